What follows belongs to an exercise in optimizing a design on an open flow for small area; a production flow would make more cautious choices.
Only simulation tests tie the RTL to the original design; equivalence was not proved.
Runs are listed by start time; runs that overlapped did not see each other's results, and the first one shown may already differ from the original design.
Not every run is shown, and edits may drop behaviour that the tests do not exercise.
The flow treats the clock pin as an ideal source, which a real chip does not have.
Power is estimated from default activity; no workload was simulated.

[design/flow/run.sh]
#!/bin/bash
# synth_recipe.tcl (not shown) runs the flow's synth.tcl, then flattens the netlist and writes it again
# the make line also repeats each setting of config.mk as NAME=value (left out here)
make -C /OpenROAD-flow-scripts/flow DESIGN_CONFIG=/design/flow/config.mk WORK_HOME=/design/flow/orfs CLKGATE_MAP_FILE= SYNTH_SCRIPT=/design/flow/synth_recipe.tcl finish
[design/flow/config.mk]
export PLATFORM = sky130hd
export DESIGN_NAME = leveltwo_top
export DESIGN_NICKNAME = leveltwo_top
export VERILOG_FILES = /design/flow/design.v
export SDC_FILE = /design/flow/constraint.sdc
export NUM_CORES = 4
export LEC_CHECK = 0
export CAP_MARGIN = 20
export CORE_MARGIN = 2
export CORE_UTILIZATION = 40
export SLEW_MARGIN = 20
[design/flow/constraint.sdc]
create_clock -name core_clock -period 3.0 [get_ports {clk_i}]
set_input_delay 0.6000 -clock core_clock [delete_from_list [all_inputs] [get_ports {clk_i}]]
set_output_delay 0.6000 -clock core_clock [all_outputs]
set_load 0.01 [all_outputs]
[design/flow/design.v]
`default_nettype none
package l2_pkg;
    localparam int NTIO    = 4;
    localparam int NPOL    = 2;
    localparam int NSECT   = 12;
    localparam int NREGION = 4;
    localparam int NSLOT   = 6;
    localparam int META_W = 64;
    localparam int TRIG_W = 8;
    localparam int SLOT_W = 8;
    localparam int LF_BIT  = 6;
    localparam int AUX_BIT = 7;
    localparam int MASK_LF_LSB = NPOL*NSECT + 2;
    localparam int SECT_BITS = NSECT*NREGION;
endpackage
`default_nettype wire
`default_nettype none
module delay_line #(
    parameter int WIDTH = 1,
    parameter int DEPTH = 1
) (
    input  wire              clk_i,
    input  wire              arst_n_i,
    input  wire  [WIDTH-1:0] d_i,
    output logic [WIDTH-1:0] q_o
);
    logic [WIDTH-1:0] stage_q [DEPTH];
    always_ff @(posedge clk_i or negedge arst_n_i) begin
        if (!arst_n_i) begin
            for (int i = 0; i < DEPTH; i++) begin
                stage_q[i] <= '0;
            end
        end else begin
            stage_q[0] <= d_i;
            for (int i = 1; i < DEPTH; i++) begin
                stage_q[i] <= stage_q[i-1];
            end
        end
    end
    assign q_o = stage_q[DEPTH-1];
endmodule
`default_nettype wire
`default_nettype none
module rf_coincidence
(
    input  wire  logic                          clk_i,
    input  wire  logic                          arst_n_i,
    input  wire  logic [l2_pkg::META_W-1:0]     meta_rev_i,
    input  wire  logic [l2_pkg::META_W-1:0]     meta_fwd_i,
    input  wire  logic [l2_pkg::NSECT-1:0]      sector_mask_i,
    input  wire  logic                          logictype_i,
    output logic [l2_pkg::NSECT-1:0]            sector_hit_o,
    output logic                                pol_trig_o
);
    localparam int NSECT   = l2_pkg::NSECT;
    localparam int NREGION = l2_pkg::NREGION;
    localparam int NSLOT   = l2_pkg::NSLOT;
    localparam int SLOT_W  = l2_pkg::SLOT_W;
    localparam int SB      = l2_pkg::SECT_BITS;
    logic [SB-1:0] map_lo_d,     map_hi_d;
    logic [SB-1:0] map_lo_q,     map_hi_q;
    logic [SB-1:0] map_lo_qq,    map_hi_qq;
    logic [SB-1:0] stretch_lo_q, stretch_hi_q;
    logic [SB-1:0] high_rot;
    logic [SB-1:0] mask_bits;
    logic [SB-1:0] coinc_d;
    logic [SB-1:0] coinc_q;
    always_comb begin
        for (int i = 0; i < NSECT; i++) begin
            if (i < NSLOT) begin
                map_lo_d[NREGION*i +: NREGION] = meta_rev_i[SLOT_W*(NSLOT-1-i) +: NREGION];
                map_hi_d[NREGION*i +: NREGION] = meta_rev_i[SLOT_W*(NSLOT-1-i) + NREGION +: NREGION];
            end else begin
                map_lo_d[NREGION*i +: NREGION] = meta_fwd_i[SLOT_W*(i-NSLOT) +: NREGION];
                map_hi_d[NREGION*i +: NREGION] = meta_fwd_i[SLOT_W*(i-NSLOT) + NREGION +: NREGION];
            end
        end
    end
    assign high_rot = {stretch_hi_q[NREGION-1:0], stretch_hi_q[SB-1:NREGION]};
    always_comb begin
        for (int i = 0; i < NSECT; i++) begin
            mask_bits[NREGION*i +: NREGION] = {NREGION{sector_mask_i[i]}};
        end
    end
    assign coinc_d = (logictype_i ? (stretch_lo_q | high_rot)
                                  : (stretch_lo_q & high_rot)) & ~mask_bits;
    always_ff @(posedge clk_i or negedge arst_n_i) begin
        if (!arst_n_i) begin
            map_lo_q     <= '0;
            map_hi_q     <= '0;
            map_lo_qq    <= '0;
            map_hi_qq    <= '0;
            stretch_lo_q <= '0;
            stretch_hi_q <= '0;
            coinc_q      <= '0;
        end else begin
            map_lo_q     <= map_lo_d;
            map_hi_q     <= map_hi_d;
            map_lo_qq    <= map_lo_q;
            map_hi_qq    <= map_hi_q;
            stretch_lo_q <= map_lo_q | map_lo_qq;
            stretch_hi_q <= map_hi_q | map_hi_qq;
            coinc_q      <= coinc_d;
        end
    end
    always_comb begin
        for (int i = 0; i < NSECT; i++) begin
            sector_hit_o[i] = |coinc_q[NREGION*i +: NREGION];
        end
    end
    assign pol_trig_o = |coinc_q;
endmodule
`default_nettype wire
`default_nettype none
module sector_scaler
(
    input  wire  logic                                 clk_i,
    input  wire  logic                                 arst_n_i,
    input  wire  logic [l2_pkg::NPOL*l2_pkg::NSECT-1:0] sector_hit_i,
    output logic [l2_pkg::NPOL*l2_pkg::NSECT-1:0]       leveltwo_o
);
    logic [l2_pkg::NPOL*l2_pkg::NSECT-1:0] hit_q;
    logic [l2_pkg::NPOL*l2_pkg::NSECT-1:0] hit_qq;
    always_ff @(posedge clk_i or negedge arst_n_i) begin
        if (!arst_n_i) begin
            hit_q      <= '0;
            hit_qq     <= '0;
            leveltwo_o <= '0;
        end else begin
            hit_q      <= sector_hit_i;
            hit_qq     <= hit_q;
            leveltwo_o <= hit_q & ~hit_qq;
        end
    end
endmodule
`default_nettype wire
`default_nettype none
module trigger_combiner
(
    input  wire  logic                                   clk_i,
    input  wire  logic                                   arst_n_i,
    input  wire  logic [l2_pkg::NPOL-1:0]                pol_trig_i,
    input  wire  logic [l2_pkg::NTIO*l2_pkg::TRIG_W-1:0] tio_trig_i,
    input  wire  logic                                   rf_en_i,
    input  wire  logic [1:0]                             lf_mask_i,
    input  wire  logic                                   holdoff_i,
    input  wire  logic                                   dead_i,
    output logic [l2_pkg::NPOL-1:0]                      mie_o,
    output logic [1:0]                                   lf_o,
    output logic                                         aux_o,
    output logic                                         trig_o,
    output logic                                         levelthree_o
);
    localparam int POR_LEN = 4;
    localparam int NPOL    = l2_pkg::NPOL;
    localparam int NTIO    = l2_pkg::NTIO;
    localparam int TRIG_W  = l2_pkg::TRIG_W;
    localparam int LF_BIT  = l2_pkg::LF_BIT;
    localparam int AUX_BIT = l2_pkg::AUX_BIT;
    logic [POR_LEN-1:0] por_q;
    logic               por_done;
    logic [NPOL-1:0]    leveltwo_q;
    logic [2:0]         side_d;
    logic [2:0]         side_q;
    logic [2:0]         side_dly;
    logic               trig_q;
    assign por_done = por_q[POR_LEN-1];
    always_comb begin
        side_d[2] = 1'b0;
        for (int t = 0; t < NTIO; t++) begin
            side_d[2] = side_d[2] | tio_trig_i[TRIG_W*t + AUX_BIT];
        end
        side_d[0] = (tio_trig_i[TRIG_W*0 + LF_BIT] | tio_trig_i[TRIG_W*2 + LF_BIT]) & rf_en_i & ~lf_mask_i[0];
        side_d[1] = (tio_trig_i[TRIG_W*1 + LF_BIT] | tio_trig_i[TRIG_W*3 + LF_BIT]) & rf_en_i & ~lf_mask_i[1];
    end
    always_ff @(posedge clk_i or negedge arst_n_i) begin
        if (!arst_n_i) begin
            por_q      <= '0;
            leveltwo_q <= '0;
            side_q     <= '0;
            trig_q     <= 1'b0;
        end else begin
            por_q      <= {por_q[POR_LEN-2:0], 1'b1};
            leveltwo_q <= pol_trig_i & {NPOL{por_done & rf_en_i}};
            side_q     <= side_d;
            trig_q     <= ~holdoff_i & ~dead_i
                          & (side_dly[2] | (|side_dly[1:0]) | (|leveltwo_q));
        end
    end
    delay_line #(
        .WIDTH (3),
        .DEPTH (2)
    ) u_side_dly (
        .clk_i    (clk_i),
        .arst_n_i (arst_n_i),
        .d_i      (side_q),
        .q_o      (side_dly)
    );
    assign trig_o       = trig_q;
    assign levelthree_o = trig_q;
    assign mie_o = leveltwo_q & {NPOL{~holdoff_i}};
    assign lf_o  = side_dly[1:0] & {2{~holdoff_i}};
    assign aux_o = side_dly[2] & ~holdoff_i;
endmodule
`default_nettype wire
`default_nettype none
module leveltwo_top
#(
    parameter int META_DELAY = 4
) (
    input  wire  logic                                    clk_i,
    input  wire  logic                                    arst_n_i,
    input  wire  logic [l2_pkg::NTIO*l2_pkg::TRIG_W-1:0]  tio_trig_i,
    input  wire  logic [l2_pkg::NTIO*l2_pkg::META_W-1:0]  tio_meta_i,
    input  wire  logic                                    holdoff_i,
    input  wire  logic                                    dead_i,
    input  wire  logic                                    logictype_i,
    input  wire  logic                                    rf_en_i,
    input  wire  logic [l2_pkg::MASK_LF_LSB+1:0]          mask_i,
    output logic [l2_pkg::NTIO*l2_pkg::META_W-1:0]        tio_meta_o,
    output logic [l2_pkg::NPOL*l2_pkg::NSECT-1:0]         leveltwo_o,
    output logic [l2_pkg::NPOL-1:0]                       mie_o,
    output logic [1:0]                                    lf_o,
    output logic                                          aux_o,
    output logic                                          levelthree_o,
    output logic                                          trig_o
);
    localparam int NSECT       = l2_pkg::NSECT;
    localparam int NPOL        = l2_pkg::NPOL;
    localparam int META_W      = l2_pkg::META_W;
    localparam int MASK_LF_LSB = l2_pkg::MASK_LF_LSB;
    logic [NPOL*NSECT-1:0] sector_hit;
    logic [NPOL-1:0]       pol_trig;
    delay_line #(
        .WIDTH (l2_pkg::NTIO*META_W),
        .DEPTH (META_DELAY)
    ) u_meta_dly (
        .clk_i    (clk_i),
        .arst_n_i (arst_n_i),
        .d_i      (tio_meta_i),
        .q_o      (tio_meta_o)
    );
    rf_coincidence u_hpol (
        .clk_i         (clk_i),
        .arst_n_i      (arst_n_i),
        .meta_rev_i    (tio_meta_i[META_W*0 +: META_W]),
        .meta_fwd_i    (tio_meta_i[META_W*1 +: META_W]),
        .sector_mask_i (mask_i[NSECT-1:0]),
        .logictype_i   (logictype_i),
        .sector_hit_o  (sector_hit[NSECT-1:0]),
        .pol_trig_o    (pol_trig[0])
    );
    rf_coincidence u_vpol (
        .clk_i         (clk_i),
        .arst_n_i      (arst_n_i),
        .meta_rev_i    (tio_meta_i[META_W*3 +: META_W]),
        .meta_fwd_i    (tio_meta_i[META_W*2 +: META_W]),
        .sector_mask_i (mask_i[2*NSECT-1:NSECT]),
        .logictype_i   (logictype_i),
        .sector_hit_o  (sector_hit[2*NSECT-1:NSECT]),
        .pol_trig_o    (pol_trig[1])
    );
    sector_scaler u_scaler (
        .clk_i        (clk_i),
        .arst_n_i     (arst_n_i),
        .sector_hit_i (sector_hit),
        .leveltwo_o   (leveltwo_o)
    );
    trigger_combiner u_combiner (
        .clk_i        (clk_i),
        .arst_n_i     (arst_n_i),
        .pol_trig_i   (pol_trig),
        .tio_trig_i   (tio_trig_i),
        .rf_en_i      (rf_en_i),
        .lf_mask_i    (mask_i[MASK_LF_LSB +: 2]),
        .holdoff_i    (holdoff_i),
        .dead_i       (dead_i),
        .mie_o        (mie_o),
        .lf_o         (lf_o),
        .aux_o        (aux_o),
        .trig_o       (trig_o),
        .levelthree_o (levelthree_o)
    );
endmodule
`default_nettype wire
==> parameters.txt, run 1 <==
Parameter                              Value

Outcome
  Outcome  timing/DRC/antenna clean

Yosys
  Gate count after technology mapping    1963
  Number of distinct standard cells referenced by the synthesized netlist    18
  Most area-hungry cell type in the Yosys netlist    dfrtp_1
  Largest cells by area after synthesis    dfrtp_1, or2_2, a21oi_1, o21ai_0, nand2_1
  Synthesized netlist net count    2285
  Fraction of post-synthesis cell area in the top cell type by area    91.8%
  Sequential area share after synthesis    91.8%
  Number of flip-flops and latches in the synthesized netlist    1400
  Cell area after technology mapping    0.0382 mm²
  Average size of a mapped cell    19.4 µm²
  Warning count from the yosys run    7

Worst setup path
  Kind of end point of the critical path    output pin
  Biggest fanout along the worst timing path    2
  Critical Path Start Type    register
  Worst Path Required    2.40 ns
  Start-to-end type of the worst setup path    reg -> out
  Arrival time of the worst setup path    2.04 ns

Final layout
  Fraction of final layout cells sized beyond drive strength 1    16.3%
  Final #Nets    3033
  Final Non-Filler Cells    4086
  Synthesis-to-layout area growth    32.4%

STA
  Hold Fails Final Rpt    0
  RSZ-0062 raised after global routing    no
  Highest achievable clock rate    0.379 GHz
  Final Critical Period    2.64 ns
  Final worst path period share    88.0%
  Worst-Margin Slew    0.656 ns
  Finish-stage setup viols    0
  Total negative setup slack    0 ns
  Clock Skews    0.0242 ns
  Worst relative slew slack    56.3%
  Count of final max-slew check failures    0

Clock network
  Number of H-tree levels    4
  Clock transition at the register clock pins on the worst setup and hold paths after CTS    0.06 ns
  Clock insertion delay at the later pin of the skew report    0.73 ns
  Gates resized, CTS repair    0
  CTS Root Buffer Type    clkbuf_16
  Clock tree from TritonCTS    built
  Total CTS buffers    138
  Max clock buf depth    3
  Clock Sinks    1400

Route
  Detailed-route wire length    73000 µm
  Vias per Instance    4.32
  Number of remaining DRC errors    0
  Wire length per cell    17.9 µm
  Routed via count    17658
  First-pass detailed-route iteration total    4
  Number of violations reported at the end of detailed-routing iteration 0    1032
  Antenna-violating nets left    0

Pwr
  Switching fraction of total power    21.0%
  Worst voltage drop across the vdd grid    621 µV
  Power dissipated by switching net loads    8.12 mW
  Int Power    30.6 mW
  Final total power    38.7 mW
  Proportion of power drawn by flip-flops and latches    52.3%
  Clock group share of total power    43.2%
  Power density of the placed cells    767 mW/mm²
  Combinational fraction of design power    4.5%
  Static leakage    22.1 nW

Die
  Starting density of the core    40.3%
  Area of the die    0.0979 mm²
  Ports placed on the boundary    609
  Height of the die    313 µm
  Die boundary width    313 µm
  Std-Cell Core Area    0.0947 mm²
  Site row count    113

Run
  Max-cap violations    0

Global route
  Met2 layer usage reported by global route    23.8%
  Grt peak-use layer    met2
  Global routing met1 resource utilization    19.1%
  Global router's overall resource usage    15.3%
  First-pass GRT wire length    113000 µm
  Pin count of the biggest net entering global routing    111
  Global routing met3 resource utilization    7.12%
  Antenna violations before repair    17
  Via count of the first global-routing pass    19450
  GRT Residual Overflow    0

Placed design
  Gp weighted congestion    0.793
  HPWL after detailed placement    49200 µm
  Total placed cells including tap cells    3835
  Port Buffer Count    582

Hold path
  Tightest Hold Check Type    in -> reg
sequential cells by signal, summed over array words and instances, names as in the netlist, 48 cells and up:
register             count
u_meta_dly.stage_q     648
u_hpol.coinc_q          48
u_hpol.stretch_hi_q     48
u_hpol.stretch_lo_q     48
u_vpol.coinc_q          48
u_vpol.stretch_hi_q     48
u_vpol.stretch_lo_q     48
layout make-up:
class / count / area, µm²
Antenna cell: 5 / 12.5
Sequential cell: 1400 / 35000
Tap cell: 1265 / 1580
Clock inverter: 37 / 408
Clock buffer: 208 / 4090
Timing Repair Buffer: 620 / 6320
Fill cell: 7391 / 44200
Multi-Input combinational cell: 551 / 3080
synthesized netlist by cell type:
library cell  count
clkbuf_1          9
dfrtp_1        1400
nor4_2            6
nor3b_1           2
a211oi_1          1
a21oi_1          96
or4_4            14
nor3_1            1
nand2_1          97
nor2_1            3
or4_1            11
buf_2             2
conb_1            1
o21ai_0          96
nor2b_1          29
or2_2           192
buf_4             1
a31oi_1           2
path summary, 6_finish.rpt:
kind                       slack (ns)                                   end  cells after the start                                  from
setup reg to reg                 1.24    u_combiner.leveltwo_q[1]$_DFF_PN0_                      3          u_vpol.coinc_q[17]$_DFF_PN0_
min in group asynchronous        0.45   u_meta_dly.stage_q[1][57]$_DFF_PN0_                      2                              arst_n_i
hold reg to reg                  0.34  u_meta_dly.stage_q[3][107]$_DFF_PN0_                      0  u_meta_dly.stage_q[2][107]$_DFF_PN0_
setup / recovery                 0.36                              mie_o[0]                      2    u_combiner.leveltwo_q[0]$_DFF_PN0_
hold / removal                   0.30         u_vpol.map_lo_q[24]$_DFF_PN0_                      1                       tio_meta_i[128]
max in group asynchronous        1.46        u_vpol.map_hi_qq[34]$_DFF_PN0_                      4                              arst_n_i
cell families (layout without fill, tap and decap cells):
group                  after synthesis  count (layout)  share of synthesized area [%]
buffers and inverters               12             865                          0.134
DFF                               1400            1400                           91.8
other                                1               6                        0.00983
AOI/OAI and AO/OA                  195             195                           2.57
and+or+nand+nor                    355             355                           5.49
timing repair:
| item | 4_1_cts | 5_1_grt |
|---|---|---|
| hold buffers | 1 | 0 |
| setup buffers | 0 | 0 |
| hold endpoints to repair | 55 | 0 |
per-layer routing:
metal / share of wire [%] / vias to the layer above
met5: 0.20 / -
met4: 2.5 / 24
met3: 9.7 / 152
met2: 48 / 544
met1: 40 / 9111
li1: - / 7827
cell usage in the layout, fill, tap and decap left out, types with 23 or more instances in the layout:
cell type,count
clkbuf_1,36
o21ai_0,96
nand2_1,97
buf_4,23
clkdlybuf4s50_1,580
or2_2,192
dfrtp_1,1400
a21oi_1,96
nor2b_1,29
clkbuf_16,141
clkbuf_8,31
worst max-delay path: stages (launching register included):
cell and delay, ns:
dfrtp_1 0.56, nor2b_1 0.20, clkdlybuf4s50_1 0.55
per-stage QoR:
stage	utilization, %	hold slack [ns]	instance area (µm²)	setup slack [ns]
after floorplan	-	0.304	38200	1.59
after global placement	48.6	0.331	46000	0.415
after detailed placement	48.6	0.335	46000	0.435
after CTS	53.3	0.233	50500	0.273
after global routing	53.3	0.250	50500	0.213
final	53.3	0.303	50500	0.361
power by group through the flow:
stage | combinational (mW) | clock [mW] | sequential, mW
floorplan | 0.286 | 0 | 20.6
global placement | 1.77 | 0 | 20.6
detailed placement | 1.79 | 0 | 20.6
CTS | 1.81 | 17.3 | 20.3
global route | 1.94 | 18.1 | 20.4
finish | 1.74 | 16.7 | 20.3
==> run 2: changes to the inputs <==
--- a/design/flow/design.v
+++ b/design/flow/design.v
@@ -226,60 +226,100 @@
     output logic                                          trig_o
 );
+    localparam int NTIO        = l2_pkg::NTIO;
     localparam int NSECT       = l2_pkg::NSECT;
     localparam int NPOL        = l2_pkg::NPOL;
+    localparam int NREGION     = l2_pkg::NREGION;
+    localparam int NSLOT       = l2_pkg::NSLOT;
+    localparam int SLOT_W      = l2_pkg::SLOT_W;
     localparam int META_W      = l2_pkg::META_W;
+    localparam int TRIG_W      = l2_pkg::TRIG_W;
+    localparam int LF_BIT      = l2_pkg::LF_BIT;
+    localparam int AUX_BIT     = l2_pkg::AUX_BIT;
     localparam int MASK_LF_LSB = l2_pkg::MASK_LF_LSB;
-    logic [NPOL*NSECT-1:0] sector_hit;
-    logic [NPOL-1:0]       pol_trig;
-    delay_line #(
-        .WIDTH (l2_pkg::NTIO*META_W),
-        .DEPTH (META_DELAY)
-    ) u_meta_dly (
-        .clk_i    (clk_i),
-        .arst_n_i (arst_n_i),
-        .d_i      (tio_meta_i),
-        .q_o      (tio_meta_o)
-    );
-    rf_coincidence u_hpol (
-        .clk_i         (clk_i),
-        .arst_n_i      (arst_n_i),
-        .meta_rev_i    (tio_meta_i[META_W*0 +: META_W]),
-        .meta_fwd_i    (tio_meta_i[META_W*1 +: META_W]),
-        .sector_mask_i (mask_i[NSECT-1:0]),
-        .logictype_i   (logictype_i),
-        .sector_hit_o  (sector_hit[NSECT-1:0]),
-        .pol_trig_o    (pol_trig[0])
-    );
-    rf_coincidence u_vpol (
-        .clk_i         (clk_i),
-        .arst_n_i      (arst_n_i),
-        .meta_rev_i    (tio_meta_i[META_W*3 +: META_W]),
-        .meta_fwd_i    (tio_meta_i[META_W*2 +: META_W]),
-        .sector_mask_i (mask_i[2*NSECT-1:NSECT]),
-        .logictype_i   (logictype_i),
-        .sector_hit_o  (sector_hit[2*NSECT-1:NSECT]),
-        .pol_trig_o    (pol_trig[1])
-    );
-    sector_scaler u_scaler (
-        .clk_i        (clk_i),
-        .arst_n_i     (arst_n_i),
-        .sector_hit_i (sector_hit),
-        .leveltwo_o   (leveltwo_o)
-    );
-    trigger_combiner u_combiner (
-        .clk_i        (clk_i),
-        .arst_n_i     (arst_n_i),
-        .pol_trig_i   (pol_trig),
-        .tio_trig_i   (tio_trig_i),
-        .rf_en_i      (rf_en_i),
-        .lf_mask_i    (mask_i[MASK_LF_LSB +: 2]),
-        .holdoff_i    (holdoff_i),
-        .dead_i       (dead_i),
-        .mie_o        (mie_o),
-        .lf_o         (lf_o),
-        .aux_o        (aux_o),
-        .trig_o       (trig_o),
-        .levelthree_o (levelthree_o)
-    );
+    localparam int MW          = NTIO*META_W;
+    localparam int NS          = NPOL*NSECT;
+    logic [META_DELAY-1:0] por_q;
+    always_ff @(posedge clk_i or negedge arst_n_i) begin
+        if (!arst_n_i) por_q <= '0;
+        else           por_q <= {por_q[META_DELAY-2:0], 1'b1};
+    end
+    logic [MW-1:0] meta_q [META_DELAY];
+    always_ff @(posedge clk_i) begin
+        meta_q[0] <= tio_meta_i;
+        for (int i = 1; i < META_DELAY; i++) begin
+            meta_q[i] <= meta_q[i-1];
+        end
+    end
+    assign tio_meta_o = meta_q[META_DELAY-1] & {MW{por_q[META_DELAY-1]}};
+    logic          v1, v2;
+    logic [MW-1:0] m1, m2;
+    assign v1 = por_q[1];
+    assign v2 = por_q[2];
+    assign m1 = meta_q[1];
+    assign m2 = meta_q[2];
+    logic [NS-1:0] sec_d;
+    logic [NS-1:0] sec_q, hit_q, hit_qq;
+    for (genvar p = 0; p < NPOL; p++) begin : g_pol
+        for (genvar s = 0; s < NSECT; s++) begin : g_sect
+            localparam int SH    = (s + 1) % NSECT;
+            localparam int LO_LSB = (s < NSLOT)
+                ? META_W*((p == 0) ? 0 : 3) + SLOT_W*(NSLOT-1-s)
+                : META_W*((p == 0) ? 1 : 2) + SLOT_W*(s-NSLOT);
+            localparam int HI_LSB = NREGION + ((SH < NSLOT)
+                ? META_W*((p == 0) ? 0 : 3) + SLOT_W*(NSLOT-1-SH)
+                : META_W*((p == 0) ? 1 : 2) + SLOT_W*(SH-NSLOT));
+            logic [NREGION-1:0] lo, hi, coinc;
+            assign lo    = m1[LO_LSB +: NREGION] | (m2[LO_LSB +: NREGION] & {NREGION{v2}});
+            assign hi    = m1[HI_LSB +: NREGION] | (m2[HI_LSB +: NREGION] & {NREGION{v2}});
+            assign coinc = logictype_i ? (lo | hi) : (lo & hi);
+            assign sec_d[NSECT*p + s] = (|coinc) & v1 & ~mask_i[NSECT*p + s];
+        end
+    end
+    always_ff @(posedge clk_i or negedge arst_n_i) begin
+        if (!arst_n_i) begin
+            sec_q      <= '0;
+            hit_q      <= '0;
+            hit_qq     <= '0;
+            leveltwo_o <= '0;
+        end else begin
+            sec_q      <= sec_d;
+            hit_q      <= sec_q;
+            hit_qq     <= hit_q;
+            leveltwo_o <= hit_q & ~hit_qq;
+        end
+    end
+    logic [NPOL-1:0] pol_q;
+    logic [2:0]      side_d;
+    logic [2:0]      side_q, side_q2, side_q3;
+    logic            trig_q;
+    always_comb begin
+        side_d[2] = 1'b0;
+        for (int t = 0; t < NTIO; t++) begin
+            side_d[2] = side_d[2] | tio_trig_i[TRIG_W*t + AUX_BIT];
+        end
+        side_d[0] = (tio_trig_i[TRIG_W*0 + LF_BIT] | tio_trig_i[TRIG_W*2 + LF_BIT]) & rf_en_i & ~mask_i[MASK_LF_LSB];
+        side_d[1] = (tio_trig_i[TRIG_W*1 + LF_BIT] | tio_trig_i[TRIG_W*3 + LF_BIT]) & rf_en_i & ~mask_i[MASK_LF_LSB+1];
+    end
+    always_ff @(posedge clk_i or negedge arst_n_i) begin
+        if (!arst_n_i) begin
+            pol_q   <= '0;
+            side_q  <= '0;
+            side_q2 <= '0;
+            side_q3 <= '0;
+            trig_q  <= 1'b0;
+        end else begin
+            pol_q[0] <= (|sec_q[NSECT-1:0])  & por_q[META_DELAY-1] & rf_en_i;
+            pol_q[1] <= (|sec_q[NS-1:NSECT]) & por_q[META_DELAY-1] & rf_en_i;
+            side_q   <= side_d;
+            side_q2  <= side_q;
+            side_q3  <= side_q2;
+            trig_q   <= ~holdoff_i & ~dead_i & ((|side_q3) | (|pol_q));
+        end
+    end
+    assign trig_o       = trig_q;
+    assign levelthree_o = trig_q;
+    assign mie_o        = pol_q & {NPOL{~holdoff_i}};
+    assign lf_o         = side_q3[1:0] & {2{~holdoff_i}};
+    assign aux_o        = side_q3[2] & ~holdoff_i;
 endmodule
 `default_nettype wire
==> run 2 against run 1 <==
  * Still clean on timing, DRC and antenna
  * Clock-buffer cell count is 58 lower
  * Die area fell by 26%
  * First-iteration DRC count shrank 17%
  * Clock skew increased by 0.013 ns
  * Sequential cell count shrank 264
  * Power decreased by 18%
  * Critical path depth up 1
  * Register-to-register slack lost 0.30 ns
  * Hold slack better by 0.017 ns
  * Critical path type unchanged
  * Critical endpoint is now tio_meta_o[225]
==> parameters.txt, run 2 <==
Parameter                              Value

Global route
  Antenna violations before repair    11
  Via count of the first global-routing pass    17019
  Pin count of the biggest net entering global routing    111
  First-pass GRT wire length    99600 µm
  GRT Residual Overflow    0
  Global router's overall resource usage    17.9%

Yosys
  Most frequent cell after synthesis    dfxtp_1
  Largest cells by area after synthesis    dfxtp_1, dfrtp_1, and2_1, o32ai_1, a21oi_1
  Number of enable-type register cells in the synthesized netlist    0
  Warning count from the yosys run    2
  Average size of a mapped cell    14.4 µm²
  Sequential area share after synthesis    82.3%
  Cell area after technology mapping    0.0283 mm²
  Synthesized netlist net count    2286
  Most used flip-flop cell after synthesis    dfxtp_1
  Fraction of post-synthesis cell area in the top cell type by area    72.4%
  Most area-hungry cell type in the Yosys netlist    dfxtp_1
  Gate count after technology mapping    1964
  Number of flip-flops and latches in the synthesized netlist    1136
  Share of synthesized flip-flops with an asynchronous set or reset    9.86%
  Commonest cells in the synthesized netlist    dfxtp_1, and2_1, a21oi_1, o21ai_0, dfrtp_1
  Number of distinct standard cells referenced by the synthesized netlist    24

Route
  Number of violations reported at the end of detailed-routing iteration 0    860
  Number of remaining DRC errors    0
  Wire length per cell    18.3 µm
  First-pass detailed-route iteration total    5
  Antenna-violating nets left    0
  Vias per Instance    4.52
  Routed via count    16449
  Detailed-route wire length    66500 µm

Hold path
  Tightest Hold Check Type    reg -> reg

Pwr
  Proportion of power drawn by flip-flops and latches    51.2%
  Power density of the placed cells    816 mW/mm²
  Worst voltage drop across the vdd grid    551 µV
  Combinational fraction of design power    4.9%
  Switching fraction of total power    21.0%
  Power dissipated by switching net loads    6.67 mW
  Static leakage    15.7 nW
  Clock group share of total power    43.8%
  Int Power    25.1 mW

Final layout
  Register with the most flip-flops    meta_q
  Flip-flop count of the largest register after layout    1024
  Fraction of final layout cells sized beyond drive strength 1    7.76%
  Final #Nets    2923
  Most common cell after layout, fill and taps aside    dfxtp_1
  Highest-count cells in the layout ignoring fill and taps    dfxtp_1, clkdlybuf4s50_1, and2_1
  Fin util    55.6%
  Layout filler cell count    5750
  Design area    0.0390 mm²
  Synthesis-to-layout area growth    37.7%

Clock network
  Clock tree from TritonCTS    built
  Clock Sinks    1136
  Max clock buf depth    3
  Number of H-tree levels    3
  CTS Root Buffer Type    clkbuf_16
  Clock transition at the register clock pins on the worst setup and hold paths after CTS    0.07 ns
  Total CTS buffers    105
  Clock insertion delay at the later pin of the skew report    0.66 ns

STA
  Total negative setup slack    0 ns
  Hold_ws    0.320 ns
  Final worst path period share    95.5%
  Finish-stage setup viols    0
  Final Critical Period    2.86 ns
  Count of final max-slew check failures    0
  Worst relative slew slack    22.8%
  RSZ-0062 raised after global routing    no
  Hold Fails Final Rpt    0
  Worst-Margin Slew    1.15 ns
  Highest achievable clock rate    0.349 GHz
  Clock Skews    0.0370 ns

Outcome
  Outcome  timing/DRC/antenna clean

Die
  Starting density of the core    40.4%
  Height of the die    270 µm
  Ports placed on the boundary    609
  Area of the die    0.0729 mm²
  Die boundary width    270 µm
  Site row count    97
  Std-Cell Core Area    0.0700 mm²

Placed design
  HPWL after detailed placement    47200 µm
  Gp weighted congestion    0.835
  Port Buffer Count    582
  DP Area    0.0351 mm²

Run
  Max-cap violations    0

Worst setup path
  Arrival time of the worst setup path    2.26 ns
  Start-to-end type of the worst setup path    reg -> out
  Worst Path Required    2.40 ns
  Biggest fanout along the worst timing path    88
  Kind of end point of the critical path    output pin
  Critical Path Start Type    register
==> run 2: final cells by class <==
| class | instances | area (µm²) | area share, % |
|---|---|---|---|
| Clock buffer | 150 | 3150 | 8.09 |
| Clock inverter | 48 | 636 | 1.63 |
| Inverter | 1 | 6.26 | 0.0161 |
| Sequential cell | 1136 | 23300 | 59.8 |
| Multi-Input combinational cell | 759 | 4650 | 11.9 |
| Tap cell | 940 | 1180 | 3.02 |
| Antenna cell | 8 | 20.0 | 0.0514 |
| Timing Repair Buffer | 598 | 6020 | 15.4 |
==> run 2: layer usage <==
layer | vias up | part of all wire, % | global-route usage [%]
met5 | - | 0.063 | 0
met4 | 6 | 3.9 | 8.96
met3 | 131 | 6.8 | 5.22
met2 | 526 | 49 | 30.0
met1 | 7811 | 40 | 20.8
li1 | 7975 | - | -
==> run 2: worst paths after layout <==
kind                       depth (start not counted)                       to  slack (ns)              startpoint
setup / recovery                                   3          tio_meta_o[225]        0.14      por_q[3]$_DFF_PN0_
hold / removal                                     0   meta_q[1][141]$_DFF_P_        0.32  meta_q[0][141]$_DFF_P_
setup reg to reg                                   5      sec_q[17]$_DFF_PN0_        0.94      por_q[2]$_DFF_PN0_
hold reg to reg                                    0   meta_q[1][141]$_DFF_P_        0.32  meta_q[0][141]$_DFF_P_
max in group asynchronous                          3      sec_q[23]$_DFF_PN0_        1.71                arst_n_i
min in group asynchronous                          2  leveltwo_o[2]$_DFF_PN0_        0.58                arst_n_i
==> run 2: worst max-delay path, cell delays in order, from the launching register on <==
cell and delay [ns]:
dfrtp_4 0.49, buf_12 0.28, and2_1 0.18, clkdlybuf4s50_1 0.63
==> run 2: logic make-up (layout without fill, tap and decap cells) <==
family,count (synthesis),after routing,share of synthesized area (%)
AOI/OAI and AO/OA,339,339,7.34
buffers and inverters,69,797,1.24
DFF,1136,1136,82.3
other,1,9,0.0132
and+or+nand+nor,419,419,9.09
==> run 2: timing repair <==
item / 4_1_cts / 5_1_grt
resized for setup: 0 / 1
setup buffers: 0 / 0
hold endpoints to repair: 30 / 0
endpoints found under the setup margin: 0 / 12
hold buffers: 1 / 0
==> run 2: stage by stage <==
| step | setup slack (ns) | total power [mW] | cells |
|---|---|---|---|
| 6_report | 0.135 | 31.8 | 3640 |
| 5_1_grt | 0.00347 | 33.0 | 3640 |
| 4_1_cts | 0.0174 | 32.1 | 3632 |
| 3_5_place_dp | 0.521 | 18.2 | 3433 |
| 3_3_place_gp | 0.526 | 18.2 | 3433 |
| 2_1_floorplan | 1.24 | 17.0 | 1964 |
==> run 2: power by group through the flow <==
stage               Sequential, mW  Clock [mW]  Combinational [mW]
finish                        16.3        13.9                1.56
global route                  16.4        14.9                1.68
CTS                           16.3        14.3                1.59
detailed placement            16.6           0                1.57
global placement              16.6           0                1.57
floorplan                     16.5           0               0.565
==> run 3: changes to the inputs <==
--- a/design/flow/design.v
+++ b/design/flow/design.v
@@ -252,15 +252,18 @@
     end
     assign tio_meta_o = meta_q[META_DELAY-1] & {MW{por_q[META_DELAY-1]}};
-    logic          v1, v2;
-    logic [MW-1:0] m1, m2;
-    assign v1 = por_q[1];
-    assign v2 = por_q[2];
-    assign m1 = meta_q[1];
+    logic [MW-1:0]   m2, m3;
+    logic [NS-1:0]   mask_q;
+    logic            logictype_q;
+    logic [NS-1:0]   hit_d;
+    logic [NS-1:0]   hit_q, hit_qq;
     assign m2 = meta_q[2];
-    logic [NS-1:0] sec_d;
-    logic [NS-1:0] sec_q, hit_q, hit_qq;
+    assign m3 = tio_meta_o;
+    always_ff @(posedge clk_i) begin
+        mask_q      <= mask_i[NS-1:0];
+        logictype_q <= logictype_i;
+    end
     for (genvar p = 0; p < NPOL; p++) begin : g_pol
         for (genvar s = 0; s < NSECT; s++) begin : g_sect
-            localparam int SH    = (s + 1) % NSECT;
+            localparam int SH     = (s + 1) % NSECT;
             localparam int LO_LSB = (s < NSLOT)
                 ? META_W*((p == 0) ? 0 : 3) + SLOT_W*(NSLOT-1-s)
@@ -270,22 +273,17 @@
                 : META_W*((p == 0) ? 1 : 2) + SLOT_W*(SH-NSLOT));
             logic [NREGION-1:0] lo, hi, coinc;
-            assign lo    = m1[LO_LSB +: NREGION] | (m2[LO_LSB +: NREGION] & {NREGION{v2}});
-            assign hi    = m1[HI_LSB +: NREGION] | (m2[HI_LSB +: NREGION] & {NREGION{v2}});
-            assign coinc = logictype_i ? (lo | hi) : (lo & hi);
-            assign sec_d[NSECT*p + s] = (|coinc) & v1 & ~mask_i[NSECT*p + s];
+            assign lo    = m2[LO_LSB +: NREGION] | m3[LO_LSB +: NREGION];
+            assign hi    = m2[HI_LSB +: NREGION] | m3[HI_LSB +: NREGION];
+            assign coinc = logictype_q ? (lo | hi) : (lo & hi);
+            assign hit_d[NSECT*p + s] = (|coinc) & por_q[2] & ~mask_q[NSECT*p + s];
         end
     end
+    always_ff @(posedge clk_i) begin
+        hit_q  <= hit_d;
+        hit_qq <= hit_q;
+    end
     always_ff @(posedge clk_i or negedge arst_n_i) begin
-        if (!arst_n_i) begin
-            sec_q      <= '0;
-            hit_q      <= '0;
-            hit_qq     <= '0;
-            leveltwo_o <= '0;
-        end else begin
-            sec_q      <= sec_d;
-            hit_q      <= sec_q;
-            hit_qq     <= hit_q;
-            leveltwo_o <= hit_q & ~hit_qq;
-        end
+        if (!arst_n_i) leveltwo_o <= '0;
+        else           leveltwo_o <= hit_q & ~hit_qq & {NS{por_q[0]}};
     end
     logic [NPOL-1:0] pol_q;
@@ -309,6 +307,6 @@
             trig_q  <= 1'b0;
         end else begin
-            pol_q[0] <= (|sec_q[NSECT-1:0])  & por_q[META_DELAY-1] & rf_en_i;
-            pol_q[1] <= (|sec_q[NS-1:NSECT]) & por_q[META_DELAY-1] & rf_en_i;
+            pol_q[0] <= (|hit_d[NSECT-1:0])  & por_q[META_DELAY-1] & rf_en_i;
+            pol_q[1] <= (|hit_d[NS-1:NSECT]) & por_q[META_DELAY-1] & rf_en_i;
             side_q   <= side_d;
             side_q2  <= side_q;
==> run 3 against run 2 <==
  * Combinational power decreased by 3%
  * Global-route usage decreased by 0.46 points
  * Clock skew increased by 0.0031 ns
  * Maximum frequency decreased by 3.8%
  * Register-to-register slack got worse by 0.85 ns
  * Clock-buffer cell count decreased by 1
  * Critical endpoint is now tio_meta_o[227]
  * Final area decreased by 1.6%
==> parameters.txt, run 3 <==
Parameter                              Value

Final layout
  Final #Nets    2805
  Highest-count cells in the layout ignoring fill and taps    dfxtp_1, clkdlybuf4s50_1, and2_1
  Final Non-Filler Cells    3463
  Register with the most flip-flops    meta_q
  Synthesis-to-layout area growth    39.4%
  Most common cell after layout, fill and taps aside    dfxtp_1
  Fraction of final layout cells sized beyond drive strength 1    9.49%
  Fin util    56.1%
  Flip-flop count of the largest register after layout    1024

Route
  First-pass detailed-route iteration total    4
  Number of remaining DRC errors    0
  WL met3    4580 µm
  Detailed-route wire length    63600 µm
  Wire length per cell    18.4 µm
  Routed via count    15270
  Antenna-violating nets left    0
  DRT met1 WL    24400 µm
  Vias per Instance    4.41
  Met2 wirelength from detailed routing    31900 µm
  Top routing layer used    met5
  Number of violations reported at the end of detailed-routing iteration 0    648

Global route
  Global router's overall resource usage    17.4%
  First-pass GRT wire length    92400 µm
  Pin count of the biggest net entering global routing    59
  Antenna violations before repair    13
  GRT Residual Overflow    0
  Via count of the first global-routing pass    15622

Pwr
  Power dissipated by switching net loads    6.51 mW
  Switching fraction of total power    20.5%
  Combinational fraction of design power    4.8%
  Worst voltage drop across the vdd grid    809 µV
  Int Power    25.2 mW
  Proportion of power drawn by flip-flops and latches    51.1%
  Clock group share of total power    44.1%
  Power density of the placed cells    827 mW/mm²
  Static leakage    16.0 nW

STA
  Finish-stage setup viols    0
  RSZ-0062 raised after global routing    yes
  Final worst path period share    99.2%
  Worst relative slew slack    39.6%
  Final Critical Period    2.98 ns
  Clock Skews    0.0401 ns
  Hold_ws    0.299 ns
  Worst-Margin Slew    0.906 ns
  Count of final max-slew check failures    0
  Post-layout worst setup margin    0.0234 ns
  Highest achievable clock rate    0.336 GHz
  Hold Fails Final Rpt    0

Die
  Starting density of the core    40.2%
  Ports placed on the boundary    609
  Height of the die    266 µm
  Area of the die    0.0709 mm²
  Die boundary width    266 µm
  Std-Cell Core Area    0.0683 mm²
  Site row count    96

Placed design
  Port Buffer Count    582
  Total placed cells including tap cells    3253
  Worst slack, placed    -0.0626 ns
  Gp weighted congestion    0.820
  HPWL after detailed placement    45600 µm

Yosys
  Synthesized netlist net count    2140
  Warning count from the yosys run    2
  Share of synthesized flip-flops with an asynchronous set or reset    3.52%
  Number of flip-flops and latches in the synthesized netlist    1137
  Cell area after technology mapping    0.0275 mm²
  Sequential area share after synthesis    83.5%
  Number of distinct standard cells referenced by the synthesized netlist    36
  Gate count after technology mapping    1818
  Most area-hungry cell type in the Yosys netlist    dfxtp_1
  Fraction of post-synthesis cell area in the top cell type by area    79.9%
  Average size of a mapped cell    15.1 µm²
  Most used flip-flop cell after synthesis    dfxtp_1
  Most frequent cell after synthesis    dfxtp_1
  Number of enable-type register cells in the synthesized netlist    0
  Largest cells by area after synthesis    dfxtp_1, and2_1, dfrtp_1, o32ai_1, o32a_1
  Commonest cells in the synthesized netlist    dfxtp_1, and2_1, o32ai_1, a21oi_1, nor4_1

Worst setup path
  Largest stage delay on the critical path    0.56 ns
  Critical Path Start Type    register
  Total buffers and inverters traversed by the critical path    3
  Family with the most delay on the worst path    buffers and inverters
  Biggest fanout along the worst timing path    50
  Worst Path Required    2.40 ns
  Crit path max-delay cell type    clkdlybuf4s50_1
  Critical path cell sequence    buf_12 -> buf_16 -> and2_1 -> clkdlybuf4s50_1
  Arrival time of the worst setup path    2.38 ns
  Kind of end point of the critical path    output pin
  Start-to-end type of the worst setup path    reg -> out

Clock network
  CTS Root Buffer Type    clkbuf_16
  Clock Sinks    1137
  Max clock buf depth    3
  Clock transition at the register clock pins on the worst setup and hold paths after CTS    0.06 ns
  Clock insertion delay at the later pin of the skew report    0.66 ns
  Number of H-tree levels    3
  Clock tree from TritonCTS    built
  Total CTS buffers    105

Hold path
  Tightest Hold Check Type    reg -> reg

Outcome
  Outcome  timing/DRC/antenna clean

Run
  Max-cap violations    0
-- run 3: changes by cell type in the layout (fill, tap and decap cells not counted), moves of 22 or more --
cell,change
o21ai_0,-86
nor4_1,-34
dlygate4sd2_1,+54
a21oi_1,-68
dfxtp_1,+72
and3b_1,+23
clkdlybuf4s50_1,-80
nand2b_1,-22
o32ai_1,-33
dlymetal6s2s_1,+27
o32a_1,+32
dfrtp_1,-72
-- run 3: timing repair --
item                                    in CTS  in global routing
pin swaps                                    1                  4
hold buffers                                 1                  0
endpoints found under the hold margin       10                  0
endpoints found under the setup margin     199                 85
resized for setup                           64                 34
setup buffers                                4                  0
-- run 3: cell type report --
class / count / area [µm²]
Antenna cell: 9 / 22.5
Inverter: 14 / 52.6
Fill cell: 5477 / 30000
Sequential cell: 1137 / 23000
Multi-Input combinational cell: 613 / 4210
Timing Repair Buffer: 612 / 6180
Tap cell: 882 / 1100
Clock buffer: 149 / 3080
Clock inverter: 47 / 721
-- run 3: worst paths after layout --
kind | endpoint | start | depth (start not counted) | slack, ns
setup / recovery | tio_meta_o[227] | por_q[3]$_DFF_PN0_ | 4 | 0.02
hold / removal | meta_q[1][25]$_DFF_P_ | meta_q[0][25]$_DFF_P_ | 0 | 0.30
setup reg to reg | pol_q[1]$_DFF_PN0_ | por_q[3]$_DFF_PN0_ | 9 | 0.09
hold reg to reg | meta_q[1][25]$_DFF_P_ | meta_q[0][25]$_DFF_P_ | 0 | 0.30
max in group asynchronous | por_q[2]$_DFF_PN0_ | arst_n_i | 3 | 1.78
min in group asynchronous | leveltwo_o[20]$_DFF_PN0_ | arst_n_i | 2 | 0.41
-- run 3: layer usage --
metal,GRT usage (%),up-vias
li1,-,7490
met1,18.6,7180
met2,30.5,456
met3,5.94,138
met4,8.67,6
met5,0,-
-- run 3: cells by family after synthesis --
group | count (synthesis) | share of synthesized area [%]
AO/OA/AOI/OAI | 219 | 6.11
buffers and inverters | 68 | 1.32
flip-flops | 1137 | 83.5
other | 1 | 0.0136
AND/OR/NAND/NOR | 393 | 9.05
-- run 3: through the flow --
stage	setup TNS [ns]	area [µm²]	total power [mW]
after CTS	-0.740	38200	32.1
after global placement	-0.0824	34400	18.1
after detailed placement	-0.0626	34400	18.1
after floorplan	0	27500	17.0
final	0	38300	31.7
after global routing	-2.71	38300	32.8
-- run 3: power by group through the flow --
| stage | logic [mW] | clock network [mW] | registers (mW) |
|---|---|---|---|
| detailed placement | 1.54 | 0 | 16.5 |
| CTS | 1.55 | 14.3 | 16.2 |
| global placement | 1.53 | 0 | 16.5 |
| floorplan | 0.556 | 0 | 16.4 |
| finish | 1.52 | 14.0 | 16.2 |
| global route | 1.63 | 14.9 | 16.3 |
==> run 4: changes to the inputs <==
==> design/flow/flow/run.sh (new file) <==
#!/bin/bash
set -euo pipefail
export BUFFER_PORTS_ARGS="-buffer_cell sky130_fd_sc_hd__buf_1"
export CTS_ARGS="-sink_clustering_enable -repair_clock_nets -dont_use_dummy_load -buf_list {sky130_fd_sc_hd__clkbuf_4 sky130_fd_sc_hd__clkbuf_8}"
bash standard.sh finish > standard_flow.log 2>&1
==> design/flow/standard.sh (new file) <==
#!/bin/bash
# synth_recipe.tcl (not shown) runs the flow's synth.tcl, then flattens the netlist and writes it again
# the make line also repeats each setting of config.mk as NAME=value (left out here)
make -C /OpenROAD-flow-scripts/flow DESIGN_CONFIG=/design/flow/config.mk WORK_HOME=/design/flow/orfs CLKGATE_MAP_FILE= SYNTH_SCRIPT=/design/flow/synth_recipe.tcl "${@:-finish}"
--- a/design/flow/config.mk
+++ b/design/flow/config.mk
@@ -8,4 +8,4 @@
 export CAP_MARGIN = 20
 export CORE_MARGIN = 2
-export CORE_UTILIZATION = 40
+export CORE_UTILIZATION = 65
 export SLEW_MARGIN = 20
removed: design/flow/run.sh
==> run 4 against run 3 <==
  * Hold slack worse by 0.22 ns
  * Via count rose by 11%
  * Power fell by 14%
  * Clock-buffer cell count grew 11
  * First-iteration DRC count is 59% higher
  * Still clean on timing, DRC and antenna
==> parameters.txt, run 4 <==
Parameter                              Value

Global route
  Via count of the first global-routing pass    18166
  Antenna violations before repair    13
  GRT Residual Overflow    0
  First-pass GRT wire length    101000 µm
  Pin count of the biggest net entering global routing    110
  Global router's overall resource usage    30.7%

Final layout
  Highest-count cells in the layout ignoring fill and taps    dfxtp_1, buf_1, dlygate4sd3_1
  Sequential standard cell area    0.0230 mm²
  Most common cell after layout, fill and taps aside    dfxtp_1
  Layout filler cell count    2087
  Area of combinational cells with multiple inputs    0.00417 mm²
  Synthesis-to-layout area growth    28.4%
  Design area    0.0353 mm²
  Register with the most flip-flops    meta_q
  Final Non-Filler Cells    3356
  Fraction of final layout cells sized beyond drive strength 1    7.40%
  Flip-flop count of the largest register after layout    1024
  Final #Nets    3133

Worst setup path
  Reg-to-Reg Start    logictype_q$_DFF_P_
  Endpoint of the worst-slack reg-to-reg timing path    pol_q[0]$_DFF_PN0_
  Biggest fanout along the worst timing path    74
  Reg-to-reg setup timing slack    0.15 ns
  Critical path cell sequence    buf_12 -> o32ai_1 -> a21oi_1 -> nor4_1 -> a21boi_0 -> buf_4 -> o2111ai_1 -> o311a_1
  Register-to-Register Path Depth    8
  Worst Path Required    3.62 ns
  Largest stage delay on the critical path    0.50 ns
  Kind of end point of the critical path    register
  Arrival time of the worst setup path    3.48 ns
  Startpoint of the most critical setup path    logictype_q$_DFF_P_
  Crit path max-delay cell type    dfxtp_4
  Critical Path Start Type    register
  Start-to-end type of the worst setup path    reg -> reg

Die
  Die boundary width    210 µm
  Site row count    75
  Ports placed on the boundary    609
  Area of the die    0.0440 mm²
  Starting density of the core    65.7%
  Height of the die    210 µm
  Std-Cell Core Area    0.0419 mm²

Yosys
  Number of enable-type register cells in the synthesized netlist    0
  Post-synthesis adder-cell area fraction    0%
  Average size of a mapped cell    15.1 µm²
  Share of synthesized flip-flops with an asynchronous set or reset    3.52%
  Fraction of the mapped netlist area in simple logic gates    9.05%
  Most used flip-flop cell after synthesis    dfxtp_1
  Number of distinct standard cells referenced by the synthesized netlist    36
  Fraction of synthesized area in multiplexers    0%
  Post-synthesis xor/xnor area fraction    0%
  Gate count after technology mapping    1818
  Most frequent cell after synthesis    dfxtp_1
  Warning count from the yosys run    2
  Main combinational cell family by area after synthesis    simple AND/OR/NAND/NOR gates
  Compound-cell area share of the yosys netlist    6.11%
  Sequential area share after synthesis    83.5%
  Fraction of post-synthesis cell area in the top cell type by area    79.9%
  Most area-hungry cell type in the Yosys netlist    dfxtp_1
  Commonest cells in the synthesized netlist    dfxtp_1, and2_1, o32ai_1, a21oi_1, nor4_1
  Cell area after technology mapping    0.0275 mm²
  Number of flip-flops and latches in the synthesized netlist    1137
  Synthesized netlist net count    2140
  Largest cells by area after synthesis    dfxtp_1, and2_1, dfrtp_1, o32ai_1, o32a_1

Placed design
  DP Area    0.0302 mm²
  Port Buffer Count    582
  Gp weighted congestion    0.864
  HPWL after detailed placement    41300 µm
  Total placed cells including tap cells    2904

Clock network
  Post-CTS setup buffers    0
  Clock tree from TritonCTS    built
  Total CTS buffers    160
  Clock transition at the register clock pins on the worst setup and hold paths after CTS    0.06 ns
  Number of H-tree levels    4
  Clock Sinks    1137
  Clock insertion delay at the later pin of the skew report    0.77 ns
  Max clock buf depth    3
  CTS Root Buffer Type    clkbuf_8

Route
  Antenna-violating nets left    0
  Wire length per cell    20.3 µm
  Number of remaining DRC errors    0
  Detailed-route wire length    68200 µm
  First-pass detailed-route iteration total    5
  Routed via count    16972
  Number of violations reported at the end of detailed-routing iteration 0    1031
  Vias per Instance    5.06

STA
  Hold Fails Final Rpt    0
  Final worst path period share    95.1%
  Highest achievable clock rate    0.350 GHz
  Worst-Margin Slew    0.679 ns
  Worst relative slew slack    54.7%
  RSZ-0062 raised after global routing    no
  Count of final max-slew check failures    0
  Finish-stage setup viols    0
  Clock Skews    0.0539 ns
  Hold_ws    0.0754 ns
  Final Critical Period    2.85 ns

Pwr
  Final total power    27.3 mW
  Power density of the placed cells    772 mW/mm²
  Static leakage    14.4 nW
  Worst voltage drop across the vdd grid    589 µV

Run
  Max-cap violations    0

Outcome
  Outcome  timing/DRC/antenna clean

Hold path
  Worst hold path depth    2
  Worst Hold Launch    mask_i[26]
  Tightest Hold Check Type    in -> reg
  Hold-critical path endpoint    side_q[0]$_DFF_PN0_
[run 4: logic make-up (layout without fill, tap and decap cells)]
| group | Yosys count | count (layout) |
|---|---|---|
| flops | 1137 | 1137 |
| simple gates | 393 | 393 |
| compound gates | 219 | 219 |
| buf+inv | 68 | 1059 |
| other cells | 1 | 9 |
[run 4: how the worst max path moves through the flow]
stage / endpoint / depth (start not counted) / slack, ns
2_1_floorplan: tio_meta_o[100] / 6 / 0.64
3_3_place_gp: pol_q[0]$_DFF_PN0_ / 9 / -0.03
3_5_place_dp: pol_q[0]$_DFF_PN0_ / 9 / -0.07
4_1_cts: tio_meta_o[143] / 4 / 0.02
5_1_grt: pol_q[0]$_DFF_PN0_ / 8 / 0.03
6_report: pol_q[0]$_DFF_PN0_ / 8 / 0.15
[run 4: stage by stage]
step | util (%) | setup WS (ns) | setup TNS [ns]
CTS | 84.3 | 0.0192 | 0
detailed placement | 72.3 | -0.0716 | -0.0716
global placement | 72.3 | -0.0264 | -0.0264
finish | 84.4 | 0.146 | 0
global route | 84.4 | 0.0291 | 0
floorplan | - | 0.638 | 0
[run 4: final cells by class]
cell class | instances | share of cell area, %
inverter | 14 | 0.149
sequential | 1137 | 65.0
multi-input combinational | 613 | 11.8
antenna | 8 | 0.0567
clock buffer | 160 | 6.24
timing repair buffer | 885 | 14.8
tap | 539 | 1.91
[run 4: timing repair]
item	CTS	global route
endpoints found under the hold margin	307	0
setup endpoints to repair	1	6
hold buffers	284	0
gates resized for setup	1	6
gates cloned	0	0
[run 4: layer usage]
metal / global-route usage, % / vias to the layer above / wire, µm
met3: 10.6 / 162 / 5280
met5: 0 / - / 54
met1: 32.1 / 8090 / 25000
met4: 15.6 / 8 / 2810
li1: - / 8034 / -
met2: 54.6 / 678 / 35000
[run 4: critical path, delay by kind of cell, from the launching register on]
family | cells | cell delay [ns]
AOI/OAI and AO/OA | 5 | 1.31
buffers and inverters | 2 | 0.50
DFF | 1 | 0.50
and+or+nand+nor | 1 | 0.32
[run 4: report_power, final]
group / total, mW / internal, mW / leakage, nW / switching, mW
registers: 16.2 / 15.9 / 9.77 / 0.307
logic: 1.38 / 0.669 / 3.43 / 0.708
clock network: 9.64 / 4.70 / 1.15 / 4.93
==> run 5: changes to the inputs <==
==> design/flow/flow/run.sh (replaced) <==
#!/bin/bash
# The standard layout (standard.sh), with the port buffers chosen here:
# a delay cell on each input, buf_1 on each output; and CTS buffer options.
set -euo pipefail
export IN_BUF_CELL=sky130_fd_sc_hd__buf_1
export PRE_GLOBAL_PLACE_TCL=$PWD/flow/pre_gpl.tcl
export BUFFER_PORTS_ARGS="-outputs -buffer_cell sky130_fd_sc_hd__buf_1"
bash standard.sh finish > standard_flow.log 2>&1
==> design/flow/flow/pre_gpl.tcl (new file) <==
# inputs get a delay-cell buffer (hold on input-to-register paths),
# outputs get buf_1 (BUFFER_PORTS_ARGS in run.sh)
buffer_ports -inputs -buffer_cell $::env(IN_BUF_CELL)
==> run 5 against run 4 <==
  * Utilization is 0.48 points higher
  * Non-clock buffer count decreased by 295
  * Power up 13%
  * Sequential share of layout area decreased by 0.36 points
  * Critical endpoint is now pol_q[1]$_DFF_PN0_
==> parameters.txt, run 5 <==
Parameter                              Value

Clock network
  Clock Sinks    1137
  Total CTS buffers    99
  Clock transition at the register clock pins on the worst setup and hold paths after CTS    0.07 ns
  CTS Root Buffer Type    clkbuf_16
  Clock insertion delay at the later pin of the skew report    0.66 ns
  Post-CTS setup buffers    0
  Clock tree from TritonCTS    built
  Max clock buf depth    3
  Number of H-tree levels    3

Route
  Vias per Instance    5.19
  Routed via count    16038
  Detailed-route wire length    69500 µm
  Number of violations reported at the end of detailed-routing iteration 0    1161
  First-pass detailed-route iteration total    5
  Number of remaining DRC errors    0
  Antenna-violating nets left    0
  Wire length per cell    22.5 µm

STA
  Post-layout worst setup margin    0.159 ns
  Clock Skews    0.0304 ns
  Worst relative slew slack    47.1%
  Hold Fails Final Rpt    0
  Count of final max-slew check failures    0
  Worst-Margin Slew    0.794 ns
  RSZ-0062 raised after global routing    no
  Final worst path period share    94.7%
  Finish-stage setup viols    0
  Highest achievable clock rate    0.352 GHz
  Final Critical Period    2.84 ns

Yosys
  Most area-hungry cell type in the Yosys netlist    dfxtp_1
  Commonest cells in the synthesized netlist    dfxtp_1, and2_1, o32ai_1, a21oi_1, nor4_1
  Most used flip-flop cell after synthesis    dfxtp_1
  Share of synthesized flip-flops with an asynchronous set or reset    3.52%
  Number of distinct standard cells referenced by the synthesized netlist    36
  Average size of a mapped cell    15.1 µm²
  Synthesized netlist net count    2140
  Most frequent cell after synthesis    dfxtp_1
  Cell area after technology mapping    0.0275 mm²
  Fraction of post-synthesis cell area in the top cell type by area    79.9%
  Largest cells by area after synthesis    dfxtp_1, and2_1, dfrtp_1, o32ai_1, o32a_1
  Sequential area share after synthesis    83.5%
  Warning count from the yosys run    2
  Number of flip-flops and latches in the synthesized netlist    1137
  Gate count after technology mapping    1818
  Number of enable-type register cells in the synthesized netlist    0

Final layout
  Synthesis-to-layout area growth    29.2%
  Highest-count cells in the layout ignoring fill and taps    dfxtp_1, buf_1, dlygate4sd3_1
  Final Non-Filler Cells    3091
  Fin util    84.9%
  Most common cell after layout, fill and taps aside    dfxtp_1
  Flip-flop count of the largest register after layout    1024
  Register with the most flip-flops    meta_q
  Final #Nets    2777
  Fraction of final layout cells sized beyond drive strength 1    8.35%

Pwr
  Static leakage    14.6 nW
  Power density of the placed cells    868 mW/mm²
  Worst voltage drop across the vdd grid    901 µV

Run
  Max-cap violations    0

Worst setup path
  Worst Path Required    3.52 ns
  Kind of end point of the critical path    register
  Start-to-end type of the worst setup path    reg -> reg
  Biggest fanout along the worst timing path    109
  Register-to-Register Path Depth    7
  Reg-to-reg setup timing slack    0.16 ns
  Arrival time of the worst setup path    3.36 ns
  Reg-to-Reg Start    por_q[3]$_DFF_PN0_
  Endpoint of the worst-slack reg-to-reg timing path    pol_q[1]$_DFF_PN0_
  Startpoint of the most critical setup path    por_q[3]$_DFF_PN0_
  Worst setup endpoint    pol_q[1]$_DFF_PN0_
  Critical Path Start Type    register

Placed design
  Gp weighted congestion    0.854
  Worst slack, placed    -0.128 ns
  HPWL after detailed placement    40900 µm
  Total placed cells including tap cells    2608
  Port Buffer Count    582

Die
  Std-Cell Core Area    0.0419 mm²
  Starting density of the core    65.7%
  Site row count    75
  Die boundary width    210 µm
  Ports placed on the boundary    609
  Area of the die    0.0440 mm²
  Height of the die    210 µm

Outcome
  Outcome  timing/DRC/antenna clean

Global route
  Via count of the first global-routing pass    16905
  Global router's overall resource usage    30.4%
  Pin count of the biggest net entering global routing    110
  First-pass GRT wire length    99500 µm
  GRT Residual Overflow    0
  Antenna violations before repair    17

Hold path
  Tightest Hold Check Type    in -> reg
-- run 5: per-layer routing --
| layer | track usage, % | part of all wire (%) | wire length (µm) | vias to the layer above |
|---|---|---|---|---|
| met2 | 54.6 | 51 | 35700 | 659 |
| met1 | 32.2 | 36 | 25000 | 7754 |
| met3 | 9.94 | 7.6 | 5320 | 195 |
| met4 | 14.3 | 5.0 | 3460 | 6 |
| met5 | 0 | 0.059 | 41 | - |
| li1 | - | - | - | 7424 |
-- run 5: through the flow --
stage | cell area, µm² | setup TNS, ns | hold slack, ns | power [mW]
detailed placement | 29100 | -0.128 | 0.309 | 17.4
global placement | 29100 | -0.0733 | 0.309 | 17.4
global route | 35500 | 0 | 0.0171 | 31.7
finish | 35500 | 0 | 0.0388 | 30.8
CTS | 35500 | 0 | 0.0162 | 30.7
floorplan | 27500 | 0 | 0.304 | 17.0
-- run 5: cells by family after synthesis --
group,synth area share [%]
flip-flops,83.5
AND/OR/NAND/NOR,9.05
buffers and inverters,1.32
AO/OA/AOI/OAI,6.11
other,0.0136
-- run 5: power breakdown --
group	total, mW	leakage (nW)	internal, mW	switching, mW
clock network	13.3	1.72	7.70	5.64
registers	16.2	9.77	15.9	0.322
logic	1.26	3.09	0.595	0.662
total	30.8	14.6	24.2	6.63
-- run 5: timing repair --
action	4_1_cts	5_1_grt
setup endpoints to repair	1	2
hold buffers	285	0
resized for setup	3	2
hold endpoints to repair	322	0
-- run 5: worst max-delay path, stage by stage (launching register included) --
cell and delay [ns]:
dfrtp_4 0.53, buf_12 0.24, and2_1 0.24, nor4_1 0.29, and3_1 0.23, o2111ai_1 0.26, a2111o_1 0.54, o311a_1 0.35
-- run 5: area by class of cell --
| cell class | count | area, µm² |
|---|---|---|
| Timing Repair Buffer | 590 | 4140 |
| Clock buffer | 146 | 2940 |
| Clock inverter | 39 | 532 |
| Sequential cell | 1137 | 23000 |
| Inverter | 14 | 52.6 |
| Fill cell | 2053 | 6340 |
| Multi-Input combinational cell | 613 | 4180 |
| Tap cell | 539 | 674 |
| Antenna cell | 13 | 32.5 |
-- run 5: worst min path at each step --
stage / start / endpoint / slack [ns] / cells past startpoint
detailed placement: arst_n_i / leveltwo_o[7]$_DFF_PN0_ / 0.31 / 0
floorplan: arst_n_i / leveltwo_o[0]$_DFF_PN0_ / 0.30 / 0
global placement: arst_n_i / leveltwo_o[7]$_DFF_PN0_ / 0.31 / 0
CTS: mask_i[27] / side_q[1]$_DFF_PN0_ / 0.02 / 1
finish: mask_i[27] / side_q[1]$_DFF_PN0_ / 0.04 / 1
global route: mask_i[27] / side_q[1]$_DFF_PN0_ / 0.02 / 1
==> run 6: changes to the inputs <==
--- a/design/flow/flow/run.sh
+++ b/design/flow/flow/run.sh
@@ -3,5 +3,5 @@
 # a delay cell on each input, buf_1 on each output; and CTS buffer options.
 set -euo pipefail
-export IN_BUF_CELL=sky130_fd_sc_hd__buf_1
+export IN_BUF_CELL=sky130_fd_sc_hd__dlygate4sd1_1
 export PRE_GLOBAL_PLACE_TCL=$PWD/flow/pre_gpl.tcl
 export BUFFER_PORTS_ARGS="-outputs -buffer_cell sky130_fd_sc_hd__buf_1"
--- a/design/flow/config.mk
+++ b/design/flow/config.mk
@@ -8,4 +8,5 @@
 export CAP_MARGIN = 20
 export CORE_MARGIN = 2
-export CORE_UTILIZATION = 65
+export CORE_UTILIZATION = 75
+export CTS_BUF_LIST = sky130_fd_sc_hd__clkbuf_8
 export SLEW_MARGIN = 20
==> run 6 against run 5 <==
  * Area after synthesis unchanged
  * Synthesized cell count did not move
  * The flow now stops in global routing
==> parameters.txt, run 6 <==
Parameter                              Value

Yosys
  Most area-hungry cell type in the Yosys netlist    dfxtp_1
  Number of enable-type register cells in the synthesized netlist    0
  Cell area after technology mapping    0.0275 mm²
  Average size of a mapped cell    15.1 µm²
  Fraction of post-synthesis cell area in the top cell type by area    79.9%
  Number of distinct standard cells referenced by the synthesized netlist    36
  Most used flip-flop cell after synthesis    dfxtp_1
  Share of synthesized flip-flops with an asynchronous set or reset    3.52%
  Warning count from the yosys run    2
  Number of flip-flops and latches in the synthesized netlist    1137
  Synthesized netlist net count    2140
  Largest cells by area after synthesis    dfxtp_1, and2_1, dfrtp_1, o32ai_1, o32a_1
  Gate count after technology mapping    1818
  Commonest cells in the synthesized netlist    dfxtp_1, and2_1, o32ai_1, a21oi_1, nor4_1
  Sequential area share after synthesis    83.5%
  Most frequent cell after synthesis    dfxtp_1

Placed design
  Gp weighted congestion    0.894
  HPWL after detailed placement    42700 µm
  DP Area    0.0291 mm²
  Port Buffer Count    582

Global route
  GRT Residual Overflow    5
  Antenna violations before repair    33
  Pin count of the biggest net entering global routing    76
  Global router's overall resource usage    73.9%

Die
  Height of the die    195 µm
  Site row count    70
  Starting density of the core    75.7%
  Die boundary width    195 µm
  Ports placed on the boundary    609

Outcome
  Fail Step    global routing
  Error msg    [ERROR GRT-0232] Routing congestion too high. Check the congestion heatmap in the GUI.
  Outcome    did not finish

STA
  GR repair worst EP    pol_q[1]$_DFF_PN0_/D
  Worst EP Category    register input

Clock network
  Clock Sinks    1137
  Max clock buf depth    3
  Total CTS buffers    155
  Number of H-tree levels    4
  CTS Root Buffer Type    clkbuf_8
## run 6: layer usage
layer | overflow | GRT usage [%]
met1 | 0 | 71.0
met2 | 2 | 94.5
met3 | 0 | 55.7
met4 | 3 | 80.3
met5 | 0 | 10.1
## run 6: worst max path at each step
stage,endpoint,depth (start not counted)
after CTS,pol_q[0]$_DFF_PN0_,7
after global placement,pol_q[0]$_DFF_PN0_,6
after detailed placement,pol_q[1]$_DFF_PN0_,7
after floorplan,tio_meta_o[100],6
## run 6: logic make-up after synthesis
| logic type | synth area share, % |
|---|---|
| flops | 83.5 |
| simple gates | 9.05 |
| compound gates | 6.11 |
| buf+inv | 1.32 |
| other cells | 0.0136 |
## run 6: stage by stage
stage / hold slack, ns / cells / worst slack [ns] / total power, mW / util [%]
after floorplan: 0.304 / 1818 / 0.638 / 17.0 / -
after detailed placement: 0.309 / 2542 / 0.0763 / 17.4 / 80.1
after CTS: 0.00361 / 3101 / 0.00804 / 28.7 / 96.3
after global placement: 0.310 / 2542 / 0.151 / 17.4 / 80.1
## run 6: power groups by stage
stage | Clock, mW | Combinational [mW] | Sequential, mW
2_1_floorplan | 0 | 0.556 | 16.4
3_3_place_gp | 0 | 0.858 | 16.5
3_5_place_dp | 0 | 0.874 | 16.6
4_1_cts | 11.2 | 1.24 | 16.2
## run 6: what timing repair did
action,in CTS
hold buffers,288
setup endpoints to repair,1
gates resized for setup,1
hold endpoints to repair,325
setup buffers,0
==> run 7: changes to the inputs <==
--- a/design/flow/config.mk
+++ b/design/flow/config.mk
@@ -8,5 +8,5 @@
 export CAP_MARGIN = 20
 export CORE_MARGIN = 2
-export CORE_UTILIZATION = 75
+export CORE_UTILIZATION = 62
 export CTS_BUF_LIST = sky130_fd_sc_hd__clkbuf_8
 export SLEW_MARGIN = 20
==> run 7 against run 6 <==
  * The run now finishes clean
  * Synthesized cell count did not move
  * Area after synthesis did not move
==> parameters.txt, run 7 <==
Parameter                              Value

Final layout
  Final Non-Filler Cells    3246
  Most common cell after layout, fill and taps aside    dfxtp_1
  Final #Nets    2854
  Register with the most flip-flops    meta_q
  Fraction of final layout cells sized beyond drive strength 1    10.7%
  Sequential standard cell area    0.0230 mm²
  Synthesis-to-layout area growth    28.8%
  Area of combinational cells with multiple inputs    0.00417 mm²
  Layout filler cell count    2541
  Fin util    80.5%
  Flip-flop count of the largest register after layout    1024
  Highest-count cells in the layout ignoring fill and taps    dfxtp_1, dlygate4sd3_1, buf_1

Yosys
  Number of enable-type register cells in the synthesized netlist    0
  Share of synthesized flip-flops with an asynchronous set or reset    3.52%
  Sequential area share after synthesis    83.5%
  Commonest cells in the synthesized netlist    dfxtp_1, and2_1, o32ai_1, a21oi_1, nor4_1
  Synthesized netlist net count    2140
  Cell area after technology mapping    0.0275 mm²
  Gate count after technology mapping    1818
  Largest cells by area after synthesis    dfxtp_1, and2_1, dfrtp_1, o32ai_1, o32a_1
  Most used flip-flop cell after synthesis    dfxtp_1
  Number of distinct standard cells referenced by the synthesized netlist    36
  Most area-hungry cell type in the Yosys netlist    dfxtp_1
  Number of flip-flops and latches in the synthesized netlist    1137
  Warning count from the yosys run    2
  Average size of a mapped cell    15.1 µm²
  Fraction of post-synthesis cell area in the top cell type by area    79.9%
  Most frequent cell after synthesis    dfxtp_1

Clock network
  CTS Root Buffer Type    clkbuf_8
  Clock tree from TritonCTS    built
  Clock transition at the register clock pins on the worst setup and hold paths after CTS    0.06 ns
  Max clock buf depth    3
  Number of H-tree levels    4
  Total CTS buffers    161
  Clock insertion delay at the later pin of the skew report    0.77 ns
  Clock Sinks    1137

Die
  Ports placed on the boundary    609
  Std-Cell Core Area    0.0440 mm²
  Starting density of the core    62.5%
  Site row count    77
  Die boundary width    215 µm
  Area of the die    0.0461 mm²
  Height of the die    215 µm

STA
  Final worst path period share    94.6%
  Final Critical Period    2.84 ns
  Post-layout worst setup margin    0.161 ns
  Count of final max-slew check failures    0
  RSZ-0062 raised after global routing    no
  Worst-Margin Slew    0.651 ns
  Total negative setup slack    0 ns
  Highest achievable clock rate    0.352 GHz
  Finish-stage setup viols    0
  Clock Skews    0.0254 ns
  Worst relative slew slack    56.6%
  Hold_ws    0.0797 ns
  Hold Fails Final Rpt    0

Outcome
  Outcome  timing/DRC/antenna clean

Pwr
  Power density of the placed cells    821 mW/mm²
  Proportion of power drawn by flip-flops and latches    55.8%
  Switching fraction of total power    21.7%
  Int Power    22.8 mW
  Power dissipated by switching net loads    6.31 mW
  Combinational fraction of design power    4.3%
  Static leakage    14.8 nW
  Clock group share of total power    39.9%
  Worst voltage drop across the vdd grid    717 µV

Route
  Routed via count    15939
  Wire length per cell    19.6 µm
  Number of violations reported at the end of detailed-routing iteration 0    783
  First-pass detailed-route iteration total    5
  Number of remaining DRC errors    0
  Vias per Instance    4.91
  Antenna-violating nets left    0
  Detailed-route wire length    63500 µm

Worst setup path
  Critical path cell sequence    buf_6 -> buf_4 -> and2_1 -> buf_1
  Start-to-end type of the worst setup path    reg -> out
  Reg-to-reg setup timing slack    0.18 ns
  Family with the most delay on the worst path    buffers and inverters
  Endpoint of the worst-slack reg-to-reg timing path    pol_q[1]$_DFF_PN0_
  Register-to-Register Path Depth    8
  Largest stage delay on the critical path    0.53 ns
  Total buffers and inverters traversed by the critical path    3
  Arrival time of the worst setup path    2.24 ns
  Critical Path Start Type    register
  Reg-to-Reg Start    logictype_q$_DFF_P_
  Crit path max-delay cell type    dfrtp_4
  Worst Path Required    2.40 ns
  Biggest fanout along the worst timing path    31
  Kind of end point of the critical path    output pin

Global route
  Via count of the first global-routing pass    16561
  Antenna violations before repair    9
  GRT Residual Overflow    0
  Global router's overall resource usage    27.4%
  Pin count of the biggest net entering global routing    46
  First-pass GRT wire length    94500 µm

Hold path
  Worst hold path depth    1
  Hold-critical path endpoint    side_q[1]$_DFF_PN0_
  Worst Hold Launch    rf_en_i
  Tightest Hold Check Type    in -> reg

Placed design
  HPWL after detailed placement    41900 µm
  Gp weighted congestion    0.837
  Worst slack, placed    -0.133 ns
  Total placed cells including tap cells    2669
  Port Buffer Count    582

Run
  Max-cap violations    0
==> run 7: cell counts after synthesis <==
Identical to the previous run, type by type.
==> run 7: through the flow <==
stage | area [µm²] | power (mW)
after floorplan | 27500 | 17.0
after global placement | 29300 | 17.4
after detailed placement | 29300 | 17.4
after CTS | 35400 | 29.1
after global routing | 35400 | 30.1
final | 35400 | 29.1
==> run 7: worst reg2reg max path: cells and delay by family, from the launching register on <==
family / cells / cell delay (ns)
compound gates: 5 / 1.35
buf+inv: 2 / 0.55
flops: 1 / 0.52
simple gates: 1 / 0.29
==> run 7: metal layers <==
metal,global-route usage [%],part of all wire (%)
met1,29.2,38
met2,47.9,51
met3,10.0,7.7
met4,13.5,3.8
met5,0,0.090
==> run 7: repair_timing <==
action,in CTS,in global routing
endpoints found under the setup margin,53,2
setup buffers,1,0
resized for setup,4,2
pin swaps,0,0
endpoints found under the hold margin,327,0
hold buffers,291,0
==> run 7: power groups by stage <==
| stage | Clock, mW | Combinational [mW] | Sequential (mW) |
|---|---|---|---|
| 3_5_place_dp | 0 | 0.867 | 16.5 |
| 6_report | 11.6 | 1.24 | 16.2 |
| 4_1_cts | 11.7 | 1.23 | 16.2 |
| 5_1_grt | 12.5 | 1.33 | 16.3 |
| 3_3_place_gp | 0 | 0.860 | 16.5 |
| 2_1_floorplan | 0 | 0.556 | 16.4 |
==> run 7: cells by family (layout without fill, tap and decap cells) <==
| group | after synthesis | count (layout) | share of synthesized area (%) |
|---|---|---|---|
| flip-flops | 1137 | 1137 | 83.5 |
| other | 1 | 4 | 0.0136 |
| buffers and inverters | 68 | 901 | 1.32 |
| AND/OR/NAND/NOR | 393 | 393 | 9.05 |
| AO/OA/AOI/OAI | 219 | 219 | 6.11 |
==> run 7: area by class of cell <==
class                   instances  area share, %
diodes                          3         0.0212
clock buffers                 209           8.12
clock inverters                73          0.932
inverters                      14          0.148
multi-input cells             613           11.8
flip-flops and latches       1137           64.8
well taps                     592           2.09
repair buffers                605           12.1
==> run 7: how the worst max path moves through the flow <==
stage,slack [ns],start,endpoint,depth (start not counted)
finish,0.16,por_q[3]$_DFF_PN0_,tio_meta_o[63],4
global route,0.0005,por_q[3]$_DFF_PN0_,tio_meta_o[91],4
CTS,0.03,por_q[3]$_DFF_PN0_,tio_meta_o[187],5
detailed placement,-0.13,por_q[3]$_DFF_PN0_,pol_q[0]$_DFF_PN0_,9
global placement,-0.19,por_q[3]$_DFF_PN0_,pol_q[0]$_DFF_PN0_,9
floorplan,0.64,por_q[3]$_DFF_PN0_,tio_meta_o[100],6
==> run 8: changes to the inputs <==
--- a/design/flow/config.mk
+++ b/design/flow/config.mk
@@ -9,4 +9,3 @@
 export CORE_MARGIN = 2
 export CORE_UTILIZATION = 62
-export CTS_BUF_LIST = sky130_fd_sc_hd__clkbuf_8
 export SLEW_MARGIN = 20
==> run 8 against run 7 <==
  * Die area did not move
  * Sequential cell count stayed put
  * Global-route usage up 0.84 points
  * Maximum frequency decreased by 3.7%
  * Power up 6.0%
  * First-iteration DRC count rose by 25%
  * Clock skew fell by 0.00096 ns
  * Non-clock buffer count shrank 7
  * Largest power group unchanged
  * Critical path type is now reg -> reg
  * Wire length is 3.5% higher
==> parameters.txt, run 8 <==
Parameter                              Value

Worst setup path
  Largest stage delay on the critical path    0.59 ns
  Startpoint of the most critical setup path    por_q[3]$_DFF_PN0_
  Worst Path Required    3.53 ns
  Endpoint of the worst-slack reg-to-reg timing path    pol_q[0]$_DFF_PN0_
  Critical path cell sequence    buf_12 -> buf_4 -> and2_1 -> o32ai_4 -> nand2_1 -> o41a_1 -> a2111o_1 -> o311a_1
  Arrival time of the worst setup path    3.47 ns
  Total buffers and inverters traversed by the critical path    2
  Reg-to-Reg Start    por_q[3]$_DFF_PN0_
  Biggest fanout along the worst timing path    45
  Family with the most delay on the worst path    compound AO/OA/AOI/OAI gates
  Critical Path Start Type    register
  Crit path max-delay cell type    dfrtp_4
  Register-to-Register Path Depth    8
  Reg-to-reg setup timing slack    0.05 ns
  Start-to-end type of the worst setup path    reg -> reg
  Kind of end point of the critical path    register

STA
  Count of final max-slew check failures    0
  Worst relative slew slack    56.9%
  Finish-stage setup viols    0
  Hold_ws    0.0427 ns
  Worst-Margin Slew    0.646 ns
  Final Critical Period    2.95 ns
  Post-layout worst setup margin    0.0526 ns
  RSZ-0062 raised after global routing    no
  Hold Fails Final Rpt    0
  Highest achievable clock rate    0.339 GHz
  Clock Skews    0.0245 ns
  Final worst path period share    98.2%

Die
  Area of the die    0.0461 mm²
  Std-Cell Core Area    0.0440 mm²
  Height of the die    215 µm
  Site row count    77
  Die boundary width    215 µm
  Ports placed on the boundary    609
  Starting density of the core    62.5%

Route
  Antenna-violating nets left    0
  Number of violations reported at the end of detailed-routing iteration 0    981
  Number of remaining DRC errors    0
  Detailed-route wire length    65700 µm
  First-pass detailed-route iteration total    5
  Vias per Instance    5.04
  Wire length per cell    20.9 µm
  Routed via count    15840

Final layout
  Final Non-Filler Cells    3144
  Fraction of final layout cells sized beyond drive strength 1    8.76%
  Most common cell after layout, fill and taps aside    dfxtp_1
  Synthesis-to-layout area growth    29.8%
  Flip-flop count of the largest register after layout    1024
  Final #Nets    2785
  Design area    0.0357 mm²
  Register with the most flip-flops    meta_q
  Highest-count cells in the layout ignoring fill and taps    dfxtp_1, buf_1, dlygate4sd3_1

Yosys
  Most area-hungry cell type in the Yosys netlist    dfxtp_1
  Number of enable-type register cells in the synthesized netlist    0
  Number of flip-flops and latches in the synthesized netlist    1137
  Share of synthesized flip-flops with an asynchronous set or reset    3.52%
  Commonest cells in the synthesized netlist    dfxtp_1, and2_1, o32ai_1, a21oi_1, nor4_1
  Cell area after technology mapping    0.0275 mm²
  Average size of a mapped cell    15.1 µm²
  Warning count from the yosys run    2
  Gate count after technology mapping    1818
  Sequential area share after synthesis    83.5%
  Number of distinct standard cells referenced by the synthesized netlist    36
  Synthesized netlist net count    2140
  Fraction of post-synthesis cell area in the top cell type by area    79.9%
  Most frequent cell after synthesis    dfxtp_1
  Most used flip-flop cell after synthesis    dfxtp_1
  Largest cells by area after synthesis    dfxtp_1, and2_1, dfrtp_1, o32ai_1, o32a_1

Run
  Max-cap violations    0

Pwr
  Final total power    30.8 mW
  Static leakage    14.6 nW
  Power density of the placed cells    863 mW/mm²
  Worst voltage drop across the vdd grid    858 µV

Clock network
  Clock tree from TritonCTS    built
  CTS Root Buffer Type    clkbuf_16
  Max clock buf depth    3
  Number of H-tree levels    3
  Post-CTS setup buffers    0
  Clock Sinks    1137
  Clock transition at the register clock pins on the worst setup and hold paths after CTS    0.06 ns
  Total CTS buffers    99
  Clock insertion delay at the later pin of the skew report    0.66 ns

Placed design
  HPWL after detailed placement    41900 µm
  DP Area    0.0293 mm²
  Gp weighted congestion    0.837
  Total placed cells including tap cells    2669
  Worst slack, placed    -0.133 ns
  Port Buffer Count    582

Hold path
  Worst hold path depth    1
  Worst Hold Launch    mask_i[26]
  Tightest Hold Check Type    in -> reg
  Hold-critical path endpoint    side_q[0]$_DFF_PN0_

Global route
  GRT Residual Overflow    0
  Global router's overall resource usage    28.2%
  Via count of the first global-routing pass    16602
  Pin count of the biggest net entering global routing    46
  First-pass GRT wire length    97900 µm
  Antenna violations before repair    9

Outcome
  Outcome  timing/DRC/antenna clean
==> run 8: logic make-up after synthesis <==
group | count (synthesis) | synth area share [%]
and+or+nand+nor | 393 | 9.05
DFF | 1137 | 83.5
AOI/OAI and AO/OA | 219 | 6.11
other | 1 | 0.0136
buffers and inverters | 68 | 1.32
==> run 8: through the flow <==
stage,util [%],setup TNS [ns]
CTS,81.0,0
finish,81.1,0
detailed placement,66.5,-0.133
global route,81.1,0
floorplan,-,0
global placement,66.5,-0.189
==> run 8: area by class of cell <==
class	instances	area, µm²
antenna	6	15.0
clock buffer	145	2960
clock inverter	39	566
fill	2418	8330
inverter	14	52.6
multi-input combinational	613	4190
sequential	1137	23000
tap	592	741
timing repair buffer	598	4210
==> run 8: worst max-delay path by stage <==
stage | end | slack [ns] | cells after the start
after floorplan | tio_meta_o[100] | 0.64 | 6
after global placement | pol_q[0]$_DFF_PN0_ | -0.19 | 9
after detailed placement | pol_q[0]$_DFF_PN0_ | -0.13 | 9
after CTS | pol_q[1]$_DFF_PN0_ | 0.06 | 9
after global routing | tio_meta_o[71] | 0.02 | 4
final | pol_q[0]$_DFF_PN0_ | 0.05 | 8
==> run 8: timing repair <==
item	4_1_cts	5_1_grt
pin swaps	0	1
cloned	0	0
hold endpoints to repair	322	0
endpoints found under the setup margin	8	6
resized for setup	2	5
hold buffers	285	0
==> run 8: worst reg2reg max path: stages, from the launching register on <==
cell and delay, ns:
dfrtp_4 0.59, buf_12 0.21, buf_4 0.23, and2_1 0.21
o32ai_4 0.26, nand2_1 0.11, o41a_1 0.53, a2111o_1 0.36
o311a_1 0.34
==> run 8: routing by layer <==
metal / routed length (µm) / global-route usage (%)
met2: 33800 / 50.6
met1: 24600 / 30.9
met4: 2470 / 10.9
met5: 38 / 0
met3: 4740 / 9.49
==> run 8: report_power, final <==
group	switching [mW]	internal (mW)
combinational	0.640	0.603
sequential	0.314	15.9
clock	5.48	7.85
total	6.43	24.4
==> run 9: changes to the inputs <==
==> design/flow/flow/run.sh (replaced) <==
#!/bin/bash
# The standard layout (standard.sh) with the port buffer cells chosen
# here (a delay cell on inputs, buf_1 on outputs) and CTS without dummy loads.
set -euo pipefail
export IN_BUF_CELL=sky130_fd_sc_hd__dlygate4sd1_1
export PRE_GLOBAL_PLACE_TCL=$PWD/flow/pre_gpl.tcl
export BUFFER_PORTS_ARGS="-outputs -buffer_cell sky130_fd_sc_hd__buf_1"
export CTS_ARGS="-sink_clustering_enable -repair_clock_nets -dont_use_dummy_load -sink_clustering_size 30 -sink_clustering_max_diameter 60"
bash standard.sh finish > standard_flow.log 2>&1
==> design/flow/flow/pre_gpl.tcl (replaced) <==
# inputs get their own port buffer cell; outputs are buffered by the
# standard buffer_ports call (BUFFER_PORTS_ARGS in run.sh)
buffer_ports -inputs -buffer_cell $::env(IN_BUF_CELL)
--- a/design/flow/config.mk
+++ b/design/flow/config.mk
@@ -9,3 +9,4 @@
 export CORE_MARGIN = 2
 export CORE_UTILIZATION = 62
+export GPL_TIMING_DRIVEN = 0
 export SLEW_MARGIN = 20
==> run 9 against run 8 <==
  * Setup slack better by 0.033 ns
  * First-iteration DRC count is 3.8% lower
  * Critical endpoint is now tio_meta_o[130]
  * Clock skew is 0.015 ns higher
  * Final cell count is 2.6% lower
  * Critical path type is now reg -> out
  * Die area stayed put
  * Hold slack better by 0.11 ns
  * Clock-buffer cell count is 97 lower
  * Clock power is 47% lower
  * Power is 21% lower
  * Sequential power hardly changed
==> parameters.txt, run 9 <==
Parameter                              Value

Outcome
  Outcome  timing/DRC/antenna clean

Die
  Site row count    77
  Starting density of the core    62.5%
  Area of the die    0.0461 mm²
  Std-Cell Core Area    0.0440 mm²
  Die boundary width    215 µm
  Ports placed on the boundary    609
  Height of the die    215 µm

Final layout
  Layout filler cell count    2939
  Highest-count cells in the layout ignoring fill and taps    dfxtp_1, dlygate4sd1_1, buf_1
  Area of combinational cells with multiple inputs    0.00422 mm²
  Register with the most flip-flops    meta_q
  Synthesis-to-layout area growth    21.3%
  Final #Nets    2772
  Fraction of final layout cells sized beyond drive strength 1    5.72%
  Sequential standard cell area    0.0230 mm²
  Most common cell after layout, fill and taps aside    dfxtp_1
  Design area    0.0334 mm²
  Flip-flop count of the largest register after layout    1024

Clock network
  Number of H-tree levels    2
  Clock transition at the register clock pins on the worst setup and hold paths after CTS    0.10 ns
  Clock insertion delay at the later pin of the skew report    0.62 ns
  Clock tree from TritonCTS    built
  CTS Root Buffer Type    clkbuf_16
  Max clock buf depth    3
  Total CTS buffers    48
  Clock Sinks    1137

Yosys
  Synthesized netlist net count    2140
  Commonest cells in the synthesized netlist    dfxtp_1, and2_1, o32ai_1, a21oi_1, nor4_1
  Number of distinct standard cells referenced by the synthesized netlist    36
  Share of synthesized flip-flops with an asynchronous set or reset    3.52%
  Number of enable-type register cells in the synthesized netlist    0
  Gate count after technology mapping    1818
  Number of flip-flops and latches in the synthesized netlist    1137
  Most used flip-flop cell after synthesis    dfxtp_1
  Sequential area share after synthesis    83.5%
  Cell area after technology mapping    0.0275 mm²
  Largest cells by area after synthesis    dfxtp_1, and2_1, dfrtp_1, o32ai_1, o32a_1
  Warning count from the yosys run    2
  Most frequent cell after synthesis    dfxtp_1
  Most area-hungry cell type in the Yosys netlist    dfxtp_1
  Fraction of post-synthesis cell area in the top cell type by area    79.9%
  Average size of a mapped cell    15.1 µm²

STA
  Worst-Margin Slew    0.846 ns
  Worst relative slew slack    43.6%
  Clock Skews    0.0392 ns
  Post-layout worst setup margin    0.0856 ns
  Final worst path period share    97.1%
  Finish-stage setup viols    0
  Count of final max-slew check failures    0
  Final Critical Period    2.91 ns
  Hold_ws    0.158 ns
  Highest achievable clock rate    0.343 GHz
  Total negative setup slack    0 ns
  RSZ-0062 raised after global routing    no
  Hold Fails Final Rpt    0

Route
  Vias per Instance    5.04
  Routed via count    15422
  First-pass detailed-route iteration total    5
  Number of violations reported at the end of detailed-routing iteration 0    944
  Number of remaining DRC errors    0
  Wire length per cell    21.0 µm
  Detailed-route wire length    64400 µm
  Antenna-violating nets left    0

Placed design
  Worst slack, placed    -1.54 ns
  DP Area    0.0319 mm²
  HPWL after detailed placement    47700 µm
  Gp weighted congestion    0.892
  Port Buffer Count    582

Pwr
  Power density of the placed cells    732 mW/mm²
  Static leakage    14.2 nW
  Worst voltage drop across the vdd grid    657 µV

Hold path
  Tightest Hold Check Type    in -> reg

Worst setup path
  Arrival time of the worst setup path    2.31 ns
  Critical Path Start Type    register
  Worst Path Required    2.40 ns
  Start-to-end type of the worst setup path    reg -> out
  Crit path max-delay cell type    dfrtp_2
  Largest stage delay on the critical path    0.42 ns
  Critical path cell sequence    clkbuf_8 -> clkbuf_8 -> clkbuf_16 -> clkbuf_16 -> clkbuf_4 -> and2_1 -> buf_1
  Kind of end point of the critical path    output pin
  Biggest fanout along the worst timing path    10

Global route
  Antenna violations before repair    45
  Global router's overall resource usage    27.3%
  GRT Residual Overflow    0
  Via count of the first global-routing pass    15240
  Pin count of the biggest net entering global routing    31
  First-pass GRT wire length    92200 µm

Run
  Max-cap violations    0
-- run 9: cell counts after synthesis --
No cell type changed its count.
-- run 9: cells by family after synthesis --
group	after synthesis	share of synthesized area [%]
buffers and inverters	68	1.32
AOI/OAI and AO/OA	219	6.11
other	1	0.0136
DFF	1137	83.5
and+or+nand+nor	393	9.05
-- run 9: cell type report --
class	instances	area share, %
tap	592	2.22
timing repair buffer	585	11.1
inverter	14	0.157
clock buffer	48	3.60
antenna	22	0.165
buffer	51	1.25
multi-input combinational	613	12.6
sequential	1137	68.8
-- run 9: metal layers --
layer | global-route usage, % | part of all wire [%]
met5 | 0 | 0.27
met4 | 12.3 | 4.5
met3 | 9.40 | 9.1
met2 | 47.2 | 49
met1 | 30.6 | 37
-- run 9: worst max-delay path, delay by kind of cell (launching register included) --
kind,cells,cell delay (ns)
buffers and inverters,6,1.09
AND/OR/NAND/NOR,1,0.17
flip-flops,1,0.42
-- run 9: final timing paths --
kind,slack (ns),cells after the start,end,startpoint
worst max-delay path,0.09,7,tio_meta_o[130],por_q[3]$_DFF_PN0_
worst min-delay path,0.16,1,meta_q[0][20]$_DFF_P_,tio_meta_i[20]
worst max register to register,0.10,9,pol_q[1]$_DFF_PN0_,por_q[3]$_DFF_PN0_
worst min register to register,0.30,0,meta_q[1][213]$_DFF_P_,meta_q[0][213]$_DFF_P_
max in group asynchronous,1.96,3,leveltwo_o[18]$_DFF_PN0_,arst_n_i
min in group asynchronous,0.52,2,leveltwo_o[7]$_DFF_PN0_,arst_n_i
-- run 9: where the power goes --
part	leakage, nW	switching (mW)	total [mW]	internal [mW]
Clock	0.592	4.15	7.03	2.87
Sequential	9.77	0.268	16.2	15.9
Combinational	3.81	0.672	1.23	0.559
Total	14.2	5.09	24.4	19.3
-- run 9: stage by stage --
| stage | util [%] | total power, mW | instances |
|---|---|---|---|
| global route | 75.7 | 25.2 | 3053 |
| finish | 75.8 | 24.4 | 3062 |
| CTS | 75.6 | 24.5 | 3041 |
| global placement | 72.5 | 17.6 | 2992 |
| floorplan | - | 17.0 | 1818 |
| detailed placement | 72.5 | 17.7 | 2993 |
-- run 9: timing repair --
action / CTS / global route
gates resized for setup: 56 / 23
hold buffers: 1 / 0
setup buffers: 1 / 0
endpoints found under the setup margin: 159 / 109
hold endpoints to repair: 19 / 0
==> run 10: changes to the inputs <==
==> design/flow/flow/run.sh (replaced) <==
#!/bin/bash
# The standard layout (standard.sh) with buf_1 port buffers, hold repair
# with plain buffers only, and CTS without dummy loads.
set -euo pipefail
export IN_BUF_CELL=sky130_fd_sc_hd__buf_1
export PRE_GLOBAL_PLACE_TCL=$PWD/flow/pre_gpl.tcl
export BUFFER_PORTS_ARGS="-outputs -buffer_cell sky130_fd_sc_hd__buf_1"
export CTS_ARGS="-sink_clustering_enable -repair_clock_nets -dont_use_dummy_load -sink_clustering_size 30 -sink_clustering_max_diameter 60"
export PRE_CTS_TCL=$PWD/flow/no_dly.tcl
export PRE_GLOBAL_ROUTE_TCL=$PWD/flow/no_dly.tcl
export PRE_DETAIL_ROUTE_TCL=$PWD/flow/no_dly.tcl
bash standard.sh finish > standard_flow.log 2>&1
==> design/flow/flow/no_dly.tcl (new file) <==
# repair hold with plain buffers rather than the large delay cells
set_dont_use [get_lib_cells {sky130_fd_sc_hd__dlygate* sky130_fd_sc_hd__clkdlybuf* sky130_fd_sc_hd__dlymetal*}]
==> run 10 against run 9 <==
  * Still clean on timing, DRC and antenna
  * Register-to-register slack worse by 0.04 ns
  * Final cell count shrank 0.16%
  * Global-route usage is 0.39 points lower
  * Area after synthesis unchanged
  * Clock power is 1% higher
==> parameters.txt, run 10 <==
Parameter                              Value

Outcome
  Outcome  timing/DRC/antenna clean

Yosys
  Sequential area share after synthesis    83.5%
  Share of synthesized flip-flops with an asynchronous set or reset    3.52%
  Average size of a mapped cell    15.1 µm²
  Fraction of the mapped netlist area in simple logic gates    9.05%
  Fraction of synthesized area in multiplexers    0%
  Post-synthesis adder-cell area fraction    0%
  Number of distinct standard cells referenced by the synthesized netlist    36
  Main combinational cell family by area after synthesis    simple AND/OR/NAND/NOR gates
  Warning count from the yosys run    2
  Fraction of post-synthesis cell area in the top cell type by area    79.9%
  Most frequent cell after synthesis    dfxtp_1
  Gate count after technology mapping    1818
  Most used flip-flop cell after synthesis    dfxtp_1
  Compound-cell area share of the yosys netlist    6.11%
  Commonest cells in the synthesized netlist    dfxtp_1, and2_1, o32ai_1, a21oi_1, nor4_1
  Number of enable-type register cells in the synthesized netlist    0
  Largest cells by area after synthesis    dfxtp_1, and2_1, dfrtp_1, o32ai_1, o32a_1
  Cell area after technology mapping    0.0275 mm²
  Post-synthesis xor/xnor area fraction    0%
  Most area-hungry cell type in the Yosys netlist    dfxtp_1
  Number of flip-flops and latches in the synthesized netlist    1137
  Synthesized netlist net count    2140

STA
  Clock Skews    0.0381 ns
  Highest achievable clock rate    0.340 GHz
  RSZ-0062 raised after global routing    no
  Final worst path period share    98.1%
  Hold Fails Final Rpt    0
  Worst relative slew slack    41.5%
  Count of final max-slew check failures    0
  Finish-stage setup viols    0
  Final Critical Period    2.94 ns
  Post-layout worst setup margin    0.0572 ns
  Worst-Margin Slew    0.877 ns

Die
  Area of the die    0.0461 mm²
  Height of the die    215 µm
  Starting density of the core    62.5%
  Site row count    77
  Std-Cell Core Area    0.0440 mm²
  Ports placed on the boundary    609
  Die boundary width    215 µm

Worst setup path
  Biggest fanout along the worst timing path    10
  Total buffers and inverters traversed by the critical path    4
  Cell seen most often among critical-path stages    buf_6
  Critical Path Start Type    register
  Arrival time of the worst setup path    3.42 ns
  Start-to-end type of the worst setup path    reg -> reg
  Crit path max-delay cell type    o311ai_2
  Largest stage delay on the critical path    0.45 ns
  Critical path cell sequence    buf_6 -> buf_6 -> clkinv_1 -> buf_2 -> a21oi_1 -> or2_2 -> o311ai_2 -> o2111ai_1 -> o311a_1
  Worst Path Required    3.48 ns
  Family with the most delay on the worst path    compound AO/OA/AOI/OAI gates
  Kind of end point of the critical path    register

Final layout
  Flip-flop count of the largest register after layout    1024
  Fraction of final layout cells sized beyond drive strength 1    6.23%
  Most common cell after layout, fill and taps aside    dfxtp_1
  Area of combinational cells with multiple inputs    0.00423 mm²
  Layout filler cell count    3081
  Final #Nets    2778
  Register with the most flip-flops    meta_q
  Fin util    72.5%
  Highest-count cells in the layout ignoring fill and taps    dfxtp_1, buf_1, and2_1
  Synthesis-to-layout area growth    16.1%
  Sequential standard cell area    0.0230 mm²
  Final Non-Filler Cells    3057

Global route
  First-pass GRT wire length    90600 µm
  GRT Residual Overflow    0
  Via count of the first global-routing pass    15079
  Antenna violations before repair    27
  Pin count of the biggest net entering global routing    33
  Global router's overall resource usage    26.9%

Placed design
  Total placed cells including tap cells    2993
  Gp weighted congestion    0.888
  HPWL after detailed placement    47100 µm
  Worst slack, placed    -1.64 ns
  Port Buffer Count    582

Clock network
  Total CTS buffers    49
  Clock insertion delay at the later pin of the skew report    0.62 ns
  Clock tree from TritonCTS    built
  Clock transition at the register clock pins on the worst setup and hold paths after CTS    0.11 ns
  Clock Sinks    1137

Hold path
  Tightest Hold Check Type    in -> async

Route
  Wire length per cell    20.8 µm
  Number of violations reported at the end of detailed-routing iteration 0    919
  Detailed-route wire length    63600 µm
  First-pass detailed-route iteration total    5
  Antenna-violating nets left    0
  Number of remaining DRC errors    0
  Routed via count    15290
  Vias per Instance    5.00

Run
  Max-cap violations    0

Pwr
  Power density of the placed cells    764 mW/mm²
  Static leakage    12.9 nW
  Worst voltage drop across the vdd grid    883 µV
-- run 10: changes by cell type in the layout (fill, tap and decap cells not counted), sizes merged --
cell         change
dlygate4sd3      -1
clkbuf           +4
buf            +297
diode           -11
dlygate4sd1    -294
-- run 10: layer usage --
metal / vias to the layer above / global-route usage [%] / routed length, µm
met3: 149 / 10.2 / 5690
met2: 545 / 46.1 / 30700
met1: 7217 / 30.3 / 24400
li1: 7351 / - / -
met4: 28 / 10.9 / 2570
met5: - / 0 / 171
-- run 10: where the power goes --
group	leakage, nW	switching (mW)	internal [mW]	total [mW]
clock	0.604	4.17	2.93	7.10
combinational	2.49	0.675	0.463	1.14
sequential	9.77	0.265	15.9	16.2
-- run 10: worst reg2reg max path, stage by stage, from the launching register on --
cell and delay, ns:
dfrtp_1 0.42, buf_6 0.17, buf_6 0.16, clkinv_1 0.24, buf_2 0.36, a21oi_1 0.12
or2_2 0.30, o311ai_2 0.45, o2111ai_1 0.19, o311a_1 0.39
-- run 10: kinds of logic after synthesis --
kind of cell | count (synthesis)
compound gates | 219
buf+inv | 68
flops | 1137
other cells | 1
simple gates | 393
-- run 10: area by class of cell --
cell class,count,area share [%]
tap,592,2.32
sequential,1137,71.9
buffer,52,1.31
antenna,11,0.0862
timing repair buffer,589,7.13
clock buffer,49,3.84
multi-input combinational,613,13.3
inverter,14,0.165
-- run 10: worst paths after layout --
kind | start | end | slack, ns | cells after the start
setup / recovery | por_q[3]$_DFF_PN0_ | pol_q[1]$_DFF_PN0_ | 0.06 | 9
max in group asynchronous | arst_n_i | leveltwo_o[20]$_DFF_PN0_ | 2.45 | 3
setup reg to reg | por_q[3]$_DFF_PN0_ | pol_q[1]$_DFF_PN0_ | 0.06 | 9
hold reg to reg | meta_q[0][28]$_DFF_P_ | meta_q[1][28]$_DFF_P_ | 0.31 | 0
hold / removal | arst_n_i | leveltwo_o[10]$_DFF_PN0_ | 0.05 | 3
min in group core_clock | tio_meta_i[120] | meta_q[0][120]$_DFF_P_ | 0.06 | 1
-- run 10: per-stage QoR --
step                      cell area (µm²)  power (mW)  TNS, ns  hold slack, ns
after floorplan                     27500        17.0        0           0.304
after global routing                31900        25.2        0          0.0215
after detailed placement            30400        17.6  -153.27           0.312
final                               31900        24.4        0          0.0535
after global placement              30400        17.6  -147.29           0.310
after CTS                           31900        24.5        0          0.0282
-- run 10: what timing repair did --
item	in CTS	in global routing
gates cloned	1	0
hold endpoints to repair	8	0
setup buffers	3	0
gates resized for setup	66	27
hold buffers	2	0
endpoints found under the setup margin	166	120
==> run 11: changes to the inputs <==
--- a/design/flow/flow/run.sh
+++ b/design/flow/flow/run.sh
@@ -6,5 +6,5 @@
 export PRE_GLOBAL_PLACE_TCL=$PWD/flow/pre_gpl.tcl
 export BUFFER_PORTS_ARGS="-outputs -buffer_cell sky130_fd_sc_hd__buf_1"
-export CTS_ARGS="-sink_clustering_enable -repair_clock_nets -dont_use_dummy_load -sink_clustering_size 30 -sink_clustering_max_diameter 60"
+export CTS_ARGS="-sink_clustering_enable -repair_clock_nets -dont_use_dummy_load -sink_clustering_size 20 -sink_clustering_max_diameter 50 -buf_list sky130_fd_sc_hd__clkbuf_8"
 export PRE_CTS_TCL=$PWD/flow/no_dly.tcl
 export PRE_GLOBAL_ROUTE_TCL=$PWD/flow/no_dly.tcl
--- a/design/flow/config.mk
+++ b/design/flow/config.mk
@@ -8,5 +8,5 @@
 export CAP_MARGIN = 20
 export CORE_MARGIN = 2
-export CORE_UTILIZATION = 62
+export CORE_UTILIZATION = 66
 export GPL_TIMING_DRIVEN = 0
 export SLEW_MARGIN = 20
==> run 11 against run 10 <==
  * Sequential power is essentially flat
  * Synthesized cell count did not move
  * Utilization grew 6.1 points
  * Highest routed layer unchanged
==> parameters.txt, run 11 <==
Parameter                              Value

Clock network
  Clock insertion delay at the later pin of the skew report    0.66 ns
  Clock transition at the register clock pins on the worst setup and hold paths after CTS    0.11 ns
  Total CTS buffers    69
  Clock tree from TritonCTS    built
  Clock Sinks    1137

Worst setup path
  Arrival time of the worst setup path    3.42 ns
  Biggest fanout along the worst timing path    10
  Worst Path Required    3.50 ns
  Start-to-end type of the worst setup path    reg -> reg
  Kind of end point of the critical path    register
  Critical Path Start Type    register

Pwr
  Clock group share of total power    26.2%
  Int Power    18.5 mW
  Proportion of power drawn by flip-flops and latches    68.6%
  Worst voltage drop across the vdd grid    928 µV
  Power dissipated by switching net loads    5.08 mW
  Static leakage    13.0 nW
  Combinational fraction of design power    5.3%
  Switching fraction of total power    21.5%
  Power density of the placed cells    731 mW/mm²

STA
  Clock Skews    0.0529 ns
  Finish-stage setup viols    0
  Final Critical Period    2.92 ns
  RSZ-0062 raised after global routing    no
  Worst relative slew slack    39.4%
  Highest achievable clock rate    0.342 GHz
  Final worst path period share    97.4%
  Count of final max-slew check failures    0
  Worst-Margin Slew    0.910 ns
  Post-layout worst setup margin    0.0779 ns
  Hold Fails Final Rpt    0

Yosys
  Commonest cells in the synthesized netlist    dfxtp_1, and2_1, o32ai_1, a21oi_1, nor4_1
  Synthesized netlist net count    2140
  Largest cells by area after synthesis    dfxtp_1, and2_1, dfrtp_1, o32ai_1, o32a_1
  Most used flip-flop cell after synthesis    dfxtp_1
  Cell area after technology mapping    0.0275 mm²
  Share of synthesized flip-flops with an asynchronous set or reset    3.52%
  Most frequent cell after synthesis    dfxtp_1
  Warning count from the yosys run    2
  Gate count after technology mapping    1818
  Average size of a mapped cell    15.1 µm²
  Number of flip-flops and latches in the synthesized netlist    1137
  Number of distinct standard cells referenced by the synthesized netlist    36
  Most area-hungry cell type in the Yosys netlist    dfxtp_1
  Number of enable-type register cells in the synthesized netlist    0
  Sequential area share after synthesis    83.5%
  Fraction of post-synthesis cell area in the top cell type by area    79.9%

Die
  Area of the die    0.0433 mm²
  Height of the die    208 µm
  Die boundary width    208 µm
  Ports placed on the boundary    609
  Std-Cell Core Area    0.0410 mm²
  Site row count    74
  Starting density of the core    67.0%

Final layout
  Layout filler cell count    2537
  Design area    0.0323 mm²
  Fraction of final layout cells sized beyond drive strength 1    6.46%
  Flip-flop count of the largest register after layout    1024
  Highest-count cells in the layout ignoring fill and taps    dfxtp_1, buf_1, and2_1
  Area of combinational cells with multiple inputs    0.00422 mm²
  Most common cell after layout, fill and taps aside    dfxtp_1
  Sequential standard cell area    0.0230 mm²
  Register with the most flip-flops    meta_q
  Synthesis-to-layout area growth    17.3%
  Final #Nets    2985

Outcome
  Outcome  timing/DRC/antenna clean

Route
  Antenna-violating nets left    0
  Number of remaining DRC errors    0
  Routed via count    16145
  Vias per Instance    5.05
  Number of violations reported at the end of detailed-routing iteration 0    1001
  Wire length per cell    19.9 µm
  First-pass detailed-route iteration total    5
  Detailed-route wire length    63800 µm

Global route
  Pin count of the biggest net entering global routing    22
  Grt peak-use layer    met2
  GRT Residual Overflow    0
  Met2 layer usage reported by global route    51.0%
  Antenna violations before repair    1
  Global routing met3 resource utilization    9.78%
  Via count of the first global-routing pass    16510
  Global router's overall resource usage    29.2%
  Global routing met1 resource utilization    32.5%
  First-pass GRT wire length    93700 µm

Run
  Max-cap violations    0

Placed design
  Worst slack, placed    -1.54 ns
  Port Buffer Count    582
  HPWL after detailed placement    46900 µm
  DP Area    0.0304 mm²
  Gp weighted congestion    0.894

Hold path
  Tightest Hold Check Type    in -> async
## run 11: logic make-up (layout without fill, tap and decap cells)
logic type             count (synthesis)  after routing  synth area share [%]
AOI/OAI and AO/OA                    219            219                  6.11
other                                  1              4                0.0136
buffers and inverters                 68            911                  1.32
and+or+nand+nor                      393            393                  9.05
DFF                                 1137           1137                  83.5
## run 11: worst paths after layout
check / depth (start not counted) / startpoint / to / slack [ns]
min in group core_clock: 1 / tio_meta_i[25] / meta_q[0][25]$_DFF_P_ / 0.04
max in group asynchronous: 3 / arst_n_i / side_q[2]$_DFF_PN0_ / 2.43
max reg2reg: 10 / por_q[3]$_DFF_PN0_ / pol_q[1]$_DFF_PN0_ / 0.08
min reg2reg: 0 / meta_q[0][236]$_DFF_P_ / meta_q[1][236]$_DFF_P_ / 0.31
max: 10 / por_q[3]$_DFF_PN0_ / pol_q[1]$_DFF_PN0_ / 0.08
min: 2 / arst_n_i / leveltwo_o[23]$_DFF_PN0_ / 0.04
## run 11: timing repair
item,CTS,global route
gates cloned,0,0
endpoints found under the setup margin,157,119
setup buffers,1,3
hold endpoints to repair,200,7
resized for setup,62,36
hold buffers,181,7
## run 11: layout make-up
| cell class | count | area share, % |
|---|---|---|
| diodes | 3 | 0.0233 |
| plain buffers | 53 | 1.38 |
| clock buffers | 69 | 2.94 |
| inverters | 14 | 0.163 |
| multi-input cells | 613 | 13.1 |
| flip-flops and latches | 1137 | 71.2 |
| well taps | 532 | 2.06 |
| repair buffers | 775 | 9.19 |
## run 11: per-stage QoR
step / util (%) / hold slack, ns / total power, mW / TNS (ns) / instances
2_1_floorplan: - / 0.304 / 17.0 / 0 / 1818
3_3_place_gp: 74.0 / 0.310 / 17.6 / -145.38 / 2932
3_5_place_dp: 74.1 / 0.312 / 17.6 / -154.48 / 2933
4_1_cts: 78.5 / 0.0000583 / 23.7 / 0 / 3183
5_1_grt: 78.7 / 0.000699 / 24.4 / 0 / 3193
6_report: 78.7 / 0.0355 / 23.6 / 0 / 3196
## run 11: power groups by stage
stage	sequential (mW)	clock, mW	combinational [mW]
floorplan	16.4	0	0.556
global placement	16.5	0	1.07
detailed placement	16.5	0	1.09
CTS	16.2	6.31	1.23
global route	16.3	6.84	1.33
finish	16.2	6.17	1.24
## run 11: layer usage
| layer | part of all wire (%) | vias up |
|---|---|---|
| li1 | - | 7737 |
| met1 | 38 | 7693 |
| met2 | 50 | 575 |
| met3 | 8.3 | 138 |
| met4 | 4.0 | 2 |
| met5 | 0.025 | - |
## run 11: critical path, cell delays in order (launching register included)
cell       delay (ns)
dfrtp_1          0.42
buf_2            0.15
buf_6            0.15
buf_6            0.16
clkinv_1         0.22
clkbuf_4         0.32
a21oi_1          0.09
or2_2            0.30
o311ai_4         0.39
o2111ai_1        0.20
o311a_1          0.38
==> run 12: changes to the inputs <==
--- a/design/flow/flow/run.sh
+++ b/design/flow/flow/run.sh
@@ -6,5 +6,5 @@
 export PRE_GLOBAL_PLACE_TCL=$PWD/flow/pre_gpl.tcl
 export BUFFER_PORTS_ARGS="-outputs -buffer_cell sky130_fd_sc_hd__buf_1"
-export CTS_ARGS="-sink_clustering_enable -repair_clock_nets -dont_use_dummy_load -sink_clustering_size 20 -sink_clustering_max_diameter 50 -buf_list sky130_fd_sc_hd__clkbuf_8"
+export CTS_ARGS="-sink_clustering_enable -repair_clock_nets -dont_use_dummy_load -sink_clustering_size 34 -sink_clustering_max_diameter 70"
 export PRE_CTS_TCL=$PWD/flow/no_dly.tcl
 export PRE_GLOBAL_ROUTE_TCL=$PWD/flow/no_dly.tcl
--- a/design/flow/config.mk
+++ b/design/flow/config.mk
@@ -6,7 +6,7 @@
 export NUM_CORES = 4
 export LEC_CHECK = 0
-export CAP_MARGIN = 20
+export CAP_MARGIN = 10
 export CORE_MARGIN = 2
 export CORE_UTILIZATION = 66
 export GPL_TIMING_DRIVEN = 0
-export SLEW_MARGIN = 20
+export SLEW_MARGIN = 10
==> run 12 against run 11 <==
  * Final area down 2.0%
  * Largest cell class unchanged
  * Non-clock buffer count down 191
  * Hold slack better by 0.030 ns
  * Critical endpoint is now tio_meta_o[224]
  * First-iteration DRC count down 12%
  * Sequential power about the same
  * Global-route usage down 0.35 points
  * Synthesized cell count unchanged
  * Clock-buffer cell count down 29
  * Register-to-register slack better by 0.02 ns
  * Die area unchanged
  * Still clean on timing, DRC and antenna
  * Critical path type is now reg -> out
==> parameters.txt, run 12 <==
Parameter                              Value

Outcome
  Outcome  timing/DRC/antenna clean

Final layout
  Final #Nets    2765
  Fin util    77.1%
  Most common cell after layout, fill and taps aside    dfxtp_1
  Layout filler cell count    2576
  Sequential standard cell area    0.0230 mm²
  Register with the most flip-flops    meta_q
  Flip-flop count of the largest register after layout    1024
  Synthesis-to-layout area growth    15.0%
  Highest-count cells in the layout ignoring fill and taps    dfxtp_1, buf_1, and2_1
  Fraction of final layout cells sized beyond drive strength 1    5.94%
  Design area    0.0316 mm²
  Area of combinational cells with multiple inputs    0.00422 mm²

Worst setup path
  Worst Path Required    2.40 ns
  Cell seen most often among critical-path stages    clkbuf_16
  Critical path cell sequence    clkbuf_16 -> clkbuf_8 -> clkbuf_16 -> clkbuf_16 -> clkbuf_4 -> and2_1 -> buf_1
  Worst setup endpoint    tio_meta_o[224]
  Largest stage delay on the critical path    0.42 ns
  Crit path max-delay cell type    dfrtp_1
  Startpoint of the most critical setup path    por_q[3]$_DFF_PN0_
  Biggest fanout along the worst timing path    10
  Kind of end point of the critical path    output pin
  Arrival time of the worst setup path    2.32 ns
  Start-to-end type of the worst setup path    reg -> out
  Reg-to-Reg Start    por_q[3]$_DFF_PN0_
  Register-to-Register Path Depth    10
  Reg-to-reg setup timing slack    0.10 ns
  Critical Path Start Type    register
  Endpoint of the worst-slack reg-to-reg timing path    pol_q[0]$_DFF_PN0_

STA
  Count of final max-slew check failures    0
  Highest achievable clock rate    0.342 GHz
  Worst-Margin Slew    0.843 ns
  Hold_ws    0.0653 ns
  Hold Fails Final Rpt    0
  Clock Skews    0.0598 ns
  Final worst path period share    97.4%
  Worst relative slew slack    43.8%
  Total negative setup slack    0 ns
  Finish-stage setup viols    0
  Post-layout worst setup margin    0.0786 ns
  Final Critical Period    2.92 ns

Route
  Number of violations reported at the end of detailed-routing iteration 0    885
  Number of remaining DRC errors    0
  Wire length per cell    21.4 µm
  Antenna-violating nets left    0
  Vias per Instance    5.10
  Routed via count    15220
  First-pass detailed-route iteration total    5
  Detailed-route wire length    63800 µm

Global route
  Pin count of the biggest net entering global routing    38
  Grt peak-use layer    met2
  Global routing met1 resource utilization    32.5%
  GRT Residual Overflow    0
  Global router's overall resource usage    28.8%
  Global routing met3 resource utilization    9.49%
  First-pass GRT wire length    91600 µm
  Met2 layer usage reported by global route    50.3%
  Antenna violations before repair    16
  Via count of the first global-routing pass    15196

Die
  Die boundary width    208 µm
  Ports placed on the boundary    609
  Std-Cell Core Area    0.0410 mm²
  Area of the die    0.0433 mm²
  Starting density of the core    67.0%
  Height of the die    208 µm
  Site row count    74

Yosys
  Compound-cell area share of the yosys netlist    6.11%
  Warning count from the yosys run    2
  Synthesized netlist net count    2140
  Post-synthesis xor/xnor area fraction    0%
  Commonest cells in the synthesized netlist    dfxtp_1, and2_1, o32ai_1, a21oi_1, nor4_1
  Fraction of the mapped netlist area in simple logic gates    9.05%
  Post-synthesis adder-cell area fraction    0%
  Number of enable-type register cells in the synthesized netlist    0
  Largest cells by area after synthesis    dfxtp_1, and2_1, dfrtp_1, o32ai_1, o32a_1
  Most frequent cell after synthesis    dfxtp_1
  Gate count after technology mapping    1818
  Fraction of post-synthesis cell area in the top cell type by area    79.9%
  Cell area after technology mapping    0.0275 mm²
  Most used flip-flop cell after synthesis    dfxtp_1
  Average size of a mapped cell    15.1 µm²
  Main combinational cell family by area after synthesis    simple AND/OR/NAND/NOR gates
  Share of synthesized flip-flops with an asynchronous set or reset    3.52%
  Number of distinct standard cells referenced by the synthesized netlist    36
  Sequential area share after synthesis    83.5%
  Most area-hungry cell type in the Yosys netlist    dfxtp_1
  Fraction of synthesized area in multiplexers    0%
  Number of flip-flops and latches in the synthesized netlist    1137

Clock network
  Total CTS buffers    40
  Clock transition at the register clock pins on the worst setup and hold paths after CTS    0.11 ns
  Clock Sinks    1137
  Clock insertion delay at the later pin of the skew report    0.59 ns
  Clock tree from TritonCTS    built

Hold path
  Tightest Hold Check Type    in -> async

Placed design
  Worst slack, placed    -1.53 ns
  HPWL after detailed placement    46900 µm
  Port Buffer Count    582
  DP Area    0.0304 mm²
  Gp weighted congestion    0.894

Pwr
  Worst voltage drop across the vdd grid    650 µV
  Static leakage    12.8 nW
  Power density of the placed cells    754 mW/mm²

Run
  Max-cap violations    0
[run 12: cell counts after synthesis]
Identical to the previous run, type by type.
[run 12: worst min-delay path by stage]
stage | from | cells past startpoint | endpoint
after floorplan | arst_n_i | 0 | leveltwo_o[0]$_DFF_PN0_
after global placement | meta_q[2][54]$_DFF_P_ | 0 | meta_q[3][54]$_DFF_P_
after detailed placement | meta_q[0][0]$_DFF_P_ | 0 | meta_q[1][0]$_DFF_P_
after CTS | arst_n_i | 3 | leveltwo_o[22]$_DFF_PN0_
after global routing | tio_meta_i[153] | 1 | meta_q[0][153]$_DFF_P_
final | arst_n_i | 3 | leveltwo_o[20]$_DFF_PN0_
[run 12: metrics by stage]
step / power (mW) / cells
5_1_grt: 24.6 / 2979
3_5_place_dp: 17.6 / 2933
3_3_place_gp: 17.6 / 2932
2_1_floorplan: 17.0 / 1818
6_report: 23.8 / 2986
4_1_cts: 23.9 / 2974
[run 12: kinds of logic after synthesis]
group	after synthesis
AO/OA/AOI/OAI	219
buffers and inverters	68
flip-flops	1137
other	1
AND/OR/NAND/NOR	393
[run 12: timing repair]
item | 4_1_cts | 5_1_grt
setup buffers | 1 | 0
endpoints found under the setup margin | 155 | 71
pin swaps | 0 | 0
resized for setup | 60 | 41
hold endpoints to repair | 3 | 0
hold buffers | 2 | 0
[run 12: worst max-delay path, delay by kind of cell, from the launching register on]
family / cells / cell delay [ns]
flip-flops: 1 / 0.42
AND/OR/NAND/NOR: 1 / 0.15
buffers and inverters: 6 / 1.14
[run 12: cell type report]
| class | instances | share of cell area [%] |
|---|---|---|
| antenna | 13 | 0.103 |
| timing repair buffer | 586 | 7.15 |
| clock buffer | 40 | 3.17 |
| buffer | 51 | 1.35 |
| multi-input combinational | 613 | 13.3 |
| sequential | 1137 | 72.6 |
| tap | 532 | 2.11 |
| inverter | 14 | 0.166 |
[run 12: per-layer routing]
metal | wire, µm | vias to the layer above
met3 | 5560 | 128
met4 | 2420 | 8
met1 | 24000 | 7197
met5 | 55 | -
met2 | 31800 | 570
li1 | - | 7317
[run 12: power by group]
| group | internal (mW) | leakage (nW) | switching (mW) |
|---|---|---|---|
| Clock | 2.43 | 0.493 | 4.08 |
| Sequential | 15.9 | 9.77 | 0.275 |
| Combinational | 0.463 | 2.51 | 0.672 |
==> run 13: changes to the inputs <==
==> design/flow/flow/pre_gpl.tcl (replaced) <==
# as the timing-driven standard flow does, drop synthesis buffers first
remove_buffers
# inputs get their own port buffer cell; outputs are buffered by the
# standard buffer_ports call (BUFFER_PORTS_ARGS in run.sh)
buffer_ports -inputs -buffer_cell $::env(IN_BUF_CELL)
==> run 13 against run 12 <==
  * Highest routed layer unchanged
  * Die area stayed put
  * Clock skew shrank 0.040 ns
  * Largest cell class unchanged
  * Critical endpoint is now pol_q[1]$_DFF_PN0_
  * Sequential cell count stayed put
  * Synthesized cell count is the same
==> parameters.txt, run 13 <==
Parameter                              Value

Yosys
  Number of enable-type register cells in the synthesized netlist    0
  Commonest cells in the synthesized netlist    dfxtp_1, and2_1, o32ai_1, a21oi_1, nor4_1
  Synthesized netlist net count    2140
  Gate count after technology mapping    1818
  Fraction of the mapped netlist area in simple logic gates    9.05%
  Most area-hungry cell type in the Yosys netlist    dfxtp_1
  Main combinational cell family by area after synthesis    simple AND/OR/NAND/NOR gates
  Post-synthesis xor/xnor area fraction    0%
  Number of flip-flops and latches in the synthesized netlist    1137
  Most used flip-flop cell after synthesis    dfxtp_1
  Number of distinct standard cells referenced by the synthesized netlist    36
  Post-synthesis adder-cell area fraction    0%
  Sequential area share after synthesis    83.5%
  Warning count from the yosys run    2
  Compound-cell area share of the yosys netlist    6.11%
  Average size of a mapped cell    15.1 µm²
  Most frequent cell after synthesis    dfxtp_1
  Cell area after technology mapping    0.0275 mm²
  Largest cells by area after synthesis    dfxtp_1, and2_1, dfrtp_1, o32ai_1, o32a_1
  Fraction of post-synthesis cell area in the top cell type by area    79.9%
  Share of synthesized flip-flops with an asynchronous set or reset    3.52%
  Fraction of synthesized area in multiplexers    0%

STA
  Final worst path period share    97.1%
  Final Critical Period    2.91 ns
  Count of final max-slew check failures    0
  Finish-stage setup viols    0
  Post-layout worst setup margin    0.0869 ns
  Hold Fails Final Rpt    0
  RSZ-0062 raised after global routing    no
  Worst relative slew slack    47.3%
  Clock Skews    0.0198 ns
  Highest achievable clock rate    0.343 GHz
  Worst-Margin Slew    0.791 ns
  Hold_ws    0.0895 ns

Final layout
  Flip-flop count of the largest register after layout    1024
  Highest-count cells in the layout ignoring fill and taps    dfxtp_1, buf_1, and2_1
  Synthesis-to-layout area growth    13.8%
  Register with the most flip-flops    meta_q
  Fraction of final layout cells sized beyond drive strength 1    3.54%
  Most common cell after layout, fill and taps aside    dfxtp_1
  Final #Nets    2722

Worst setup path
  Total buffers and inverters traversed by the critical path    2
  Arrival time of the worst setup path    3.39 ns
  Start-to-end type of the worst setup path    reg -> reg
  Biggest fanout along the worst timing path    69
  Largest stage delay on the critical path    0.60 ns
  Worst Path Required    3.48 ns
  Crit path max-delay cell type    or4_1
  Kind of end point of the critical path    register
  Register-to-Register Path Depth    8
  Endpoint of the worst-slack reg-to-reg timing path    pol_q[1]$_DFF_PN0_
  Reg-to-reg setup timing slack    0.09 ns
  Family with the most delay on the worst path    compound AO/OA/AOI/OAI gates
  Critical Path Start Type    register
  Critical path cell sequence    buf_1 -> buf_12 -> and2_1 -> o32ai_2 -> nand2_1 -> o41a_1 -> or4_1 -> o311a_1
  Reg-to-Reg Start    por_q[3]$_DFF_PN0_

Clock network
  Clock tree from TritonCTS    built
  Clock transition at the register clock pins on the worst setup and hold paths after CTS    0.12 ns
  Clock Sinks    1137
  Total CTS buffers    39
  Clock insertion delay at the later pin of the skew report    0.58 ns

Route
  Antenna-violating nets left    0
  Routed via count    14806
  Number of violations reported at the end of detailed-routing iteration 0    789
  Wire length per cell    19.7 µm
  Vias per Instance    5.03
  Number of remaining DRC errors    0
  First-pass detailed-route iteration total    4
  Detailed-route wire length    57900 µm

Pwr
  Worst voltage drop across the vdd grid    583 µV
  Power density of the placed cells    753 mW/mm²
  Static leakage    12.5 nW

Global route
  GRT Residual Overflow    0
  Global router's overall resource usage    25.9%
  First-pass GRT wire length    83700 µm
  Antenna violations before repair    20
  Pin count of the biggest net entering global routing    94
  Via count of the first global-routing pass    14382

Die
  Std-Cell Core Area    0.0410 mm²
  Area of the die    0.0433 mm²
  Die boundary width    208 µm
  Height of the die    208 µm
  Ports placed on the boundary    609
  Site row count    74
  Starting density of the core    67.0%

Placed design
  Worst slack, placed    -0.523 ns
  HPWL after detailed placement    41800 µm
  Gp weighted congestion    0.842
  Port Buffer Count    582

Run
  Max-cap violations    0

Outcome
  Outcome  timing/DRC/antenna clean

Hold path
  Tightest Hold Check Type    in -> async
[run 13: cell types whose count changed in the layout (fill, tap and decap cells not counted), sizes merged]
cell / change
clkbuf: -35
diode: +1
buf: -8
[run 13: area by class of cell]
type | instances | area [µm²]
flip-flops and latches | 1137 | 23000
fillers | 2636 | 9720
multi-input cells | 613 | 4220
repair buffers | 595 | 2370
clock buffers | 39 | 976
well taps | 532 | 666
inverters | 14 | 56.3
diodes | 14 | 35.0
[run 13: metal layers]
layer	wire (µm)	up-vias	track usage (%)
met1	21600	7021	28.4
met3	4900	96	9.04
met4	2040	10	11.2
met2	29200	452	45.4
li1	-	7227	-
met5	67	-	0
[run 13: kinds of logic after synthesis]
logic type | after synthesis
other | 1
AND/OR/NAND/NOR | 393
buffers and inverters | 68
flip-flops | 1137
AO/OA/AOI/OAI | 219
[run 13: worst max-delay path by stage]
stage                               endpoint          startpoint  slack (ns)  cells after the start
after CTS                 pol_q[1]$_DFF_PN0_  por_q[3]$_DFF_PN0_        0.05                      8
final                     pol_q[1]$_DFF_PN0_  por_q[3]$_DFF_PN0_        0.09                      8
after detailed placement  pol_q[0]$_DFF_PN0_  por_q[3]$_DFF_PN0_       -0.52                      6
after global placement    pol_q[0]$_DFF_PN0_  por_q[3]$_DFF_PN0_       -7.62                      6
after global routing      pol_q[0]$_DFF_PN0_  por_q[3]$_DFF_PN0_       0.002                      7
after floorplan              tio_meta_o[100]  por_q[3]$_DFF_PN0_        0.64                      6
[run 13: worst reg2reg max path: cells and delay by family (launching register included)]
kind,cells,cell delay [ns]
buffers and inverters,2,0.33
flip-flops,1,0.53
AO/OA/AOI/OAI,3,1.01
AND/OR/NAND/NOR,3,0.94
[run 13: stage by stage]
stage | cell area [µm²] | util [%] | power [mW] | TNS, ns | cells
after floorplan | 27500 | - | 17.0 | 0 | 1818
after global placement | 30000 | 73.2 | 17.5 | -1078.73 | 2878
after detailed placement | 30200 | 73.6 | 17.5 | -0.732 | 2883
after CTS | 31200 | 76.0 | 23.7 | 0 | 2928
after global routing | 31300 | 76.3 | 24.3 | 0 | 2941
final | 31300 | 76.3 | 23.6 | 0 | 2944
[run 13: where the power goes]
part           internal [mW]  switching (mW)  leakage (nW)
Combinational          0.430           0.592          2.24
Sequential              15.9           0.287          9.77
Clock                   2.37            3.98         0.481
[run 13: repair_timing]
item / 4_1_cts / 5_1_grt
setup buffers: 5 / 1
setup endpoints to repair: 29 / 2
gates resized for setup: 7 / 6
endpoints found under the hold margin: 20 / 0
pin swaps: 0 / 1
cloned: 0 / 1
hold buffers: 1 / 0
==> run 14: changes to the inputs <==
--- a/design/flow/config.mk
+++ b/design/flow/config.mk
@@ -8,5 +8,5 @@
 export CAP_MARGIN = 10
 export CORE_MARGIN = 2
-export CORE_UTILIZATION = 66
+export CORE_UTILIZATION = 70
 export GPL_TIMING_DRIVEN = 0
 export SLEW_MARGIN = 10
==> run 14 against run 13 <==
  * Utilization up 4.3 points
  * Maximum frequency up 1.3%
  * Via count up 0.82%
  * Non-clock buffer count down 4
  * Clock-buffer cell count up 1
  * Setup slack better by 0.038 ns
  * Die area down 5.6%
  * Sequential share of layout area up 0.15 points
  * Highest routed layer unchanged
  * Power up 0.33%
  * Clock skew up 0.030 ns
  * Hold slack worse by 0.0041 ns
  * Clock power up 1%
  * Still clean
==> parameters.txt, run 14 <==
Parameter                              Value

Clock network
  Clock insertion delay at the later pin of the skew report    0.59 ns
  Total CTS buffers    40
  Clock tree from TritonCTS    built
  Clock transition at the register clock pins on the worst setup and hold paths after CTS    0.11 ns
  Clock Sinks    1137

Yosys
  Most frequent cell after synthesis    dfxtp_1
  Cell area after technology mapping    0.0275 mm²
  Sequential area share after synthesis    83.5%
  Fraction of post-synthesis cell area in the top cell type by area    79.9%
  Commonest cells in the synthesized netlist    dfxtp_1, and2_1, o32ai_1, a21oi_1, nor4_1
  Largest cells by area after synthesis    dfxtp_1, and2_1, dfrtp_1, o32ai_1, o32a_1
  Average size of a mapped cell    15.1 µm²
  Most area-hungry cell type in the Yosys netlist    dfxtp_1
  Number of flip-flops and latches in the synthesized netlist    1137
  Share of synthesized flip-flops with an asynchronous set or reset    3.52%
  Warning count from the yosys run    2
  Number of enable-type register cells in the synthesized netlist    0
  Gate count after technology mapping    1818
  Most used flip-flop cell after synthesis    dfxtp_1
  Number of distinct standard cells referenced by the synthesized netlist    36
  Synthesized netlist net count    2140

Placed design
  Worst slack, placed    -0.885 ns
  Total placed cells including tap cells    2868
  Port Buffer Count    582
  HPWL after detailed placement    41800 µm
  Gp weighted congestion    0.855

STA
  Final Critical Period    2.87 ns
  Highest achievable clock rate    0.348 GHz
  Worst relative slew slack    45.6%
  Count of final max-slew check failures    0
  Worst-Margin Slew    0.815 ns
  Total negative setup slack    0 ns
  Hold Fails Final Rpt    0
  Final worst path period share    95.8%
  Post-layout worst setup margin    0.125 ns
  Finish-stage setup viols    0
  Clock Skews    0.0503 ns
  RSZ-0062 raised after global routing    no

Route
  Detailed-route wire length    57800 µm
  Antenna-violating nets left    0
  First-pass detailed-route iteration total    4
  Number of remaining DRC errors    0
  Wire length per cell    19.7 µm
  Number of violations reported at the end of detailed-routing iteration 0    862
  Routed via count    14928
  Vias per Instance    5.09

Outcome
  Outcome  timing/DRC/antenna clean

Die
  Height of the die    202 µm
  Starting density of the core    71.0%
  Die boundary width    202 µm
  Site row count    72
  Area of the die    0.0409 mm²
  Std-Cell Core Area    0.0387 mm²
  Ports placed on the boundary    609

Final layout
  Layout filler cell count    2286
  Most common cell after layout, fill and taps aside    dfxtp_1
  Flip-flop count of the largest register after layout    1024
  Final #Nets    2719
  Highest-count cells in the layout ignoring fill and taps    dfxtp_1, buf_1, and2_1
  Register with the most flip-flops    meta_q
  Synthesis-to-layout area growth    13.6%
  Sequential standard cell area    0.0230 mm²
  Fraction of final layout cells sized beyond drive strength 1    3.38%
  Fin util    80.6%
  Final Non-Filler Cells    2931
  Area of combinational cells with multiple inputs    0.00420 mm²

Global route
  Global routing met3 resource utilization    8.92%
  Pin count of the biggest net entering global routing    107
  GRT Residual Overflow    0
  Global routing met1 resource utilization    30.0%
  Grt peak-use layer    met2
  Global router's overall resource usage    27.6%
  Antenna violations before repair    16
  First-pass GRT wire length    84700 µm
  Met2 layer usage reported by global route    49.8%
  Via count of the first global-routing pass    14993

Hold path
  Worst Hold Launch    tio_meta_i[46]
  Worst hold path depth    1
  Hold-critical path endpoint    meta_q[0][46]$_DFF_P_
  Tightest Hold Check Type    in -> reg

Worst setup path
  Register-to-Register Path Depth    7
  Start-to-end type of the worst setup path    reg -> reg
  Reg-to-Reg Start    por_q[3]$_DFF_PN0_
  Kind of end point of the critical path    register
  Worst Path Required    3.49 ns
  Critical Path Start Type    register
  Arrival time of the worst setup path    3.36 ns
  Biggest fanout along the worst timing path    95
  Reg-to-reg setup timing slack    0.13 ns
  Endpoint of the worst-slack reg-to-reg timing path    pol_q[1]$_DFF_PN0_

Pwr
  Power density of the placed cells    757 mW/mm²
  Final total power    23.6 mW
  Worst voltage drop across the vdd grid    576 µV
  Static leakage    12.5 nW

Run
  Max-cap violations    0
## run 14: cell counts after synthesis
Identical to the previous run, type by type.
## run 14: worst max path at each step
stage,startpoint,to,cells past startpoint
2_1_floorplan,por_q[3]$_DFF_PN0_,tio_meta_o[100],6
3_3_place_gp,por_q[3]$_DFF_PN0_,pol_q[0]$_DFF_PN0_,6
3_5_place_dp,por_q[3]$_DFF_PN0_,pol_q[1]$_DFF_PN0_,7
4_1_cts,por_q[3]$_DFF_PN0_,pol_q[1]$_DFF_PN0_,7
5_1_grt,por_q[3]$_DFF_PN0_,pol_q[1]$_DFF_PN0_,7
6_report,por_q[3]$_DFF_PN0_,pol_q[1]$_DFF_PN0_,7
## run 14: layer usage
| layer | up-vias | share of wire [%] |
|---|---|---|
| met5 | - | 0.052 |
| li1 | 7223 | - |
| met4 | 4 | 3.7 |
| met1 | 7115 | 37 |
| met2 | 479 | 51 |
| met3 | 107 | 8.5 |
## run 14: what timing repair did
item                                    4_1_cts  5_1_grt
setup buffers                                 2        1
endpoints found under the hold margin         7        0
endpoints found under the setup margin       22        2
hold buffers                                  2        0
resized for setup                             8        4
## run 14: cell families after synthesis
kind of cell | Yosys count | share of synthesized area (%)
AOI/OAI and AO/OA | 219 | 6.11
buffers and inverters | 68 | 1.32
DFF | 1137 | 83.5
other | 1 | 0.0136
and+or+nand+nor | 393 | 9.05
## run 14: power breakdown
part           switching [mW]  total (mW)  internal [mW]
Sequential              0.297        16.2           15.9
Combinational           0.585        1.01          0.421
Clock                    4.01        6.44           2.43
Total                    4.89        23.6           18.8
## run 14: area by class of cell
| cell class | instances | area share (%) |
|---|---|---|
| Antenna cell | 18 | 0.144 |
| Clock buffer | 40 | 3.20 |
| Inverter | 14 | 0.192 |
| Multi-Input combinational cell | 613 | 13.4 |
| Sequential cell | 1137 | 73.5 |
| Tap cell | 518 | 2.08 |
| Timing Repair Buffer | 591 | 7.40 |
## run 14: metrics by stage
stage                     cell area, µm²  hold WS (ns)
final                              31200        0.0854
after global placement             30000         0.310
after floorplan                    27500         0.304
after CTS                          31200        0.0482
after global routing               31200        0.0573
after detailed placement           30100         0.312
## run 14: critical path, cell delays in order, from the launching register on
cell and delay [ns]:
dfrtp_4 0.55, buf_16 0.21, and2_1 0.24, o32ai_1 0.31, nand2_1 0.15, o41a_1 0.53
a2111o_1 0.35, o311a_1 0.34
==> run 15: changes to the inputs <==
==> design/flow/flow/pre_gpl.tcl (replaced) <==
# as the timing-driven standard flow does, drop synthesis buffers first
remove_buffers
# start every cell from its smallest drive strength; repair_design and
# repair_timing size up what the timing and slew limits need
set n_down 0
foreach inst [get_cells *] {
  set ref [get_property $inst ref_name]
  if {![regexp {^(sky130_fd_sc_hd__[a-z0-9]+)_([0-9]+)$} $ref -> base drive]} { continue }
  if {$drive <= 1 || [regexp {tap|conb|fill|decap|diode} $base]} { continue }
  foreach d {1 0} {
    set cand [get_lib_cells -quiet "*/${base}_$d"]
    if {[llength $cand] > 0 && ![get_property [lindex $cand 0] dont_use]} {
      replace_cell $inst [lindex $cand 0]
      incr n_down
      break
    }
  }
}
puts "downsized $n_down cells"
# inputs get their own port buffer cell; outputs are buffered by the
# standard buffer_ports call (BUFFER_PORTS_ARGS in run.sh)
buffer_ports -inputs -buffer_cell $::env(IN_BUF_CELL)
==> run 15 against run 14 <==
  * Critical endpoint unchanged
  * Clock power rose by 0.8%
  * Maximum frequency fell by 2.4%
  * Via count rose by 1.1%
  * Wire length rose by 5.1%
  * Die area did not move
  * Utilization fell by 0.12 points
  * Largest power group unchanged
  * Clock-buffer cell count did not move
  * Sequential share of layout area rose by 0.11 points
  * Power rose by 0.27%
  * Clock skew rose by 0.0025 ns
  * Critical path depth did not move
==> parameters.txt, run 15 <==
Parameter                              Value

Yosys
  Number of distinct standard cells referenced by the synthesized netlist    36
  Fraction of post-synthesis cell area in the top cell type by area    79.9%
  Number of flip-flops and latches in the synthesized netlist    1137
  Cell area after technology mapping    0.0275 mm²
  Synthesized netlist net count    2140
  Most area-hungry cell type in the Yosys netlist    dfxtp_1
  Most frequent cell after synthesis    dfxtp_1
  Most used flip-flop cell after synthesis    dfxtp_1
  Largest cells by area after synthesis    dfxtp_1, and2_1, dfrtp_1, o32ai_1, o32a_1
  Number of enable-type register cells in the synthesized netlist    0
  Gate count after technology mapping    1818
  Warning count from the yosys run    2
  Share of synthesized flip-flops with an asynchronous set or reset    3.52%
  Sequential area share after synthesis    83.5%
  Commonest cells in the synthesized netlist    dfxtp_1, and2_1, o32ai_1, a21oi_1, nor4_1
  Average size of a mapped cell    15.1 µm²

STA
  Hold Fails Final Rpt    0
  Final worst path period share    98.2%
  Worst-Margin Slew    0.784 ns
  Total negative setup slack    0 ns
  Worst relative slew slack    47.7%
  RSZ-0062 raised after global routing    no
  Hold_ws    0.0790 ns
  Count of final max-slew check failures    0
  Final Critical Period    2.95 ns
  Clock Skews    0.0527 ns
  Finish-stage setup viols    0
  Post-layout worst setup margin    0.0533 ns
  Highest achievable clock rate    0.339 GHz

Pwr
  Int Power    18.8 mW
  Combinational fraction of design power    4.3%
  Static leakage    12.4 nW
  Clock group share of total power    27.4%
  Worst voltage drop across the vdd grid    728 µV
  Proportion of power drawn by flip-flops and latches    68.4%
  Power dissipated by switching net loads    4.96 mW
  Power density of the placed cells    760 mW/mm²
  Final total power    23.7 mW
  Switching fraction of total power    20.9%

Run
  Max-cap violations    0

Final layout
  Synthesis-to-layout area growth    13.4%
  Design area    0.0312 mm²
  Register with the most flip-flops    meta_q
  Final Non-Filler Cells    2927
  Layout filler cell count    2276
  Fin util    80.5%
  Final #Nets    2721
  Most common cell after layout, fill and taps aside    dfxtp_1
  Fraction of final layout cells sized beyond drive strength 1    2.42%
  Flip-flop count of the largest register after layout    1024
  Highest-count cells in the layout ignoring fill and taps    dfxtp_1, buf_1, and2_1

Worst setup path
  Worst Path Required    3.49 ns
  Biggest fanout along the worst timing path    104
  Arrival time of the worst setup path    3.44 ns
  Kind of end point of the critical path    register
  Start-to-end type of the worst setup path    reg -> reg
  Critical Path Start Type    register

Placed design
  HPWL after detailed placement    42200 µm
  Gp weighted congestion    0.857
  Worst slack, placed    -0.883 ns
  Total placed cells including tap cells    2868
  DP Area    0.0301 mm²
  Port Buffer Count    582

Die
  Area of the die    0.0409 mm²
  Height of the die    202 µm
  Starting density of the core    71.0%
  Die boundary width    202 µm
  Site row count    72
  Ports placed on the boundary    609
  Std-Cell Core Area    0.0387 mm²

Clock network
  Clock tree from TritonCTS    built
  Clock insertion delay at the later pin of the skew report    0.59 ns
  Clock Sinks    1137
  Total CTS buffers    40
  Clock transition at the register clock pins on the worst setup and hold paths after CTS    0.12 ns

Global route
  Pin count of the biggest net entering global routing    105
  Antenna violations before repair    17
  GRT Residual Overflow    0
  First-pass GRT wire length    88100 µm
  Via count of the first global-routing pass    15128
  Global router's overall resource usage    29.0%

Route
  First-pass detailed-route iteration total    5
  Number of violations reported at the end of detailed-routing iteration 0    735
  Antenna-violating nets left    0
  Number of remaining DRC errors    0
  Vias per Instance    5.16
  Routed via count    15095
  Wire length per cell    20.8 µm
  Detailed-route wire length    60800 µm

Outcome
  Outcome  timing/DRC/antenna clean

Hold path
  Tightest Hold Check Type    in -> reg
==> run 15: cell types whose count changed in the layout (fill, tap and decap cells not counted), sizes merged <==
| cell | change |
|---|---|
| diode | -6 |
| clkinv | -1 |
| inv | +1 |
| clkbuf | +2 |
==> run 15: cell families (layout without fill, tap and decap cells) <==
logic type	Yosys count	count (layout)	synth area share, %
compound gates	219	219	6.11
buf+inv	68	647	1.32
flops	1137	1137	83.5
other cells	1	13	0.0136
simple gates	393	393	9.05
==> run 15: repair_timing <==
action,CTS,global route
hold buffers,2,0
gates resized for setup,8,6
setup buffers,3,2
hold endpoints to repair,6,0
setup endpoints to repair,125,3
==> run 15: critical path, stage by stage (launching register included) <==
cell,delay (ns)
dfrtp_4,0.57
buf_16,0.24
and2_1,0.23
o32ai_1,0.30
nand2_1,0.11
o41a_1,0.54
a2111o_1,0.47
o311a_1,0.34
==> run 15: power groups by stage <==
stage | Clock, mW | Combinational, mW | Sequential (mW)
2_1_floorplan | 0 | 0.556 | 16.4
3_3_place_gp | 0 | 0.906 | 16.5
3_5_place_dp | 0 | 0.961 | 16.6
4_1_cts | 6.56 | 1.01 | 16.2
5_1_grt | 7.08 | 1.10 | 16.3
6_report | 6.49 | 1.01 | 16.2
==> run 15: area by class of cell <==
cell class / count / area (µm²) / share of cell area [%]
multi-input cells: 613 / 4160 / 13.3
diodes: 12 / 30.0 / 0.0963
well taps: 518 / 648 / 2.08
flip-flops and latches: 1137 / 23000 / 73.7
repair buffers: 593 / 2320 / 7.43
clock buffers: 40 / 1000 / 3.21
inverters: 14 / 57.6 / 0.185
==> run 15: path summary, 6_finish.rpt <==
check / from / to / slack [ns] / depth (start not counted)
worst max-delay path: por_q[3]$_DFF_PN0_ / pol_q[1]$_DFF_PN0_ / 0.05 / 7
worst min-delay path: tio_meta_i[170] / meta_q[0][170]$_DFF_P_ / 0.08 / 1
worst max register to register: por_q[3]$_DFF_PN0_ / pol_q[1]$_DFF_PN0_ / 0.05 / 7
worst min register to register: meta_q[2][63]$_DFF_P_ / meta_q[3][63]$_DFF_P_ / 0.27 / 0
max in group asynchronous: arst_n_i / leveltwo_o[11]$_DFF_PN0_ / 2.55 / 3
min in group asynchronous: arst_n_i / leveltwo_o[10]$_DFF_PN0_ / 0.09 / 3
==> run 15: per-layer routing <==
layer	track usage (%)	vias to the layer above	part of all wire [%]
met5	0	-	0.13
met4	11.8	10	3.6
met3	9.17	125	8.4
met2	52.4	531	51
met1	31.6	7204	37
li1	-	7225	-
==> run 16: changes to the inputs <==
--- a/design/flow/flow/run.sh
+++ b/design/flow/flow/run.sh
@@ -6,5 +6,5 @@
 export PRE_GLOBAL_PLACE_TCL=$PWD/flow/pre_gpl.tcl
 export BUFFER_PORTS_ARGS="-outputs -buffer_cell sky130_fd_sc_hd__buf_1"
-export CTS_ARGS="-sink_clustering_enable -repair_clock_nets -dont_use_dummy_load -sink_clustering_size 34 -sink_clustering_max_diameter 70"
+export CTS_ARGS="-sink_clustering_enable -repair_clock_nets -dont_use_dummy_load -sink_clustering_size 40 -sink_clustering_max_diameter 45"
 export PRE_CTS_TCL=$PWD/flow/no_dly.tcl
 export PRE_GLOBAL_ROUTE_TCL=$PWD/flow/no_dly.tcl
==> design/flow/flow/pre_gpl.tcl (replaced) <==
# as the timing-driven standard flow does, drop synthesis buffers first
remove_buffers
# inputs get their own port buffer cell; outputs are buffered by the
# standard buffer_ports call (BUFFER_PORTS_ARGS in run.sh)
buffer_ports -inputs -buffer_cell $::env(IN_BUF_CELL)
==> run 16 against run 15 <==
  * Still clean
  * Maximum frequency rose by 2.3%
  * Die area did not move
  * Hold slack lost 0.048 ns
  * Non-clock buffer count grew 1
  * Clock-buffer cell count rose by 21
  * Wire length fell by 0.45%
  * Final cell count rose by 1.1%
  * Clock power is 21% higher
  * Final area is 1.9% higher
  * Register-to-register slack gained 0.07 ns
  * Critical path type unchanged
  * Largest power group unchanged
==> parameters.txt, run 16 <==
Parameter                              Value

STA
  Hold Fails Final Rpt    0
  Final Critical Period    2.88 ns
  Worst-Margin Slew    0.823 ns
  Post-layout worst setup margin    0.119 ns
  Total negative setup slack    0 ns
  RSZ-0062 raised after global routing    no
  Finish-stage setup viols    0
  Highest achievable clock rate    0.347 GHz
  Count of final max-slew check failures    0
  Final worst path period share    96.0%
  Clock Skews    0.0518 ns
  Worst relative slew slack    45.2%

Die
  Starting density of the core    71.0%
  Height of the die    202 µm
  Site row count    72
  Die boundary width    202 µm
  Ports placed on the boundary    609
  Area of the die    0.0409 mm²
  Std-Cell Core Area    0.0387 mm²

Global route
  Global router's overall resource usage    28.7%
  GRT Residual Overflow    0
  Pin count of the biggest net entering global routing    107
  First-pass GRT wire length    88100 µm
  Antenna violations before repair    20
  Via count of the first global-routing pass    15666

Route
  Top routing layer used    met5
  Routed via count    15189
  Wire length per cell    20.5 µm
  Vias per Instance    5.13
  Number of remaining DRC errors    0
  DRT met1 WL    22200 µm
  Number of violations reported at the end of detailed-routing iteration 0    892
  Met2 wirelength from detailed routing    31200 µm
  First-pass detailed-route iteration total    5
  Antenna-violating nets left    0
  WL met3    4730 µm
  Detailed-route wire length    60500 µm

Pwr
  Static leakage    12.7 nW
  Worst voltage drop across the vdd grid    602 µV
  Power density of the placed cells    790 mW/mm²

Final layout
  Most common cell after layout, fill and taps aside    dfxtp_1
  Fraction of final layout cells sized beyond drive strength 1    4.22%
  Synthesis-to-layout area growth    15.6%
  Register with the most flip-flops    meta_q
  Layout filler cell count    2139
  Fin util    82.1%
  Highest-count cells in the layout ignoring fill and taps    dfxtp_1, buf_1, and2_1
  Area of combinational cells with multiple inputs    0.00419 mm²
  Flip-flop count of the largest register after layout    1024
  Sequential standard cell area    0.0230 mm²
  Final #Nets    2743

Yosys
  Sequential area share after synthesis    83.5%
  Number of distinct standard cells referenced by the synthesized netlist    36
  Most used flip-flop cell after synthesis    dfxtp_1
  Cell area after technology mapping    0.0275 mm²
  Most area-hungry cell type in the Yosys netlist    dfxtp_1
  Average size of a mapped cell    15.1 µm²
  Number of enable-type register cells in the synthesized netlist    0
  Gate count after technology mapping    1818
  Warning count from the yosys run    2
  Number of flip-flops and latches in the synthesized netlist    1137
  Share of synthesized flip-flops with an asynchronous set or reset    3.52%
  Most frequent cell after synthesis    dfxtp_1
  Fraction of post-synthesis cell area in the top cell type by area    79.9%
  Largest cells by area after synthesis    dfxtp_1, and2_1, dfrtp_1, o32ai_1, o32a_1
  Commonest cells in the synthesized netlist    dfxtp_1, and2_1, o32ai_1, a21oi_1, nor4_1
  Synthesized netlist net count    2140

Worst setup path
  Start-to-end type of the worst setup path    reg -> reg
  Kind of end point of the critical path    register
  Worst Path Required    3.50 ns
  Critical Path Start Type    register
  Startpoint of the most critical setup path    por_q[3]$_DFF_PN0_
  Arrival time of the worst setup path    3.38 ns
  Biggest fanout along the worst timing path    95
  Reg-to-Reg Start    por_q[3]$_DFF_PN0_

Run
  Max-cap violations    0

Hold path
  Worst Hold Launch    tio_meta_i[43]
  Tightest Hold Check Type    in -> reg

Clock network
  Clock insertion delay at the later pin of the skew report    0.65 ns
  Clock Sinks    1137
  Clock transition at the register clock pins on the worst setup and hold paths after CTS    0.12 ns
  Clock tree from TritonCTS    built
  Total CTS buffers    61

Placed design
  Port Buffer Count    582
  Worst slack, placed    -0.885 ns
  HPWL after detailed placement    41800 µm
  Gp weighted congestion    0.855

Outcome
  Outcome  timing/DRC/antenna clean
-- run 16: cell counts after synthesis --
Identical to the previous run, type by type.
-- run 16: area by class of cell --
class                           count  area share (%)
Clock buffer                       61            4.80
Inverter                           14           0.189
Sequential cell                  1137            72.3
Tap cell                          518            2.04
Antenna cell                       21           0.165
Timing Repair Buffer              594            7.37
Multi-Input combinational cell    613            13.2
-- run 16: kinds of logic (layout without fill, tap and decap cells) --
family | after synthesis | count (layout) | synth area share, %
AOI/OAI and AO/OA | 219 | 219 | 6.11
and+or+nand+nor | 393 | 393 | 9.05
buffers and inverters | 68 | 669 | 1.32
other | 1 | 22 | 0.0136
DFF | 1137 | 1137 | 83.5
-- run 16: through the flow --
step	total power, mW	cells	instance area [µm²]	hold WS, ns
after floorplan	17.0	1818	27500	0.304
after global placement	17.5	2864	30000	0.310
after detailed placement	17.5	2868	30100	0.312
after CTS	25.2	2934	31700	0.000472
after global routing	25.9	2954	31800	0.00260
final	25.1	2958	31800	0.0312
-- run 16: metal layers --
layer | GRT usage [%] | up-vias
met4 | 12.6 | 2
met3 | 8.69 | 119
li1 | - | 7278
met2 | 52.1 | 518
met5 | 0 | -
met1 | 31.0 | 7272
-- run 16: where the power goes --
| part | leakage (nW) | internal (mW) | total (mW) | switching (mW) |
|---|---|---|---|---|
| Clock | 0.752 | 3.59 | 7.87 | 4.27 |
| Sequential | 9.77 | 15.9 | 16.2 | 0.303 |
| Combinational | 2.22 | 0.424 | 1.02 | 0.600 |
-- run 16: path summary, 6_finish.rpt --
path | endpoint | slack [ns] | cells after the start
setup / recovery | pol_q[1]$_DFF_PN0_ | 0.12 | 7
hold / removal | meta_q[0][43]$_DFF_P_ | 0.03 | 1
setup reg to reg | pol_q[1]$_DFF_PN0_ | 0.12 | 7
hold reg to reg | meta_q[1][14]$_DFF_P_ | 0.27 | 0
max in group asynchronous | leveltwo_o[7]$_DFF_PN0_ | 2.46 | 3
min in group asynchronous | por_q[1]$_DFF_PN0_ | 0.09 | 3
-- run 16: timing repair --
item / in CTS / in global routing
hold buffers: 3 / 0
hold endpoints to repair: 8 / 0
setup buffers: 2 / 2
gates resized for setup: 8 / 3
endpoints found under the setup margin: 25 / 2
gates cloned: 0 / 1
-- run 16: worst max-delay path: stages, from the launching register on --
cell      delay, ns
dfrtp_4        0.54
buf_16         0.20
and2_1         0.25
o32ai_1        0.31
nand2_1        0.14
o41a_1         0.53
a2111o_1       0.35
o311a_1        0.34
==> run 17: changes to the inputs <==
--- a/design/flow/flow/run.sh
+++ b/design/flow/flow/run.sh
@@ -6,5 +6,5 @@
 export PRE_GLOBAL_PLACE_TCL=$PWD/flow/pre_gpl.tcl
 export BUFFER_PORTS_ARGS="-outputs -buffer_cell sky130_fd_sc_hd__buf_1"
-export CTS_ARGS="-sink_clustering_enable -repair_clock_nets -dont_use_dummy_load -sink_clustering_size 40 -sink_clustering_max_diameter 45"
+export CTS_ARGS="-sink_clustering_enable -repair_clock_nets -dont_use_dummy_load -sink_clustering_size 37 -sink_clustering_max_diameter 60"
 export PRE_CTS_TCL=$PWD/flow/no_dly.tcl
 export PRE_GLOBAL_ROUTE_TCL=$PWD/flow/no_dly.tcl
==> run 17 against run 16 <==
  * Largest power group unchanged
  * Power down 5.6%
  * Final cell count shrank 0.95%
  * Synthesized cell count did not move
  * Clock-buffer cell count shrank 20
  * Critical path type unchanged
  * Setup slack got worse by 0.0063 ns
  * Via count shrank 1.8%
  * Sequential power hardly changed
  * Die area unchanged
  * Wire length is 4.1% lower
  * Sequential share of layout area is 1.2 points higher
==> parameters.txt, run 17 <==
Parameter                              Value

STA
  Total negative setup slack    0 ns
  Hold Fails Final Rpt    0
  Count of final max-slew check failures    0
  Final worst path period share    96.3%
  Finish-stage setup viols    0
  Clock Skews    0.0470 ns
  Highest achievable clock rate    0.346 GHz
  Post-layout worst setup margin    0.112 ns
  Final Critical Period    2.89 ns
  Worst relative slew slack    46.4%
  RSZ-0062 raised after global routing    no
  Worst-Margin Slew    0.804 ns

Final layout
  Most common cell after layout, fill and taps aside    dfxtp_1
  Highest-count cells in the layout ignoring fill and taps    dfxtp_1, buf_1, and2_1
  Flip-flop count of the largest register after layout    1024
  Register with the most flip-flops    meta_q
  Fraction of final layout cells sized beyond drive strength 1    3.51%
  Layout filler cell count    2258
  Synthesis-to-layout area growth    13.7%
  Fin util    80.7%
  Final #Nets    2720
  Final Non-Filler Cells    2930

Worst setup path
  Startpoint of the most critical setup path    por_q[3]$_DFF_PN0_
  Reg-to-reg setup timing slack    0.11 ns
  Worst Path Required    3.45 ns
  Reg-to-Reg Start    por_q[3]$_DFF_PN0_
  Arrival time of the worst setup path    3.33 ns
  Critical Path Start Type    register
  Start-to-end type of the worst setup path    reg -> reg
  Kind of end point of the critical path    register
  Biggest fanout along the worst timing path    14
  Endpoint of the worst-slack reg-to-reg timing path    pol_q[1]$_DFF_PN0_
  Register-to-Register Path Depth    7

Die
  Area of the die    0.0409 mm²
  Ports placed on the boundary    609
  Site row count    72
  Std-Cell Core Area    0.0387 mm²
  Starting density of the core    71.0%
  Height of the die    202 µm
  Die boundary width    202 µm

Global route
  First-pass GRT wire length    84600 µm
  Pin count of the biggest net entering global routing    107
  GRT Residual Overflow    0
  Global router's overall resource usage    27.7%
  Antenna violations before repair    14
  Via count of the first global-routing pass    14910

Yosys
  Fraction of post-synthesis cell area in the top cell type by area    79.9%
  Most used flip-flop cell after synthesis    dfxtp_1
  Most frequent cell after synthesis    dfxtp_1
  Largest cells by area after synthesis    dfxtp_1, and2_1, dfrtp_1, o32ai_1, o32a_1
  Cell area after technology mapping    0.0275 mm²
  Gate count after technology mapping    1818
  Most area-hungry cell type in the Yosys netlist    dfxtp_1
  Average size of a mapped cell    15.1 µm²
  Synthesized netlist net count    2140
  Share of synthesized flip-flops with an asynchronous set or reset    3.52%
  Number of flip-flops and latches in the synthesized netlist    1137
  Number of enable-type register cells in the synthesized netlist    0
  Sequential area share after synthesis    83.5%
  Warning count from the yosys run    2
  Number of distinct standard cells referenced by the synthesized netlist    36
  Commonest cells in the synthesized netlist    dfxtp_1, and2_1, o32ai_1, a21oi_1, nor4_1

Hold path
  Worst Hold Launch    tio_meta_i[65]
  Worst hold path depth    1
  Tightest Hold Check Type    in -> reg
  Hold-critical path endpoint    meta_q[0][65]$_DFF_P_

Placed design
  Worst slack, placed    -0.885 ns
  Gp weighted congestion    0.855
  HPWL after detailed placement    41800 µm
  Total placed cells including tap cells    2868
  Port Buffer Count    582

Route
  Antenna-violating nets left    0
  Vias per Instance    5.09
  Routed via count    14920
  Number of remaining DRC errors    0
  Wire length per cell    19.8 µm
  Detailed-route wire length    58100 µm
  First-pass detailed-route iteration total    5
  Number of violations reported at the end of detailed-routing iteration 0    810

Clock network
  Clock transition at the register clock pins on the worst setup and hold paths after CTS    0.12 ns
  Clock tree from TritonCTS    built
  Total CTS buffers    41
  Clock insertion delay at the later pin of the skew report    0.61 ns
  Clock Sinks    1137

Pwr
  Worst voltage drop across the vdd grid    702 µV
  Power density of the placed cells    758 mW/mm²
  Final total power    23.7 mW
  Static leakage    12.5 nW

Outcome
  Outcome  timing/DRC/antenna clean

Run
  Max-cap violations    0
run 17: cell counts after synthesis:
No cell type changed its count.
run 17: repair_timing:
item,CTS,global route
setup buffers,2,1
hold buffers,2,0
endpoints found under the setup margin,22,2
resized for setup,8,6
endpoints found under the hold margin,7,0
run 17: logic make-up (layout without fill, tap and decap cells):
| family | count (synthesis) | in the layout | synth area share [%] |
|---|---|---|---|
| flops | 1137 | 1137 | 83.5 |
| simple gates | 393 | 393 | 9.05 |
| other cells | 1 | 17 | 0.0136 |
| compound gates | 219 | 219 | 6.11 |
| buf+inv | 68 | 646 | 1.32 |
run 17: layout make-up:
class,count,area [µm²],share of cell area [%]
Clock buffer,41,1030,3.28
Inverter,14,60.1,0.192
Timing Repair Buffer,591,2310,7.39
Multi-Input combinational cell,613,4210,13.5
Antenna cell,16,40.0,0.128
Sequential cell,1137,23000,73.5
Tap cell,518,648,2.07
run 17: worst max-delay path, stage by stage, from the launching register on:
cell     delay (ns)
dfrtp_4        0.54
buf_2          0.24
and2_1         0.21
nor4_1         0.30
a21oi_1        0.14
o41a_1         0.40
or4_1          0.59
o311a_1        0.31
run 17: where the power goes:
group          switching [mW]  total [mW]  internal, mW  leakage, nW
clock network            4.01        6.49          2.48        0.505
registers               0.299        16.2          15.9         9.77
logic                   0.585        1.01         0.422         2.21
run 17: stage by stage:
stage                     hold WS, ns  instance area (µm²)
after global placement          0.310                30000
after floorplan                 0.304                27500
after CTS                      0.0422                31200
after global routing           0.0517                31300
after detailed placement        0.312                30100
final                          0.0735                31300
run 17: worst max path at each step:
stage,end,slack [ns],cells after the start
2_1_floorplan,tio_meta_o[100],0.64,6
3_3_place_gp,pol_q[0]$_DFF_PN0_,-7.14,6
3_5_place_dp,pol_q[1]$_DFF_PN0_,-0.89,7
4_1_cts,pol_q[1]$_DFF_PN0_,0.007,7
5_1_grt,pol_q[1]$_DFF_PN0_,0.005,7
6_report,pol_q[1]$_DFF_PN0_,0.11,7
run 17: metal layers:
layer  GRT usage [%]  wire length [µm]
met3            8.38              4940
met5               0                16
met1            30.6             21300
met2            49.6             29600
met4            11.5              2140
==> run 18: changes to the inputs <==
--- a/design/flow/design.v
+++ b/design/flow/design.v
@@ -43,71 +43,20 @@
 `default_nettype none
 module rf_coincidence
-(
-    input  wire  logic                          clk_i,
-    input  wire  logic                          arst_n_i,
-    input  wire  logic [l2_pkg::META_W-1:0]     meta_rev_i,
-    input  wire  logic [l2_pkg::META_W-1:0]     meta_fwd_i,
-    input  wire  logic [l2_pkg::NSECT-1:0]      sector_mask_i,
-    input  wire  logic                          logictype_i,
-    output logic [l2_pkg::NSECT-1:0]            sector_hit_o,
-    output logic                                pol_trig_o
+#(
+    parameter int NREGION = 4
+) (
+    input  wire  logic [NREGION-1:0] lo_a_i,
+    input  wire  logic [NREGION-1:0] lo_b_i,
+    input  wire  logic [NREGION-1:0] hi_a_i,
+    input  wire  logic [NREGION-1:0] hi_b_i,
+    input  wire  logic               logictype_i,
+    input  wire  logic               enable_i,
+    output logic                     hit_o
 );
-    localparam int NSECT   = l2_pkg::NSECT;
-    localparam int NREGION = l2_pkg::NREGION;
-    localparam int NSLOT   = l2_pkg::NSLOT;
-    localparam int SLOT_W  = l2_pkg::SLOT_W;
-    localparam int SB      = l2_pkg::SECT_BITS;
-    logic [SB-1:0] map_lo_d,     map_hi_d;
-    logic [SB-1:0] map_lo_q,     map_hi_q;
-    logic [SB-1:0] map_lo_qq,    map_hi_qq;
-    logic [SB-1:0] stretch_lo_q, stretch_hi_q;
-    logic [SB-1:0] high_rot;
-    logic [SB-1:0] mask_bits;
-    logic [SB-1:0] coinc_d;
-    logic [SB-1:0] coinc_q;
-    always_comb begin
-        for (int i = 0; i < NSECT; i++) begin
-            if (i < NSLOT) begin
-                map_lo_d[NREGION*i +: NREGION] = meta_rev_i[SLOT_W*(NSLOT-1-i) +: NREGION];
-                map_hi_d[NREGION*i +: NREGION] = meta_rev_i[SLOT_W*(NSLOT-1-i) + NREGION +: NREGION];
-            end else begin
-                map_lo_d[NREGION*i +: NREGION] = meta_fwd_i[SLOT_W*(i-NSLOT) +: NREGION];
-                map_hi_d[NREGION*i +: NREGION] = meta_fwd_i[SLOT_W*(i-NSLOT) + NREGION +: NREGION];
-            end
-        end
-    end
-    assign high_rot = {stretch_hi_q[NREGION-1:0], stretch_hi_q[SB-1:NREGION]};
-    always_comb begin
-        for (int i = 0; i < NSECT; i++) begin
-            mask_bits[NREGION*i +: NREGION] = {NREGION{sector_mask_i[i]}};
-        end
-    end
-    assign coinc_d = (logictype_i ? (stretch_lo_q | high_rot)
-                                  : (stretch_lo_q & high_rot)) & ~mask_bits;
-    always_ff @(posedge clk_i or negedge arst_n_i) begin
-        if (!arst_n_i) begin
-            map_lo_q     <= '0;
-            map_hi_q     <= '0;
-            map_lo_qq    <= '0;
-            map_hi_qq    <= '0;
-            stretch_lo_q <= '0;
-            stretch_hi_q <= '0;
-            coinc_q      <= '0;
-        end else begin
-            map_lo_q     <= map_lo_d;
-            map_hi_q     <= map_hi_d;
-            map_lo_qq    <= map_lo_q;
-            map_hi_qq    <= map_hi_q;
-            stretch_lo_q <= map_lo_q | map_lo_qq;
-            stretch_hi_q <= map_hi_q | map_hi_qq;
-            coinc_q      <= coinc_d;
-        end
-    end
-    always_comb begin
-        for (int i = 0; i < NSECT; i++) begin
-            sector_hit_o[i] = |coinc_q[NREGION*i +: NREGION];
-        end
-    end
-    assign pol_trig_o = |coinc_q;
+    logic [NREGION-1:0] lo, hi, coinc;
+    assign lo    = lo_a_i | lo_b_i;
+    assign hi    = hi_a_i | hi_b_i;
+    assign coinc = logictype_i ? (lo | hi) : (lo & hi);
+    assign hit_o = (|coinc) & enable_i;
 endmodule
 `default_nettype wire
@@ -272,9 +221,15 @@
                 ? META_W*((p == 0) ? 0 : 3) + SLOT_W*(NSLOT-1-SH)
                 : META_W*((p == 0) ? 1 : 2) + SLOT_W*(SH-NSLOT));
-            logic [NREGION-1:0] lo, hi, coinc;
-            assign lo    = m2[LO_LSB +: NREGION] | m3[LO_LSB +: NREGION];
-            assign hi    = m2[HI_LSB +: NREGION] | m3[HI_LSB +: NREGION];
-            assign coinc = logictype_q ? (lo | hi) : (lo & hi);
-            assign hit_d[NSECT*p + s] = (|coinc) & por_q[2] & ~mask_q[NSECT*p + s];
+            rf_coincidence #(
+                .NREGION (NREGION)
+            ) u_coinc (
+                .lo_a_i      (m2[LO_LSB +: NREGION]),
+                .lo_b_i      (m3[LO_LSB +: NREGION]),
+                .hi_a_i      (m2[HI_LSB +: NREGION]),
+                .hi_b_i      (m3[HI_LSB +: NREGION]),
+                .logictype_i (logictype_q),
+                .enable_i    (por_q[2] & ~mask_q[NSECT*p + s]),
+                .hit_o       (hit_d[NSECT*p + s])
+            );
         end
     end
@@ -287,5 +242,6 @@
         else           leveltwo_o <= hit_q & ~hit_qq & {NS{por_q[0]}};
     end
-    logic [NPOL-1:0] pol_q;
+    logic [NPOL-1:0] pol_trig;
+    logic            rf_ok_q;
     logic [2:0]      side_d;
     logic [2:0]      side_q, side_q2, side_q3;
@@ -301,5 +257,5 @@
     always_ff @(posedge clk_i or negedge arst_n_i) begin
         if (!arst_n_i) begin
-            pol_q   <= '0;
+            rf_ok_q <= 1'b0;
             side_q  <= '0;
             side_q2 <= '0;
@@ -307,15 +263,16 @@
             trig_q  <= 1'b0;
         end else begin
-            pol_q[0] <= (|hit_d[NSECT-1:0])  & por_q[META_DELAY-1] & rf_en_i;
-            pol_q[1] <= (|hit_d[NS-1:NSECT]) & por_q[META_DELAY-1] & rf_en_i;
+            rf_ok_q  <= por_q[META_DELAY-1] & rf_en_i;
             side_q   <= side_d;
             side_q2  <= side_q;
             side_q3  <= side_q2;
-            trig_q   <= ~holdoff_i & ~dead_i & ((|side_q3) | (|pol_q));
+            trig_q   <= ~holdoff_i & ~dead_i & ((|side_q3) | (|pol_trig));
         end
     end
+    assign pol_trig[0] = (|hit_q[NSECT-1:0])  & rf_ok_q;
+    assign pol_trig[1] = (|hit_q[NS-1:NSECT]) & rf_ok_q;
     assign trig_o       = trig_q;
     assign levelthree_o = trig_q;
-    assign mie_o        = pol_q & {NPOL{~holdoff_i}};
+    assign mie_o        = pol_trig & {NPOL{~holdoff_i}};
     assign lf_o         = side_q3[1:0] & {2{~holdoff_i}};
     assign aux_o        = side_q3[2] & ~holdoff_i;
--- a/design/flow/flow/run.sh
+++ b/design/flow/flow/run.sh
@@ -6,5 +6,5 @@
 export PRE_GLOBAL_PLACE_TCL=$PWD/flow/pre_gpl.tcl
 export BUFFER_PORTS_ARGS="-outputs -buffer_cell sky130_fd_sc_hd__buf_1"
-export CTS_ARGS="-sink_clustering_enable -repair_clock_nets -dont_use_dummy_load -sink_clustering_size 37 -sink_clustering_max_diameter 60"
+export CTS_ARGS="-sink_clustering_enable -repair_clock_nets -dont_use_dummy_load -sink_clustering_size 30 -sink_clustering_max_diameter 60"
 export PRE_CTS_TCL=$PWD/flow/no_dly.tcl
 export PRE_GLOBAL_ROUTE_TCL=$PWD/flow/no_dly.tcl
--- a/design/flow/config.mk
+++ b/design/flow/config.mk
@@ -11,2 +11,3 @@
 export GPL_TIMING_DRIVEN = 0
 export SLEW_MARGIN = 10
+export SYNTH_HIERARCHICAL = 1
==> run 18 against run 17 <==
  * Wire length grew 5.3%
  * Highest routed layer unchanged
  * Still clean
  * First-iteration DRC count shrank 34%
  * Synthesized cell count decreased by 5.2%
  * Critical path type is now reg -> out
  * Largest power group unchanged
  * Power grew 1.5%
  * Setup slack improved by 0.0023 ns
  * Combinational power barely moved
  * Final area decreased by 1.1%
  * Critical path depth down 3
==> parameters.txt, run 18 <==
Parameter                              Value

Outcome
  Outcome  timing/DRC/antenna clean

STA
  Finish-stage setup viols    0
  Clock Skews    0.0375 ns
  Hold_ws    0.0627 ns
  Highest achievable clock rate    0.347 GHz
  Final Critical Period    2.89 ns
  RSZ-0062 raised after global routing    no
  Final worst path period share    96.2%
  Worst relative slew slack    46.5%
  Hold Fails Final Rpt    0
  Count of final max-slew check failures    0
  Worst-Margin Slew    0.803 ns

Pwr
  Switching fraction of total power    20.8%
  Power dissipated by switching net loads    5.01 mW
  Power density of the placed cells    778 mW/mm²
  Int Power    19.0 mW
  Final total power    24.0 mW
  Proportion of power drawn by flip-flops and latches    67.2%
  Worst voltage drop across the vdd grid    663 µV
  Clock group share of total power    28.7%
  Combinational fraction of design power    4.1%
  Static leakage    12.3 nW

Worst setup path
  Biggest fanout along the worst timing path    52
  Largest stage delay on the critical path    0.63 ns
  Register-to-Register Path Depth    6
  Worst Path Required    2.40 ns
  Arrival time of the worst setup path    2.29 ns
  Start-to-end type of the worst setup path    reg -> out
  Critical Path Start Type    register
  Kind of end point of the critical path    output pin
  Critical path depth    4
  Total buffers and inverters traversed by the critical path    3
  Family with the most delay on the worst path    buffers and inverters
  Crit path max-delay cell type    dfrtp_4
  Critical path cell sequence    buf_16 -> bufbuf_16 -> and2_1 -> buf_1

Hold path
  Tightest Hold Check Type    in -> reg
  Worst hold path depth    1

Clock network
  Clock Sinks    1136
  Total CTS buffers    46
  Clock insertion delay at the later pin of the skew report    0.59 ns
  Clock transition at the register clock pins on the worst setup and hold paths after CTS    0.11 ns
  Clock tree from TritonCTS    built

Yosys
  Most frequent cell after synthesis    dfxtp_1
  Warning count from the yosys run    8
  Cell area after technology mapping    0.0268 mm²
  Commonest cells in the synthesized netlist    dfxtp_1, and2_1, o32ai_1, nor4_1, dfrtp_1
  Most used flip-flop cell after synthesis    dfxtp_1
  Number of flip-flops and latches in the synthesized netlist    1136
  Fraction of post-synthesis cell area in the top cell type by area    81.8%
  Synthesized netlist net count    2046
  Average size of a mapped cell    15.6 µm²
  Gate count after technology mapping    1724
  Share of synthesized flip-flops with an asynchronous set or reset    3.43%
  Most area-hungry cell type in the Yosys netlist    dfxtp_1
  Number of distinct standard cells referenced by the synthesized netlist    25
  Number of enable-type register cells in the synthesized netlist    0
  Largest cells by area after synthesis    dfxtp_1, and2_1, dfrtp_1, o32ai_1, nor4_1
  Sequential area share after synthesis    85.5%

Die
  Height of the die    200 µm
  Area of the die    0.0399 mm²
  Std-Cell Core Area    0.0378 mm²
  Ports placed on the boundary    609
  Die boundary width    200 µm
  Starting density of the core    71.1%
  Site row count    71

Route
  First-pass detailed-route iteration total    5
  Number of remaining DRC errors    0
  Number of violations reported at the end of detailed-routing iteration 0    538
  Detailed-route wire length    61100 µm
  Routed via count    14584
  Antenna-violating nets left    0
  Wire length per cell    21.4 µm
  Vias per Instance    5.10

Global route
  First-pass GRT wire length    85400 µm
  Global router's overall resource usage    29.6%
  GRT Residual Overflow    0
  Via count of the first global-routing pass    14799
  Pin count of the biggest net entering global routing    84
  Antenna violations before repair    18

Placed design
  Gp weighted congestion    0.817
  DP Area    0.0296 mm²
  Port Buffer Count    582
  HPWL after detailed placement    42100 µm

Final layout
  Register with the most flip-flops    meta_q
  Fraction of final layout cells sized beyond drive strength 1    2.70%
  Fin util    81.9%
  Highest-count cells in the layout ignoring fill and taps    dfxtp_1, buf_1, and2_1
  Design area    0.0309 mm²
  Final #Nets    2655
  Most common cell after layout, fill and taps aside    dfxtp_1
  Synthesis-to-layout area growth    15.2%
  Flip-flop count of the largest register after layout    1024

Run
  Max-cap violations    0
run 18: cell families (layout without fill, tap and decap cells):
kind of cell,Yosys count,count (layout),synth area share [%]
DFF,1136,1136,85.5
and+or+nand+nor,406,406,9.36
AOI/OAI and AO/OA,148,148,4.57
buffers and inverters,33,640,0.597
other,1,16,0.0140
run 18: metal layers:
metal | GRT usage [%] | part of all wire, % | up-vias
li1 | - | - | 6967
met1 | 29.7 | 35 | 6946
met2 | 53.3 | 51 | 502
met3 | 10.6 | 8.7 | 157
met4 | 16.2 | 5.4 | 12
met5 | 0 | 0.14 | -
run 18: final cells by class:
cell class	instances	area, µm²
Antenna cell	15	37.5
Sequential cell	1136	22900
Timing Repair Buffer	594	2390
Multi-Input combinational cell	555	3740
Clock buffer	46	1150
Fill cell	2151	6840
Tap cell	511	639
run 18: power by group through the flow:
stage | combinational (mW) | sequential (mW) | clock, mW
3_3_place_gp | 0.853 | 16.5 | 0
4_1_cts | 0.970 | 16.2 | 7.00
2_1_floorplan | 0.466 | 16.4 | 0
6_report | 0.977 | 16.2 | 6.90
3_5_place_dp | 0.927 | 16.5 | 0
5_1_grt | 1.05 | 16.2 | 7.49
run 18: through the flow:
| stage | std cells | TNS, ns | worst slack [ns] |
|---|---|---|---|
| 3_5_place_dp | 2789 | 0 | 0.252 |
| 3_3_place_gp | 2784 | -899.95 | -3.43 |
| 5_1_grt | 2851 | 0 | 0.0271 |
| 4_1_cts | 2841 | 0 | 0.0182 |
| 6_report | 2857 | 0 | 0.115 |
| 2_1_floorplan | 1724 | 0 | 0.354 |
run 18: repair_timing:
item | in CTS | in global routing
hold endpoints to repair | 10 | 0
setup endpoints to repair | 104 | 35
setup buffers | 2 | 0
resized for setup | 4 | 1
gates cloned | 1 | 1
hold buffers | 3 | 0
pin swaps | 0 | 0
run 18: path summary, 6_finish.rpt:
kind	from	end	slack, ns
hold reg to reg	meta_q[1][118]$_DFF_P_	meta_q[2][118]$_DFF_P_	0.29
hold / removal	tio_meta_i[252]	meta_q[0][252]$_DFF_P_	0.06
setup / recovery	por_q[3]$_DFF_PN0_	tio_meta_o[122]	0.11
setup reg to reg	por_q[3]$_DFF_PN0_	hit_q[17]$_DFF_P_	0.74
min in group asynchronous	arst_n_i	side_q[0]$_DFF_PN0_	0.08
max in group asynchronous	arst_n_i	side_q3[2]$_DFF_PN0_	2.42
==> run 19: changes to the inputs <==
--- a/design/flow/flow/run.sh
+++ b/design/flow/flow/run.sh
@@ -6,5 +6,5 @@
 export PRE_GLOBAL_PLACE_TCL=$PWD/flow/pre_gpl.tcl
 export BUFFER_PORTS_ARGS="-outputs -buffer_cell sky130_fd_sc_hd__buf_1"
-export CTS_ARGS="-sink_clustering_enable -repair_clock_nets -dont_use_dummy_load -sink_clustering_size 30 -sink_clustering_max_diameter 60"
+export CTS_ARGS="-sink_clustering_enable -repair_clock_nets -dont_use_dummy_load -sink_clustering_size 32 -sink_clustering_max_diameter 60"
 export PRE_CTS_TCL=$PWD/flow/no_dly.tcl
 export PRE_GLOBAL_ROUTE_TCL=$PWD/flow/no_dly.tcl
==> run 19 against run 18 <==
  * Still clean on timing, DRC and antenna
  * Clock power shrank 2%
  * Clock skew grew 0.0024 ns
  * First-iteration DRC count grew 1.3%
  * Non-clock buffer count shrank 2
  * Largest cell class unchanged
  * Highest routed layer unchanged
==> parameters.txt, run 19 <==
Parameter                              Value

Outcome
  Outcome  timing/DRC/antenna clean

Placed design
  Port Buffer Count    582
  HPWL after detailed placement    42100 µm
  Gp weighted congestion    0.817
  Worst slack, placed    0.252 ns

Worst setup path
  Critical path cell sequence    buf_16 -> buf_16 -> and2_1 -> buf_1
  Kind of end point of the critical path    output pin
  Worst Path Required    2.40 ns
  Critical path depth    4
  Start-to-end type of the worst setup path    reg -> out
  Register-to-Register Path Depth    6
  Crit path max-delay cell type    dfrtp_4
  Cell seen most often among critical-path stages    buf_16
  Family with the most delay on the worst path    buffers and inverters
  Arrival time of the worst setup path    2.29 ns
  Total buffers and inverters traversed by the critical path    3
  Critical Path Start Type    register
  Biggest fanout along the worst timing path    52
  Largest stage delay on the critical path    0.63 ns

Die
  Ports placed on the boundary    609
  Starting density of the core    71.1%
  Std-Cell Core Area    0.0378 mm²
  Area of the die    0.0399 mm²
  Height of the die    200 µm
  Die boundary width    200 µm
  Site row count    71

Yosys
  Average size of a mapped cell    15.6 µm²
  Most used flip-flop cell after synthesis    dfxtp_1
  Most area-hungry cell type in the Yosys netlist    dfxtp_1
  Most frequent cell after synthesis    dfxtp_1
  Share of synthesized flip-flops with an asynchronous set or reset    3.43%
  Number of enable-type register cells in the synthesized netlist    0
  Fraction of post-synthesis cell area in the top cell type by area    81.8%
  Largest cells by area after synthesis    dfxtp_1, and2_1, dfrtp_1, o32ai_1, nor4_1
  Gate count after technology mapping    1724
  Commonest cells in the synthesized netlist    dfxtp_1, and2_1, o32ai_1, nor4_1, dfrtp_1
  Number of distinct standard cells referenced by the synthesized netlist    25
  Number of flip-flops and latches in the synthesized netlist    1136
  Warning count from the yosys run    8
  Cell area after technology mapping    0.0268 mm²
  Sequential area share after synthesis    85.5%
  Synthesized netlist net count    2046

Route
  First-pass detailed-route iteration total    4
  Antenna-violating nets left    0
  Wire length per cell    20.9 µm
  Detailed-route wire length    59500 µm
  Routed via count    14533
  Vias per Instance    5.10
  Number of remaining DRC errors    0
  Number of violations reported at the end of detailed-routing iteration 0    545

Global route
  Via count of the first global-routing pass    14668
  Antenna violations before repair    18
  Global router's overall resource usage    28.8%
  GRT Residual Overflow    0
  First-pass GRT wire length    83700 µm
  Pin count of the biggest net entering global routing    84

Pwr
  Power density of the placed cells    774 mW/mm²
  Worst voltage drop across the vdd grid    736 µV
  Combinational fraction of design power    4.1%
  Power dissipated by switching net loads    4.93 mW
  Static leakage    12.3 nW
  Int Power    18.9 mW
  Clock group share of total power    28.2%
  Switching fraction of total power    20.7%
  Proportion of power drawn by flip-flops and latches    67.8%

Clock network
  Clock transition at the register clock pins on the worst setup and hold paths after CTS    0.11 ns
  Clock Sinks    1136
  Clock insertion delay at the later pin of the skew report    0.61 ns
  Clock tree from TritonCTS    built
  Total CTS buffers    44

STA
  Highest achievable clock rate    0.346 GHz
  Hold Fails Final Rpt    0
  Worst-Margin Slew    0.829 ns
  Clock Skews    0.0399 ns
  Finish-stage setup viols    0
  Final worst path period share    96.4%
  Post-layout worst setup margin    0.107 ns
  Final Critical Period    2.89 ns
  RSZ-0062 raised after global routing    no
  Worst relative slew slack    44.7%
  Count of final max-slew check failures    0
  Total negative setup slack    0 ns

Final layout
  Layout filler cell count    2151
  Final #Nets    2651
  Area of combinational cells with multiple inputs    0.00374 mm²
  Highest-count cells in the layout ignoring fill and taps    dfxtp_1, buf_1, and2_1
  Synthesis-to-layout area growth    14.9%
  Fin util    81.7%
  Fraction of final layout cells sized beyond drive strength 1    2.62%
  Sequential standard cell area    0.0229 mm²
  Register with the most flip-flops    meta_q
  Most common cell after layout, fill and taps aside    dfxtp_1
  Flip-flop count of the largest register after layout    1024

Run
  Max-cap violations    0

Hold path
  Tightest Hold Check Type    in -> async
[run 19: cell count changes in the layout (fill, tap and decap cells not counted)]
cell	previous run	this run
clkbuf_4	1	0
buf_2	6	7
buf_1	580	578
diode_2	15	13
clkbuf_16	47	45
[run 19: power groups by stage]
| stage | logic [mW] | clock network, mW | registers [mW] |
|---|---|---|---|
| 2_1_floorplan | 0.466 | 0 | 16.4 |
| 3_3_place_gp | 0.853 | 0 | 16.5 |
| 3_5_place_dp | 0.927 | 0 | 16.5 |
| 4_1_cts | 0.963 | 6.83 | 16.2 |
| 5_1_grt | 1.05 | 7.33 | 16.2 |
| 6_report | 0.968 | 6.73 | 16.2 |
[run 19: metal layers]
layer	vias up	GRT usage [%]	share of wire, %
met5	-	0	0.16
met3	166	10.7	9.5
met1	6901	29.4	35
met4	16	15.8	5.4
li1	6956	-	-
met2	494	51.0	50
[run 19: area by class of cell]
class                           count  share of cell area [%]
Clock buffer                       44                    3.57
Antenna cell                       13                   0.105
Sequential cell                  1136                    74.4
Timing Repair Buffer              592                    7.73
Multi-Input combinational cell    555                    12.1
Tap cell                          511                    2.07
[run 19: worst reg2reg max path, cell delays in order, from the launching register on]
cell and delay [ns]:
dfrtp_4 0.63, buf_16 0.25, buf_16 0.20, and2_1 0.23, nor4_1 0.37, a21boi_0 0.15, o21a_1 0.23
[run 19: kinds of logic after synthesis]
group           Yosys count  share of synthesized area, %
flops                  1136                          85.5
other cells               1                        0.0140
buf+inv                  33                         0.597
compound gates          148                          4.57
simple gates            406                          9.36
[run 19: repair_timing]
action / CTS / global route
setup endpoints to repair: 104 / 49
resized for setup: 4 / 0
hold buffers: 1 / 0
gates cloned: 1 / 1
setup buffers: 2 / 0
endpoints found under the hold margin: 10 / 0
[run 19: through the flow]
stage / cell area (µm²) / hold WS, ns / power, mW / cells
floorplan: 26800 / 0.304 / 16.9 / 1724
global placement: 29500 / 0.310 / 17.4 / 2784
detailed placement: 29600 / 0.312 / 17.4 / 2789
CTS: 30800 / 0.000889 / 24.0 / 2837
global route: 30800 / 0.0392 / 24.6 / 2845
finish: 30800 / 0.0114 / 23.9 / 2851
[run 19: final timing paths]
| kind | start | end | slack [ns] |
|---|---|---|---|
| min | arst_n_i | side_q2[1]$_DFF_PN0_ | 0.01 |
| min reg2reg | meta_q[1][69]$_DFF_P_ | meta_q[2][69]$_DFF_P_ | 0.29 |
| max reg2reg | por_q[3]$_DFF_PN0_ | hit_q[11]$_DFF_P_ | 0.81 |
| min in group core_clock | tio_meta_i[248] | meta_q[0][248]$_DFF_P_ | 0.07 |
| max in group asynchronous | arst_n_i | leveltwo_o[16]$_DFF_PN0_ | 2.49 |
| max | por_q[3]$_DFF_PN0_ | tio_meta_o[141] | 0.11 |
==> run 20: changes to the inputs <==
==> design/flow/flow/pre_gpl.tcl (replaced) <==
# as the timing-driven standard flow does, drop synthesis buffers first
remove_buffers
# start every cell from its smallest drive strength; repair_design and
# repair_timing size up what the timing and slew limits need
set n_down 0
foreach inst [get_cells *] {
  set ref [get_property $inst ref_name]
  if {![regexp {^(sky130_fd_sc_hd__[a-z0-9]+)_([0-9]+)$} $ref -> base drive]} { continue }
  if {$drive <= 1 || [regexp {tap|conb|fill|decap|diode} $base]} { continue }
  foreach d {1 0} {
    set cand [get_lib_cells -quiet "*/${base}_$d"]
    if {[llength $cand] > 0 && ![get_property [lindex $cand 0] dont_use]} {
      replace_cell $inst [lindex $cand 0]
      incr n_down
      break
    }
  }
}
puts "downsized $n_down cells"
# inputs get their own port buffer cell; outputs are buffered by the
# standard buffer_ports call (BUFFER_PORTS_ARGS in run.sh)
buffer_ports -inputs -buffer_cell $::env(IN_BUF_CELL)
--- a/design/flow/config.mk
+++ b/design/flow/config.mk
@@ -8,5 +8,5 @@
 export CAP_MARGIN = 10
 export CORE_MARGIN = 2
-export CORE_UTILIZATION = 70
+export CORE_UTILIZATION = 72
 export GPL_TIMING_DRIVEN = 0
 export SLEW_MARGIN = 10
==> run 20 against run 19 <==
  * Sequential power barely moved
  * Clock skew rose by 0.0013 ns
  * Sequential share of layout area grew 0.25 points
  * First-iteration DRC count up 1.5%
  * Critical path depth down 1
  * Non-clock buffer count fell by 2
  * Register-to-register slack gained 0.02 ns
  * Hold slack better by 0.062 ns
  * Synthesized cell count unchanged
  * Critical endpoint is now tio_meta_o[46]
==> parameters.txt, run 20 <==
Parameter                              Value

Outcome
  Outcome  timing/DRC/antenna clean

Worst setup path
  Arrival time of the worst setup path    2.23 ns
  Endpoint of the worst-slack reg-to-reg timing path    hit_q[11]$_DFF_P_
  Critical path cell sequence    buf_16 -> and2_1 -> buf_1
  Critical Path Start Type    register
  Largest stage delay on the critical path    0.71 ns
  Start-to-end type of the worst setup path    reg -> out
  Reg-to-reg setup timing slack    0.83 ns
  Reg-to-Reg Start    por_q[3]$_DFF_PN0_
  Biggest fanout along the worst timing path    84
  Startpoint of the most critical setup path    por_q[3]$_DFF_PN0_
  Worst setup endpoint    tio_meta_o[46]
  Crit path max-delay cell type    dfrtp_4
  Worst Path Required    2.40 ns
  Register-to-Register Path Depth    5
  Kind of end point of the critical path    output pin

Clock network
  Total CTS buffers    45
  Clock transition at the register clock pins on the worst setup and hold paths after CTS    0.11 ns
  Clock insertion delay at the later pin of the skew report    0.61 ns
  Clock tree from TritonCTS    built
  Clock Sinks    1136

Final layout
  Flip-flop count of the largest register after layout    1024
  Final Non-Filler Cells    2809
  Highest-count cells in the layout ignoring fill and taps    dfxtp_1, buf_1, and2_1
  Final #Nets    2650
  Most common cell after layout, fill and taps aside    dfxtp_1
  Register with the most flip-flops    meta_q
  Fraction of final layout cells sized beyond drive strength 1    2.32%
  Design area    0.0307 mm²
  Synthesis-to-layout area growth    14.5%

STA
  Highest achievable clock rate    0.354 GHz
  Hold Fails Final Rpt    0
  Total negative setup slack    0 ns
  Worst relative slew slack    50.4%
  Hold_ws    0.0736 ns
  Worst-Margin Slew    0.744 ns
  RSZ-0062 raised after global routing    no
  Final Critical Period    2.83 ns
  Count of final max-slew check failures    0
  Final worst path period share    94.3%
  Finish-stage setup viols    0
  Clock Skews    0.0412 ns

Global route
  Global router's overall resource usage    29.7%
  First-pass GRT wire length    85300 µm
  GRT Residual Overflow    0
  Antenna violations before repair    17
  Pin count of the biggest net entering global routing    98
  Via count of the first global-routing pass    14958

Yosys
  Fraction of synthesized area in multiplexers    0%
  Most area-hungry cell type in the Yosys netlist    dfxtp_1
  Number of flip-flops and latches in the synthesized netlist    1136
  Number of distinct standard cells referenced by the synthesized netlist    25
  Largest cells by area after synthesis    dfxtp_1, and2_1, dfrtp_1, o32ai_1, nor4_1
  Warning count from the yosys run    8
  Synthesized netlist net count    2046
  Post-synthesis adder-cell area fraction    0%
  Number of enable-type register cells in the synthesized netlist    0
  Commonest cells in the synthesized netlist    dfxtp_1, and2_1, o32ai_1, nor4_1, dfrtp_1
  Most frequent cell after synthesis    dfxtp_1
  Fraction of post-synthesis cell area in the top cell type by area    81.8%
  Compound-cell area share of the yosys netlist    4.57%
  Most used flip-flop cell after synthesis    dfxtp_1
  Gate count after technology mapping    1724
  Sequential area share after synthesis    85.5%
  Cell area after technology mapping    0.0268 mm²
  Post-synthesis xor/xnor area fraction    0%
  Main combinational cell family by area after synthesis    simple AND/OR/NAND/NOR gates
  Share of synthesized flip-flops with an asynchronous set or reset    3.43%
  Fraction of the mapped netlist area in simple logic gates    9.36%
  Average size of a mapped cell    15.6 µm²

Placed design
  Total placed cells including tap cells    2745
  DP Area    0.0296 mm²
  Gp weighted congestion    0.840
  Port Buffer Count    582
  HPWL after detailed placement    41400 µm

Die
  Die boundary width    197 µm
  Ports placed on the boundary    609
  Area of the die    0.0388 mm²
  Std-Cell Core Area    0.0367 mm²
  Starting density of the core    73.1%
  Height of the die    197 µm
  Site row count    70

Pwr
  Worst voltage drop across the vdd grid    690 µV
  Static leakage    12.2 nW
  Power density of the placed cells    779 mW/mm²

Route
  First-pass detailed-route iteration total    4
  Vias per Instance    5.16
  Antenna-violating nets left    0
  Wire length per cell    20.9 µm
  Number of remaining DRC errors    0
  Detailed-route wire length    58800 µm
  Number of violations reported at the end of detailed-routing iteration 0    553
  Routed via count    14503

Hold path
  Tightest Hold Check Type    in -> reg

Run
  Max-cap violations    0
-- run 20: kinds of logic after synthesis --
group | count (synthesis)
AND/OR/NAND/NOR | 406
AO/OA/AOI/OAI | 148
flip-flops | 1136
other | 1
buffers and inverters | 33
-- run 20: final cells by class --
class                           count  area, µm²
Sequential cell                  1136      22900
Fill cell                        1941       5950
Multi-Input combinational cell    555       3740
Timing Repair Buffer              590       2310
Clock buffer                       45       1130
Tap cell                          468        586
Antenna cell                       15       37.5
-- run 20: worst max-delay path, delay by kind of cell, from the launching register on --
family	cells	cell delay (ns)
simple gates	1	0.25
flops	1	0.71
buf+inv	2	0.59
-- run 20: metal layers --
metal  track usage [%]  wire (µm)  vias to the layer above
met5                 0         13                        -
met4              15.8       2920                        2
met3              9.83       5070                      141
met2              53.1      29800                      522
met1              31.1      21000                     6873
li1                  -          -                     6965
-- run 20: per-stage QoR --
stage          total power, mW  worst slack, ns  util, %
3_3_place_gp              17.4            -3.29     80.2
5_1_grt                   24.7           0.0690     83.7
4_1_cts                   24.0            0.141     83.7
2_1_floorplan             16.9            0.354        -
3_5_place_dp              17.4            0.597     80.6
6_report                  23.9            0.172     83.8
-- run 20: report_power, final --
part           internal (mW)  switching (mW)  total (mW)
Combinational          0.374           0.562       0.936
Sequential              15.9           0.293        16.2
Clock                   2.71            4.11        6.82
-- run 20: how the worst min path moves through the flow --
stage,from,cells past startpoint,endpoint,slack [ns]
6_report,mask_i[5],1,mask_q[5]$_DFF_P_,0.07
3_5_place_dp,meta_q[0][103]$_DFF_P_,0,meta_q[1][103]$_DFF_P_,0.31
5_1_grt,tio_meta_i[137],1,meta_q[0][137]$_DFF_P_,0.05
2_1_floorplan,arst_n_i,0,leveltwo_o[0]$_DFF_PN0_,0.30
3_3_place_gp,meta_q[1][245]$_DFF_P_,0,meta_q[2][245]$_DFF_P_,0.31
4_1_cts,mask_i[5],1,mask_q[5]$_DFF_P_,0.05
-- run 20: repair_timing --
item / in CTS / in global routing
hold endpoints to repair: 39 / 0
setup endpoints to repair: 12 / 0
setup buffers: 1 / 0
hold buffers: 3 / 0
resized for setup: 1 / 0
==> run 21: changes to the inputs <==
--- a/design/flow/config.mk
+++ b/design/flow/config.mk
@@ -8,5 +8,5 @@
 export CAP_MARGIN = 10
 export CORE_MARGIN = 2
-export CORE_UTILIZATION = 72
+export CORE_UTILIZATION = 75
 export GPL_TIMING_DRIVEN = 0
 export SLEW_MARGIN = 10
==> run 21 against run 20 <==
  * Setup slack lost 0.084 ns
  * Clock skew grew 0.025 ns
  * Critical path depth grew 1
  * Clock-buffer cell count is the same
  * Non-clock buffer count grew 2
  * Sequential power is essentially flat
  * Sequential cell count is the same
  * Via count grew 3.7%
  * Largest power group unchanged
  * Highest routed layer unchanged
==> parameters.txt, run 21 <==
Parameter                              Value

Worst setup path
  Worst Path Required    2.40 ns
  Reg-to-Reg Start    por_q[3]$_DFF_PN0_
  Register-to-Register Path Depth    6
  Critical Path Start Type    register
  Reg-to-reg setup timing slack    0.74 ns
  Endpoint of the worst-slack reg-to-reg timing path    hit_q[18]$_DFF_P_
  Kind of end point of the critical path    output pin
  Worst setup endpoint    tio_meta_o[47]
  Startpoint of the most critical setup path    por_q[3]$_DFF_PN0_
  Start-to-end type of the worst setup path    reg -> out
  Biggest fanout along the worst timing path    53
  Arrival time of the worst setup path    2.31 ns

Route
  Vias per Instance    5.35
  Wire length per cell    23.1 µm
  Number of violations reported at the end of detailed-routing iteration 0    597
  Antenna-violating nets left    0
  Number of remaining DRC errors    0
  First-pass detailed-route iteration total    5
  Routed via count    15038
  Detailed-route wire length    64800 µm

Yosys
  Gate count after technology mapping    1724
  Number of flip-flops and latches in the synthesized netlist    1136
  Most used flip-flop cell after synthesis    dfxtp_1
  Main combinational cell family by area after synthesis    simple AND/OR/NAND/NOR gates
  Number of distinct standard cells referenced by the synthesized netlist    25
  Fraction of the mapped netlist area in simple logic gates    9.36%
  Number of enable-type register cells in the synthesized netlist    0
  Sequential area share after synthesis    85.5%
  Post-synthesis xor/xnor area fraction    0%
  Average size of a mapped cell    15.6 µm²
  Post-synthesis adder-cell area fraction    0%
  Most area-hungry cell type in the Yosys netlist    dfxtp_1
  Commonest cells in the synthesized netlist    dfxtp_1, and2_1, o32ai_1, nor4_1, dfrtp_1
  Fraction of post-synthesis cell area in the top cell type by area    81.8%
  Share of synthesized flip-flops with an asynchronous set or reset    3.43%
  Most frequent cell after synthesis    dfxtp_1
  Largest cells by area after synthesis    dfxtp_1, and2_1, dfrtp_1, o32ai_1, nor4_1
  Cell area after technology mapping    0.0268 mm²
  Compound-cell area share of the yosys netlist    4.57%
  Synthesized netlist net count    2046
  Warning count from the yosys run    8
  Fraction of synthesized area in multiplexers    0%

Clock network
  Clock Sinks    1136
  Total CTS buffers    45
  Clock transition at the register clock pins on the worst setup and hold paths after CTS    0.11 ns
  Clock insertion delay at the later pin of the skew report    0.60 ns
  Clock tree from TritonCTS    built

STA
  Finish-stage setup viols    0
  Worst relative slew slack    42.9%
  Hold Fails Final Rpt    0
  Post-layout worst setup margin    0.0884 ns
  RSZ-0062 raised after global routing    no
  Final Critical Period    2.91 ns
  Worst-Margin Slew    0.857 ns
  Highest achievable clock rate    0.343 GHz
  Count of final max-slew check failures    0
  Hold_ws    0.0404 ns
  Clock Skews    0.0659 ns
  Final worst path period share    97.1%

Global route
  Met2 layer usage reported by global route    60.1%
  Pin count of the biggest net entering global routing    73
  Global routing met1 resource utilization    33.8%
  Via count of the first global-routing pass    15406
  Antenna violations before repair    19
  First-pass GRT wire length    90600 µm
  Global routing met3 resource utilization    10.8%
  Global router's overall resource usage    33.5%
  Grt peak-use layer    met2
  GRT Residual Overflow    0

Placed design
  Gp weighted congestion    0.865
  Port Buffer Count    582
  HPWL after detailed placement    43000 µm
  Total placed cells including tap cells    2738
  Worst slack, placed    0.371 ns

Pwr
  Worst voltage drop across the vdd grid    792 µV
  Static leakage    12.3 nW
  Power density of the placed cells    780 mW/mm²
  Final total power    24.0 mW

Final layout
  Area of combinational cells with multiple inputs    0.00374 mm²
  Highest-count cells in the layout ignoring fill and taps    dfxtp_1, buf_1, and2_1
  Fraction of final layout cells sized beyond drive strength 1    2.49%
  Flip-flop count of the largest register after layout    1024
  Synthesis-to-layout area growth    14.8%
  Layout filler cell count    1532
  Final #Nets    2652
  Register with the most flip-flops    meta_q
  Final Non-Filler Cells    2809
  Most common cell after layout, fill and taps aside    dfxtp_1
  Sequential standard cell area    0.0229 mm²

Hold path
  Tightest Hold Check Type    in -> async

Die
  Area of the die    0.0373 mm²
  Starting density of the core    75.8%
  Std-Cell Core Area    0.0354 mm²
  Site row count    69
  Height of the die    193 µm
  Ports placed on the boundary    609
  Die boundary width    193 µm

Outcome
  Outcome  timing/DRC/antenna clean

Run
  Max-cap violations    0
[run 21: cell type report]
type / instances / share of cell area, %
Timing Repair Buffer: 592 / 7.68
Multi-Input combinational cell: 555 / 12.1
Antenna cell: 20 / 0.162
Sequential cell: 1136 / 74.5
Tap cell: 461 / 1.87
Clock buffer: 45 / 3.66
[run 21: how the worst min path moves through the flow]
stage / from / end / slack [ns]
final: arst_n_i / leveltwo_o[13]$_DFF_PN0_ / 0.04
after global routing: arst_n_i / leveltwo_o[13]$_DFF_PN0_ / 0.03
after CTS: arst_n_i / leveltwo_o[13]$_DFF_PN0_ / 0.01
after detailed placement: meta_q[0][103]$_DFF_P_ / meta_q[1][103]$_DFF_P_ / 0.31
after global placement: meta_q[2][126]$_DFF_P_ / meta_q[3][126]$_DFF_P_ / 0.31
after floorplan: arst_n_i / leveltwo_o[0]$_DFF_PN0_ / 0.30
[run 21: cell families (layout without fill, tap and decap cells)]
| kind of cell | Yosys count | count (layout) |
|---|---|---|
| compound gates | 148 | 148 |
| buf+inv | 33 | 637 |
| flops | 1136 | 1136 |
| other cells | 1 | 21 |
| simple gates | 406 | 406 |
[run 21: metal layers]
layer  share of wire, %  vias up
met4                6.0        8
met1                 34     7248
met5              0.074        -
met3                8.8      183
met2                 51      638
li1                   -     6961
[run 21: through the flow]
step	setup TNS [ns]	util [%]	area, µm²
2_1_floorplan	0	-	26800
3_3_place_gp	-849.52	83.2	29400
3_5_place_dp	0	83.5	29500
4_1_cts	0	86.9	30800
5_1_grt	0	87.0	30800
6_report	0	87.0	30800
[run 21: repair_timing]
item | 4_1_cts | 5_1_grt
setup endpoints to repair | 106 | 19
setup buffers | 1 | 1
hold buffers | 2 | 0
endpoints found under the hold margin | 31 | 0
gates resized for setup | 1 | 0
gates cloned | 2 | 0
[run 21: report_power, final]
group	switching [mW]	internal [mW]	leakage, nW
Sequential	0.320	15.9	9.76
Clock	4.12	2.71	0.555
Combinational	0.597	0.383	1.96
Total	5.04	19.0	12.3
[run 21: worst max-delay path, cell delays in order (launching register included)]
cell	delay, ns
dfrtp_4	0.58
buf_16	0.26
buf_16	0.24
and2_1	0.29
buf_1	0.33
==> run 22: changes to the inputs <==
--- a/design/flow/flow/run.sh
+++ b/design/flow/flow/run.sh
@@ -6,5 +6,5 @@
 export PRE_GLOBAL_PLACE_TCL=$PWD/flow/pre_gpl.tcl
 export BUFFER_PORTS_ARGS="-outputs -buffer_cell sky130_fd_sc_hd__buf_1"
-export CTS_ARGS="-sink_clustering_enable -repair_clock_nets -dont_use_dummy_load -sink_clustering_size 32 -sink_clustering_max_diameter 60"
+export CTS_ARGS="-sink_clustering_enable -repair_clock_nets -dont_use_dummy_load -sink_clustering_size 28 -sink_clustering_max_diameter 100"
 export PRE_CTS_TCL=$PWD/flow/no_dly.tcl
 export PRE_GLOBAL_ROUTE_TCL=$PWD/flow/no_dly.tcl
--- a/design/flow/config.mk
+++ b/design/flow/config.mk
@@ -8,5 +8,5 @@
 export CAP_MARGIN = 10
 export CORE_MARGIN = 2
-export CORE_UTILIZATION = 75
+export CORE_UTILIZATION = 72
 export GPL_TIMING_DRIVEN = 0
 export SLEW_MARGIN = 10
==> run 22 against run 21 <==
  * Clock skew decreased by 0.025 ns
  * Largest cell class unchanged
  * Wire length decreased by 7.8%
  * Power increased by 0.15%
  * Critical endpoint is now tio_meta_o[143]
  * Final cell count increased by 0.18%
  * Largest power group unchanged
  * Sequential cell count unchanged
==> parameters.txt, run 22 <==
Parameter                              Value

Worst setup path
  Kind of end point of the critical path    output pin
  Worst Path Required    2.40 ns
  Endpoint of the worst-slack reg-to-reg timing path    hit_q[11]$_DFF_P_
  Start-to-end type of the worst setup path    reg -> out
  Biggest fanout along the worst timing path    84
  Critical Path Start Type    register
  Startpoint of the most critical setup path    por_q[3]$_DFF_PN0_
  Worst setup endpoint    tio_meta_o[143]
  Arrival time of the worst setup path    2.22 ns
  Register-to-Register Path Depth    5
  Reg-to-reg setup timing slack    0.83 ns
  Reg-to-Reg Start    por_q[3]$_DFF_PN0_

Final layout
  Final Non-Filler Cells    2814
  Most common cell after layout, fill and taps aside    dfxtp_1
  Design area    0.0308 mm²
  Layout filler cell count    1894
  Fin util    83.9%
  Highest-count cells in the layout ignoring fill and taps    dfxtp_1, buf_1, and2_1
  Register with the most flip-flops    meta_q
  Synthesis-to-layout area growth    14.7%
  Flip-flop count of the largest register after layout    1024
  Final #Nets    2651
  Fraction of final layout cells sized beyond drive strength 1    2.36%

Route
  Wire length per cell    21.2 µm
  Detailed-route wire length    59800 µm
  First-pass detailed-route iteration total    4
  Number of violations reported at the end of detailed-routing iteration 0    617
  Vias per Instance    5.15
  Antenna-violating nets left    0
  Number of remaining DRC errors    0
  Routed via count    14481

Yosys
  Commonest cells in the synthesized netlist    dfxtp_1, and2_1, o32ai_1, nor4_1, dfrtp_1
  Sequential area share after synthesis    85.5%
  Number of distinct standard cells referenced by the synthesized netlist    25
  Number of enable-type register cells in the synthesized netlist    0
  Most frequent cell after synthesis    dfxtp_1
  Synthesized netlist net count    2046
  Average size of a mapped cell    15.6 µm²
  Fraction of post-synthesis cell area in the top cell type by area    81.8%
  Cell area after technology mapping    0.0268 mm²
  Warning count from the yosys run    8
  Most used flip-flop cell after synthesis    dfxtp_1
  Number of flip-flops and latches in the synthesized netlist    1136
  Gate count after technology mapping    1724
  Most area-hungry cell type in the Yosys netlist    dfxtp_1
  Share of synthesized flip-flops with an asynchronous set or reset    3.43%
  Largest cells by area after synthesis    dfxtp_1, and2_1, dfrtp_1, o32ai_1, nor4_1

Clock network
  Clock insertion delay at the later pin of the skew report    0.62 ns
  Total CTS buffers    46
  Clock transition at the register clock pins on the worst setup and hold paths after CTS    0.10 ns
  Clock tree from TritonCTS    built
  Clock Sinks    1136

Run
  Max-cap violations    0

STA
  Clock Skews    0.0407 ns
  Worst relative slew slack    49.9%
  Total negative setup slack    0 ns
  Post-layout worst setup margin    0.177 ns
  Hold Fails Final Rpt    0
  Worst-Margin Slew    0.752 ns
  Finish-stage setup viols    0
  Hold_ws    0.0630 ns
  Final Critical Period    2.82 ns
  Highest achievable clock rate    0.354 GHz
  Final worst path period share    94.1%
  RSZ-0062 raised after global routing    no
  Count of final max-slew check failures    0

Pwr
  Worst voltage drop across the vdd grid    684 µV
  Clock group share of total power    28.8%
  Static leakage    12.2 nW
  Power density of the placed cells    782 mW/mm²
  Final total power    24.1 mW
  Combinational fraction of design power    3.9%
  Switching fraction of total power    20.9%
  Power dissipated by switching net loads    5.03 mW
  Int Power    19.0 mW
  Proportion of power drawn by flip-flops and latches    67.3%

Die
  Die boundary width    197 µm
  Height of the die    197 µm
  Area of the die    0.0388 mm²
  Starting density of the core    73.1%
  Ports placed on the boundary    609
  Site row count    70
  Std-Cell Core Area    0.0367 mm²

Global route
  GRT Residual Overflow    0
  Antenna violations before repair    18
  Pin count of the biggest net entering global routing    98
  Global router's overall resource usage    30.3%
  Via count of the first global-routing pass    15146
  First-pass GRT wire length    87100 µm

Hold path
  Tightest Hold Check Type    in -> reg

Placed design
  Port Buffer Count    582
  Total placed cells including tap cells    2745
  Worst slack, placed    0.597 ns
  Gp weighted congestion    0.840
  HPWL after detailed placement    41400 µm
  DP Area    0.0296 mm²

Outcome
  Outcome  timing/DRC/antenna clean
-- run 22: cell counts after synthesis --
Identical to the previous run, type by type.
-- run 22: timing repair --
item / 4_1_cts / 5_1_grt
endpoints found under the hold margin: 39 / 0
hold buffers: 3 / 0
setup buffers: 1 / 0
gates resized for setup: 1 / 0
endpoints found under the setup margin: 9 / 0
-- run 22: cell type report --
type | count | area (µm²) | share of cell area [%]
Tap cell | 468 | 586 | 1.90
Sequential cell | 1136 | 22900 | 74.5
Clock buffer | 46 | 1150 | 3.74
Timing Repair Buffer | 590 | 2310 | 7.50
Multi-Input combinational cell | 555 | 3740 | 12.2
Antenna cell | 19 | 47.5 | 0.154
-- run 22: power groups by stage --
stage | Combinational (mW) | Sequential [mW] | Clock [mW]
2_1_floorplan | 0.466 | 16.4 | 0
3_3_place_gp | 0.847 | 16.5 | 0
3_5_place_dp | 0.907 | 16.5 | 0
4_1_cts | 0.940 | 16.2 | 6.99
5_1_grt | 1.01 | 16.3 | 7.48
6_report | 0.939 | 16.2 | 6.93
-- run 22: layer usage --
layer	wire length (µm)	up-vias	global-route usage [%]	part of all wire, %
li1	-	6950	-	-
met1	21300	6887	31.4	36
met2	30200	503	53.6	51
met3	5110	137	10.5	8.5
met4	3110	4	17.0	5.2
met5	32	-	0	0.054
-- run 22: how the worst min path moves through the flow --
stage / from / cells past startpoint / to / slack (ns)
3_3_place_gp: meta_q[1][245]$_DFF_P_ / 0 / meta_q[2][245]$_DFF_P_ / 0.31
5_1_grt: tio_meta_i[93] / 1 / meta_q[0][93]$_DFF_P_ / 0.05
4_1_cts: tio_meta_i[45] / 1 / meta_q[0][45]$_DFF_P_ / 0.03
2_1_floorplan: arst_n_i / 0 / leveltwo_o[0]$_DFF_PN0_ / 0.30
6_report: tio_meta_i[66] / 1 / meta_q[0][66]$_DFF_P_ / 0.06
3_5_place_dp: meta_q[0][103]$_DFF_P_ / 0 / meta_q[1][103]$_DFF_P_ / 0.31
-- run 22: logic make-up after synthesis --
| group | synth area share, % |
|---|---|
| flip-flops | 85.5 |
| other | 0.0140 |
| buffers and inverters | 0.597 |
| AO/OA/AOI/OAI | 4.57 |
| AND/OR/NAND/NOR | 9.36 |
-- run 22: worst max-delay path: stages (launching register included) --
cell and delay, ns:
dfrtp_4 0.71, buf_16 0.32, and2_1 0.24, buf_1 0.33
==> run 23: changes to the inputs <==
--- a/design/flow/flow/run.sh
+++ b/design/flow/flow/run.sh
@@ -6,5 +6,5 @@
 export PRE_GLOBAL_PLACE_TCL=$PWD/flow/pre_gpl.tcl
 export BUFFER_PORTS_ARGS="-outputs -buffer_cell sky130_fd_sc_hd__buf_1"
-export CTS_ARGS="-sink_clustering_enable -repair_clock_nets -dont_use_dummy_load -sink_clustering_size 28 -sink_clustering_max_diameter 100"
+export CTS_ARGS="-sink_clustering_enable -repair_clock_nets -dont_use_dummy_load -sink_clustering_size 32 -sink_clustering_max_diameter 80"
 export PRE_CTS_TCL=$PWD/flow/no_dly.tcl
 export PRE_GLOBAL_ROUTE_TCL=$PWD/flow/no_dly.tcl
==> run 23 against run 22 <==
  * Largest power group unchanged
  * Final area shrank 0.44%
  * Hold slack lost 0.012 ns
  * Clock-buffer cell count decreased by 5
  * Register-to-register slack got worse by 0.02 ns
  * Area after synthesis did not move
  * Sequential share of layout area up 0.33 points
  * Clock power fell by 5.3%
  * Maximum frequency fell by 1.3%
  * Highest routed layer unchanged
  * Sequential power barely moved
  * Via count grew 0.12%
==> parameters.txt, run 23 <==
Parameter                              Value

Outcome
  Outcome  timing/DRC/antenna clean

Die
  Area of the die    0.0388 mm²
  Std-Cell Core Area    0.0367 mm²
  Ports placed on the boundary    609
  Starting density of the core    73.1%
  Site row count    70
  Height of the die    197 µm
  Die boundary width    197 µm

Global route
  GRT Residual Overflow    0
  Global router's overall resource usage    29.8%
  Pin count of the biggest net entering global routing    98
  Via count of the first global-routing pass    14967
  Antenna violations before repair    18
  First-pass GRT wire length    85700 µm

STA
  Highest achievable clock rate    0.350 GHz
  Hold Fails Final Rpt    0
  Final Critical Period    2.86 ns
  Worst-Margin Slew    0.757 ns
  Clock Skews    0.0395 ns
  Worst relative slew slack    49.5%
  RSZ-0062 raised after global routing    no
  Final worst path period share    95.3%
  Post-layout worst setup margin    0.141 ns
  Total negative setup slack    0 ns
  Count of final max-slew check failures    0
  Finish-stage setup viols    0

Route
  Number of remaining DRC errors    0
  Routed via count    14498
  Antenna-violating nets left    0
  Vias per Instance    5.17
  Number of violations reported at the end of detailed-routing iteration 0    576
  Wire length per cell    21.1 µm
  First-pass detailed-route iteration total    4
  Detailed-route wire length    59300 µm

Yosys
  Number of flip-flops and latches in the synthesized netlist    1136
  Sequential area share after synthesis    85.5%
  Number of enable-type register cells in the synthesized netlist    0
  Share of synthesized flip-flops with an asynchronous set or reset    3.43%
  Fraction of post-synthesis cell area in the top cell type by area    81.8%
  Commonest cells in the synthesized netlist    dfxtp_1, and2_1, o32ai_1, nor4_1, dfrtp_1
  Most used flip-flop cell after synthesis    dfxtp_1
  Most area-hungry cell type in the Yosys netlist    dfxtp_1
  Number of distinct standard cells referenced by the synthesized netlist    25
  Warning count from the yosys run    8
  Gate count after technology mapping    1724
  Largest cells by area after synthesis    dfxtp_1, and2_1, dfrtp_1, o32ai_1, nor4_1
  Cell area after technology mapping    0.0268 mm²
  Synthesized netlist net count    2046
  Average size of a mapped cell    15.6 µm²
  Most frequent cell after synthesis    dfxtp_1

Worst setup path
  Arrival time of the worst setup path    2.26 ns
  Biggest fanout along the worst timing path    84
  Largest stage delay on the critical path    0.72 ns
  Reg-to-Reg Start    por_q[3]$_DFF_PN0_
  Family with the most delay on the worst path    flip-flops
  Critical Path Start Type    register
  Worst Path Required    2.40 ns
  Start-to-end type of the worst setup path    reg -> out
  Critical path cell sequence    buf_16 -> and2_1 -> buf_1
  Kind of end point of the critical path    output pin
  Crit path max-delay cell type    dfrtp_4
  Total buffers and inverters traversed by the critical path    2
  Startpoint of the most critical setup path    por_q[3]$_DFF_PN0_

Clock network
  Clock Sinks    1136
  Clock transition at the register clock pins on the worst setup and hold paths after CTS    0.11 ns
  Clock tree from TritonCTS    built
  Clock insertion delay at the later pin of the skew report    0.60 ns
  Total CTS buffers    41

Final layout
  Flip-flop count of the largest register after layout    1024
  Final #Nets    2645
  Register with the most flip-flops    meta_q
  Fraction of final layout cells sized beyond drive strength 1    2.15%
  Highest-count cells in the layout ignoring fill and taps    dfxtp_1, buf_1, and2_1
  Fin util    83.5%
  Sequential standard cell area    0.0229 mm²
  Synthesis-to-layout area growth    14.2%
  Most common cell after layout, fill and taps aside    dfxtp_1
  Area of combinational cells with multiple inputs    0.00374 mm²
  Layout filler cell count    1934

Pwr
  Static leakage    12.2 nW
  Switching fraction of total power    20.8%
  Power dissipated by switching net loads    4.93 mW
  Power density of the placed cells    773 mW/mm²
  Worst voltage drop across the vdd grid    748 µV
  Combinational fraction of design power    4.0%
  Proportion of power drawn by flip-flops and latches    68.4%
  Int Power    18.8 mW
  Clock group share of total power    27.7%

Run
  Max-cap violations    0

Placed design
  HPWL after detailed placement    41400 µm
  Worst slack, placed    0.597 ns
  Port Buffer Count    582
  Gp weighted congestion    0.840

Hold path
  Tightest Hold Check Type    in -> async
[run 23: power groups by stage]
stage               registers [mW]  logic [mW]  clock network [mW]
finish                        16.2       0.936                6.56
global placement              16.5       0.847                   0
floorplan                     16.4       0.466                   0
global route                  16.3        1.00                7.11
CTS                           16.2       0.937                6.63
detailed placement            16.5       0.907                   0
[run 23: worst register-to-register path: cells and delay by family (launching register included)]
family / cells / cell delay, ns
buf+inv: 1 / 0.31
flops: 1 / 0.68
compound gates: 2 / 0.45
simple gates: 2 / 0.62
[run 23: area by class of cell]
cell class / count / area share, %
Sequential cell: 1136 / 74.9
Multi-Input combinational cell: 555 / 12.2
Timing Repair Buffer: 589 / 7.52
Clock buffer: 41 / 3.35
Tap cell: 468 / 1.91
Antenna cell: 16 / 0.131
[run 23: final timing paths]
| kind | to | slack [ns] | cells past startpoint |
|---|---|---|---|
| max in group asynchronous | por_q[3]$_DFF_PN0_ | 2.71 | 3 |
| max | tio_meta_o[143] | 0.14 | 3 |
| max reg2reg | hit_q[14]$_DFF_P_ | 0.81 | 5 |
| min | leveltwo_o[15]$_DFF_PN0_ | 0.05 | 3 |
| min reg2reg | meta_q[2][59]$_DFF_P_ | 0.28 | 0 |
| min in group core_clock | meta_q[0][81]$_DFF_P_ | 0.08 | 1 |
[run 23: cell families (layout without fill, tap and decap cells)]
group / after synthesis / in the layout / synth area share (%)
buffers and inverters: 33 / 630 / 0.597
AOI/OAI and AO/OA: 148 / 148 / 4.57
and+or+nand+nor: 406 / 406 / 9.36
DFF: 1136 / 1136 / 85.5
other: 1 / 17 / 0.0140
[run 23: metrics by stage]
| step | total power, mW | cells | area, µm² | hold slack [ns] |
|---|---|---|---|---|
| after global routing | 24.4 | 2799 | 30600 | 0.0611 |
| final | 23.7 | 2805 | 30600 | 0.0514 |
| after detailed placement | 17.4 | 2745 | 29600 | 0.312 |
| after CTS | 23.8 | 2789 | 30600 | 0.00804 |
| after global placement | 17.4 | 2741 | 29400 | 0.310 |
| after floorplan | 16.9 | 1724 | 26800 | 0.304 |
[run 23: repair_timing]
action,in CTS,in global routing
resized for setup,1,0
setup endpoints to repair,13,0
endpoints found under the hold margin,39,0
hold buffers,2,0
setup buffers,1,0
[run 23: routing by layer]
| layer | up-vias | track usage, % | share of wire (%) |
|---|---|---|---|
| met5 | - | 0 | 0.078 |
| met4 | 6 | 16.1 | 5.3 |
| met3 | 145 | 9.39 | 8.3 |
| met2 | 508 | 53.1 | 51 |
| met1 | 6885 | 31.5 | 36 |
| li1 | 6954 | - | - |
==> run 24: changes to the inputs <==
--- a/design/flow/flow/run.sh
+++ b/design/flow/flow/run.sh
@@ -6,5 +6,5 @@
 export PRE_GLOBAL_PLACE_TCL=$PWD/flow/pre_gpl.tcl
 export BUFFER_PORTS_ARGS="-outputs -buffer_cell sky130_fd_sc_hd__buf_1"
-export CTS_ARGS="-sink_clustering_enable -repair_clock_nets -dont_use_dummy_load -sink_clustering_size 32 -sink_clustering_max_diameter 80"
+export CTS_ARGS="-sink_clustering_enable -repair_clock_nets -dont_use_dummy_load -sink_clustering_size 36 -sink_clustering_max_diameter 100"
 export PRE_CTS_TCL=$PWD/flow/no_dly.tcl
 export PRE_GLOBAL_ROUTE_TCL=$PWD/flow/no_dly.tcl
==> run 24 against run 23 <==
  * Still clean on timing, DRC and antenna
  * Non-clock buffer count unchanged
  * Synthesized cell count unchanged
  * Highest routed layer unchanged
  * Register-to-register slack about the same
==> parameters.txt, run 24 <==
Parameter                              Value

Route
  Wire length per cell    20.8 µm
  Vias per Instance    5.16
  Detailed-route wire length    58400 µm
  Routed via count    14458
  First-pass detailed-route iteration total    4
  Number of remaining DRC errors    0
  Antenna-violating nets left    0
  Number of violations reported at the end of detailed-routing iteration 0    625

Worst setup path
  Family with the most delay on the worst path    flip-flops
  Biggest fanout along the worst timing path    97
  Kind of end point of the critical path    output pin
  Critical path cell sequence    buf_16 -> and2_1 -> buf_1
  Critical Path Start Type    register
  Worst Path Required    2.40 ns
  Total buffers and inverters traversed by the critical path    2
  Start-to-end type of the worst setup path    reg -> out
  Reg-to-reg setup timing slack    0.80 ns
  Crit path max-delay cell type    dfrtp_4
  Largest stage delay on the critical path    0.72 ns
  Arrival time of the worst setup path    2.22 ns

Clock network
  Clock transition at the register clock pins on the worst setup and hold paths after CTS    0.12 ns
  Clock tree from TritonCTS    built
  Clock Sinks    1136
  Clock insertion delay at the later pin of the skew report    0.61 ns
  Total CTS buffers    37

Yosys
  Commonest cells in the synthesized netlist    dfxtp_1, and2_1, o32ai_1, nor4_1, dfrtp_1
  Cell area after technology mapping    0.0268 mm²
  Number of enable-type register cells in the synthesized netlist    0
  Most area-hungry cell type in the Yosys netlist    dfxtp_1
  Average size of a mapped cell    15.6 µm²
  Number of flip-flops and latches in the synthesized netlist    1136
  Sequential area share after synthesis    85.5%
  Largest cells by area after synthesis    dfxtp_1, and2_1, dfrtp_1, o32ai_1, nor4_1
  Most used flip-flop cell after synthesis    dfxtp_1
  Synthesized netlist net count    2046
  Warning count from the yosys run    8
  Number of distinct standard cells referenced by the synthesized netlist    25
  Share of synthesized flip-flops with an asynchronous set or reset    3.43%
  Fraction of post-synthesis cell area in the top cell type by area    81.8%
  Gate count after technology mapping    1724
  Most frequent cell after synthesis    dfxtp_1

STA
  Final worst path period share    94.0%
  Final Critical Period    2.82 ns
  Finish-stage setup viols    0
  Hold Fails Final Rpt    0
  Hold_ws    0.0642 ns
  RSZ-0062 raised after global routing    no
  Highest achievable clock rate    0.355 GHz
  Worst-Margin Slew    0.773 ns
  Clock Skews    0.0373 ns
  Worst relative slew slack    48.5%
  Count of final max-slew check failures    0

Placed design
  HPWL after detailed placement    41400 µm
  Port Buffer Count    582
  Gp weighted congestion    0.840

Pwr
  Proportion of power drawn by flip-flops and latches    69.3%
  Worst voltage drop across the vdd grid    750 µV
  Switching fraction of total power    20.7%
  Power dissipated by switching net loads    4.84 mW
  Static leakage    12.1 nW
  Clock group share of total power    26.7%
  Combinational fraction of design power    4.0%
  Int Power    18.5 mW
  Power density of the placed cells    765 mW/mm²

Die
  Height of the die    197 µm
  Area of the die    0.0388 mm²
  Starting density of the core    73.1%
  Ports placed on the boundary    609
  Std-Cell Core Area    0.0367 mm²
  Site row count    70
  Die boundary width    197 µm

Final layout
  Final #Nets    2641
  Layout filler cell count    1982
  Synthesis-to-layout area growth    13.8%
  Register with the most flip-flops    meta_q
  Fin util    83.2%
  Most common cell after layout, fill and taps aside    dfxtp_1
  Flip-flop count of the largest register after layout    1024
  Sequential standard cell area    0.0229 mm²
  Fraction of final layout cells sized beyond drive strength 1    1.99%
  Highest-count cells in the layout ignoring fill and taps    dfxtp_1, buf_1, and2_1
  Area of combinational cells with multiple inputs    0.00374 mm²

Run
  Max-cap violations    0

Global route
  Antenna violations before repair    17
  GRT Residual Overflow    0
  First-pass GRT wire length    84400 µm
  Via count of the first global-routing pass    14896
  Global router's overall resource usage    29.4%
  Pin count of the biggest net entering global routing    98

Outcome
  Outcome  timing/DRC/antenna clean

Hold path
  Tightest Hold Check Type    in -> async
run 24: cell counts after synthesis:
No cell type changed its count.
run 24: cells by family (layout without fill, tap and decap cells):
group,Yosys count,after routing,share of synthesized area [%]
buf+inv,33,626,0.597
simple gates,406,406,9.36
other cells,1,17,0.0140
flops,1136,1136,85.5
compound gates,148,148,4.57
run 24: tightest hold or removal path: cells and delay by family:
family   cells  cell delay, ns
buf+inv      3            0.39
run 24: cell type report:
cell class / instances / area share [%]
repair buffers: 589 / 7.54
well taps: 468 / 1.92
diodes: 16 / 0.131
flip-flops and latches: 1136 / 75.1
clock buffers: 37 / 3.03
multi-input cells: 555 / 12.3
run 24: layer usage:
metal  track usage [%]  up-vias  routed length, µm
met3              9.42      121               4880
met1              30.7     6903              20800
met2              53.5      502              30000
met5                 0        -                 29
met4              13.7        4               2700
li1                  -     6928                  -
run 24: final timing paths:
path                                                  to  cells after the start                    from
worst min register to register    meta_q[3][115]$_DFF_P_                      0  meta_q[2][115]$_DFF_P_
worst max register to register         hit_q[14]$_DFF_P_                      5      por_q[3]$_DFF_PN0_
min in group core_clock             meta_q[0][1]$_DFF_P_                      1           tio_meta_i[1]
max in group asynchronous             por_q[3]$_DFF_PN0_                      3                arst_n_i
worst min-delay path            leveltwo_o[15]$_DFF_PN0_                      3                arst_n_i
worst max-delay path                     tio_meta_o[152]                      3      por_q[3]$_DFF_PN0_
run 24: power by group through the flow:
stage | logic [mW] | registers (mW) | clock network [mW]
finish | 0.935 | 16.2 | 6.25
CTS | 0.934 | 16.2 | 6.34
global placement | 0.847 | 16.5 | 0
global route | 1.01 | 16.3 | 6.82
detailed placement | 0.907 | 16.5 | 0
floorplan | 0.466 | 16.4 | 0
run 24: timing repair:
item,CTS,global route
gates resized for setup,1,0
hold buffers,2,0
setup buffers,1,0
setup endpoints to repair,11,0
hold endpoints to repair,39,0
run 24: per-stage QoR:
step                      power [mW]  TNS [ns]  std cells  setup WS, ns  instance area, µm²
after global routing            24.1         0       2795        0.0667               30500
after floorplan                 16.9         0       1724         0.354               26800
after detailed placement        17.4         0       2745         0.597               29600
final                           23.4         0       2801         0.180               30500
after CTS                       23.5         0       2785         0.137               30500
after global placement          17.4   -871.62       2741         -3.29               29400

## afterwards: timing with drivers on the ports
No port has a modelled driver above. Below, the same layouts with a new extraction and two added sets of constraints. Step 1 (the two cells are an assumption about what drives the block):
set clk [get_ports {clk_i}]
set_driving_cell -lib_cell sky130_fd_sc_hd__clkbuf_16 $clk
set_driving_cell -lib_cell sky130_fd_sc_hd__buf_2 [delete_from_list [all_inputs] $clk]
Step 2 also shifts input and output timing later by t, the mid clock arrival at the registers, as if the neighbouring blocks saw the same clock. a / b / c = ideal ports / drivers / drivers and shift; a / b = the first two.
run | t (ns) | slack for setup (ns) | hold WS [ns] | worst setup path after step 2 | worst data-port slew with drivers (ns)
run 1 | 0.776 | 0.361 / 0.303 / 0.431 | 0.303 / 0.268 / 0.337 | input to output | 0.18
run 2 | 0.698 | 0.135 / 0.075 / 0.509 | 0.320 / 0.320 / 0.320 | input to output | 0.11
run 3 | 0.703 | 0.023 / -0.037 / 0.088 | 0.299 / 0.299 / 0.299 | register to register | 0.15
run 4 | 0.793 | 0.146 / 0.146 / 0.146 | 0.075 / 0.058 / 0.313 | register to register | 0.09
run 5 | 0.703 | 0.159 / 0.159 / 0.159 | 0.039 / 0.058 / 0.319 | register to register | 0.13
run 7 | 0.813 | 0.161 / 0.105 / 0.176 | 0.080 / 0.043 / 0.309 | register to register | 0.11
run 8 | 0.702 | 0.053 / 0.053 / 0.053 | 0.043 / 0.007 / 0.313 | register to register | 0.15
run 9 | 0.660 | 0.086 / 0.029 / 0.100 | 0.158 / 0.125 / 0.299 | register to register | 0.13
run 10 | 0.662 | 0.057 / 0.057 / 0.057 | 0.054 / 0.022 / 0.305 | register to register | 0.13
run 11 | 0.689 | 0.078 / 0.051 / 0.078 | 0.035 / 0.014 / 0.306 | register to register | 0.12
run 12 | 0.621 | 0.079 / 0.021 / 0.096 | 0.065 / 0.042 / 0.255 | register to register | 0.12
run 13 | 0.630 | 0.087 / 0.087 / 0.087 | 0.090 / 0.061 / 0.326 | register to register | 0.14
run 14 | 0.621 | 0.125 / 0.125 / 0.125 | 0.085 / 0.057 / 0.266 | register to register | 0.13
run 15 | 0.623 | 0.053 / 0.053 / 0.053 | 0.079 / 0.045 / 0.265 | register to register | 0.13
run 16 | 0.672 | 0.119 / 0.069 / 0.119 | 0.031 / 0.012 / 0.271 | register to register | 0.13
run 17 | 0.635 | 0.112 / 0.112 / 0.112 | 0.073 / 0.054 / 0.294 | register to register | 0.13
run 18 | 0.643 | 0.115 / 0.060 / 0.703 | 0.063 / 0.031 / 0.288 | register to output | 0.13
run 19 | 0.637 | 0.107 / 0.052 / 0.690 | 0.011 / -0.013 / 0.293 | register to output | 0.14
run 20 | 0.641 | 0.172 / 0.117 / 0.758 | 0.074 / 0.046 / 0.293 | register to output | 0.14
run 21 | 0.623 | 0.088 / 0.034 / 0.657 | 0.040 / 0.030 / 0.259 | register to output | 0.13
run 22 | 0.651 | 0.177 / 0.121 / 0.772 | 0.063 / 0.031 / 0.294 | register to output | 0.15
run 23 | 0.633 | 0.141 / 0.088 / 0.721 | 0.051 / 0.037 / 0.283 | register to output | 0.15
run 24 | 0.641 | 0.180 / 0.127 / 0.768 | 0.064 / 0.046 / 0.292 | register to output | 0.14
After both steps setup and hold are still met in every run listed.
